Context: an optimization exercise on an open-source flow, tuned for small area, a short achievable clock period and few clock cycles. The choices shown serve that exercise and are no tape-out recipe. At most, simulation tests tie the RTL to the original design; equivalence was not proved. The runs stand in the order in which they began. Some may have run side by side, so a run need not build on the results above it, and the first need not be the original design. Some runs may be left out. An edit can pass the tests and still lose a function that they never use. The RTL of runs 1, 4, 5, 8 to 13 and 17 was laid out without a check of its function. Power and IR drop assume default switching activity.

===== flow/config.mk =====
export PLATFORM = sky130hd
export DESIGN_NAME = idex_unit
export DESIGN_NICKNAME = idex_unit
export VERILOG_FILES = /design/flow/design.v
export SDC_FILE = /design/flow/constraint.sdc
export NUM_CORES = 4
export LEC_CHECK = 0
export CAP_MARGIN = 20
export CORE_MARGIN = 2
export CORE_UTILIZATION = 30
export SLEW_MARGIN = 20

===== flow/constraint.sdc =====
create_clock -name core_clock -period 6.5 [get_ports {clk_i}]
set_input_delay 1.3000 -clock core_clock [delete_from_list [all_inputs] [get_ports {clk_i}]]
set_output_delay 1.3000 -clock core_clock [all_outputs]
set_load 0.01 [all_outputs]

===== flow/design.v =====
package rv_isa_pkg;
    localparam logic [6:0] OPC_OP_IMM = 7'b0010011;
    localparam logic [6:0] OPC_OP     = 7'b0110011;
    localparam logic [6:0] OPC_LUI    = 7'b0110111;
    localparam logic [6:0] OPC_AUIPC  = 7'b0010111;
    localparam logic [6:0] OPC_JAL    = 7'b1101111;
    localparam logic [6:0] OPC_JALR   = 7'b1100111;
    localparam logic [6:0] OPC_BRANCH = 7'b1100011;
    localparam logic [6:0] OPC_FENCE  = 7'b0001111;
endpackage
package idex_ctrl_pkg;
    localparam int XLEN = 32;
    typedef logic [XLEN-1:0] word_t;
    typedef logic [4:0]      reg_addr_t;
endpackage
module idex_decoder (
    input  idex_ctrl_pkg::word_t inst_i,
    output logic                 b_reg_o,      
    output logic                 sub_o,        
    output logic                 sel_alu_o,    
    output logic                 sel_lui_o,    
    output logic                 sel_auipc_o,  
    output logic                 sel_link_o,   
    output logic                 is_jal_o,
    output logic                 is_jalr_o,
    output logic                 is_br_o,
    output logic                 we_o,
    output logic                 illegal_o
);
    logic [6:0] opc;
    logic [2:0] f3;
    logic       f7_ok;
    logic       op_imm, op, lui, auipc, jal, jalr, br, fence;
    assign opc   = inst_i[6:0];
    assign f3    = inst_i[14:12];
    assign f7_ok = (inst_i[31] == 1'b0) && (inst_i[29:25] == 5'b00000);
    assign op_imm = (opc == rv_isa_pkg::OPC_OP_IMM);
    assign op     = (opc == rv_isa_pkg::OPC_OP) && f7_ok;
    assign lui    = (opc == rv_isa_pkg::OPC_LUI);
    assign auipc  = (opc == rv_isa_pkg::OPC_AUIPC);
    assign jal    = (opc == rv_isa_pkg::OPC_JAL);
    assign jalr   = (opc == rv_isa_pkg::OPC_JALR) && (f3 == 3'b000);
    assign br     = (opc == rv_isa_pkg::OPC_BRANCH) && (f3[2:1] != 2'b01);
    assign fence  = (opc == rv_isa_pkg::OPC_FENCE);
    assign b_reg_o = opc[5] & ~opc[2];
    assign sub_o   = opc[4] ? ((f3 != 3'b000) | (opc[5] & inst_i[30])) : ~opc[2];
    assign sel_alu_o   = op_imm | op;
    assign sel_lui_o   = lui;
    assign sel_auipc_o = auipc;
    assign sel_link_o  = jal | jalr;
    assign is_jal_o    = jal;
    assign is_jalr_o   = jalr;
    assign is_br_o     = br;
    assign we_o        = op_imm | op | lui | auipc | jal | jalr;
    assign illegal_o   = ~(we_o | br | fence);
endmodule
module int_alu (
    input  idex_ctrl_pkg::word_t a_i,
    input  idex_ctrl_pkg::word_t b_i,
    input  logic                 sub_i,
    input  logic [2:0]           f3_i,
    input  logic                 alt_i,      
    output idex_ctrl_pkg::word_t sum_o,
    output logic                 eq_o,
    output logic                 lt_o,
    output logic                 ltu_o,
    output idex_ctrl_pkg::word_t result_o
);
    idex_ctrl_pkg::word_t bx;
    idex_ctrl_pkg::word_t x_xor;
    idex_ctrl_pkg::word_t a_rev;
    idex_ctrl_pkg::word_t sh_in;
    idex_ctrl_pkg::word_t sh_out;
    idex_ctrl_pkg::word_t sh_rev;
    logic                 cout;
    logic                 fill;
    logic [32:0]          sh_ext;
    assign bx = b_i ^ {32{sub_i}};
    assign {cout, sum_o} = {1'b0, a_i} + {1'b0, bx} + {32'd0, sub_i};
    assign x_xor = a_i ^ b_i;
    assign eq_o  = ~|x_xor;
    assign ltu_o = ~cout;
    assign lt_o  = ~cout ^ a_i[31] ^ b_i[31];
    always_comb begin
        for (int i = 0; i < 32; i++) begin
            a_rev[i]  = a_i[31-i];
            sh_rev[i] = sh_out[31-i];
        end
    end
    assign sh_in  = f3_i[2] ? a_i : a_rev;
    assign fill   = f3_i[2] & alt_i & a_i[31];
    assign sh_ext = $signed({fill, sh_in}) >>> b_i[4:0];
    assign sh_out = sh_ext[31:0];
    always_comb begin
        case (f3_i)
            3'b000:  result_o = sum_o;
            3'b001:  result_o = sh_rev;
            3'b010:  result_o = {31'd0, lt_o};
            3'b011:  result_o = {31'd0, ltu_o};
            3'b100:  result_o = x_xor;
            3'b101:  result_o = sh_out;
            3'b110:  result_o = a_i | b_i;
            default: result_o = a_i & b_i;
        endcase
    end
endmodule
module branch_unit (
    input  idex_ctrl_pkg::word_t inst_i,
    input  idex_ctrl_pkg::word_t pc_i,
    input  logic                 eq_i,
    input  logic                 lt_i,
    input  logic                 ltu_i,
    output idex_ctrl_pkg::word_t pc4_o,
    output idex_ctrl_pkg::word_t pc_imm_o,
    output logic                 cond_o      
);
    idex_ctrl_pkg::word_t imm_b;
    idex_ctrl_pkg::word_t imm_u;
    idex_ctrl_pkg::word_t imm_j;
    idex_ctrl_pkg::word_t imm;
    logic [2:0]           f3;
    assign f3 = inst_i[14:12];
    assign imm_b = {{19{inst_i[31]}}, inst_i[31], inst_i[7], inst_i[30:25], inst_i[11:8], 1'b0};
    assign imm_u = {inst_i[31:12], 12'h000};
    assign imm_j = {{11{inst_i[31]}}, inst_i[31], inst_i[19:12], inst_i[20], inst_i[30:21], 1'b0};
    assign imm = inst_i[3] ? imm_j : (inst_i[4] ? imm_u : imm_b);
    assign pc_imm_o = pc_i + imm;
    assign pc4_o    = {pc_i[31:2] + 30'd1, pc_i[1:0]};
    assign cond_o = (f3[2] ? (f3[1] ? ltu_i : lt_i) : eq_i) ^ f3[0];
endmodule
module retire_ctrl (
    input  logic                 rst_n_i,
    input  logic                 req_i,
    input  idex_ctrl_pkg::word_t inst_i,
    input  logic                 sel_alu_i,
    input  logic                 sel_lui_i,
    input  logic                 sel_auipc_i,
    input  logic                 sel_link_i,
    input  logic                 is_jal_i,
    input  logic                 is_jalr_i,
    input  logic                 is_br_i,
    input  logic                 cond_i,
    input  logic                 we_i,
    input  logic                 illegal_i,
    input  idex_ctrl_pkg::word_t alu_result_i,
    input  idex_ctrl_pkg::word_t sum_i,
    input  idex_ctrl_pkg::word_t pc4_i,
    input  idex_ctrl_pkg::word_t pc_imm_i,
    output logic                 ack_o,
    output logic                 rd_we_o,
    output idex_ctrl_pkg::reg_addr_t rd_addr_o,
    output idex_ctrl_pkg::word_t rd_data_o,
    output idex_ctrl_pkg::word_t pc_next_o,
    output logic                 inst_err_o
);
    logic to_imm;
    assign ack_o      = req_i & rst_n_i;
    assign rd_we_o    = we_i;
    assign rd_addr_o  = inst_i[11:7] & {5{we_i}};
    assign inst_err_o = illegal_i;
    assign rd_data_o = ({32{sel_alu_i}}   & alu_result_i)
                     | ({32{sel_lui_i}}   & {inst_i[31:12], 12'h000})
                     | ({32{sel_auipc_i}} & pc_imm_i)
                     | ({32{sel_link_i}}  & pc4_i);
    assign to_imm = is_jal_i | (is_br_i & cond_i);
    always_comb begin
        if (illegal_i)      pc_next_o = '0;
        else if (is_jalr_i) pc_next_o = sum_i;
        else if (to_imm)    pc_next_o = pc_imm_i;
        else                pc_next_o = pc4_i;
    end
endmodule
module idex_unit (
    input  logic                     clk_i,
    input  logic                     rst_n_i,
    input  logic                     req_i,
    input  idex_ctrl_pkg::word_t     inst_i,
    input  idex_ctrl_pkg::word_t     pc_i,
    input  idex_ctrl_pkg::word_t     rs1_data_i,
    input  idex_ctrl_pkg::word_t     rs2_data_i,
    output idex_ctrl_pkg::reg_addr_t rs1_addr_o,
    output idex_ctrl_pkg::reg_addr_t rs2_addr_o,
    output logic                     ack_o,
    output logic                     rd_we_o,
    output idex_ctrl_pkg::reg_addr_t rd_addr_o,
    output idex_ctrl_pkg::word_t     rd_data_o,
    output idex_ctrl_pkg::word_t     pc_next_o,
    output logic                     inst_err_o
);
    logic b_reg, sub, sel_alu, sel_lui, sel_auipc, sel_link;
    logic is_jal, is_jalr, is_br, we, illegal;
    logic eq, lt, ltu, cond;
    idex_ctrl_pkg::word_t imm_i;
    idex_ctrl_pkg::word_t op_b;
    idex_ctrl_pkg::word_t sum;
    idex_ctrl_pkg::word_t alu_result;
    idex_ctrl_pkg::word_t pc4;
    idex_ctrl_pkg::word_t pc_imm;
    assign rs1_addr_o = inst_i[19:15];
    assign rs2_addr_o = inst_i[24:20];
    idex_decoder u_decoder (
        .inst_i      (inst_i),
        .b_reg_o     (b_reg),
        .sub_o       (sub),
        .sel_alu_o   (sel_alu),
        .sel_lui_o   (sel_lui),
        .sel_auipc_o (sel_auipc),
        .sel_link_o  (sel_link),
        .is_jal_o    (is_jal),
        .is_jalr_o   (is_jalr),
        .is_br_o     (is_br),
        .we_o        (we),
        .illegal_o   (illegal)
    );
    assign imm_i = {{20{inst_i[31]}}, inst_i[31:20]};
    assign op_b  = b_reg ? rs2_data_i : imm_i;
    int_alu u_alu (
        .a_i      (rs1_data_i),
        .b_i      (op_b),
        .sub_i    (sub),
        .f3_i     (inst_i[14:12]),
        .alt_i    (inst_i[30]),
        .sum_o    (sum),
        .eq_o     (eq),
        .lt_o     (lt),
        .ltu_o    (ltu),
        .result_o (alu_result)
    );
    branch_unit u_bru (
        .inst_i   (inst_i),
        .pc_i     (pc_i),
        .eq_i     (eq),
        .lt_i     (lt),
        .ltu_i    (ltu),
        .pc4_o    (pc4),
        .pc_imm_o (pc_imm),
        .cond_o   (cond)
    );
    retire_ctrl u_retire (
        .rst_n_i      (rst_n_i),
        .req_i        (req_i),
        .inst_i       (inst_i),
        .sel_alu_i    (sel_alu),
        .sel_lui_i    (sel_lui),
        .sel_auipc_i  (sel_auipc),
        .sel_link_i   (sel_link),
        .is_jal_i     (is_jal),
        .is_jalr_i    (is_jalr),
        .is_br_i      (is_br),
        .cond_i       (cond),
        .we_i         (we),
        .illegal_i    (illegal),
        .alu_result_i (alu_result),
        .sum_i        (sum),
        .pc4_i        (pc4),
        .pc_imm_i     (pc_imm),
        .ack_o        (ack_o),
        .rd_we_o      (rd_we_o),
        .rd_addr_o    (rd_addr_o),
        .rd_data_o    (rd_data_o),
        .pc_next_o    (pc_next_o),
        .inst_err_o   (inst_err_o)
    );
endmodule

===== flow/run.sh =====
#!/bin/bash
# synth_recipe.tcl (not shown) runs the flow's synth.tcl, then flattens the netlist and writes it again
# the make line also repeats each setting of config.mk as NAME=value (left out here)
make -C /OpenROAD-flow-scripts/flow DESIGN_CONFIG=/design/flow/config.mk WORK_HOME=/design/flow/orfs CLKGATE_MAP_FILE= SYNTH_SCRIPT=/design/flow/synth_recipe.tcl finish

==> results of run 1 <==
-- cells by family after synthesis --
group | after synthesis | synth area share (%)
compound gates | 548 | 33.1
xor+xnor | 120 | 9.70
fa+ha+maj | 129 | 15.0
buf+inv | 194 | 7.61
mux | 130 | 15.3
simple gates | 448 | 19.3
-- layer usage --
| metal | global-route usage [%] | up-vias |
|---|---|---|
| met3 | 6.23 | 181 |
| met5 | 0 | - |
| li1 | - | 7238 |
| met2 | 55.5 | 931 |
| met4 | 13.5 | 0 |
| met1 | 50.2 | 7921 |
-- power groups by stage --
stage	combinational (uW)	clock (uW)	sequential [uW]
after CTS	2290	0	0
after global routing	2620	0	0
after global placement	2100	0	0
final	2510	0.0000207	0
after detailed placement	2100	0	0
after floorplan	906	0	0
-- worst max-delay path, stage by stage --
cell,delay [ps]
buf_8,100
nor3_4,300
a31oi_4,130
buf_12,160
buf_12,150
buf_6,130
xnor2_2,130
ha_1,310
nand4_1,140
or4_4,530
nor2_2,100
o211ai_1,160
and3_4,240
a211oi_4,260
buf_6,160
xnor2_4,70
a22oi_4,300
buf_12,170
buf_8,120
buf_4,110
mux2i_1,180
o22ai_1,110
buf_2,170
-- area by class of cell --
cell class	count	area, sq um	area share, %
Antenna cell	1	2.50	0.0132
Tap cell	461	577	3.03
Inverter	80	305	1.60
Multi-Input combinational cell	1375	11400	59.8
Timing Repair Buffer	812	6770	35.6
-- cell usage in the layout (no fill, tap or decap), types with 15 or more instances in the layout --
cell and n:
nand4_1 16, a21o_1 53, inv_1 74, and2_1 18
nor2_1 112, xor2_1 29, o211ai_1 18, and3_1 19
nor3_1 19, mux2i_1 69, clkdlybuf4s50_1 141, o22ai_1 16
buf_4 555, xnor2_1 62, mux4_2 26, a31oi_1 23
buf_6 34, buf_2 41, ha_1 120, o21ai_0 84
nand2_1 152, xnor2_2 20, o21ai_1 15, a21oi_2 22
nand3_1 32, a21oi_1 115
-- worst paths after layout --
check,from,end,slack [ps],depth (start not counted)
worst min-delay path,inst_i[23],rd_data_o[23],3310,5
worst max-delay path,inst_i[12],pc_next_o[7],-350,23
-- through the flow --
stage	area [sq um]	TNS (ps)	worst slack, ps
floorplan	10900	0	14.1
global placement	17200	-49090	-1030
detailed placement	17200	-49040	-1060
CTS	18400	-7250	-331
global route	19000	-14100	-490
finish	19000	-8870	-352
-- what timing repair did --
action,in CTS,in global routing
gates cloned,5,0
pin swaps,93,104
endpoints found under the setup margin,63,62
resized for setup,403,138
setup buffers,44,28
==> impl_metrics.toml, run 1 <==
[outcome]
outcome = "complete, but fails checks"
failed_checks = "setup timing"

[route]
post_drt_wl_per_cell_um = 26.5
wl_met2_um = 30900
wirelength_um = 72200
viasPerCell = 5.96
drc_errors = 0
dr_total_vias = 16300
met3_length_um = 6980
firstDrtPassIters = 7
ant_nets = 0
drt_iter0_markers = 1844
routed.top_layer = "met4"
wl_met1_um = 30800

[synthesis]
syn_inst = 1569
synth_seq_area_share_pct = 0
syn_area_per_cell_sq_um = 6.91
yosysUniqueCellTypes = 78
synth_nets = 1829
synth_area_leaders = "ha_1 15%, mux2i_1 8.2%, xnor2_1 7.0%, a21oi_1 6.7%, mux4_2 5.4%"
synth_most_common_cell = "nand2_1"
netlist.top_cell.by_area = "ha_1"
synth.top_cell.area_share_pct = 14.7
syn-cell-area_sq_mm = 0.0108
yosys_warnings = 2
synthTopCellsByCount = "154 x nand2_1, 144 x a21oi_1, 127 x ha_1"

[global_routing]
grt_overflow = 0
track_usage_pct = 36.1
grt_pass1_wl_um = 103000
grt_pass1_vias = 15800
antenna_found_initial = 0
grt_max_degree = 50

[worst_setup_path]
critPathArrivalTime_ps = 5550
critical_path_required_ps = 5200
critPathMaxFanout = 7
cp-end-kind = "primary output"
crit_type = "in -> out"
cp-start-kind = "input pin"

[sta]
hold_viol = 0
period_minus_slack_ps = 6850
final_max_slew_viol_count = 0
period_share_pct = 105
fin_ws_ps = -352
tightest_slew_ps = 760
rsz0062_at_grt = "yes"
max_freq_ghz = 0.146
slew_headroom_pct = 48.9
timing.hold.ws_ps = 3310
setup_viol = 37

[floorplan]
start_util_pct = 30.5
core_area_sq_mm = 0.0356
die_w_um = 194
die_area_sq_mm = 0.0377
ios = 213
row_count = 69
die_y_um = 194

[pwr]
p_comb_share_pct = 100.0
peakVddDrop_v = 0.000119
switchingPower_uw = 1310
seq_power_share_pct = 0
p_leak_uw = 0.00909
power.density_mw_per_mm2 = 132
power_uw = 2510
p_clk_share_pct = 0
switching_share_pct = 52.2
power.internal_uw = 1200

[placed_design]
place_hpwl_um = 59200
port_buffers = 212
place_inst = 2662
gp_congestion = 1.09

[final_layout]
finalNetCount = 2529
fin_util_pct = 53.5
nClkBuffers = 0
n_fill_cell = 3478
drive_gt1_share_pct = 39.8
final_cells = 2729
seq_area_sq_um = 0
syn2layout_area_growth_pct = 75.5
seq_cells = 0

[hold_path]
hp-class = "in -> out"

[job]
max_cap_violations = 0

[clocking]
ctsHoldBuffers = 0
==> inputs of run 2 (changes only) <==
--- a/flow/design.v
+++ b/flow/design.v
@@ -16,7 +16,8 @@
 module idex_decoder (
     input  idex_ctrl_pkg::word_t inst_i,
     output logic                 b_reg_o,      
-    output logic                 sub_o,        
+    output logic                 sub_reg_o,    
+    output logic                 sub_imm_o,    
     output logic                 sel_alu_o,    
     output logic                 sel_lui_o,    
     output logic                 sel_auipc_o,  
@@ -43,7 +44,8 @@
     assign br     = (opc == rv_isa_pkg::OPC_BRANCH) && (f3[2:1] != 2'b01);
     assign fence  = (opc == rv_isa_pkg::OPC_FENCE);
     assign b_reg_o = opc[5] & ~opc[2];
-    assign sub_o   = opc[4] ? ((f3 != 3'b000) | (opc[5] & inst_i[30])) : ~opc[2];
+    assign sub_reg_o = ~opc[4] | (~f3[2] & (f3[1] | inst_i[30]));
+    assign sub_imm_o = ~f3[2] & f3[1];    
     assign sel_alu_o   = op_imm | op;
     assign sel_lui_o   = lui;
     assign sel_auipc_o = auipc;
@@ -56,8 +58,11 @@
 endmodule
 module int_alu (
     input  idex_ctrl_pkg::word_t a_i,
-    input  idex_ctrl_pkg::word_t b_i,
-    input  logic                 sub_i,
+    input  idex_ctrl_pkg::word_t rs2_i,
+    input  idex_ctrl_pkg::word_t imm_i,
+    input  logic                 b_reg_i,    
+    input  logic                 sub_reg_i,
+    input  logic                 sub_imm_i,
     input  logic [2:0]           f3_i,
     input  logic                 alt_i,      
     output idex_ctrl_pkg::word_t sum_o,
@@ -67,29 +72,35 @@
     output idex_ctrl_pkg::word_t result_o
 );
     idex_ctrl_pkg::word_t bx;
-    idex_ctrl_pkg::word_t x_xor;
+    idex_ctrl_pkg::word_t p;
+    idex_ctrl_pkg::word_t g;
     idex_ctrl_pkg::word_t a_rev;
     idex_ctrl_pkg::word_t sh_in;
     idex_ctrl_pkg::word_t sh_out;
     idex_ctrl_pkg::word_t sh_rev;
+    logic [4:0]           shamt;
+    logic                 sub;
     logic                 cout;
     logic                 fill;
     logic [32:0]          sh_ext;
-    assign bx = b_i ^ {32{sub_i}};
-    assign {cout, sum_o} = {1'b0, a_i} + {1'b0, bx} + {32'd0, sub_i};
-    assign x_xor = a_i ^ b_i;
-    assign eq_o  = ~|x_xor;
+    assign bx  = b_reg_i ? (rs2_i ^ {32{sub_reg_i}}) : (imm_i ^ {32{sub_imm_i}});
+    assign sub = b_reg_i ? sub_reg_i : sub_imm_i;
+    assign p = a_i ^ bx;
+    assign g = a_i & bx;
+    assign {cout, sum_o} = {1'b0, a_i} + {1'b0, bx} + {32'd0, sub};
+    assign eq_o  = &p;
     assign ltu_o = ~cout;
-    assign lt_o  = ~cout ^ a_i[31] ^ b_i[31];
+    assign lt_o  = ~cout ^ a_i[31] ^ ~bx[31];
     always_comb begin
         for (int i = 0; i < 32; i++) begin
             a_rev[i]  = a_i[31-i];
             sh_rev[i] = sh_out[31-i];
         end
     end
+    assign shamt  = b_reg_i ? rs2_i[4:0] : imm_i[4:0];
     assign sh_in  = f3_i[2] ? a_i : a_rev;
     assign fill   = f3_i[2] & alt_i & a_i[31];
-    assign sh_ext = $signed({fill, sh_in}) >>> b_i[4:0];
+    assign sh_ext = $signed({fill, sh_in}) >>> shamt;
     assign sh_out = sh_ext[31:0];
     always_comb begin
         case (f3_i)
@@ -97,10 +108,10 @@
             3'b001:  result_o = sh_rev;
             3'b010:  result_o = {31'd0, lt_o};
             3'b011:  result_o = {31'd0, ltu_o};
-            3'b100:  result_o = x_xor;
+            3'b100:  result_o = p;
             3'b101:  result_o = sh_out;
-            3'b110:  result_o = a_i | b_i;
-            default: result_o = a_i & b_i;
+            3'b110:  result_o = p | g;
+            default: result_o = g;
         endcase
     end
 endmodule
@@ -187,11 +198,10 @@
     output idex_ctrl_pkg::word_t     pc_next_o,
     output logic                     inst_err_o
 );
-    logic b_reg, sub, sel_alu, sel_lui, sel_auipc, sel_link;
+    logic b_reg, sub_reg, sub_imm, sel_alu, sel_lui, sel_auipc, sel_link;
     logic is_jal, is_jalr, is_br, we, illegal;
     logic eq, lt, ltu, cond;
     idex_ctrl_pkg::word_t imm_i;
-    idex_ctrl_pkg::word_t op_b;
     idex_ctrl_pkg::word_t sum;
     idex_ctrl_pkg::word_t alu_result;
     idex_ctrl_pkg::word_t pc4;
@@ -201,7 +211,8 @@
     idex_decoder u_decoder (
         .inst_i      (inst_i),
         .b_reg_o     (b_reg),
-        .sub_o       (sub),
+        .sub_reg_o   (sub_reg),
+        .sub_imm_o   (sub_imm),
         .sel_alu_o   (sel_alu),
         .sel_lui_o   (sel_lui),
         .sel_auipc_o (sel_auipc),
@@ -213,11 +224,13 @@
         .illegal_o   (illegal)
     );
     assign imm_i = {{20{inst_i[31]}}, inst_i[31:20]};
-    assign op_b  = b_reg ? rs2_data_i : imm_i;
     int_alu u_alu (
         .a_i      (rs1_data_i),
-        .b_i      (op_b),
-        .sub_i    (sub),
+        .rs2_i    (rs2_data_i),
+        .imm_i    (imm_i),
+        .b_reg_i  (b_reg),
+        .sub_reg_i(sub_reg),
+        .sub_imm_i(sub_imm),
         .f3_i     (inst_i[14:12]),
         .alt_i    (inst_i[30]),
         .sum_o    (sum),
--- a/flow/config.mk
+++ b/flow/config.mk
@@ -5,6 +5,7 @@
 export SDC_FILE = /design/flow/constraint.sdc
 export NUM_CORES = 4
 export LEC_CHECK = 0
+export ABC_AREA = 1
 export CAP_MARGIN = 20
 export CORE_MARGIN = 2
 export CORE_UTILIZATION = 30
==> impl_metrics.toml, run 2 <==
[worst_setup_path]
critical_path_required_ps = 5200
cp-start-kind = "input pin"
cp-end-kind = "primary output"
crit_type = "in -> out"
critPathArrivalTime_ps = 5010
critPathMaxFanout = 8

[synthesis]
synth_most_common_cell = "nand2_1"
synth_nets = 2519
synthTopCellsByCount = "674 x nand2_1, 329 x inv_1, 197 x nand3_1"
syn_area_per_cell_sq_um = 5.00
synth_area_leaders = "nand2_1 22%, inv_1 11%, ha_1 10%, nand3_1 8.6%, o21ai_0 7.4%"
netlist.top_cell.by_area = "nand2_1"
syn_inst = 2290
yosysUniqueCellTypes = 50
synth_seq_area_share_pct = 0
yosys_warnings = 2
synth.top_cell.area_share_pct = 22.1
syn-cell-area_sq_mm = 0.0115

[sta]
period_minus_slack_ps = 6310
period_share_pct = 97.1
setup_viol = 0
hold_viol = 0
fin_ws_ps = 188
tightest_slew_ps = 830
final_max_slew_viol_count = 0
max_freq_ghz = 0.158
slew_headroom_pct = 44.1

[final_layout]
layout_commonest_cell = "nand2_1"
drive_gt1_share_pct = 22.2
antenna_cells = 0
design_area_sq_mm = 0.0177
seq_area_sq_um = 0
nClkBuffers = 0
seq_cells = 0
final_cells = 3360
syn2layout_area_growth_pct = 54.8
n_fill_cell = 4240
finalNetCount = 3080
layout_common_cells = "646 x nand2_1, 437 x buf_4, 326 x inv_1, 191 x nand3_1, 162 x nor2_1"

[hold_path]
hold_path.startpoint = "inst_i[20]"
whs_endpoint = "rs2_addr_o[0]"
hp-class = "in -> out"
hold_depth = 3

[placed_design]
dpl_worst_slack_ps = -573
gp_congestion = 1.06
place_inst = 3332
port_buffers = 212
place_hpwl_um = 60100
placedInstanceArea_sq_mm = 0.0170

[pwr]
p_clk_share_pct = 0
peakVddDrop_v = 0.0000336
p_leak_uw = 0.00941
seq_power_share_pct = 0
power.density_mw_per_mm2 = 105
power.internal_uw = 815
switching_share_pct = 56.4
power_uw = 1870
p_comb_share_pct = 100.0
switchingPower_uw = 1050

[floorplan]
row_count = 71
ios = 213
die_area_sq_mm = 0.0398
die_w_um = 199
die_y_um = 199
start_util_pct = 30.4
core_area_sq_mm = 0.0377

[global_routing]
antenna_found_initial = 0
grt_overflow = 0
grt_pass1_vias = 17000
track_usage_pct = 34.6
grt_max_degree = 71
grt_pass1_wl_um = 103000

[clocking]
ctsHoldBuffers = 0

[job]
max_cap_violations = 0

[route]
dr_total_vias = 17800
drt_iter0_markers = 1547
firstDrtPassIters = 5
viasPerCell = 5.29
ant_nets = 0
post_drt_wl_per_cell_um = 21.1
wirelength_um = 70900
drc_errors = 0

[outcome]
outcome = "complete, no violations"
## run 2: power groups by stage
stage	Clock, uW	Sequential [uW]	Combinational, uW
2_1_floorplan	0	0	827
3_3_place_gp	0	0	1740
3_5_place_dp	0	0	1740
4_1_cts	0	0	1780
5_1_grt	0	0	2020
6_report	0	0	1870
## run 2: how the worst max path moves through the flow
| stage | cells after the start | endpoint | startpoint |
|---|---|---|---|
| after floorplan | 29 | pc_next_o[16] | inst_i[14] |
| final | 27 | pc_next_o[15] | rs2_data_i[0] |
| after global placement | 27 | pc_next_o[12] | inst_i[2] |
| after CTS | 28 | pc_next_o[22] | inst_i[31] |
| after detailed placement | 27 | pc_next_o[12] | inst_i[2] |
| after global routing | 28 | pc_next_o[10] | rs2_data_i[0] |
## run 2: logic make-up after synthesis
kind of cell             after synthesis  synth area share (%)
multiplexers                           3                 0.262
buffers and inverters                455                  15.7
adder cells (fa/ha/maj)               98                  10.9
AO/OA/AOI/OAI                        496                  24.6
AND/OR/NAND/NOR                     1159                  42.5
XOR/XNOR                              79                  6.04
## run 2: layer usage
| metal | up-vias | global-route usage (%) | wire (um) |
|---|---|---|---|
| li1 | 8583 | - | - |
| met1 | 8178 | 43.0 | 28800 |
| met2 | 833 | 59.2 | 32200 |
| met3 | 178 | 2.18 | 4730 |
| met4 | 0 | 19.5 | 5180 |
| met5 | - | 0 | 0 |
## run 2: worst max-delay path, stage by stage
cell	delay [ps]
clkdlybuf4s50_1	440
inv_1	80
nand2_2	70
nor2_4	140
nor3_4	60
fa_2	380
fa_2	360
nand3_2	70
nand3_2	100
nand2_1	90
nand2_1	60
nand2_1	90
nand2_2	70
nand2_2	70
nand2_2	60
nand2_2	90
nand3_2	80
nand2_2	120
nand2_2	60
nand2_2	90
nand3_4	200
buf_8	210
buf_4	150
a21oi_2	120
nor2_1	50
nor2_1	110
clkdlybuf4s15_1	250
## run 2: stage by stage
step | TNS [ps] | hold WS, ps | utilization [%]
6_report | 0 | 3370 | 47.1
5_1_grt | -199 | 3390 | 47.1
4_1_cts | 0 | 3510 | 46.1
3_5_place_dp | -21490 | 3510 | 45.2
3_3_place_gp | -20390 | 3510 | 45.2
2_1_floorplan | 0 | 2690 | -
## run 2: final cells by class
cell class	count	area, sq um	share of cell area [%]
Timing Repair Buffer	668	5610	31.6
Inverter	345	1300	7.33
Multi-Input combinational cell	1836	10200	57.4
Tap cell	511	639	3.60
## run 2: what timing repair did
item | in CTS | in global routing
pin swaps | 11 | 39
cloned | 3 | 2
setup buffers | 14 | 9
resized for setup | 136 | 124
setup endpoints to repair | 56 | 46
Testbench counts for the RTL of run 2, summed over its fixed seeds: cycles 6,400.
==> inputs of run 3 (changes only) <==
==> flow/flow/run.sh (new file) <==
#!/bin/bash
# Own layout flow: the standard ORFS flow (standard.sh), unchanged except
# that the port buffers are plain buf_2 cells instead of the delay cells that
# buffer_ports picks by default. Each port still gets its own buffer.
set -euo pipefail
bash standard.sh "BUFFER_PORTS_ARGS=-buffer_cell sky130_fd_sc_hd__buf_2" finish > orfs_make.log 2>&1
==> flow/standard.sh (new file) <==
#!/bin/bash
# synth_recipe.tcl (not shown) runs the flow's synth.tcl, then flattens the netlist and writes it again
# the make line also repeats each setting of config.mk as NAME=value (left out here)
make -C /OpenROAD-flow-scripts/flow DESIGN_CONFIG=/design/flow/config.mk WORK_HOME=/design/flow/orfs CLKGATE_MAP_FILE= SYNTH_SCRIPT=/design/flow/synth_recipe.tcl "${@:-finish}"
removed: flow/run.sh
==> impl_metrics.toml, run 3 <==
[outcome]
outcome = "complete, no violations"

[final_layout]
seq_cells = 0
n_fill_cell = 4480
layout_common_cells = "672 x nand2_1, 327 x inv_1, 212 x buf_2, 196 x nand3_1, 176 x nor2_1"
multi_input_area_sq_mm = 0.00978
syn2layout_area_growth_pct = 20.2
drive_gt1_share_pct = 15.8
finalNetCount = 2744
seq_area_sq_um = 0
nClkBuffers = 0
antenna_cells = 0
design_area_sq_mm = 0.0138
layout_commonest_cell = "nand2_1"

[worst_setup_path]
crit_type = "in -> out"
cp-start-kind = "input pin"
critPathMaxFanout = 22
critical_path_required_ps = 5200
critPathArrivalTime_ps = 4990
cp-end-kind = "primary output"

[sta]
slew_headroom_pct = 30.5
fin_tns_setup_ps = 0
final_max_slew_viol_count = 0
tightest_slew_ps = 1030
period_share_pct = 96.8
hold_viol = 0
setup_viol = 0
max_freq_ghz = 0.159
period_minus_slack_ps = 6290

[route]
firstDrtPassIters = 6
post_drt_wl_per_cell_um = 21.8
drc_errors = 0
dr_total_vias = 16500
drt_iter0_markers = 1541
viasPerCell = 5.47
ant_nets = 0
wirelength_um = 65900

[synthesis]
synth-adder-area-share_pct = 10.9
synth_seq_area_share_pct = 0
synthTopCellsByCount = "674 x nand2_1, 329 x inv_1, 197 x nand3_1"
syn-cell-area_sq_mm = 0.0115
synth_nets = 2519
muxShareOfSynthArea_pct = 0.262
synth_most_common_cell = "nand2_1"
synth_area_leaders = "nand2_1 22%, inv_1 11%, ha_1 10%, nand3_1 8.6%, o21ai_0 7.4%"
yosys.area_share.simple_pct = 42.5
synth_xor_xnor_area_share_pct = 6.04
syn_area_per_cell_sq_um = 5.00
syn_inst = 2290
synth_compound_area_share_pct = 24.6
netlist.top_cell.by_area = "nand2_1"
yosys_warnings = 2
yosysUniqueCellTypes = 50
synth.top_cell.area_share_pct = 22.1
synth_comb_area_leader = "simple AND/OR/NAND/NOR gates"

[placed_design]
gp_congestion = 1.03
placedInstanceArea_sq_mm = 0.0136
place_hpwl_um = 56900
port_buffers = 212

[floorplan]
core_area_sq_mm = 0.0377
die_area_sq_mm = 0.0398
ios = 213
start_util_pct = 30.4
row_count = 71
die_w_um = 199
die_y_um = 199

[pwr]
peakVddDrop_v = 0.0000285
switchingPower_uw = 958
power.density_mw_per_mm2 = 105
p_clk_share_pct = 0
seq_power_share_pct = 0
p_leak_uw = 0.00770
power.internal_uw = 484
switching_share_pct = 66.4
p_comb_share_pct = 100.0

[global_routing]
grt_max_degree = 66
track_usage_pct = 32.3
grt_pass1_wl_um = 95700
antenna_found_initial = 0
grt_pass1_vias = 15600
grt_overflow = 0

[hold_path]
hp-class = "in -> out"

[job]
max_cap_violations = 0
==> run 3: logic make-up after synthesis <==
| family | count (synthesis) |
|---|---|
| and+or+nand+nor | 1159 |
| AOI/OAI and AO/OA | 496 |
| buffers and inverters | 455 |
| adders and majority gates | 98 |
| xor gates and xnor gates | 79 |
| muxes | 3 |
==> run 3: worst max-delay path, cell delays in order <==
cell and delay, ps:
buf_2 170, nand2_1 210, buf_4 240, nand3_2 100, buf_12 160, nand2_1 90, ha_1 440, nand2_1 140
nor2_1 210, nand2_1 140, nor2_1 300, a21oi_1 180, nand2_1 110, nand3_1 70, nand2_1 110, nand2_1 70
nand2_1 100, nand3_4 150, nand2_2 120, buf_6 150, nand2_1 60, nand3_1 70, nand2_1 80, inv_1 60
buf_2 120
==> run 3: final cells by class <==
type                            count  area share (%)
Tap cell                          511            4.64
Multi-Input combinational cell   1835            71.0
Timing Repair Buffer              333            14.9
Inverter                          345            9.45
==> run 3: metrics by stage <==
step                      cells  util [%]  setup WS (ps)  hold WS, ps  total power, uW
after floorplan            2290         -            478         2690              827
after detailed placement   3021      36.1           92.7         2840             1380
after global placement     3021      36.1            135         2840             1400
final                      3024      36.6            210         2840             1440
after CTS                  3021      36.1           91.7         2840             1390
after global routing       3024      36.6          -13.2         2860             1560
==> run 3: worst paths after layout <==
check | startpoint | endpoint | slack, ps | cells past startpoint
min | inst_i[16] | rs1_addr_o[1] | 2840 | 2
max | inst_i[5] | pc_next_o[21] | 210 | 25
==> run 3: metal layers <==
layer | routed length (um) | global-route usage (%) | up-vias | share of wire, %
met5 | 0 | 0 | - | 0
met3 | 4460 | 2.01 | 159 | 6.8
met4 | 4300 | 17.1 | 0 | 6.5
met1 | 27600 | 41.3 | 7619 | 42
met2 | 29600 | 54.6 | 849 | 45
li1 | - | - | 7921 | -
==> run 3: repair_timing <==
| action | 4_1_cts | 5_1_grt |
|---|---|---|
| hold buffers | 0 | 0 |
| setup buffers | 0 | 2 |
| gates resized for setup | 0 | 33 |
| endpoints found under the setup margin | 0 | 42 |
==> run 3: power by group through the flow <==
stage	combinational [uW]	sequential, uW	clock [uW]
5_1_grt	1560	0	0
4_1_cts	1390	0	0
6_report	1440	0	0
3_3_place_gp	1400	0	0
3_5_place_dp	1380	0	0
2_1_floorplan	827	0	0
==> inputs of run 4 (changes only) <==
==> flow/design.v (replaced) <==
package rv_isa_pkg;
    localparam logic [6:0] OPC_OP_IMM = 7'b0010011;
    localparam logic [6:0] OPC_OP     = 7'b0110011;
    localparam logic [6:0] OPC_LUI    = 7'b0110111;
    localparam logic [6:0] OPC_AUIPC  = 7'b0010111;
    localparam logic [6:0] OPC_JAL    = 7'b1101111;
    localparam logic [6:0] OPC_JALR   = 7'b1100111;
    localparam logic [6:0] OPC_BRANCH = 7'b1100011;
    localparam logic [6:0] OPC_FENCE  = 7'b0001111;
endpackage
package idex_ctrl_pkg;
    localparam int XLEN = 32;
    typedef logic [XLEN-1:0] word_t;
    typedef logic [4:0]      reg_addr_t;
endpackage
module idex_decoder (
    input  idex_ctrl_pkg::word_t inst_i,
    output logic                 b_reg_o,      
    output logic                 sub_reg_o,    
    output logic                 sub_imm_o,    
    output logic                 en_sum_o,     
    output logic                 en_p_o,       
    output logic                 en_g_o,       
    output logic                 en_shr_o,     
    output logic                 en_shl_o,     
    output logic                 en_lt_o,      
    output logic                 en_ltu_o,     
    output logic                 en_lui_o,     
    output logic                 en_auipc_o,   
    output logic                 en_link_o,    
    output logic                 pn_sum_o,     
    output logic                 pn_imm_o,     
    output logic                 pn_br_o,      
    output logic                 pn_seq_o,     
    output logic                 we_o,
    output logic                 illegal_o
);
    logic [6:0] opc;
    logic [2:0] f3;
    logic       f7_ok;
    logic       op_imm, op, lui, auipc, jal, jalr, br, fence, alu;
    assign opc   = inst_i[6:0];
    assign f3    = inst_i[14:12];
    assign f7_ok = (inst_i[31] == 1'b0) && (inst_i[29:25] == 5'b00000);
    assign op_imm = (opc == rv_isa_pkg::OPC_OP_IMM);
    assign op     = (opc == rv_isa_pkg::OPC_OP) && f7_ok;
    assign lui    = (opc == rv_isa_pkg::OPC_LUI);
    assign auipc  = (opc == rv_isa_pkg::OPC_AUIPC);
    assign jal    = (opc == rv_isa_pkg::OPC_JAL);
    assign jalr   = (opc == rv_isa_pkg::OPC_JALR) && (f3 == 3'b000);
    assign br     = (opc == rv_isa_pkg::OPC_BRANCH) && (f3[2:1] != 2'b01);
    assign fence  = (opc == rv_isa_pkg::OPC_FENCE);
    assign alu    = op_imm | op;
    assign b_reg_o = opc[5] & ~opc[2];
    assign sub_reg_o = ~opc[4] | (~f3[2] & (f3[1] | inst_i[30]));
    assign sub_imm_o = ~f3[2] & f3[1];    
    assign en_sum_o   = alu & (f3 == 3'b000);
    assign en_shl_o   = alu & (f3 == 3'b001);
    assign en_lt_o    = alu & (f3 == 3'b010);
    assign en_ltu_o   = alu & (f3 == 3'b011);
    assign en_p_o     = alu & f3[2] & ~f3[0];           
    assign en_shr_o   = alu & (f3 == 3'b101);
    assign en_g_o     = alu & f3[2] & f3[1];            
    assign en_lui_o   = lui;
    assign en_auipc_o = auipc;
    assign en_link_o  = jal | jalr;
    assign pn_sum_o = jalr;
    assign pn_imm_o = jal;
    assign pn_br_o  = br;
    assign pn_seq_o = alu | lui | auipc | fence;
    assign we_o      = alu | lui | auipc | jal | jalr;
    assign illegal_o = ~(we_o | br | fence);
endmodule
module int_alu #(
    parameter int ALU_ARCH = 0
) (
    input  idex_ctrl_pkg::word_t a_i,
    input  idex_ctrl_pkg::word_t rs2_i,
    input  idex_ctrl_pkg::word_t imm_i,
    input  logic                 b_reg_i,    
    input  logic                 sub_reg_i,
    input  logic                 sub_imm_i,
    input  logic                 left_i,     
    input  logic                 arith_i,    
    output idex_ctrl_pkg::word_t sum_o,
    output idex_ctrl_pkg::word_t p_o,        
    output idex_ctrl_pkg::word_t g_o,        
    output idex_ctrl_pkg::word_t shr_o,
    output idex_ctrl_pkg::word_t shl_o,
    output logic                 eq_o,
    output logic                 lt_o,
    output logic                 ltu_o
);
    idex_ctrl_pkg::word_t bx;
    idex_ctrl_pkg::word_t a_rev;
    idex_ctrl_pkg::word_t sh_in;
    logic [4:0]           shamt;
    logic                 sub;
    logic                 cout;
    logic                 fill;
    logic [32:0]          sh_ext;
    assign bx  = b_reg_i ? (rs2_i ^ {32{sub_reg_i}}) : (imm_i ^ {32{sub_imm_i}});
    assign sub = b_reg_i ? sub_reg_i : sub_imm_i;
    assign p_o = a_i ^ bx;
    assign g_o = a_i & bx;
    pfx_add #(.W(32), .ARCH(ALU_ARCH)) u_add (
        .a_i    (a_i),
        .b_i    (bx),
        .cin_i  (sub),
        .sum_o  (sum_o),
        .cout_o (cout)
    );
    assign eq_o  = &p_o;
    assign ltu_o = ~cout;
    assign lt_o  = ~cout ^ a_i[31] ^ ~bx[31];
    always_comb begin
        for (int i = 0; i < 32; i++) begin
            a_rev[i] = a_i[31-i];
            shl_o[i] = shr_o[31-i];
        end
    end
    assign shamt  = b_reg_i ? rs2_i[4:0] : imm_i[4:0];
    assign sh_in  = left_i ? a_rev : a_i;
    assign fill   = arith_i & a_i[31];
    assign sh_ext = $signed({fill, sh_in}) >>> shamt;
    assign shr_o  = sh_ext[31:0];
endmodule
module pfx_add #(
    parameter int W    = 32,
    parameter int ARCH = 0
) (
    input  logic [W-1:0] a_i,
    input  logic [W-1:0] b_i,
    input  logic         cin_i,
    output logic [W-1:0] sum_o,
    output logic         cout_o
);
    localparam int L  = $clog2(W);
    localparam int NL = (ARCH == 0) ? L : (ARCH == 1) ? 2 * L - 1 : W - 1;
    logic [W-1:0] p;
    logic [W-1:0] gl [0:NL];
    logic [W-1:0] pl [0:NL];
    assign p     = a_i ^ b_i;
    assign gl[0] = (a_i & b_i) | {{(W-1){1'b0}}, p[0] & cin_i};
    assign pl[0] = p;
    for (genvar l = 0; l < NL; l++) begin : g_lvl
        for (genvar i = 0; i < W; i++) begin : g_bit
            localparam int UP = (l < L) ? l : 2 * L - 2 - l;
            localparam int D  =
                (ARCH == 0) ? ((((i >> l) % 2) == 1) ? i - (((i >> l) << l) - 1) : 0) :
                (ARCH == 1) ? ((l < L) ? ((((i + 1) % (2 << l)) == 0) ? (1 << l) : 0)
                                       : ((i >= 3 * (1 << UP) - 1) && (((i + 1 - 3 * (1 << UP)) % (2 << UP)) == 0)
                                          ? (1 << UP) : 0)) :
                ((i == l + 1) ? 1 : 0);
            if (D == 0) begin : g_pass
                assign gl[l+1][i] = gl[l][i];
                assign pl[l+1][i] = pl[l][i];
            end else begin : g_op
                assign gl[l+1][i] = gl[l][i] | (pl[l][i] & gl[l][i-D]);
                assign pl[l+1][i] = pl[l][i] & pl[l][i-D];
            end
        end
    end
    assign sum_o  = p ^ {gl[NL][W-2:0], cin_i};
    assign cout_o = gl[NL][W-1];
endmodule
module branch_unit #(
    parameter int PC_ARCH  = 1,
    parameter int INC_ARCH = 1
) (
    input  idex_ctrl_pkg::word_t inst_i,
    input  idex_ctrl_pkg::word_t pc_i,
    input  logic                 eq_i,
    input  logic                 lt_i,
    input  logic                 ltu_i,
    output idex_ctrl_pkg::word_t pc4_o,
    output idex_ctrl_pkg::word_t pc_imm_o,
    output logic                 cond_o      
);
    idex_ctrl_pkg::word_t imm_b;
    idex_ctrl_pkg::word_t imm_u;
    idex_ctrl_pkg::word_t imm_j;
    idex_ctrl_pkg::word_t imm;
    logic [2:0]           f3;
    assign f3 = inst_i[14:12];
    assign imm_b = {{19{inst_i[31]}}, inst_i[31], inst_i[7], inst_i[30:25], inst_i[11:8], 1'b0};
    assign imm_u = {inst_i[31:12], 12'h000};
    assign imm_j = {{11{inst_i[31]}}, inst_i[31], inst_i[19:12], inst_i[20], inst_i[30:21], 1'b0};
    assign imm = inst_i[3] ? imm_j : (inst_i[4] ? imm_u : imm_b);
    logic unused_c1, unused_c2;
    pfx_add #(.W(31), .ARCH(PC_ARCH)) u_pc_add (
        .a_i    (pc_i[31:1]),
        .b_i    (imm[31:1]),
        .cin_i  (1'b0),
        .sum_o  (pc_imm_o[31:1]),
        .cout_o (unused_c1)
    );
    assign pc_imm_o[0] = pc_i[0];
    pfx_add #(.W(30), .ARCH(INC_ARCH)) u_pc_inc (
        .a_i    (pc_i[31:2]),
        .b_i    (30'd0),
        .cin_i  (1'b1),
        .sum_o  (pc4_o[31:2]),
        .cout_o (unused_c2)
    );
    assign pc4_o[1:0] = pc_i[1:0];
    assign cond_o = (f3[2] ? (f3[1] ? ltu_i : lt_i) : eq_i) ^ f3[0];
endmodule
module retire_ctrl (
    input  logic                 rst_n_i,
    input  logic                 req_i,
    input  idex_ctrl_pkg::word_t inst_i,
    input  logic                 en_sum_i,
    input  logic                 en_p_i,
    input  logic                 en_g_i,
    input  logic                 en_shr_i,
    input  logic                 en_shl_i,
    input  logic                 en_lt_i,
    input  logic                 en_ltu_i,
    input  logic                 en_lui_i,
    input  logic                 en_auipc_i,
    input  logic                 en_link_i,
    input  logic                 pn_sum_i,
    input  logic                 pn_imm_i,
    input  logic                 pn_br_i,
    input  logic                 pn_seq_i,
    input  logic                 cond_i,
    input  logic                 we_i,
    input  logic                 illegal_i,
    input  idex_ctrl_pkg::word_t sum_i,
    input  idex_ctrl_pkg::word_t p_i,
    input  idex_ctrl_pkg::word_t g_i,
    input  idex_ctrl_pkg::word_t shr_i,
    input  idex_ctrl_pkg::word_t shl_i,
    input  logic                 lt_i,
    input  logic                 ltu_i,
    input  idex_ctrl_pkg::word_t pc4_i,
    input  idex_ctrl_pkg::word_t pc_imm_i,
    output logic                 ack_o,
    output logic                 rd_we_o,
    output idex_ctrl_pkg::reg_addr_t rd_addr_o,
    output idex_ctrl_pkg::word_t rd_data_o,
    output idex_ctrl_pkg::word_t pc_next_o,
    output logic                 inst_err_o
);
    logic to_imm;
    logic to_seq;
    assign ack_o      = req_i & rst_n_i;
    assign rd_we_o    = we_i;
    assign rd_addr_o  = inst_i[11:7] & {5{we_i}};
    assign inst_err_o = illegal_i;
    assign rd_data_o = ({32{en_sum_i}}   & sum_i)
                     | ({32{en_p_i}}     & p_i)
                     | ({32{en_g_i}}     & g_i)
                     | ({32{en_shr_i}}   & shr_i)
                     | ({32{en_shl_i}}   & shl_i)
                     | {31'd0, (en_lt_i & lt_i) | (en_ltu_i & ltu_i)}
                     | ({32{en_lui_i}}   & {inst_i[31:12], 12'h000})
                     | ({32{en_auipc_i}} & pc_imm_i)
                     | ({32{en_link_i}}  & pc4_i);
    assign to_imm = pn_imm_i | (pn_br_i & cond_i);
    assign to_seq = pn_seq_i | (pn_br_i & ~cond_i);
    assign pc_next_o = ({32{pn_sum_i}} & sum_i)
                     | ({32{to_imm}}   & pc_imm_i)
                     | ({32{to_seq}}   & pc4_i);
endmodule
module idex_unit (
    input  logic                     clk_i,
    input  logic                     rst_n_i,
    input  logic                     req_i,
    input  idex_ctrl_pkg::word_t     inst_i,
    input  idex_ctrl_pkg::word_t     pc_i,
    input  idex_ctrl_pkg::word_t     rs1_data_i,
    input  idex_ctrl_pkg::word_t     rs2_data_i,
    output idex_ctrl_pkg::reg_addr_t rs1_addr_o,
    output idex_ctrl_pkg::reg_addr_t rs2_addr_o,
    output logic                     ack_o,
    output logic                     rd_we_o,
    output idex_ctrl_pkg::reg_addr_t rd_addr_o,
    output idex_ctrl_pkg::word_t     rd_data_o,
    output idex_ctrl_pkg::word_t     pc_next_o,
    output logic                     inst_err_o
);
    logic b_reg, sub_reg, sub_imm;
    logic en_sum, en_p, en_g, en_shr, en_shl, en_lt, en_ltu, en_lui, en_auipc, en_link;
    logic pn_sum, pn_imm, pn_br, pn_seq, we, illegal;
    logic eq, lt, ltu, cond;
    idex_ctrl_pkg::word_t imm_i;
    idex_ctrl_pkg::word_t sum, p, g, shr, shl;
    idex_ctrl_pkg::word_t pc4;
    idex_ctrl_pkg::word_t pc_imm;
    assign rs1_addr_o = inst_i[19:15];
    assign rs2_addr_o = inst_i[24:20];
    idex_decoder u_decoder (
        .inst_i     (inst_i),
        .b_reg_o    (b_reg),
        .sub_reg_o  (sub_reg),
        .sub_imm_o  (sub_imm),
        .en_sum_o   (en_sum),
        .en_p_o     (en_p),
        .en_g_o     (en_g),
        .en_shr_o   (en_shr),
        .en_shl_o   (en_shl),
        .en_lt_o    (en_lt),
        .en_ltu_o   (en_ltu),
        .en_lui_o   (en_lui),
        .en_auipc_o (en_auipc),
        .en_link_o  (en_link),
        .pn_sum_o   (pn_sum),
        .pn_imm_o   (pn_imm),
        .pn_br_o    (pn_br),
        .pn_seq_o   (pn_seq),
        .we_o       (we),
        .illegal_o  (illegal)
    );
    assign imm_i = {{20{inst_i[31]}}, inst_i[31:20]};
    int_alu u_alu (
        .a_i       (rs1_data_i),
        .rs2_i     (rs2_data_i),
        .imm_i     (imm_i),
        .b_reg_i   (b_reg),
        .sub_reg_i (sub_reg),
        .sub_imm_i (sub_imm),
        .left_i    (~inst_i[14]),
        .arith_i   (inst_i[14] & inst_i[30]),
        .sum_o     (sum),
        .p_o       (p),
        .g_o       (g),
        .shr_o     (shr),
        .shl_o     (shl),
        .eq_o      (eq),
        .lt_o      (lt),
        .ltu_o     (ltu)
    );
    branch_unit u_bru (
        .inst_i   (inst_i),
        .pc_i     (pc_i),
        .eq_i     (eq),
        .lt_i     (lt),
        .ltu_i    (ltu),
        .pc4_o    (pc4),
        .pc_imm_o (pc_imm),
        .cond_o   (cond)
    );
    retire_ctrl u_retire (
        .rst_n_i    (rst_n_i),
        .req_i      (req_i),
        .inst_i     (inst_i),
        .en_sum_i   (en_sum),
        .en_p_i     (en_p),
        .en_g_i     (en_g),
        .en_shr_i   (en_shr),
        .en_shl_i   (en_shl),
        .en_lt_i    (en_lt),
        .en_ltu_i   (en_ltu),
        .en_lui_i   (en_lui),
        .en_auipc_i (en_auipc),
        .en_link_i  (en_link),
        .pn_sum_i   (pn_sum),
        .pn_imm_i   (pn_imm),
        .pn_br_i    (pn_br),
        .pn_seq_i   (pn_seq),
        .cond_i     (cond),
        .we_i       (we),
        .illegal_i  (illegal),
        .sum_i      (sum),
        .p_i        (p),
        .g_i        (g),
        .shr_i      (shr),
        .shl_i      (shl),
        .lt_i       (lt),
        .ltu_i      (ltu),
        .pc4_i      (pc4),
        .pc_imm_i   (pc_imm),
        .ack_o      (ack_o),
        .rd_we_o    (rd_we_o),
        .rd_addr_o  (rd_addr_o),
        .rd_data_o  (rd_data_o),
        .pc_next_o  (pc_next_o),
        .inst_err_o (inst_err_o)
    );
endmodule
==> impl_metrics.toml, run 4 <==
[route]
ant_nets = 0
firstDrtPassIters = 5
viasPerCell = 5.41
dr_total_vias = 12100
wirelength_um = 45700
post_drt_wl_per_cell_um = 20.4
drc_errors = 0
drt_iter0_markers = 1159

[final_layout]
drive_gt1_share_pct = 18.4
layout_commonest_cell = "nand2_1"
layout_common_cells = "557 x nand2_1, 216 x inv_1, 212 x buf_2, 125 x nand3_1, 110 x o21ai_0"
finalNetCount = 2084
antenna_cells = 0
n_fill_cell = 3343
multi_input_area_sq_mm = 0.00755
design_area_sq_mm = 0.0105
seq_area_sq_um = 0
nClkBuffers = 0
syn2layout_area_growth_pct = 20.7
seq_cells = 0

[placed_design]
port_buffers = 212
place_hpwl_um = 39200
gp_congestion = 1.08
placedInstanceArea_sq_mm = 0.0104

[sta]
max_freq_ghz = 0.158
setup_viol = 0
fin_tns_setup_ps = 0
timing.hold.ws_ps = 2800
period_minus_slack_ps = 6350
tightest_slew_ps = 645
final_max_slew_viol_count = 0
hold_viol = 0
rsz0062_at_grt = "yes"
period_share_pct = 97.7
slew_headroom_pct = 56.9

[worst_setup_path]
crit_type = "in -> out"
critical_path_required_ps = 5200
cp-end-kind = "primary output"
critPathArrivalTime_ps = 5050
critPathMaxFanout = 14
cp-start-kind = "input pin"

[global_routing]
grt_util_met1_pct = 39.9
antenna_found_initial = 0
grt_max_degree = 47
grtUsageMet3_pct = 4.09
track_usage_pct = 28.5
grt_pass1_vias = 11200
top_usage_layer = "met2"
grt_pass1_wl_um = 66800
grtUsageMet2_pct = 43.0
grt_overflow = 0

[outcome]
outcome = "complete, no violations"

[synthesis]
synthTopCellsByCount = "559 x nand2_1, 218 x inv_1, 126 x nand3_1"
syn_area_per_cell_sq_um = 5.27
yosysUniqueCellTypes = 51
syn_inst = 1657
yosys_warnings = 10
synth_nets = 1885
synth_seq_area_share_pct = 0
synth_area_leaders = "nand2_1 24%, ha_1 11%, inv_1 9.4%, nand3_1 7.2%, o21ai_0 6.6%"
netlist.top_cell.by_area = "nand2_1"
synth_most_common_cell = "nand2_1"
synth.top_cell.area_share_pct = 24.0
syn-cell-area_sq_mm = 0.00874

[floorplan]
core_area_sq_mm = 0.0287
die_area_sq_mm = 0.0305
row_count = 62
die_y_um = 175
ios = 213
die_w_um = 175
start_util_pct = 30.4

[pwr]
peakVddDrop_v = 0.0000379
p_leak_uw = 0.00587
power.density_mw_per_mm2 = 96.3

[job]
max_cap_violations = 0

[clocking]
ctsHoldBuffers = 0

[hold_path]
hp-class = "in -> out"
-- run 4: worst paths after layout --
path                  startpoint            end  slack, ps  cells past startpoint
worst min-delay path  inst_i[21]  rs2_addr_o[1]       2800                      2
worst max-delay path  inst_i[13]  rd_data_o[17]        150                     23
-- run 4: layout make-up --
class | instances | share of cell area, %
Inverter | 232 | 8.29
Timing Repair Buffer | 281 | 15.6
Tap cell | 384 | 4.56
Multi-Input combinational cell | 1341 | 71.6
-- run 4: repair_timing --
action,CTS,global route
setup buffers,0,3
endpoints found under the setup margin,3,46
pin swaps,0,6
gates resized for setup,5,29
-- run 4: where the power goes --
group	leakage, uW	switching (uW)	internal, uW
logic	0.00587	666	350
registers	0	0	0
clock network	0	0	0
-- run 4: per-stage QoR --
step / instances / util, % / setup slack [ps] / power (uW)
2_1_floorplan: 1657 / - / 297 / 628
3_3_place_gp: 2235 / 36.3 / -83.4 / 975
3_5_place_dp: 2235 / 36.3 / -174 / 972
4_1_cts: 2235 / 36.4 / 40.0 / 980
5_1_grt: 2238 / 36.7 / -4.89 / 1110
6_report: 2238 / 36.7 / 151 / 1020
-- run 4: cell families after synthesis --
group	count (synthesis)	synth area share (%)
compound gates	375	24.9
xor+xnor	57	5.71
fa+ha+maj	97	15.7
buf+inv	316	14.8
mux	1	0.115
simple gates	811	38.8
-- run 4: critical path: stages --
cell and delay, ps:
buf_2 170, buf_4 170, inv_2 70, nor2_4 110, buf_8 180, buf_4 160, xor2_1 220, o21ai_0 120
ha_1 330, nand2_1 100, nor2_2 160, nand2_1 90, nand2_2 100, nand2_1 60, nand2_1 90, inv_1 80
fa_1 400, xor2_2 170, nor2_1 60, a2111oi_1 360, buf_4 190, nand4_1 150, buf_2 190
-- run 4: layer usage --
layer  part of all wire (%)  vias up
met3                    9.8       89
li1                       -     5854
met4                    5.4        0
met2                     42      633
met5                      0        -
met1                     43     5535
==> inputs of run 5 (changes only) <==
--- a/flow/design.v
+++ b/flow/design.v
@@ -165,8 +165,8 @@
     assign cout_o = gl[NL][W-1];
 endmodule
 module branch_unit #(
-    parameter int PC_ARCH  = 1,
-    parameter int INC_ARCH = 1
+    parameter int PC_ARCH  = 0,
+    parameter int INC_ARCH = 0
 ) (
     input  idex_ctrl_pkg::word_t inst_i,
     input  idex_ctrl_pkg::word_t pc_i,
==> impl_metrics.toml, run 5 <==
[final_layout]
nClkBuffers = 0
finalNetCount = 2225
seq_cells = 0
layout_common_cells = "606 x nand2_1, 261 x inv_1, 211 x buf_2, 189 x nand3_1, 137 x o21ai_0"
seq_area_sq_um = 0
drive_gt1_share_pct = 17.1
design_area_sq_mm = 0.0108
n_fill_cell = 3557
syn2layout_area_growth_pct = 17.6
layout_commonest_cell = "nand2_1"
fin_util_pct = 35.6

[floorplan]
die_area_sq_mm = 0.0321
die_y_um = 179
core_area_sq_mm = 0.0304
die_w_um = 179
ios = 213
start_util_pct = 30.3
row_count = 64

[global_routing]
grt_overflow = 0
antenna_found_initial = 1
grt_pass1_wl_um = 72500
grt_pass1_vias = 12200
track_usage_pct = 30.2
grt_max_degree = 40

[pwr]
peakVddDrop_v = 0.0000434
p_leak_uw = 0.00617
switching_share_pct = 67.9
power_uw = 1030
power.density_mw_per_mm2 = 95.4
switchingPower_uw = 702
power.internal_uw = 331

[worst_setup_path]
crit_type = "in -> out"
cp-end-kind = "primary output"
critPathArrivalTime_ps = 4970
critPathMaxFanout = 5
cp-start-kind = "input pin"
critical_path_required_ps = 5200

[synthesis]
synth.top_cell.area_share_pct = 24.7
synth_area_leaders = "nand2_1 25%, inv_1 11%, nand3_1 10%, ha_1 9.0%, o21ai_0 7.4%"
synth_nets = 2033
syn-cell-area_sq_mm = 0.00921
yosysUniqueCellTypes = 52
synth_most_common_cell = "nand2_1"
netlist.top_cell.by_area = "nand2_1"
synthTopCellsByCount = "607 x nand2_1, 262 x inv_1, 189 x nand3_1"
yosys_warnings = 10
synth_seq_area_share_pct = 0
syn_inst = 1825
syn_area_per_cell_sq_um = 5.05

[placed_design]
placedInstanceArea_sq_mm = 0.0107
gp_congestion = 1.07
place_hpwl_um = 42400
port_buffers = 212

[sta]
slew_headroom_pct = 27.8
max_freq_ghz = 0.159
timing.hold.ws_ps = 2800
period_minus_slack_ps = 6270
final_max_slew_viol_count = 0
tightest_slew_ps = 1080
hold_viol = 0
setup_viol = 0
period_share_pct = 96.5

[hold_path]
hp-class = "in -> out"
hold_path.startpoint = "inst_i[18]"
whs_endpoint = "rs1_addr_o[3]"
hold_depth = 2

[route]
firstDrtPassIters = 8
met3_length_um = 3740
wl_met2_um = 22600
post_drt_wl_per_cell_um = 20.5
drc_errors = 0
wirelength_um = 49500
ant_nets = 0
dr_total_vias = 13100
drt_iter0_markers = 1238
viasPerCell = 5.42
routed.top_layer = "met5"
wl_met1_um = 20200

[outcome]
outcome = "complete, no violations"

[job]
max_cap_violations = 0
==> run 5: logic make-up after synthesis <==
| family | count (synthesis) | share of synthesized area (%) |
|---|---|---|
| multiplexers | 1 | 0.109 |
| buffers and inverters | 363 | 16.6 |
| AO/OA/AOI/OAI | 352 | 21.8 |
| XOR/XNOR | 51 | 4.85 |
| AND/OR/NAND/NOR | 981 | 45.3 |
| adder cells (fa/ha/maj) | 77 | 11.4 |
==> run 5: layer usage <==
| metal | vias to the layer above | global-route usage (%) |
|---|---|---|
| met2 | 636 | 51.2 |
| met5 | - | 0 |
| met4 | 2 | 15.1 |
| li1 | 6307 | - |
| met1 | 5974 | 37.9 |
| met3 | 144 | 3.22 |
==> run 5: power by group through the flow <==
stage | Combinational, uW | Clock [uW] | Sequential (uW)
after floorplan | 642 | 0 | 0
after global placement | 996 | 0 | 0
after detailed placement | 998 | 0 | 0
after CTS | 1000 | 0 | 0
after global routing | 1130 | 0 | 0
==> run 5: what timing repair did <==
item | CTS | global route
hold buffers | 0 | 0
setup endpoints to repair | 0 | 44
gates resized for setup | 0 | 12
setup buffers | 0 | 5
==> run 5: critical path, stage by stage <==
cell	delay, ps
clkbuf_4	160
inv_2	100
nor2_8	170
inv_4	60
a21oi_1	110
o21ai_0	80
o21ai_0	80
nor2_1	100
fa_2	370
fa_2	360
nand3_1	80
nand3_1	130
nand2_1	90
nand2_1	120
fa_1	520
a22oi_1	220
nand2_1	70
a21oi_1	390
o2111ai_1	260
buf_2	210
==> run 5: worst max-delay path by stage <==
| stage | cells past startpoint | to | from |
|---|---|---|---|
| global route | 25 | rd_data_o[17] | inst_i[13] |
| finish | 20 | rd_data_o[8] | inst_i[13] |
| CTS | 26 | pc_next_o[27] | inst_i[13] |
| detailed placement | 26 | pc_next_o[27] | inst_i[13] |
| global placement | 18 | rd_data_o[8] | inst_i[13] |
| floorplan | 28 | pc_next_o[20] | inst_i[14] |
==> run 5: stage by stage <==
stage               setup TNS, ps  cells  setup slack, ps
floorplan                       0   1825              688
global placement                0   2406              239
detailed placement              0   2406              169
CTS                             0   2406              160
global route                -13.5   2411            -13.5
finish                          0   2412              227
==> run 5: area by class of cell <==
cell class	instances	area, sq um	area share (%)
antenna	1	2.50	0.0231
inverter	277	1050	9.68
multi-input combinational	1462	7730	71.4
tap	396	495	4.57
timing repair buffer	276	1560	14.4
==> inputs of run 6 (changes only) <==
--- a/flow/design.v
+++ b/flow/design.v
@@ -135,7 +135,7 @@
     output logic [W-1:0] sum_o,
     output logic         cout_o
 );
-    localparam int L  = $clog2(W);
+    localparam int L  = (W > 32) ? 6 : (W > 16) ? 5 : (W > 8) ? 4 : (W > 4) ? 3 : 2;
     localparam int NL = (ARCH == 0) ? L : (ARCH == 1) ? 2 * L - 1 : W - 1;
     logic [W-1:0] p;
     logic [W-1:0] gl [0:NL];
@@ -165,8 +165,8 @@
     assign cout_o = gl[NL][W-1];
 endmodule
 module branch_unit #(
-    parameter int PC_ARCH  = 0,
-    parameter int INC_ARCH = 0
+    parameter int PC_ARCH  = 1,
+    parameter int INC_ARCH = 1
 ) (
     input  idex_ctrl_pkg::word_t inst_i,
     input  idex_ctrl_pkg::word_t pc_i,
==> impl_metrics.toml, run 6 <==
[route]
viasPerCell = 5.41
drc_errors = 0
post_drt_wl_per_cell_um = 20.4
firstDrtPassIters = 5
dr_total_vias = 12100
wirelength_um = 45700
ant_nets = 0
drt_iter0_markers = 1159

[global_routing]
grt_pass1_vias = 11200
grtUsageMet3_pct = 4.09
grt_overflow = 0
grt_util_met1_pct = 39.9
grt_max_degree = 47
track_usage_pct = 28.5
grtUsageMet2_pct = 43.0
antenna_found_initial = 0
grt_pass1_wl_um = 66800
top_usage_layer = "met2"

[pwr]
power_uw = 1020
p_leak_uw = 0.00587
peakVddDrop_v = 0.0000379
power.density_mw_per_mm2 = 96.3

[sta]
period_share_pct = 97.7
period_minus_slack_ps = 6350
max_freq_ghz = 0.158
rsz0062_at_grt = "yes"
fin_tns_setup_ps = 0
slew_headroom_pct = 56.9
setup_viol = 0
hold_viol = 0
tightest_slew_ps = 645
final_max_slew_viol_count = 0

[synthesis]
syn-cell-area_sq_mm = 0.00874
syn_inst = 1657
netlist.top_cell.by_area = "nand2_1"
synth_most_common_cell = "nand2_1"
synth_seq_area_share_pct = 0
synth.top_cell.area_share_pct = 24.0
synthTopCellsByCount = "559 x nand2_1, 218 x inv_1, 126 x nand3_1"
yosysUniqueCellTypes = 51
synth_nets = 1885
yosys_warnings = 10
syn_area_per_cell_sq_um = 5.27
synth_area_leaders = "nand2_1 24%, ha_1 11%, inv_1 9.4%, nand3_1 7.2%, o21ai_0 6.6%"

[placed_design]
placedInstanceArea_sq_mm = 0.0104
place_hpwl_um = 39200
gp_congestion = 1.08
port_buffers = 212

[final_layout]
seq_area_sq_um = 0
n_fill_cell = 3343
seq_cells = 0
fin_util_pct = 36.7
multi_input_area_sq_mm = 0.00755
antenna_cells = 0
finalNetCount = 2084
drive_gt1_share_pct = 18.4
layout_common_cells = "557 x nand2_1, 216 x inv_1, 212 x buf_2, 125 x nand3_1, 110 x o21ai_0"
design_area_sq_mm = 0.0105
layout_commonest_cell = "nand2_1"
syn2layout_area_growth_pct = 20.7
nClkBuffers = 0

[worst_setup_path]
crit_type = "in -> out"
critPathTopFamily = "buffers and inverters"
cp-start-kind = "input pin"
cp-end-kind = "primary output"
critical_path.cell_chain = "buf_2, buf_4, inv_2, nor2_4, buf_8, buf_4, xor2_1, o21ai_0, ha_1, nand2_1, nor2_2, nand2_1, nand2_2, nand2_1, nand2_1, inv_1, fa_1, xor2_2, nor2_1, a2111oi_1, buf_4, nand4_1, buf_2"
critical_path_required_ps = 5200
critPathArrivalTime_ps = 5050
critPathMaxFanout = 14
crit_top_cell = "nand2_1"
cpPeakStageDelay_ps = 400
worst-path-buf-inv = 8
slowest_stage = "fa_1"

[hold_path]
hp-class = "in -> out"

[floorplan]
die_area_sq_mm = 0.0305
row_count = 62
die_w_um = 175
die_y_um = 175
core_area_sq_mm = 0.0287
start_util_pct = 30.4
ios = 213

[outcome]
outcome = "complete, no violations"

[job]
max_cap_violations = 0

[clocking]
ctsHoldBuffers = 0
==> run 6: per-stage QoR <==
| stage | hold slack [ps] | std cells | setup slack [ps] |
|---|---|---|---|
| after floorplan | 2690 | 1657 | 297 |
| after global placement | 2800 | 2235 | -83.4 |
| after detailed placement | 2800 | 2235 | -174 |
| after CTS | 2800 | 2235 | 40.0 |
| after global routing | 2810 | 2238 | -4.89 |
| final | 2800 | 2238 | 151 |
==> run 6: routing by layer <==
metal | wire length [um] | vias to the layer above
li1 | - | 5854
met1 | 19700 | 5535
met2 | 19000 | 633
met3 | 4460 | 89
met4 | 2480 | 0
met5 | 0 | -
==> run 6: report_power, final <==
part	switching, uW	total, uW	internal [uW]
Clock	0	0	0
Sequential	0	0	0
Combinational	666	1020	350
Total	666	1020	350
==> run 6: kinds of logic (layout without fill, tap and decap cells) <==
group | Yosys count | after routing | share of synthesized area, %
AOI/OAI and AO/OA | 375 | 375 | 24.9
adders and majority gates | 97 | 97 | 15.7
buffers and inverters | 316 | 513 | 14.8
muxes | 1 | 1 | 0.115
and+or+nand+nor | 811 | 811 | 38.8
xor gates and xnor gates | 57 | 57 | 5.71
==> run 6: what timing repair did <==
item,4_1_cts,5_1_grt
cloned,0,0
pin swaps,0,6
gates resized for setup,5,29
setup buffers,0,3
endpoints found under the setup margin,3,46
==> run 6: final timing paths <==
check | start | to | slack [ps] | cells after the start
max | inst_i[13] | rd_data_o[17] | 150 | 23
min | inst_i[21] | rs2_addr_o[1] | 2800 | 2
==> run 6: area by class of cell <==
cell class | instances | share of cell area [%]
inverters | 232 | 8.29
multi-input cells | 1341 | 71.6
well taps | 384 | 4.56
repair buffers | 281 | 15.6
Testbench counts for the RTL of run 6, summed over its fixed seeds: cycles 6,400.
==> inputs of run 7 (changes only) <==
==> flow/flow/run.sh (replaced) <==
#!/bin/bash
# Own layout flow: the standard ORFS flow (standard.sh), unchanged except
# that the port buffers are plain buf_1 cells instead of the delay cells that
# buffer_ports picks by default. Each port still gets its own buffer.
set -euo pipefail
bash standard.sh "BUFFER_PORTS_ARGS=-buffer_cell sky130_fd_sc_hd__buf_1" finish > orfs_make.log 2>&1
==> impl_metrics.toml, run 7 <==
[sta]
timing.hold.ws_ps = 2800
setup_viol = 0
period_minus_slack_ps = 6320
final_max_slew_viol_count = 0
slew_headroom_pct = 50.3
fin_ws_ps = 180
tightest_slew_ps = 745
period_share_pct = 97.2
hold_viol = 0
max_freq_ghz = 0.158

[route]
ant_nets = 0
firstDrtPassIters = 6
dr_total_vias = 12300
viasPerCell = 5.48
post_drt_wl_per_cell_um = 20.7
drc_errors = 0
drt_iter0_markers = 1356
wirelength_um = 46500

[final_layout]
finalNetCount = 2091
syn2layout_area_growth_pct = 18.1
multi_input_area_sq_mm = 0.00754
final_cells = 2245
antenna_cells = 0
layout_common_cells = "558 x nand2_1, 218 x inv_1, 208 x buf_1, 125 x nand3_1, 111 x o21ai_0"
fin_util_pct = 35.9
seq_area_sq_um = 0
n_fill_cell = 3383
drive_gt1_share_pct = 7.36
layout_commonest_cell = "nand2_1"
seq_cells = 0
nClkBuffers = 0

[pwr]
power_uw = 1010
power.density_mw_per_mm2 = 97.5
p_clk_share_pct = 0
power.internal_uw = 336
p_leak_uw = 0.00522
seq_power_share_pct = 0
switchingPower_uw = 670
switching_share_pct = 66.6
p_comb_share_pct = 100.0
peakVddDrop_v = 0.0000331

[floorplan]
die_area_sq_mm = 0.0305
core_area_sq_mm = 0.0287
row_count = 62
ios = 213
die_w_um = 175
start_util_pct = 30.4
die_y_um = 175

[synthesis]
netlist.top_cell.by_area = "nand2_1"
yosysUniqueCellTypes = 51
syn-cell-area_sq_mm = 0.00874
syn_inst = 1657
synth_most_common_cell = "nand2_1"
synthTopCellsByCount = "559 x nand2_1, 218 x inv_1, 126 x nand3_1"
yosys_warnings = 10
synth_seq_area_share_pct = 0
synth_area_leaders = "nand2_1 24%, ha_1 11%, inv_1 9.4%, nand3_1 7.2%, o21ai_0 6.6%"
syn_area_per_cell_sq_um = 5.27
synth.top_cell.area_share_pct = 24.0
synth_nets = 1885

[global_routing]
grt_pass1_vias = 10900
antenna_found_initial = 0
grt_max_degree = 51
grt_overflow = 0
track_usage_pct = 29.0
grt_pass1_wl_um = 67300

[hold_path]
hold_path.startpoint = "inst_i[24]"
hp-class = "in -> out"

[worst_setup_path]
cp-end-kind = "primary output"
crit_start = "inst_i[14]"
cp-start-kind = "input pin"
critPathMaxFanout = 34
crit_type = "in -> out"
critPathArrivalTime_ps = 5020
critical_path_required_ps = 5200

[placed_design]
dpl_worst_slack_ps = 10.3
place_inst = 2245
port_buffers = 212
gp_congestion = 1.07
place_hpwl_um = 39600

[clocking]
ctsHoldBuffers = 0
post_cts_buffers = 0

[job]
max_cap_violations = 0

[outcome]
outcome = "complete, no violations"
## run 7: area by class of cell
class                      instances  share of cell area (%)
multi-input combinational       1341                    73.1
inverter                         232                    8.44
timing repair buffer             288                    13.8
tap                              384                    4.66
## run 7: kinds of logic after synthesis
logic type | count (synthesis) | share of synthesized area (%)
AOI/OAI and AO/OA | 375 | 24.9
xor gates and xnor gates | 57 | 5.71
adders and majority gates | 97 | 15.7
buffers and inverters | 316 | 14.8
muxes | 1 | 0.115
and+or+nand+nor | 811 | 38.8
## run 7: what timing repair did
| action | in CTS | in global routing |
|---|---|---|
| pin swaps | 0 | 3 |
| resized for setup | 1 | 27 |
| endpoints found under the setup margin | 1 | 48 |
## run 7: path summary, 6_finish.rpt
| check | end | slack [ps] | depth (start not counted) |
|---|---|---|---|
| worst min-delay path | rs2_addr_o[4] | 2800 | 2 |
| worst max-delay path | rd_data_o[30] | 180 | 22 |
## run 7: power groups by stage
stage / registers [uW] / logic [uW] / clock network, uW
after floorplan: 0 / 628 / 0
after global placement: 0 / 971 / 0
after detailed placement: 0 / 965 / 0
after CTS: 0 / 972 / 0
after global routing: 0 / 1100 / 0
final: 0 / 1010 / 0
## run 7: through the flow
stage               cell area (sq um)  setup TNS [ps]
CTS                             10200               0
global route                    10300           -14.0
global placement                10200               0
finish                          10300               0
floorplan                        8740               0
detailed placement              10200               0
## run 7: layer usage
layer / up-vias / global-route usage [%] / share of wire, %
met2: 699 / 44.4 / 42
li1: 5865 / - / -
met1: 5653 / 42.0 / 43
met4: 0 / 9.58 / 4.3
met3: 75 / 3.33 / 10
met5: - / 0 / 0
## run 7: critical path: stages
cell      delay, ps
clkbuf_2        160
inv_2           150
buf_4           370
o21ai_0         160
ha_1            360
a21o_1          210
nand3_1          60
nand2_1          70
a21oi_1         150
nand2_2         110
nand2_1          80
nand2_1          80
nand2_1          60
nand2_1          90
fa_1            400
xor2_1          180
nand2_1          90
o211ai_1        120
a221oi_2        240
nand3_1         160
o21bai_2        250
buf_1           160
==> inputs of run 8 (changes only) <==
--- a/flow/design.v
+++ b/flow/design.v
@@ -99,7 +99,11 @@
     logic                 cout;
     logic                 fill;
     logic [32:0]          sh_ext;
-    assign bx  = b_reg_i ? (rs2_i ^ {32{sub_reg_i}}) : (imm_i ^ {32{sub_imm_i}});
+    logic rs2_pos, rs2_neg;
+    assign rs2_pos = b_reg_i & ~sub_reg_i;
+    assign rs2_neg = b_reg_i & sub_reg_i;
+    assign bx  = ({32{rs2_pos}} & rs2_i) | ({32{rs2_neg}} & ~rs2_i)
+               | ({32{~b_reg_i}} & (imm_i ^ {32{sub_imm_i}}));
     assign sub = b_reg_i ? sub_reg_i : sub_imm_i;
     assign p_o = a_i ^ bx;
     assign g_o = a_i & bx;
==> flow/flow/run.sh (replaced) <==
#!/bin/bash
# Own layout flow: the standard ORFS flow (standard.sh) with two changes:
#  - synthesis leaves adders to ABC (ADDER_MAP_FILE empty: no full/half
#    adder cells are extracted before technology mapping);
#  - the port buffers are plain buf_2 cells instead of the delay cells that
#    buffer_ports picks by default. Each port still gets its own buffer.
set -euo pipefail
bash standard.sh "ADDER_MAP_FILE=" \
    "BUFFER_PORTS_ARGS=-buffer_cell sky130_fd_sc_hd__buf_2" finish > orfs_make.log 2>&1
==> impl_metrics.toml, run 8 <==
[floorplan]
die_w_um = 175
core_area_sq_mm = 0.0288
die_y_um = 175
die_area_sq_mm = 0.0306
start_util_pct = 30.5
ios = 213
row_count = 62

[global_routing]
antenna_found_initial = 1
grt_pass1_wl_um = 73700
grt_overflow = 0
grt_max_degree = 63
grt_pass1_vias = 12000
track_usage_pct = 31.8

[synthesis]
syn_inst = 1830
yosysUniqueCellTypes = 57
yosys_warnings = 10
netlist.top_cell.by_area = "nand2_1"
syn-cell-area_sq_mm = 0.00877
syn_area_per_cell_sq_um = 4.79
synth_nets = 1961
synthTopCellsByCount = "611 x nand2_1, 262 x inv_1, 176 x o21ai_0"
synth.top_cell.area_share_pct = 26.1
synth_most_common_cell = "nand2_1"
synth_seq_area_share_pct = 0
synth_area_leaders = "nand2_1 26%, inv_1 11%, o21ai_0 10%, nand3_1 7.1%, nor2_1 6.2%"

[pwr]
p_comb_share_pct = 100.0
p_clk_share_pct = 0
switching_share_pct = 71.1
switchingPower_uw = 690
power.internal_uw = 281
p_leak_uw = 0.00554
seq_power_share_pct = 0
peakVddDrop_v = 0.0000289
power.density_mw_per_mm2 = 94.6

[route]
firstDrtPassIters = 7
wirelength_um = 50200
ant_nets = 0
viasPerCell = 5.49
drt_iter0_markers = 1382
dr_total_vias = 13100
drc_errors = 0
post_drt_wl_per_cell_um = 21.0

[final_layout]
finalNetCount = 2137
seq_cells = 0
drive_gt1_share_pct = 16.9
syn2layout_area_growth_pct = 17.0
nClkBuffers = 0
n_fill_cell = 3412
antenna_cells = 0
layout_commonest_cell = "nand2_1"
design_area_sq_mm = 0.0103
layout_common_cells = "610 x nand2_1, 261 x inv_1, 212 x buf_2, 172 x o21ai_0, 145 x nor2_1"
seq_area_sq_um = 0

[job]
max_cap_violations = 0

[sta]
final_max_slew_viol_count = 0
hold_viol = 0
tightest_slew_ps = 1020
rsz0062_at_grt = "no"
period_minus_slack_ps = 6280
fin_tns_setup_ps = 0
setup_viol = 0
fin_ws_ps = 218
slew_headroom_pct = 31.5
period_share_pct = 96.6
max_freq_ghz = 0.159

[hold_path]
hp-class = "in -> out"

[clocking]
post_cts_buffers = 0
ctsHoldBuffers = 0
cts_resized = 0

[placed_design]
port_buffers = 212
gp_congestion = 1.04
place_hpwl_um = 42500
dpl_worst_slack_ps = 285
placedInstanceArea_sq_mm = 0.0103

[outcome]
outcome = "complete, no violations"

[worst_setup_path]
cp-end-kind = "primary output"
critPathArrivalTime_ps = 4980
cp-start-kind = "input pin"
critical_path_required_ps = 5200
crit_type = "in -> out"
critPathMaxFanout = 25
==> run 8: final timing paths <==
check	from	to	slack, ps	depth (start not counted)
setup / recovery	inst_i[2]	rd_data_o[10]	220	15
hold / removal	inst_i[22]	rs2_addr_o[2]	2800	2
==> run 8: cells by family (layout without fill, tap and decap cells) <==
kind of cell | Yosys count | after routing | share of synthesized area, %
AND/OR/NAND/NOR | 994 | 994 | 47.9
AO/OA/AOI/OAI | 401 | 401 | 27.3
buffers and inverters | 366 | 540 | 17.5
XOR/XNOR | 65 | 65 | 6.83
multiplexers | 4 | 4 | 0.457
==> run 8: metal layers <==
layer  global-route usage (%)  vias to the layer above  routed length [um]
li1                         -                     6284                   -
met4                     11.4                        2                2300
met3                     3.22                      121                4420
met1                     43.1                     5971               21300
met2                     52.3                      733               22200
met5                        0                        -                  13
==> run 8: power groups by stage <==
stage | Combinational [uW] | Clock, uW | Sequential, uW
2_1_floorplan | 595 | 0 | 0
3_3_place_gp | 945 | 0 | 0
3_5_place_dp | 940 | 0 | 0
4_1_cts | 944 | 0 | 0
5_1_grt | 1060 | 0 | 0
6_report | 971 | 0 | 0
==> run 8: cell type report <==
cell class / instances / area [sq um] / area share [%]
multi-input cells: 1464 / 7250 / 70.7
well taps: 384 / 480 / 4.68
inverters: 279 / 1060 / 10.3
repair buffers: 261 / 1470 / 14.3
==> run 8: worst max-delay path, stage by stage <==
cell and delay, ps:
buf_2 140, inv_1 90, nand2_1 280, nand2_1 140, o21ai_2 120, clkinvlp_4 380, o21ai_0 300, o21ai_0 300
o21ai_0 340, mux2i_1 190, o21ai_0 470, o2111ai_1 210, a31oi_1 340, o211ai_1 180, buf_2 180
==> run 8: through the flow <==
step,cells,hold WS (ps),power [uW],utilization (%)
CTS,2388,2800,944,35.6
detailed placement,2388,2800,940,35.6
finish,2388,2800,971,35.6
global placement,2388,2800,945,35.6
floorplan,1830,2690,595,-
global route,2388,2810,1060,35.6
==> inputs of run 9 (changes only) <==
--- a/flow/config.mk
+++ b/flow/config.mk
@@ -9,4 +9,5 @@
 export CAP_MARGIN = 20
 export CORE_MARGIN = 2
 export CORE_UTILIZATION = 30
+export SETUP_SLACK_MARGIN = 0.6
 export SLEW_MARGIN = 20
==> impl_metrics.toml, run 9 <==
[synthesis]
syn-cell-area_sq_mm = 0.00877
netlist.top_cell.by_area = "nand2_1"
synth.top_cell.area_share_pct = 26.1
syn_area_per_cell_sq_um = 4.79
yosysUniqueCellTypes = 57
synth_seq_area_share_pct = 0
synth_most_common_cell = "nand2_1"
yosys_warnings = 10
synth_nets = 1961
syn_inst = 1830
synthTopCellsByCount = "611 x nand2_1, 262 x inv_1, 176 x o21ai_0"
synth_area_leaders = "nand2_1 26%, inv_1 11%, o21ai_0 10%, nand3_1 7.1%, nor2_1 6.2%"

[sta]
fin_tns_setup_ps = 0
hold_viol = 0
setup_viol = 0
period_share_pct = 91.4
tightest_slew_ps = 1040
rsz0062_at_grt = "yes"
slew_headroom_pct = 30.1
period_minus_slack_ps = 5940
final_max_slew_viol_count = 0
max_freq_ghz = 0.168

[pwr]
p_clk_share_pct = 0
p_comb_share_pct = 100.0
power.density_mw_per_mm2 = 95.0
peakVddDrop_v = 0.0000327
power.internal_uw = 331
switching_share_pct = 69.3
switchingPower_uw = 749
seq_power_share_pct = 0
p_leak_uw = 0.00596

[final_layout]
syn2layout_area_growth_pct = 29.6
finalNetCount = 2188
final_cells = 2439
seq_area_sq_um = 0
layout_commonest_cell = "nand2_1"
seq_cells = 0
layout_common_cells = "580 x nand2_1, 254 x inv_1, 208 x buf_2, 150 x o21ai_0, 135 x nor2_1"
drive_gt1_share_pct = 22.7
antenna_cells = 0
nClkBuffers = 0

[worst_setup_path]
critPathArrivalTime_ps = 4640
crit_top_cell = "o21ai_0"
cpPeakStageDelay_ps = 480
critical_path_required_ps = 5200
crit_type = "in -> out"
critPathMaxFanout = 5
critical_path.cell_chain = "buf_2, buf_4, clkinvlp_4, nor2_1, o21ai_0, o21ai_0, o21ai_0, mux2i_1, o21ai_1, o2111ai_1, a31oi_2, o211ai_1, buf_2"
slowest_stage = "o21ai_0"
cp-start-kind = "input pin"
cp-end-kind = "primary output"

[placed_design]
gp_congestion = 1.04
place_inst = 2388
port_buffers = 212
place_hpwl_um = 42500

[global_routing]
grt_max_degree = 63
track_usage_pct = 32.0
grt_pass1_vias = 12100
antenna_found_initial = 1
grt_pass1_wl_um = 74000
grt_overflow = 0

[route]
viasPerCell = 5.62
dr_total_vias = 13700
firstDrtPassIters = 6
ant_nets = 0
drc_errors = 0
wirelength_um = 54100
post_drt_wl_per_cell_um = 22.2
drt_iter0_markers = 1508

[clocking]
ctsHoldBuffers = 0

[floorplan]
die_area_sq_mm = 0.0306
die_y_um = 175
core_area_sq_mm = 0.0288
start_util_pct = 30.5
ios = 213
row_count = 62
die_w_um = 175

[hold_path]
hp-class = "in -> out"

[job]
max_cap_violations = 0

[outcome]
outcome = "complete, no violations"
[run 9: cell counts after synthesis]
Identical to the previous run, type by type.
[run 9: cells by family after synthesis]
| group | count (synthesis) | share of synthesized area [%] |
|---|---|---|
| buf+inv | 366 | 17.5 |
| compound gates | 401 | 27.3 |
| xor+xnor | 65 | 6.83 |
| mux | 4 | 0.457 |
| simple gates | 994 | 47.9 |
[run 9: area by class of cell]
cell class	instances	area [sq um]
inverters	279	1100
multi-input cells	1466	7720
well taps	384	480
repair inverters	6	57.6
fillers	3320	17400
repair buffers	304	2010
[run 9: critical path, delay by kind of cell]
kind | cells | cell delay [ps]
AO/OA/AOI/OAI | 7 | 1700
AND/OR/NAND/NOR | 1 | 440
buffers and inverters | 4 | 800
multiplexers | 1 | 400
[run 9: timing repair]
action	CTS	global route
setup buffers	2	32
resized for setup	24	143
endpoints found under the setup margin	61	62
cloned	1	16
pin swaps	1	26
[run 9: path summary, 6_finish.rpt]
| path | endpoint | startpoint | cells after the start |
|---|---|---|---|
| max | rd_data_o[10] | inst_i[30] | 13 |
| min | rs2_addr_o[2] | inst_i[22] | 2 |
[run 9: power by group through the flow]
stage / sequential, uW / combinational [uW] / clock [uW]
floorplan: 0 / 595 / 0
global placement: 0 / 945 / 0
detailed placement: 0 / 940 / 0
CTS: 0 / 953 / 0
global route: 0 / 1160 / 0
finish: 0 / 1080 / 0
[run 9: metal layers]
layer	track usage (%)	share of wire (%)	wire length, um	vias up
li1	-	-	-	6413
met1	43.2	41	22200	6224
met2	52.6	43	23400	902
met3	3.50	11	5830	154
met4	11.1	4.9	2670	2
met5	0	0.024	13	-
[run 9: through the flow]
step,area (sq um),total power [uW],setup slack (ps),utilization (%),hold slack [ps]
global route,11400,1160,549,39.5,2810
detailed placement,10300,940,285,35.6,2800
finish,11400,1080,558,39.5,2800
floorplan,8770,595,1470,-,2690
CTS,10400,953,609,36.0,2800
global placement,10300,945,199,35.6,2800
==> inputs of run 10 (changes only) <==
--- a/flow/config.mk
+++ b/flow/config.mk
@@ -9,5 +9,5 @@
 export CAP_MARGIN = 20
 export CORE_MARGIN = 2
 export CORE_UTILIZATION = 30
-export SETUP_SLACK_MARGIN = 0.6
+export SETUP_SLACK_MARGIN = 1.2
 export SLEW_MARGIN = 20
==> impl_metrics.toml, run 10 <==
[job]
max_cap_violations = 0

[synthesis]
syn-cell-area_sq_mm = 0.00877
yosys_warnings = 10
syn_area_per_cell_sq_um = 4.79
syn_inst = 1830
synth.top_cell.area_share_pct = 26.1
synth_nets = 1961
netlist.top_cell.by_area = "nand2_1"
synth_seq_area_share_pct = 0
synth_most_common_cell = "nand2_1"
synth_area_leaders = "nand2_1 26%, inv_1 11%, o21ai_0 10%, nand3_1 7.1%, nor2_1 6.2%"
yosysUniqueCellTypes = 57
synthTopCellsByCount = "611 x nand2_1, 262 x inv_1, 176 x o21ai_0"

[hold_path]
hp-class = "in -> out"
whs_endpoint = "rs2_addr_o[0]"
hold_depth = 2
hold_path.startpoint = "inst_i[20]"

[worst_setup_path]
critPathArrivalTime_ps = 4460
cp-start-kind = "input pin"
crit_type = "in -> out"
critical_path_required_ps = 5200
slowest_stage = "o21ai_2"
critPathMaxFanout = 14
cp-end-kind = "primary output"
cpPeakStageDelay_ps = 230

[placed_design]
placedInstanceArea_sq_mm = 0.0103
gp_congestion = 1.04
port_buffers = 212
place_inst = 2388
place_hpwl_um = 42500

[sta]
slew_headroom_pct = 30.9
setup_viol = 0
max_freq_ghz = 0.174
hold_viol = 0
rsz0062_at_grt = "yes"
period_share_pct = 88.6
tightest_slew_ps = 1030
final_max_slew_viol_count = 0
fin_tns_setup_ps = 0
period_minus_slack_ps = 5760

[outcome]
outcome = "complete, no violations"

[final_layout]
seq_cells = 0
n_fill_cell = 3124
layout_commonest_cell = "nand2_1"
finalNetCount = 2278
antenna_cells = 0
layout_common_cells = "503 x nand2_1, 241 x inv_1, 177 x buf_2, 134 x buf_4, 115 x nor2_1"
drive_gt1_share_pct = 37.5
nClkBuffers = 0
seq_area_sq_um = 0
design_area_sq_mm = 0.0138
syn2layout_area_growth_pct = 57.6
final_cells = 2529

[global_routing]
track_usage_pct = 35.0
grt_overflow = 0
antenna_found_initial = 1
grt_max_degree = 63
grt_pass1_vias = 13300
grt_pass1_wl_um = 81000

[pwr]
power.density_mw_per_mm2 = 101
peakVddDrop_v = 0.0000398
power_uw = 1390
p_leak_uw = 0.00707

[route]
post_drt_wl_per_cell_um = 22.2
drt_iter0_markers = 1805
wirelength_um = 56200
firstDrtPassIters = 6
viasPerCell = 5.67
ant_nets = 0
drc_errors = 0
dr_total_vias = 14300

[floorplan]
die_area_sq_mm = 0.0306
start_util_pct = 30.5
die_y_um = 175
row_count = 62
core_area_sq_mm = 0.0288
ios = 213
die_w_um = 175

[clocking]
ctsHoldBuffers = 0
## run 10: cell count changes in the layout (fill, tap and decap cells not counted), moves of 26 or more
cell	delta
nand2_1	-77
o21ai_0	-61
buf_4	+59
buf_6	+50
nand2_2	+50
o21ai_2	+37
nand3_1	-36
nand3_2	+35
buf_2	-31
nand2_4	+26
## run 10: how the worst max path moves through the flow
| stage | startpoint | end | slack (ps) | cells past startpoint |
|---|---|---|---|---|
| 5_1_grt | inst_i[13] | pc_next_o[30] | 580 | 26 |
| 3_5_place_dp | inst_i[2] | rd_data_o[5] | 290 | 15 |
| 6_report | inst_i[13] | pc_next_o[3] | 740 | 26 |
| 2_1_floorplan | inst_i[13] | pc_next_o[10] | 1470 | 28 |
| 3_3_place_gp | inst_i[2] | rd_data_o[5] | 200 | 15 |
| 4_1_cts | inst_i[14] | pc_next_o[19] | 920 | 28 |
## run 10: per-layer routing
| layer | GRT usage (%) | vias to the layer above | share of wire, % |
|---|---|---|---|
| met5 | 0 | - | 0 |
| met4 | 17.8 | 0 | 6.7 |
| met3 | 5.92 | 220 | 10 |
| met2 | 54.8 | 906 | 43 |
| met1 | 46.1 | 6612 | 40 |
| li1 | - | 6601 | - |
## run 10: cell type report
| type | instances | area [sq um] | area share (%) |
|---|---|---|---|
| Timing Repair Buffer | 395 | 3180 | 23.0 |
| Timing Repair inverter | 7 | 66.3 | 0.480 |
| Tap cell | 384 | 480 | 3.48 |
| Inverter | 279 | 1140 | 8.22 |
| Multi-Input combinational cell | 1464 | 8960 | 64.8 |
## run 10: where the power goes
part	internal [uW]	switching, uW
combinational	505	884
sequential	0	0
clock	0	0
## run 10: what timing repair did
item,CTS,global route
cloned,16,3
setup buffers,98,24
pin swaps,74,69
hold endpoints to repair,0,0
setup endpoints to repair,64,64
resized for setup,406,215
## run 10: per-stage QoR
stage / hold slack [ps] / utilization (%) / setup slack (ps)
after floorplan: 2690 / - / 1470
after global placement: 2800 / 35.6 / 199
after detailed placement: 2800 / 35.6 / 285
after CTS: 2810 / 44.4 / 917
after global routing: 2830 / 48.0 / 581
final: 2820 / 48.0 / 742
## run 10: kinds of logic (layout without fill, tap and decap cells)
kind of cell    after synthesis  in the layout  share of synthesized area [%]
compound gates              401            401                           27.3
xor+xnor                     65             65                           6.83
buf+inv                     366            681                           17.5
mux                           4              4                          0.457
simple gates                994            994                           47.9
## run 10: critical path, delay by kind of cell
family                    cells  cell delay, ps
AOI/OAI and AO/OA             3             600
xor gates and xnor gates      1             110
buffers and inverters         8            1070
and+or+nand+nor              14            1330
==> inputs of run 11 (changes only) <==
==> flow/flow/run.sh (replaced) <==
#!/bin/bash
# Own layout flow: the standard ORFS flow (standard.sh) with two changes:
#  - synthesis leaves adders to ABC (ADDER_MAP_FILE empty: no full/half
#    adder cells are extracted before technology mapping);
#  - the port buffers are plain buf_1 cells instead of the delay cells that
#    buffer_ports picks by default. Each port still gets its own buffer.
set -euo pipefail
bash standard.sh "ADDER_MAP_FILE=" \
    "BUFFER_PORTS_ARGS=-buffer_cell sky130_fd_sc_hd__buf_1" finish > orfs_make.log 2>&1
--- a/flow/config.mk
+++ b/flow/config.mk
@@ -9,5 +9,5 @@
 export CAP_MARGIN = 20
 export CORE_MARGIN = 2
 export CORE_UTILIZATION = 30
-export SETUP_SLACK_MARGIN = 1.2
+export SETUP_SLACK_MARGIN = 0.9
 export SLEW_MARGIN = 20
==> impl_metrics.toml, run 11 <==
[floorplan]
die_area_sq_mm = 0.0306
ios = 213
die_y_um = 175
core_area_sq_mm = 0.0288
die_w_um = 175
row_count = 62
start_util_pct = 30.5

[worst_setup_path]
critical_path_required_ps = 5200
crit_type = "in -> out"
cp-start-kind = "input pin"
critPathMaxFanout = 7
cp-end-kind = "primary output"
critPathArrivalTime_ps = 4460

[final_layout]
layout_common_cells = "548 x nand2_1, 252 x inv_1, 168 x buf_1, 147 x o21ai_0, 122 x nor2_1"
n_fill_cell = 3271
nClkBuffers = 0
syn2layout_area_growth_pct = 35.0
final_cells = 2480
seq_area_sq_um = 0
multi_input_area_sq_mm = 0.00797
layout_commonest_cell = "nand2_1"
finalNetCount = 2228
seq_cells = 0
fin_util_pct = 41.1
drive_gt1_share_pct = 20.1

[synthesis]
yosys_warnings = 10
synth.top_cell.area_share_pct = 26.1
synthTopCellsByCount = "611 x nand2_1, 262 x inv_1, 176 x o21ai_0"
netlist.top_cell.by_area = "nand2_1"
synth_area_leaders = "nand2_1 26%, inv_1 11%, o21ai_0 10%, nand3_1 7.1%, nor2_1 6.2%"
synth_most_common_cell = "nand2_1"
yosysUniqueCellTypes = 57
syn_area_per_cell_sq_um = 4.79
syn_inst = 1830
synth_seq_area_share_pct = 0
synth_nets = 1961
syn-cell-area_sq_mm = 0.00877

[outcome]
outcome = "complete, no violations"

[sta]
slew_headroom_pct = 24.7
setup_viol = 0
tightest_slew_ps = 1120
fin_tns_setup_ps = 0
period_minus_slack_ps = 5760
rsz0062_at_grt = "yes"
timing.hold.ws_ps = 2810
final_max_slew_viol_count = 0
period_share_pct = 88.5
max_freq_ghz = 0.174
hold_viol = 0
fin_ws_ps = 744

[placed_design]
gp_congestion = 1.15
port_buffers = 212
place_inst = 2400
place_hpwl_um = 41400
dpl_worst_slack_ps = 190

[route]
drt_iter0_markers = 1673
dr_total_vias = 14000
ant_nets = 0
post_drt_wl_per_cell_um = 21.0
drc_errors = 0
viasPerCell = 5.63
firstDrtPassIters = 7
wirelength_um = 52100

[global_routing]
track_usage_pct = 31.6
grt_pass1_wl_um = 73500
antenna_found_initial = 2
grt_pass1_vias = 12600
grt_max_degree = 63
grt_overflow = 0

[pwr]
power.density_mw_per_mm2 = 95.0
p_leak_uw = 0.00584
peakVddDrop_v = 0.0000319

[job]
max_cap_violations = 0

[hold_path]
hp-class = "in -> out"

[clocking]
ctsHoldBuffers = 0
-- run 11: cell counts after synthesis --
No cell type changed its count.
-- run 11: through the flow --
step	instance area [sq um]	total power [uW]
2_1_floorplan	8770	595
3_3_place_gp	10100	926
3_5_place_dp	10100	922
4_1_cts	10900	1000
5_1_grt	11800	1200
6_report	11800	1120
-- run 11: path summary, 6_finish.rpt --
path | from | cells after the start | to
worst max-delay path | inst_i[30] | 28 | pc_next_o[16]
worst min-delay path | inst_i[20] | 2 | rs2_addr_o[0]
-- run 11: logic make-up after synthesis --
logic type,share of synthesized area (%)
and+or+nand+nor,47.9
AOI/OAI and AO/OA,27.3
muxes,0.457
xor gates and xnor gates,6.83
buffers and inverters,17.5
-- run 11: power breakdown --
group / switching (uW) / leakage, uW / internal, uW
logic: 760 / 0.00584 / 364
registers: 0 / 0 / 0
clock network: 0 / 0.00000000348 / 0.00000974
total: 760 / 0.00584 / 364
-- run 11: layout make-up --
| class | instances | share of cell area, % |
|---|---|---|
| diodes | 1 | 0.0211 |
| inverters | 279 | 9.28 |
| multi-input cells | 1465 | 67.3 |
| well taps | 384 | 4.06 |
| repair buffers | 347 | 19.0 |
| repair inverters | 4 | 0.307 |
-- run 11: per-layer routing --
| layer | vias to the layer above | global-route usage, % | part of all wire (%) |
|---|---|---|---|
| li1 | 6499 | - | - |
| met1 | 6284 | 41.1 | 39 |
| met2 | 936 | 49.1 | 42 |
| met3 | 232 | 4.98 | 11 |
| met4 | 0 | 19.0 | 7.8 |
| met5 | - | 0 | 0 |
-- run 11: worst max-delay path, cell delays in order --
cell and delay, ps:
buf_2 140, o21ai_4 180, buf_6 130, nand3_4 60, buf_12 160, o211ai_1 310, nor2_1 120, inv_1 110
nand2_2 60, nor2_1 80, nand2_1 100, nor2_2 170, nand2_2 80, nor2_4 140, nand2_2 70, nand2_2 80
nand2_2 70, nand3_2 70, nand2_2 80, nand2_2 80, nand2_2 50, nand3_2 90, nand2_4 110, buf_12 160
clkbuf_16 170, nand2_2 70, nand3_2 80, buf_6 130
-- run 11: timing repair --
action	CTS	global route
gates resized for setup	107	225
setup buffers	44	24
gates cloned	7	4
pin swaps	24	49
endpoints found under the setup margin	64	63
==> inputs of run 12 (changes only) <==
--- a/flow/design.v
+++ b/flow/design.v
@@ -82,6 +82,7 @@
     input  logic                 sub_imm_i,
     input  logic                 left_i,     
     input  logic                 arith_i,    
+    input  logic                 sh_reg_i,   
     output idex_ctrl_pkg::word_t sum_o,
     output idex_ctrl_pkg::word_t p_o,        
     output idex_ctrl_pkg::word_t g_o,        
@@ -123,7 +124,7 @@
             shl_o[i] = shr_o[31-i];
         end
     end
-    assign shamt  = b_reg_i ? rs2_i[4:0] : imm_i[4:0];
+    assign shamt  = sh_reg_i ? rs2_i[4:0] : imm_i[4:0];
     assign sh_in  = left_i ? a_rev : a_i;
     assign fill   = arith_i & a_i[31];
     assign sh_ext = $signed({fill, sh_in}) >>> shamt;
@@ -327,6 +328,7 @@
         .sub_imm_i (sub_imm),
         .left_i    (~inst_i[14]),
         .arith_i   (inst_i[14] & inst_i[30]),
+        .sh_reg_i  (inst_i[5]),      
         .sum_o     (sum),
         .p_o       (p),
         .g_o       (g),
--- a/flow/config.mk
+++ b/flow/config.mk
@@ -9,5 +9,4 @@
 export CAP_MARGIN = 20
 export CORE_MARGIN = 2
 export CORE_UTILIZATION = 30
-export SETUP_SLACK_MARGIN = 0.9
 export SLEW_MARGIN = 20
==> impl_metrics.toml, run 12 <==
[synthesis]
syn_area_per_cell_sq_um = 4.71
synth_seq_area_share_pct = 0
yosysUniqueCellTypes = 50
synth_nets = 1981
synth_area_leaders = "nand2_1 27%, inv_1 12%, o21ai_0 11%, nand3_1 6.8%, nor2_1 5.9%"
synthTopCellsByCount = "638 x nand2_1, 272 x inv_1, 183 x o21ai_0"
syn-cell-area_sq_mm = 0.00871
synth_most_common_cell = "nand2_1"
syn_inst = 1850
netlist.top_cell.by_area = "nand2_1"
yosys_warnings = 10
synth.top_cell.area_share_pct = 27.5

[sta]
period_share_pct = 96.2
final_max_slew_viol_count = 0
max_freq_ghz = 0.160
tightest_slew_ps = 857
fin_tns_setup_ps = 0
period_minus_slack_ps = 6250
rsz0062_at_grt = "no"
fin_ws_ps = 247
setup_viol = 0
hold_viol = 0
slew_headroom_pct = 42.8

[final_layout]
drive_gt1_share_pct = 5.26
layout_commonest_cell = "nand2_1"
nClkBuffers = 0
n_fill_cell = 3421
syn2layout_area_growth_pct = 13.9
final_cells = 2401
finalNetCount = 2150
seq_area_sq_um = 0
seq_cells = 0
antenna_cells = 0
fin_util_pct = 34.7
layout_common_cells = "637 x nand2_1, 272 x inv_1, 211 x buf_1, 180 x o21ai_0, 137 x nor2_1"
design_area_sq_mm = 0.00993

[floorplan]
die_w_um = 174
row_count = 62
start_util_pct = 30.4
ios = 213
core_area_sq_mm = 0.0286
die_y_um = 174
die_area_sq_mm = 0.0304

[route]
ant_nets = 0
viasPerCell = 5.43
firstDrtPassIters = 9
post_drt_wl_per_cell_um = 18.7
drt_iter0_markers = 1536
dr_total_vias = 13000
wirelength_um = 45000
drc_errors = 0

[placed_design]
place_hpwl_um = 37900
place_inst = 2401
port_buffers = 212
dpl_worst_slack_ps = 282
placedInstanceArea_sq_mm = 0.00992
gp_congestion = 1.13

[worst_setup_path]
slowest_stage = "nand3_2"
crit_type = "in -> out"
critPathMaxFanout = 32
cp-end-kind = "primary output"
crit_top_cell = "nand2_1"
worst-path-buf-inv = 7
critPathTopFamily = "simple AND/OR/NAND/NOR gates"
critical_path.cell_chain = "clkbuf_2, inv_2, nand2_2, inv_2, nand2_1, nand3_2, buf_12, o211ai_1, nand2_1, nand2_1, nor2_1, nand3_1, nor2_1, buf_4, nand4_1, o21ai_1, nand2_1, nand2_1, nand3_1, nand2_2, buf_12, nand2_1, nand3_1, buf_1"
critPathArrivalTime_ps = 4950
critical_path_required_ps = 5200
cpPeakStageDelay_ps = 300
cp-start-kind = "input pin"

[global_routing]
antenna_found_initial = 0
grt_max_degree = 65
grt_pass1_vias = 11700
grt_overflow = 0
grt_pass1_wl_um = 67200
track_usage_pct = 28.1

[outcome]
outcome = "complete, no violations"

[pwr]
p_leak_uw = 0.00487
power.density_mw_per_mm2 = 90.6
peakVddDrop_v = 0.0000439

[hold_path]
hp-class = "in -> out"

[job]
max_cap_violations = 0
## run 12: cell count changes after synthesis, moves of 6 or more
| cell | previous run | this run |
|---|---|---|
| inv_1 | 262 | 272 |
| nand3_1 | 124 | 118 |
| a21oi_1 | 80 | 91 |
| o211ai_1 | 33 | 41 |
| nor2_1 | 146 | 137 |
| nand2_1 | 611 | 638 |
| or2_1 | 5 | 11 |
| o21ai_0 | 176 | 183 |
| buf_6 | 11 | 4 |
## run 12: repair_timing
item                       in CTS  in global routing
setup buffers                   0                  0
hold buffers                    0                  0
resized for setup               0                  2
setup endpoints to repair       0                 18
## run 12: cell families after synthesis
family	share of synthesized area (%)
compound gates	28.1
xor+xnor	6.49
buf+inv	17.2
mux	0.460
simple gates	47.7
## run 12: final cells by class
| type | count | area [sq um] | share of cell area [%] |
|---|---|---|---|
| Multi-Input combinational cell | 1479 | 7230 | 72.8 |
| Timing Repair Buffer | 253 | 1140 | 11.5 |
| Inverter | 285 | 1070 | 10.8 |
| Tap cell | 384 | 480 | 4.84 |
## run 12: path summary, 6_finish.rpt
path | depth (start not counted) | endpoint | start | slack (ps)
worst min-delay path | 2 | rs2_addr_o[4] | inst_i[24] | 2840
worst max-delay path | 24 | pc_next_o[20] | inst_i[14] | 250
## run 12: through the flow
step	hold slack, ps	total power (uW)
finish	2840	900
global route	2870	988
CTS	2850	875
detailed placement	2850	872
global placement	2850	868
floorplan	2690	586
## run 12: layer usage
metal | vias to the layer above | GRT usage (%) | wire [um] | share of wire [%]
met2 | 730 | 45.5 | 19500 | 43
met5 | - | 0 | 0 | 0
li1 | 6330 | - | - | -
met3 | 114 | 3.35 | 4230 | 9.4
met4 | 0 | 8.51 | 1610 | 3.6
met1 | 5855 | 38.9 | 19600 | 44
## run 12: report_power, final
group | internal [uW] | leakage [uW] | switching, uW
clock | 0 | 0 | 0
combinational | 254 | 0.00487 | 645
sequential | 0 | 0 | 0
total | 254 | 0.00487 | 645
==> inputs of run 13 (changes only) <==
--- a/flow/config.mk
+++ b/flow/config.mk
@@ -8,5 +8,5 @@
 export ABC_AREA = 1
 export CAP_MARGIN = 20
 export CORE_MARGIN = 2
-export CORE_UTILIZATION = 30
+export CORE_UTILIZATION = 40
 export SLEW_MARGIN = 20
==> impl_metrics.toml, run 13 <==
[synthesis]
yosys_warnings = 10
synth_most_common_cell = "nand2_1"
synth.top_cell.area_share_pct = 27.5
syn-cell-area_sq_mm = 0.00871
synth_seq_area_share_pct = 0
syn_area_per_cell_sq_um = 4.71
yosysUniqueCellTypes = 50
synth_nets = 1981
syn_inst = 1850
netlist.top_cell.by_area = "nand2_1"
synthTopCellsByCount = "638 x nand2_1, 272 x inv_1, 183 x o21ai_0"
synth_area_leaders = "nand2_1 27%, inv_1 12%, o21ai_0 11%, nand3_1 6.8%, nor2_1 5.9%"

[final_layout]
finalNetCount = 2158
layout_commonest_cell = "nand2_1"
layout_common_cells = "637 x nand2_1, 272 x inv_1, 210 x buf_1, 180 x o21ai_0, 137 x nor2_1"
seq_area_sq_um = 0
syn2layout_area_growth_pct = 13.1
nClkBuffers = 0
seq_cells = 0
design_area_sq_mm = 0.00986
drive_gt1_share_pct = 5.58

[sta]
period_share_pct = 93.8
tightest_slew_ps = 861
final_max_slew_viol_count = 0
fin_tns_setup_ps = 0
max_freq_ghz = 0.164
period_minus_slack_ps = 6100
setup_viol = 0
hold_viol = 0
slew_headroom_pct = 42.6
rsz0062_at_grt = "no"

[global_routing]
top_usage_layer = "met2"
grt_overflow = 0
grt_pass1_vias = 11200
track_usage_pct = 38.3
grtUsageMet3_pct = 6.20
grt_max_degree = 65
grt_pass1_wl_um = 66000
grtUsageMet2_pct = 59.5
grt_util_met1_pct = 53.4
antenna_found_initial = 1

[placed_design]
placedInstanceArea_sq_mm = 0.00985
port_buffers = 212
place_hpwl_um = 38400
gp_congestion = 1.05

[worst_setup_path]
crit_type = "in -> out"
critPathArrivalTime_ps = 4800
critPathMaxFanout = 22
cp-end-kind = "primary output"
critical_path_required_ps = 5200
cp-start-kind = "input pin"

[route]
drt_iter0_markers = 1215
firstDrtPassIters = 6
post_drt_wl_per_cell_um = 19.7
wirelength_um = 45400
viasPerCell = 5.63
drc_errors = 0
ant_nets = 0
dr_total_vias = 13000

[hold_path]
hp-class = "in -> out"

[pwr]
peakVddDrop_v = 0.0000504
power.density_mw_per_mm2 = 92.8
p_leak_uw = 0.00491

[floorplan]
die_y_um = 152
die_w_um = 152
ios = 213
start_util_pct = 41.1
row_count = 53
die_area_sq_mm = 0.0230
core_area_sq_mm = 0.0212

[job]
max_cap_violations = 0

[clocking]
post_cts_buffers = 0

[outcome]
outcome = "complete, no violations"
-- run 13: cell counts after synthesis --
No cell type changed its count.
-- run 13: metrics by stage --
stage / total power, uW / utilization [%] / setup WS (ps) / hold slack, ps / cells
2_1_floorplan: 586 / - / 1560 / 2690 / 1850
3_3_place_gp: 882 / 46.4 / 342 / 2820 / 2300
3_5_place_dp: 883 / 46.4 / 334 / 2820 / 2300
4_1_cts: 887 / 46.4 / 333 / 2820 / 2300
5_1_grt: 1000 / 46.4 / 61.1 / 2830 / 2300
6_report: 915 / 46.4 / 404 / 2820 / 2301
-- run 13: what timing repair did --
action / CTS / global route
hold buffers: 0 / 0
endpoints found under the setup margin: 0 / 16
resized for setup: 0 / 2
-- run 13: power by group --
part	internal, uW	switching, uW	total [uW]
logic	257	658	915
registers	0	0	0
clock network	0.0000104	0	0.0000104
-- run 13: layout make-up --
class / instances / area (sq um)
multi-input cells: 1479 / 7220
well taps: 275 / 344
inverters: 285 / 1070
repair buffers: 261 / 1220
fillers: 2572 / 11400
diodes: 1 / 2.50
-- run 13: layer usage --
layer	wire (um)	share of wire, %
met4	1890	4.2
met5	0	0
met2	19200	42
met1	19400	43
met3	4930	11
-- run 13: logic make-up after synthesis --
family          after synthesis  share of synthesized area, %
buf+inv                     371                          17.2
mux                           4                         0.460
compound gates              416                          28.1
simple gates                997                          47.7
xor+xnor                     62                          6.49
-- run 13: worst max-delay path: stages --
cell,delay (ps)
clkbuf_2,170
o21ai_2,240
nand2_1,110
nand2_2,120
buf_12,180
or2_1,140
nand3_1,70
nand2_1,170
nand2_1,200
nor2_2,220
nand3_1,110
nor2_1,150
nand2_1,60
nor2_1,170
nand2_1,80
o21ai_1,280
nand2_1,120
nand2_1,70
nand3_1,80
nand2_2,190
buf_4,220
nand2_1,70
nand3_1,80
buf_1,160
-- run 13: path summary, 6_finish.rpt --
path            end  startpoint  cells past startpoint  slack (ps)
max    pc_next_o[6]  inst_i[13]                     24         400
min   rs2_addr_o[4]  inst_i[24]                      2        2820
==> inputs of run 14 (changes only) <==
==> flow/design.v (replaced) <==
package rv_isa_pkg;
    localparam logic [6:0] OPC_OP_IMM = 7'b0010011;
    localparam logic [6:0] OPC_OP     = 7'b0110011;
    localparam logic [6:0] OPC_LUI    = 7'b0110111;
    localparam logic [6:0] OPC_AUIPC  = 7'b0010111;
    localparam logic [6:0] OPC_JAL    = 7'b1101111;
    localparam logic [6:0] OPC_JALR   = 7'b1100111;
    localparam logic [6:0] OPC_BRANCH = 7'b1100011;
    localparam logic [6:0] OPC_FENCE  = 7'b0001111;
endpackage
package idex_ctrl_pkg;
    localparam int XLEN = 32;
    typedef logic [XLEN-1:0] word_t;
    typedef logic [4:0]      reg_addr_t;
endpackage
module idex_decoder (
    input  idex_ctrl_pkg::word_t inst_i,
    output logic                 a_pc_o,       
    output logic                 b_reg_o,      
    output logic                 sub_reg_o,    
    output logic                 sub_imm_o,    
    output logic                 fmt_i_o,      
    output logic                 fmt_u_o,      
    output logic                 fmt_j_o,      
    output logic                 en_sum_o,     
    output logic                 en_p_o,       
    output logic                 en_g_o,       
    output logic                 en_shr_o,     
    output logic                 en_shl_o,     
    output logic                 en_lt_o,      
    output logic                 en_ltu_o,     
    output logic                 en_lui_o,     
    output logic                 en_link_o,    
    output logic                 pn_sum_o,     
    output logic                 pn_br_o,      
    output logic                 pn_seq_o,     
    output logic                 we_o,
    output logic                 illegal_o
);
    logic [6:0] opc;
    logic [2:0] f3;
    logic       f7_ok;
    logic       op_imm, op, lui, auipc, jal, jalr, br, fence, alu;
    assign opc   = inst_i[6:0];
    assign f3    = inst_i[14:12];
    assign f7_ok = (inst_i[31] == 1'b0) && (inst_i[29:25] == 5'b00000);
    assign op_imm = (opc == rv_isa_pkg::OPC_OP_IMM);
    assign op     = (opc == rv_isa_pkg::OPC_OP) && f7_ok;
    assign lui    = (opc == rv_isa_pkg::OPC_LUI);
    assign auipc  = (opc == rv_isa_pkg::OPC_AUIPC);
    assign jal    = (opc == rv_isa_pkg::OPC_JAL);
    assign jalr   = (opc == rv_isa_pkg::OPC_JALR) && (f3 == 3'b000);
    assign br     = (opc == rv_isa_pkg::OPC_BRANCH) && (f3[2:1] != 2'b01);
    assign fence  = (opc == rv_isa_pkg::OPC_FENCE);
    assign alu    = op_imm | op;
    assign a_pc_o  = (opc[2] ^ opc[6]) | opc[3];
    assign b_reg_o = opc[5] & opc[4];
    assign sub_reg_o = ~f3[2] & (f3[1] | inst_i[30]);
    assign sub_imm_o = ~opc[6] & ~opc[2] & ~f3[2] & f3[1];
    assign fmt_j_o   = opc[3];
    assign fmt_u_o   = opc[2] & ~opc[3] & ~opc[6];
    assign fmt_i_o   = ~opc[3] & ~(opc[2] ^ opc[6]);
    assign en_sum_o  = (alu & (f3 == 3'b000)) | auipc;
    assign en_shl_o  = alu & (f3 == 3'b001);
    assign en_lt_o   = alu & (f3 == 3'b010);
    assign en_ltu_o  = alu & (f3 == 3'b011);
    assign en_p_o    = alu & f3[2] & ~f3[0];           
    assign en_shr_o  = alu & (f3 == 3'b101);
    assign en_g_o    = alu & f3[2] & f3[1];            
    assign en_lui_o  = lui;
    assign en_link_o = jal | jalr;
    assign pn_sum_o = jal | jalr;
    assign pn_br_o  = br;
    assign pn_seq_o = alu | lui | auipc | fence;
    assign we_o      = alu | lui | auipc | jal | jalr;
    assign illegal_o = ~(we_o | br | fence);
endmodule
module int_alu #(
    parameter int ALU_ARCH = 1
) (
    input  idex_ctrl_pkg::word_t inst_i,
    input  idex_ctrl_pkg::word_t pc_i,
    input  idex_ctrl_pkg::word_t rs1_i,
    input  idex_ctrl_pkg::word_t rs2_i,
    input  logic                 a_pc_i,
    input  logic                 b_reg_i,
    input  logic                 sub_reg_i,
    input  logic                 sub_imm_i,
    input  logic                 fmt_i_i,
    input  logic                 fmt_u_i,
    input  logic                 fmt_j_i,
    output idex_ctrl_pkg::word_t sum_o,
    output idex_ctrl_pkg::word_t p_o,        
    output idex_ctrl_pkg::word_t g_o,        
    output idex_ctrl_pkg::word_t shr_o,
    output idex_ctrl_pkg::word_t shl_o,
    output logic                 lt_o,       
    output logic                 ltu_o       
);
    idex_ctrl_pkg::word_t imm;
    idex_ctrl_pkg::word_t a;
    idex_ctrl_pkg::word_t bx;
    idex_ctrl_pkg::word_t a_rev;
    idex_ctrl_pkg::word_t sh_in;
    logic [4:0]           shamt;
    logic                 sub;
    logic                 cout;
    logic                 fill;
    logic                 fmt_b;
    logic [32:0]          sh_ext;
    logic                 s;
    assign s     = inst_i[31];
    assign fmt_b = ~fmt_i_i & ~fmt_u_i & ~fmt_j_i;
    assign imm[0]     = fmt_i_i & inst_i[20];
    assign imm[4:1]   = fmt_u_i ? 4'd0 : (fmt_b ? inst_i[11:8] : inst_i[24:21]);
    assign imm[10:5]  = fmt_u_i ? 6'd0 : inst_i[30:25];
    assign imm[11]    = fmt_u_i ? 1'b0 : fmt_j_i ? inst_i[20] : fmt_i_i ? s : inst_i[7];
    assign imm[19:12] = (fmt_u_i | fmt_j_i) ? inst_i[19:12] : {8{s}};
    assign imm[30:20] = fmt_u_i ? inst_i[30:20] : {11{s}};
    assign imm[31]    = s;
    assign a   = a_pc_i ? pc_i : rs1_i;
    logic rs2_pos, rs2_neg;
    assign rs2_pos = b_reg_i & ~sub_reg_i;
    assign rs2_neg = b_reg_i & sub_reg_i;
    assign bx  = ({32{rs2_pos}} & rs2_i) | ({32{rs2_neg}} & ~rs2_i)
               | ({32{~b_reg_i}} & (imm ^ {32{sub_imm_i}}));
    assign sub = b_reg_i ? sub_reg_i : sub_imm_i;
    assign p_o = a ^ bx;
    assign g_o = a & bx;
    pfx_add #(.W(32), .ARCH(ALU_ARCH)) u_add (
        .a_i    (a),
        .b_i    (bx),
        .cin_i  (sub),
        .sum_o  (sum_o),
        .cout_o (cout)
    );
    assign ltu_o = ~cout;
    assign lt_o  = ~cout ^ a[31] ^ ~bx[31];
    always_comb begin
        for (int i = 0; i < 32; i++) begin
            a_rev[i] = rs1_i[31-i];
            shl_o[i] = shr_o[31-i];
        end
    end
    assign shamt  = inst_i[5] ? rs2_i[4:0] : inst_i[24:20];    
    assign sh_in  = inst_i[14] ? rs1_i : a_rev;
    assign fill   = inst_i[14] & inst_i[30] & rs1_i[31];
    assign sh_ext = $signed({fill, sh_in}) >>> shamt;
    assign shr_o  = sh_ext[31:0];
endmodule
module pfx_add #(
    parameter int W    = 32,
    parameter int ARCH = 0
) (
    input  logic [W-1:0] a_i,
    input  logic [W-1:0] b_i,
    input  logic         cin_i,
    output logic [W-1:0] sum_o,
    output logic         cout_o
);
    localparam int L  = (W > 32) ? 6 : (W > 16) ? 5 : (W > 8) ? 4 : (W > 4) ? 3 : 2;
    localparam int NL = (ARCH == 0) ? L : (ARCH == 1) ? 2 * L - 1 : W - 1;
    logic [W-1:0] p;
    logic [W-1:0] gl [0:NL];
    logic [W-1:0] pl [0:NL];
    assign p     = a_i ^ b_i;
    assign gl[0] = (a_i & b_i) | {{(W-1){1'b0}}, p[0] & cin_i};
    assign pl[0] = p;
    for (genvar l = 0; l < NL; l++) begin : g_lvl
        for (genvar i = 0; i < W; i++) begin : g_bit
            localparam int UP = (l < L) ? l : 2 * L - 2 - l;
            localparam int D  =
                (ARCH == 0) ? ((((i >> l) % 2) == 1) ? i - (((i >> l) << l) - 1) : 0) :
                (ARCH == 1) ? ((l < L) ? ((((i + 1) % (2 << l)) == 0) ? (1 << l) : 0)
                                       : ((i >= 3 * (1 << UP) - 1) && (((i + 1 - 3 * (1 << UP)) % (2 << UP)) == 0)
                                          ? (1 << UP) : 0)) :
                ((i == l + 1) ? 1 : 0);
            if (D == 0) begin : g_pass
                assign gl[l+1][i] = gl[l][i];
                assign pl[l+1][i] = pl[l][i];
            end else begin : g_op
                assign gl[l+1][i] = gl[l][i] | (pl[l][i] & gl[l][i-D]);
                assign pl[l+1][i] = pl[l][i] & pl[l][i-D];
            end
        end
    end
    assign sum_o  = p ^ {gl[NL][W-2:0], cin_i};
    assign cout_o = gl[NL][W-1];
endmodule
module branch_unit #(
    parameter int CMP_ARCH = 1,
    parameter int INC_ARCH = 2
) (
    input  idex_ctrl_pkg::word_t inst_i,
    input  idex_ctrl_pkg::word_t pc_i,
    input  idex_ctrl_pkg::word_t rs1_i,
    input  idex_ctrl_pkg::word_t rs2_i,
    output idex_ctrl_pkg::word_t pc4_o,
    output logic                 cond_o      
);
    idex_ctrl_pkg::word_t diff;
    logic [2:0]           f3;
    logic                 no_borrow;
    logic                 eq;
    logic                 lt;
    logic                 ltu;
    logic                 unused_c;
    assign f3 = inst_i[14:12];
    pfx_add #(.W(32), .ARCH(CMP_ARCH)) u_cmp (
        .a_i    (rs1_i),
        .b_i    (~rs2_i),
        .cin_i  (1'b1),
        .sum_o  (diff),
        .cout_o (no_borrow)
    );
    assign eq  = &(rs1_i ^ ~rs2_i);
    assign ltu = ~no_borrow;
    assign lt  = ltu ^ rs1_i[31] ^ rs2_i[31];
    assign cond_o = (f3[2] ? (f3[1] ? ltu : lt) : eq) ^ f3[0];
    pfx_add #(.W(30), .ARCH(INC_ARCH)) u_pc_inc (
        .a_i    (pc_i[31:2]),
        .b_i    (30'd0),
        .cin_i  (1'b1),
        .sum_o  (pc4_o[31:2]),
        .cout_o (unused_c)
    );
    assign pc4_o[1:0] = pc_i[1:0];
endmodule
module retire_ctrl (
    input  logic                 rst_n_i,
    input  logic                 req_i,
    input  idex_ctrl_pkg::word_t inst_i,
    input  logic                 en_sum_i,
    input  logic                 en_p_i,
    input  logic                 en_g_i,
    input  logic                 en_shr_i,
    input  logic                 en_shl_i,
    input  logic                 en_lt_i,
    input  logic                 en_ltu_i,
    input  logic                 en_lui_i,
    input  logic                 en_link_i,
    input  logic                 pn_sum_i,
    input  logic                 pn_br_i,
    input  logic                 pn_seq_i,
    input  logic                 cond_i,
    input  logic                 we_i,
    input  logic                 illegal_i,
    input  idex_ctrl_pkg::word_t sum_i,
    input  idex_ctrl_pkg::word_t p_i,
    input  idex_ctrl_pkg::word_t g_i,
    input  idex_ctrl_pkg::word_t shr_i,
    input  idex_ctrl_pkg::word_t shl_i,
    input  logic                 lt_i,
    input  logic                 ltu_i,
    input  idex_ctrl_pkg::word_t pc4_i,
    output logic                 ack_o,
    output logic                 rd_we_o,
    output idex_ctrl_pkg::reg_addr_t rd_addr_o,
    output idex_ctrl_pkg::word_t rd_data_o,
    output idex_ctrl_pkg::word_t pc_next_o,
    output logic                 inst_err_o
);
    logic to_sum;
    logic to_seq;
    assign ack_o      = req_i & rst_n_i;
    assign rd_we_o    = we_i;
    assign rd_addr_o  = inst_i[11:7] & {5{we_i}};
    assign inst_err_o = illegal_i;
    assign rd_data_o = ({32{en_sum_i}}  & sum_i)
                     | ({32{en_p_i}}    & p_i)
                     | ({32{en_g_i}}    & g_i)
                     | ({32{en_shr_i}}  & shr_i)
                     | ({32{en_shl_i}}  & shl_i)
                     | {31'd0, (en_lt_i & lt_i) | (en_ltu_i & ltu_i)}
                     | ({32{en_lui_i}}  & {inst_i[31:12], 12'h000})
                     | ({32{en_link_i}} & pc4_i);
    assign to_sum = pn_sum_i | (pn_br_i & cond_i);
    assign to_seq = pn_seq_i | (pn_br_i & ~cond_i);
    assign pc_next_o = ({32{to_sum}} & sum_i)
                     | ({32{to_seq}} & pc4_i);
endmodule
module idex_unit (
    input  logic                     clk_i,
    input  logic                     rst_n_i,
    input  logic                     req_i,
    input  idex_ctrl_pkg::word_t     inst_i,
    input  idex_ctrl_pkg::word_t     pc_i,
    input  idex_ctrl_pkg::word_t     rs1_data_i,
    input  idex_ctrl_pkg::word_t     rs2_data_i,
    output idex_ctrl_pkg::reg_addr_t rs1_addr_o,
    output idex_ctrl_pkg::reg_addr_t rs2_addr_o,
    output logic                     ack_o,
    output logic                     rd_we_o,
    output idex_ctrl_pkg::reg_addr_t rd_addr_o,
    output idex_ctrl_pkg::word_t     rd_data_o,
    output idex_ctrl_pkg::word_t     pc_next_o,
    output logic                     inst_err_o
);
    logic a_pc, b_reg, sub_reg, sub_imm, fmt_i, fmt_u, fmt_j;
    logic en_sum, en_p, en_g, en_shr, en_shl, en_lt, en_ltu, en_lui, en_link;
    logic pn_sum, pn_br, pn_seq, we, illegal;
    logic lt, ltu, cond;
    idex_ctrl_pkg::word_t sum, p, g, shr, shl;
    idex_ctrl_pkg::word_t pc4;
    assign rs1_addr_o = inst_i[19:15];
    assign rs2_addr_o = inst_i[24:20];
    idex_decoder u_decoder (
        .inst_i     (inst_i),
        .a_pc_o     (a_pc),
        .b_reg_o    (b_reg),
        .sub_reg_o  (sub_reg),
        .sub_imm_o  (sub_imm),
        .fmt_i_o    (fmt_i),
        .fmt_u_o    (fmt_u),
        .fmt_j_o    (fmt_j),
        .en_sum_o   (en_sum),
        .en_p_o     (en_p),
        .en_g_o     (en_g),
        .en_shr_o   (en_shr),
        .en_shl_o   (en_shl),
        .en_lt_o    (en_lt),
        .en_ltu_o   (en_ltu),
        .en_lui_o   (en_lui),
        .en_link_o  (en_link),
        .pn_sum_o   (pn_sum),
        .pn_br_o    (pn_br),
        .pn_seq_o   (pn_seq),
        .we_o       (we),
        .illegal_o  (illegal)
    );
    int_alu u_alu (
        .inst_i    (inst_i),
        .pc_i      (pc_i),
        .rs1_i     (rs1_data_i),
        .rs2_i     (rs2_data_i),
        .a_pc_i    (a_pc),
        .b_reg_i   (b_reg),
        .sub_reg_i (sub_reg),
        .sub_imm_i (sub_imm),
        .fmt_i_i   (fmt_i),
        .fmt_u_i   (fmt_u),
        .fmt_j_i   (fmt_j),
        .sum_o     (sum),
        .p_o       (p),
        .g_o       (g),
        .shr_o     (shr),
        .shl_o     (shl),
        .lt_o      (lt),
        .ltu_o     (ltu)
    );
    branch_unit u_bru (
        .inst_i (inst_i),
        .pc_i   (pc_i),
        .rs1_i  (rs1_data_i),
        .rs2_i  (rs2_data_i),
        .pc4_o  (pc4),
        .cond_o (cond)
    );
    retire_ctrl u_retire (
        .rst_n_i    (rst_n_i),
        .req_i      (req_i),
        .inst_i     (inst_i),
        .en_sum_i   (en_sum),
        .en_p_i     (en_p),
        .en_g_i     (en_g),
        .en_shr_i   (en_shr),
        .en_shl_i   (en_shl),
        .en_lt_i    (en_lt),
        .en_ltu_i   (en_ltu),
        .en_lui_i   (en_lui),
        .en_link_i  (en_link),
        .pn_sum_i   (pn_sum),
        .pn_br_i    (pn_br),
        .pn_seq_i   (pn_seq),
        .cond_i     (cond),
        .we_i       (we),
        .illegal_i  (illegal),
        .sum_i      (sum),
        .p_i        (p),
        .g_i        (g),
        .shr_i      (shr),
        .shl_i      (shl),
        .lt_i       (lt),
        .ltu_i      (ltu),
        .pc4_i      (pc4),
        .ack_o      (ack_o),
        .rd_we_o    (rd_we_o),
        .rd_addr_o  (rd_addr_o),
        .rd_data_o  (rd_data_o),
        .pc_next_o  (pc_next_o),
        .inst_err_o (inst_err_o)
    );
endmodule
--- a/flow/config.mk
+++ b/flow/config.mk
@@ -8,5 +8,5 @@
 export ABC_AREA = 1
 export CAP_MARGIN = 20
 export CORE_MARGIN = 2
-export CORE_UTILIZATION = 40
+export CORE_UTILIZATION = 30
 export SLEW_MARGIN = 20
==> impl_metrics.toml, run 14 <==
[pwr]
p_leak_uw = 0.00464
switchingPower_uw = 648
switching_share_pct = 72.4
peakVddDrop_v = 0.0000427
power.internal_uw = 246
power.density_mw_per_mm2 = 93.5

[final_layout]
multi_input_area_sq_mm = 0.00705
design_area_sq_mm = 0.00956
finalNetCount = 2017
layout_commonest_cell = "nand2_1"
syn2layout_area_growth_pct = 14.1
layout_common_cells = "534 x nand2_1, 241 x o21ai_0, 212 x inv_1, 211 x buf_1, 128 x nor2_1"
drive_gt1_share_pct = 8.33
final_cells = 2264
seq_cells = 0
n_fill_cell = 3312
nClkBuffers = 0
fin_util_pct = 34.6
seq_area_sq_um = 0

[hold_path]
whs_endpoint = "rs1_addr_o[2]"
hold_depth = 2
hp-class = "in -> out"
hold_path.startpoint = "inst_i[17]"

[placed_design]
gp_congestion = 1.09
place_inst = 2262
place_hpwl_um = 40500
port_buffers = 212
placedInstanceArea_sq_mm = 0.00954

[sta]
tightest_slew_ps = 850
slew_headroom_pct = 42.7
fin_tns_setup_ps = 0
period_share_pct = 94.4
setup_viol = 0
period_minus_slack_ps = 6140
final_max_slew_viol_count = 0
hold_viol = 0
max_freq_ghz = 0.163
rsz0062_at_grt = "no"

[route]
drt_iter0_markers = 1444
viasPerCell = 5.55
drc_errors = 0
wirelength_um = 48200
firstDrtPassIters = 8
dr_total_vias = 12600
ant_nets = 0
post_drt_wl_per_cell_um = 21.3

[synthesis]
netlist.top_cell.by_area = "nand2_1"
synth_seq_area_share_pct = 0
syn_area_per_cell_sq_um = 4.89
synth.top_cell.area_share_pct = 23.9
syn_inst = 1714
synth_nets = 1845
synth_most_common_cell = "nand2_1"
yosys_warnings = 7
synthTopCellsByCount = "534 x nand2_1, 243 x o21ai_0, 212 x inv_1"
syn-cell-area_sq_mm = 0.00838
synth_area_leaders = "nand2_1 24%, o21ai_0 15%, inv_1 9.5%, nand3_1 7.5%, nor2_1 5.7%"
yosysUniqueCellTypes = 60

[job]
max_cap_violations = 0

[global_routing]
grt_pass1_wl_um = 70200
grt_overflow = 0
grt_max_degree = 67
grt_pass1_vias = 11500
track_usage_pct = 32.0
antenna_found_initial = 3

[clocking]
ctsHoldBuffers = 0

[floorplan]
start_util_pct = 30.3
row_count = 61
die_w_um = 171
die_y_um = 171
core_area_sq_mm = 0.0276
ios = 213
die_area_sq_mm = 0.0293

[worst_setup_path]
critPathArrivalTime_ps = 4840
cp-start-kind = "input pin"
critical_path_required_ps = 5200
cp-end-kind = "primary output"
critPathMaxFanout = 34
crit_type = "in -> out"

[outcome]
outcome = "complete, no violations"
-- run 14: worst max path at each step --
stage | depth (start not counted) | slack, ps | startpoint | endpoint
finish | 28 | 360 | inst_i[13] | rd_data_o[31]
global route | 23 | 40 | rs1_data_i[31] | pc_next_o[5]
CTS | 13 | 400 | inst_i[5] | rd_data_o[22]
detailed placement | 13 | 420 | inst_i[5] | rd_data_o[22]
global placement | 27 | 470 | inst_i[13] | rd_data_o[23]
floorplan | 23 | 1670 | inst_i[6] | pc_next_o[27]
-- run 14: critical path, stage by stage --
cell and delay (ps):
buf_1 420, nand2_2 180, nor2_4 360, inv_4 220, nand2_1 120, nand3_1 160
nand3_1 170, nand3_2 110, nand2_1 80, nand2_2 70, nand2_1 100, nand2_1 80
nand2_2 90, nand2_1 90, nand2_2 100, nand2_1 90, nand2_2 120, nand2_2 80
nand2_2 90, nand2_2 70, nand2_2 100, nand2_1 80, nand2_1 80, nand2_2 70
nand3_2 70, nand3_1 60, nand3_1 80, buf_1 150
-- run 14: cell families (layout without fill, tap and decap cells) --
family | after synthesis | count (layout) | synth area share (%)
xor+xnor | 43 | 43 | 4.76
buf+inv | 315 | 485 | 16.1
compound gates | 440 | 440 | 30.7
other cells | 0 | 2 | 0
mux | 4 | 4 | 0.478
simple gates | 912 | 912 | 48.0
-- run 14: repair_timing --
action                     CTS  global route
setup buffers                0             0
hold endpoints to repair     0             0
setup endpoints to repair    0             1
gates resized for setup      0             2
-- run 14: layer usage --
layer | global-route usage [%] | vias up | part of all wire, %
met5 | 0 | - | 0.025
met4 | 18.0 | 2 | 6.7
met3 | 4.74 | 137 | 10
met2 | 50.2 | 722 | 42
met1 | 41.9 | 5699 | 41
li1 | - | 5997 | -
-- run 14: metrics by stage --
stage	power, uW	hold slack, ps	setup slack [ps]
2_1_floorplan	568	2690	1670
3_3_place_gp	861	2800	471
3_5_place_dp	865	2800	425
4_1_cts	868	2800	404
5_1_grt	980	2810	35.6
6_report	894	2800	362
-- run 14: final cells by class --
cell class	count	share of cell area (%)
multi-input cells	1399	73.8
diodes	2	0.0524
well taps	378	4.95
repair buffers	258	12.2
inverters	227	8.99
-- run 14: power groups by stage --
stage          registers [uW]  logic [uW]  clock network [uW]
4_1_cts                     0         868                   0
5_1_grt                     0         980                   0
3_5_place_dp                0         865                   0
2_1_floorplan               0         568                   0
3_3_place_gp                0         861                   0
Testbench counts for the RTL of run 14, summed over its fixed seeds: cycles 6,400.
==> inputs of run 15 (changes only) <==
--- a/flow/config.mk
+++ b/flow/config.mk
@@ -8,5 +8,5 @@
 export ABC_AREA = 1
 export CAP_MARGIN = 20
 export CORE_MARGIN = 2
-export CORE_UTILIZATION = 30
+export CORE_UTILIZATION = 48
 export SLEW_MARGIN = 20
==> impl_metrics.toml, run 15 <==
[sta]
period_share_pct = 95.2
rsz0062_at_grt = "no"
final_max_slew_viol_count = 0
tightest_slew_ps = 960
period_minus_slack_ps = 6190
hold_viol = 0
fin_tns_setup_ps = 0
setup_viol = 0
max_freq_ghz = 0.162
slew_headroom_pct = 36.0

[final_layout]
nClkBuffers = 0
layout_common_cells = "534 x nand2_1, 241 x o21ai_0, 212 x inv_1, 211 x buf_1, 128 x nor2_1"
n_fill_cell = 2015
finalNetCount = 2004
final_cells = 2097
syn2layout_area_growth_pct = 10.4
layout_commonest_cell = "nand2_1"
seq_cells = 0
seq_area_sq_um = 0
drive_gt1_share_pct = 7.75

[route]
wirelength_um = 43000
drt_iter0_markers = 1743
dr_total_vias = 12600
met3_length_um = 6220
wl_met1_um = 16000
post_drt_wl_per_cell_um = 20.5
routed.top_layer = "met5"
firstDrtPassIters = 6
drc_errors = 0
wl_met2_um = 17900
ant_nets = 0
viasPerCell = 6.02

[pwr]
switchingPower_uw = 623
power.internal_uw = 243
power.density_mw_per_mm2 = 93.6
p_clk_share_pct = 0
switching_share_pct = 71.9
p_comb_share_pct = 100.0
peakVddDrop_v = 0.0000439
p_leak_uw = 0.00457
seq_power_share_pct = 0

[synthesis]
synth_most_common_cell = "nand2_1"
synth_seq_area_share_pct = 0
synthTopCellsByCount = "534 x nand2_1, 243 x o21ai_0, 212 x inv_1"
syn_inst = 1714
synth.top_cell.area_share_pct = 23.9
syn-cell-area_sq_mm = 0.00838
synth_area_leaders = "nand2_1 24%, o21ai_0 15%, inv_1 9.5%, nand3_1 7.5%, nor2_1 5.7%"
syn_area_per_cell_sq_um = 4.89
netlist.top_cell.by_area = "nand2_1"
synth_nets = 1845
yosys_warnings = 7
yosysUniqueCellTypes = 60

[floorplan]
start_util_pct = 48.8
die_area_sq_mm = 0.0185
ios = 213
row_count = 48
core_area_sq_mm = 0.0172
die_w_um = 136
die_y_um = 136

[worst_setup_path]
cpPeakStageDelay_ps = 660
critical_path.cell_chain = "buf_1, inv_1, nor2_1, nor2_1, o21ai_0, nor2_1, nand4_1, nor4_1, and3_1, nand2_1, nand2_1, a21oi_1, o21ai_0, nand3_1, nand3_1, nand2_1, inv_1, o21ai_0, buf_1"
critical_path_required_ps = 5200
slowest_stage = "inv_1"
critPathMaxFanout = 25
critPathArrivalTime_ps = 4890
cp-end-kind = "primary output"
crit_type = "in -> out"
cp-start-kind = "input pin"

[placed_design]
gp_congestion = 1.13
place_hpwl_um = 35700
port_buffers = 212
place_inst = 2096

[outcome]
outcome = "complete, no violations"

[global_routing]
grt_pass1_vias = 11100
antenna_found_initial = 2
grt_max_degree = 65
grt_overflow = 0
grt_pass1_wl_um = 63300
track_usage_pct = 45.0

[job]
max_cap_violations = 0

[hold_path]
hp-class = "in -> out"
-- run 15: cell types whose count changed in the layout (fill, tap and decap cells not counted) --
cell	before	now
diode_2	2	1
buf_4	44	32
buf_12	2	1
o21ai_1	27	26
nand2_4	5	4
nand2_2	30	31
o21ai_2	15	16
-- run 15: final cells by class --
class              instances  area [sq um]  area share (%)
repair buffers           245          1060            11.4
diodes                     1          2.50          0.0270
multi-input cells       1399          7050            76.2
well taps                225           282            3.04
inverters                227           860            9.29
-- run 15: cells by family after synthesis --
family | count (synthesis) | share of synthesized area [%]
compound gates | 440 | 30.7
xor+xnor | 43 | 4.76
buf+inv | 315 | 16.1
mux | 4 | 0.478
simple gates | 912 | 48.0
-- run 15: timing repair --
action | in CTS | in global routing
setup buffers | 0 | 0
gates resized for setup | 0 | 1
hold buffers | 0 | 0
setup endpoints to repair | 0 | 1
-- run 15: power by group through the flow --
stage / clock network, uW / registers [uW] / logic (uW)
after floorplan: 0 / 0 / 568
after global placement: 0 / 0 / 824
after detailed placement: 0 / 0 / 830
after CTS: 0 / 0 / 833
after global routing: 0 / 0 / 944
final: 0.00000555 / 0 / 866
-- run 15: metal layers --
layer	global-route usage, %	vias up
li1	-	5970
met1	57.7	5554
met2	68.4	928
met3	11.5	168
met4	24.8	2
met5	0	-
-- run 15: worst paths after layout --
path | cells past startpoint | endpoint | startpoint | slack (ps)
worst max-delay path | 19 | pc_next_o[3] | rs2_data_i[31] | 310
worst min-delay path | 2 | rs1_addr_o[2] | inst_i[17] | 2800
-- run 15: worst max-delay path: cells and delay by family --
family | cells | cell delay [ps]
buf+inv | 4 | 1100
simple gates | 11 | 1790
compound gates | 4 | 670
-- run 15: metrics by stage --
stage	setup WS (ps)	power, uW	util [%]	hold WS, ps	instance area, sq um
floorplan	1670	568	-	2690	8380
global placement	495	824	53.8	2800	9250
detailed placement	475	830	53.8	2810	9250
CTS	467	833	53.8	2810	9250
global route	44.4	944	53.9	2820	9250
finish	312	866	53.9	2800	9250
==> inputs of run 16 (changes only) <==
--- a/flow/config.mk
+++ b/flow/config.mk
@@ -8,5 +8,5 @@
 export ABC_AREA = 1
 export CAP_MARGIN = 20
 export CORE_MARGIN = 2
-export CORE_UTILIZATION = 48
+export CORE_UTILIZATION = 40
 export SLEW_MARGIN = 20
==> impl_metrics.toml, run 16 <==
[outcome]
outcome = "complete, no violations"

[hold_path]
hp-class = "in -> out"
hold_path.startpoint = "inst_i[17]"

[synthesis]
synth.top_cell.area_share_pct = 23.9
synth_area_leaders = "nand2_1 24%, o21ai_0 15%, inv_1 9.5%, nand3_1 7.5%, nor2_1 5.7%"
netlist.top_cell.by_area = "nand2_1"
synth_xor_xnor_area_share_pct = 4.76
synth_most_common_cell = "nand2_1"
synth_seq_area_share_pct = 0
syn_inst = 1714
yosys.area_share.simple_pct = 48.0
synth-adder-area-share_pct = 0
synthTopCellsByCount = "534 x nand2_1, 243 x o21ai_0, 212 x inv_1"
synth_nets = 1845
synth_compound_area_share_pct = 30.7
yosys_warnings = 7
yosysUniqueCellTypes = 60
syn_area_per_cell_sq_um = 4.89
syn-cell-area_sq_mm = 0.00838
synth_comb_area_leader = "simple AND/OR/NAND/NOR gates"
muxShareOfSynthArea_pct = 0.478

[final_layout]
layout_common_cells = "534 x nand2_1, 241 x o21ai_0, 212 x inv_1, 210 x buf_1, 128 x nor2_1"
seq_area_sq_um = 0
finalNetCount = 2012
layout_commonest_cell = "nand2_1"
fin_util_pct = 45.8
syn2layout_area_growth_pct = 11.6
seq_cells = 0
drive_gt1_share_pct = 8.14
nClkBuffers = 0

[global_routing]
grt_pass1_vias = 11300
grt_pass1_wl_um = 67000
track_usage_pct = 40.2
grt_max_degree = 67
grt_overflow = 0
antenna_found_initial = 5

[route]
ant_nets = 0
viasPerCell = 5.77
post_drt_wl_per_cell_um = 21.3
firstDrtPassIters = 6
wirelength_um = 45700
drt_iter0_markers = 1044
drc_errors = 0
dr_total_vias = 12400

[sta]
fin_tns_setup_ps = 0
final_max_slew_viol_count = 0
tightest_slew_ps = 904
period_share_pct = 94.2
rsz0062_at_grt = "no"
max_freq_ghz = 0.163
hold_viol = 0
setup_viol = 0
timing.hold.ws_ps = 2800
slew_headroom_pct = 39.1
period_minus_slack_ps = 6120

[worst_setup_path]
crit_top_cell = "nand2_1"
cp-end-kind = "primary output"
critPathArrivalTime_ps = 4820
critical_path_required_ps = 5200
crit_type = "in -> out"
critical_path.cell_chain = "buf_1, o21ai_2, nor2_2, buf_4, o21ai_0, nand2_1, or2_0, nand2_1, o21ai_1, nand2_1, nand2_1, inv_2, nor2_1, nor2_2, nand2_2, nand2_2, nand2_2, nand3_1, nand2_1, nand2_1, nand4_1, nand3_1, buf_1"
critPathMaxFanout = 19
cp-start-kind = "input pin"
crit_start = "inst_i[13]"
slowest_stage = "nor2_2"
cpPeakStageDelay_ps = 410

[pwr]
switchingPower_uw = 631
p_leak_uw = 0.00460
switching_share_pct = 72.1
power.internal_uw = 245
peakVddDrop_v = 0.0000393
power.density_mw_per_mm2 = 93.7

[job]
max_cap_violations = 0

[placed_design]
place_hpwl_um = 38600
port_buffers = 212
gp_congestion = 1.11

[floorplan]
ios = 213
row_count = 52
die_w_um = 149
core_area_sq_mm = 0.0204
die_y_um = 149
start_util_pct = 41.0
die_area_sq_mm = 0.0221

[clocking]
ctsHoldBuffers = 0
run 16: what timing repair did:
| action | CTS | global route |
|---|---|---|
| setup buffers | 0 | 0 |
| resized for setup | 0 | 1 |
| endpoints found under the setup margin | 0 | 1 |
run 16: layout make-up:
class,instances,area (sq um)
repair buffers,253,1110
fillers,2440,11100
multi-input cells,1399,7040
inverters,227,860
diodes,2,5.00
well taps,270,338
run 16: cell families after synthesis:
| group | count (synthesis) |
|---|---|
| AOI/OAI and AO/OA | 440 |
| xor gates and xnor gates | 43 |
| buffers and inverters | 315 |
| muxes | 4 |
| and+or+nand+nor | 912 |
run 16: per-layer routing:
layer,part of all wire (%),vias up,track usage [%]
li1,-,5999,-
met1,40,5586,50.4
met2,44,679,66.1
met3,9.9,147,7.49
met4,6.1,2,20.3
met5,0.024,-,0
run 16: power by group through the flow:
stage / combinational (uW) / clock [uW] / sequential, uW
floorplan: 568 / 0 / 0
CTS: 853 / 0 / 0
detailed placement: 850 / 0 / 0
global placement: 848 / 0 / 0
global route: 963 / 0 / 0
run 16: worst paths after layout:
kind                       endpoint  slack [ps]  depth (start not counted)
worst max-delay path   rd_data_o[0]         380                         23
worst min-delay path  rs1_addr_o[2]        2800                          2
run 16: worst max-delay path, delay by kind of cell:
family | cells | cell delay, ps
AND/OR/NAND/NOR | 16 | 2080
buffers and inverters | 4 | 840
AO/OA/AOI/OAI | 3 | 610
run 16: metrics by stage:
stage | instances | power [uW] | instance area, sq um | worst slack [ps]
6_report | 2151 | 876 | 9350 | 379
3_5_place_dp | 2149 | 850 | 9350 | 474
3_3_place_gp | 2149 | 848 | 9350 | 455
2_1_floorplan | 1714 | 568 | 8380 | 1670
5_1_grt | 2149 | 963 | 9350 | 101
4_1_cts | 2149 | 853 | 9350 | 465
==> inputs of run 17 (changes only) <==
--- a/flow/design.v
+++ b/flow/design.v
@@ -107,7 +107,6 @@
     logic                 cout;
     logic                 fill;
     logic                 fmt_b;
-    logic [32:0]          sh_ext;
     logic                 s;
     assign s     = inst_i[31];
     assign fmt_b = ~fmt_i_i & ~fmt_u_i & ~fmt_j_i;
@@ -145,8 +144,25 @@
     assign shamt  = inst_i[5] ? rs2_i[4:0] : inst_i[24:20];    
     assign sh_in  = inst_i[14] ? rs1_i : a_rev;
     assign fill   = inst_i[14] & inst_i[30] & rs1_i[31];
-    assign sh_ext = $signed({fill, sh_in}) >>> shamt;
-    assign shr_o  = sh_ext[31:0];
+    logic [3:0]           d0;
+    logic [3:0]           d1;
+    logic [1:0]           d2;
+    logic [34:0]          x0;
+    logic [43:0]          x1;
+    logic [47:0]          x2;
+    idex_ctrl_pkg::word_t st1;
+    idex_ctrl_pkg::word_t st2;
+    assign d0 = {shamt[1:0] == 2'd3, shamt[1:0] == 2'd2, shamt[1:0] == 2'd1, shamt[1:0] == 2'd0};
+    assign d1 = {shamt[3:2] == 2'd3, shamt[3:2] == 2'd2, shamt[3:2] == 2'd1, shamt[3:2] == 2'd0};
+    assign d2 = {shamt[4], ~shamt[4]};
+    assign x0 = {{3{fill}}, sh_in};
+    assign x1 = {{12{fill}}, st1};
+    assign x2 = {{16{fill}}, st2};
+    for (genvar i = 0; i < 32; i++) begin : g_sh
+        assign st1[i]   = |(d0 & {x0[i+3], x0[i+2], x0[i+1], x0[i]});
+        assign st2[i]   = |(d1 & {x1[i+12], x1[i+8], x1[i+4], x1[i]});
+        assign shr_o[i] = |(d2 & {x2[i+16], x2[i]});
+    end
 endmodule
 module pfx_add #(
     parameter int W    = 32,
==> impl_metrics.toml, run 17 <==
[outcome]
outcome = "complete, no violations"

[floorplan]
die_y_um = 148
row_count = 52
ios = 213
core_area_sq_mm = 0.0202
start_util_pct = 40.8
die_area_sq_mm = 0.0218
die_w_um = 148

[synthesis]
synth_area_leaders = "nand2_1 25%, o21ai_0 11%, inv_1 10%, nand3_1 6.6%, nor2_1 5.6%"
syn-cell-area_sq_mm = 0.00826
yosysUniqueCellTypes = 61
yosys_warnings = 7
synthTopCellsByCount = "540 x nand2_1, 223 x inv_1, 187 x o21ai_0"
synth.top_cell.area_share_pct = 24.5
synth_seq_area_share_pct = 0
syn_area_per_cell_sq_um = 4.90
synth_most_common_cell = "nand2_1"
syn_inst = 1685
netlist.top_cell.by_area = "nand2_1"
synth_nets = 1816

[sta]
period_minus_slack_ps = 6270
hold_viol = 0
tightest_slew_ps = 935
slew_headroom_pct = 37.0
period_share_pct = 96.5
setup_viol = 0
timing.hold.ws_ps = 2840
max_freq_ghz = 0.159
rsz0062_at_grt = "no"
fin_tns_setup_ps = 0
final_max_slew_viol_count = 0

[route]
viasPerCell = 5.98
ant_nets = 0
dr_total_vias = 12900
firstDrtPassIters = 5
post_drt_wl_per_cell_um = 21.7
drt_iter0_markers = 1449
wirelength_um = 46700
drc_errors = 0

[clocking]
ctsHoldBuffers = 0
cts_resized = 0
post_cts_buffers = 0

[final_layout]
antenna_cells = 0
n_fill_cell = 2418
seq_area_sq_um = 0
syn2layout_area_growth_pct = 14.6
layout_common_cells = "540 x nand2_1, 223 x inv_1, 211 x buf_1, 187 x o21ai_0, 122 x nor2_1"
finalNetCount = 2013
layout_commonest_cell = "nand2_1"
seq_cells = 0
fin_util_pct = 46.8
design_area_sq_mm = 0.00947
nClkBuffers = 0
drive_gt1_share_pct = 7.50

[placed_design]
placedInstanceArea_sq_mm = 0.00946
gp_congestion = 1.07
place_hpwl_um = 38700
port_buffers = 212

[pwr]
power.density_mw_per_mm2 = 95.4
peakVddDrop_v = 0.0000640
p_leak_uw = 0.00452

[hold_path]
hp-class = "in -> out"
hold_path.startpoint = "inst_i[19]"

[global_routing]
grt_max_degree = 68
antenna_found_initial = 1
grt_pass1_vias = 11500
grt_pass1_wl_um = 69000
track_usage_pct = 41.1
grt_overflow = 0

[worst_setup_path]
cp-end-kind = "primary output"
crit_start = "rs1_data_i[31]"
cp-start-kind = "input pin"
critPathArrivalTime_ps = 4970
crit_type = "in -> out"
critPathMaxFanout = 6
critical_path_required_ps = 5200

[job]
max_cap_violations = 0
==> run 17: cells by family (layout without fill, tap and decap cells) <==
| logic type | after synthesis | in the layout | synth area share [%] |
|---|---|---|---|
| AOI/OAI and AO/OA | 412 | 412 | 30.7 |
| and+or+nand+nor | 910 | 910 | 48.3 |
| xor gates and xnor gates | 46 | 46 | 4.88 |
| buffers and inverters | 317 | 512 | 16.1 |
==> run 17: final cells by class <==
cell class / count / area, sq um / area share (%)
Timing Repair Buffer: 278 / 1310 / 13.8
Inverter: 234 / 886 / 9.36
Multi-Input combinational cell: 1368 / 6940 / 73.3
Tap cell: 270 / 338 / 3.57
==> run 17: report_power, final <==
part           leakage, uW  internal, uW  switching [uW]  total (uW)
combinational      0.00452           265             638         903
clock                    0             0               0           0
sequential               0             0               0           0
==> run 17: worst paths after layout <==
path | to | slack, ps | cells past startpoint
min | rs1_addr_o[4] | 2840 | 2
max | pc_next_o[3] | 230 | 21
==> run 17: critical path, stage by stage <==
cell and delay, ps:
buf_1 110, inv_1 180, nor2_1 80, nor2_1 240, nand3b_1 150, nor2_1 110, nand3_1 100, nor4_2 440
and3_1 330, o21ai_0 130, nand2_1 120, a21oi_1 60, o21ai_0 120, nand2_1 90, nand2_1 80, nand3_1 80
nand2_1 340, inv_1 110, buf_4 180, o21ai_0 390, buf_1 210
==> run 17: metrics by stage <==
stage	setup slack (ps)	total power, uW	instances
6_report	225	903	2150
5_1_grt	91.4	982	2150
4_1_cts	154	874	2150
3_5_place_dp	169	870	2150
3_3_place_gp	52.5	870	2150
2_1_floorplan	1630	560	1685
==> run 17: routing by layer <==
| metal | track usage [%] | vias to the layer above | routed length [um] |
|---|---|---|---|
| met3 | 6.33 | 121 | 4960 |
| li1 | - | 6028 | - |
| met1 | 54.1 | 5919 | 18600 |
| met2 | 67.7 | 799 | 20900 |
| met5 | 0 | - | 0 |
| met4 | 15.8 | 0 | 2270 |
==> inputs of run 18 (changes only) <==
--- a/flow/design.v
+++ b/flow/design.v
@@ -107,6 +107,7 @@
     logic                 cout;
     logic                 fill;
     logic                 fmt_b;
+    logic [32:0]          sh_ext;
     logic                 s;
     assign s     = inst_i[31];
     assign fmt_b = ~fmt_i_i & ~fmt_u_i & ~fmt_j_i;
@@ -144,25 +145,8 @@
     assign shamt  = inst_i[5] ? rs2_i[4:0] : inst_i[24:20];    
     assign sh_in  = inst_i[14] ? rs1_i : a_rev;
     assign fill   = inst_i[14] & inst_i[30] & rs1_i[31];
-    logic [3:0]           d0;
-    logic [3:0]           d1;
-    logic [1:0]           d2;
-    logic [34:0]          x0;
-    logic [43:0]          x1;
-    logic [47:0]          x2;
-    idex_ctrl_pkg::word_t st1;
-    idex_ctrl_pkg::word_t st2;
-    assign d0 = {shamt[1:0] == 2'd3, shamt[1:0] == 2'd2, shamt[1:0] == 2'd1, shamt[1:0] == 2'd0};
-    assign d1 = {shamt[3:2] == 2'd3, shamt[3:2] == 2'd2, shamt[3:2] == 2'd1, shamt[3:2] == 2'd0};
-    assign d2 = {shamt[4], ~shamt[4]};
-    assign x0 = {{3{fill}}, sh_in};
-    assign x1 = {{12{fill}}, st1};
-    assign x2 = {{16{fill}}, st2};
-    for (genvar i = 0; i < 32; i++) begin : g_sh
-        assign st1[i]   = |(d0 & {x0[i+3], x0[i+2], x0[i+1], x0[i]});
-        assign st2[i]   = |(d1 & {x1[i+12], x1[i+8], x1[i+4], x1[i]});
-        assign shr_o[i] = |(d2 & {x2[i+16], x2[i]});
-    end
+    assign sh_ext = $signed({fill, sh_in}) >>> shamt;
+    assign shr_o  = sh_ext[31:0];
 endmodule
 module pfx_add #(
     parameter int W    = 32,
--- a/flow/config.mk
+++ b/flow/config.mk
@@ -9,4 +9,5 @@
 export CAP_MARGIN = 20
 export CORE_MARGIN = 2
 export CORE_UTILIZATION = 40
+export SETUP_SLACK_MARGIN = 0.3
 export SLEW_MARGIN = 20
==> impl_metrics.toml, run 18 <==
[route]
dr_total_vias = 12400
ant_nets = 0
post_drt_wl_per_cell_um = 21.4
drt_iter0_markers = 1191
wirelength_um = 46200
viasPerCell = 5.77
drc_errors = 0
firstDrtPassIters = 6

[sta]
rsz0062_at_grt = "no"
slew_headroom_pct = 36.2
setup_viol = 0
period_minus_slack_ps = 6150
tightest_slew_ps = 948
max_freq_ghz = 0.162
period_share_pct = 94.7
fin_ws_ps = 345
fin_tns_setup_ps = 0
final_max_slew_viol_count = 0
hold_viol = 0

[final_layout]
seq_cells = 0
layout_common_cells = "534 x nand2_1, 240 x o21ai_0, 212 x inv_1, 208 x buf_1, 127 x nor2_1"
finalNetCount = 2016
syn2layout_area_growth_pct = 12.2
layout_commonest_cell = "nand2_1"
seq_area_sq_um = 0
drive_gt1_share_pct = 8.50
design_area_sq_mm = 0.00940
nClkBuffers = 0

[floorplan]
core_area_sq_mm = 0.0204
die_y_um = 149
start_util_pct = 41.0
ios = 213
die_w_um = 149
row_count = 52
die_area_sq_mm = 0.0221

[worst_setup_path]
crit_type = "in -> out"
critical_path.cell_chain = "clkbuf_2, buf_4, o21ai_0, o21ai_0, o21ai_0, o21ai_0, o21ai_0, o21ai_0, nor2_1, a2111oi_0, o221ai_1, buf_1"
critPathArrivalTime_ps = 4850
critical_path_required_ps = 5200
cp-end-kind = "primary output"
cp-start-kind = "input pin"
slowest_stage = "a2111oi_0"
crit_top_cell = "o21ai_0"
cpPeakStageDelay_ps = 600
critPathMaxFanout = 66

[clocking]
ctsHoldBuffers = 0

[outcome]
outcome = "complete, no violations"

[pwr]
power.density_mw_per_mm2 = 93.8
switchingPower_uw = 636
p_leak_uw = 0.00463
peakVddDrop_v = 0.0000403
power_uw = 882
power.internal_uw = 246
switching_share_pct = 72.1

[global_routing]
track_usage_pct = 40.2
grt_pass1_vias = 11300
antenna_found_initial = 5
grt_overflow = 0
grt_max_degree = 67
grt_pass1_wl_um = 67000

[synthesis]
synth_nets = 1845
synth_seq_area_share_pct = 0
synth_area_leaders = "nand2_1 24%, o21ai_0 15%, inv_1 9.5%, nand3_1 7.5%, nor2_1 5.7%"
syn_inst = 1714
yosysUniqueCellTypes = 60
netlist.top_cell.by_area = "nand2_1"
synthTopCellsByCount = "534 x nand2_1, 243 x o21ai_0, 212 x inv_1"
syn-cell-area_sq_mm = 0.00838
yosys_warnings = 7
synth.top_cell.area_share_pct = 23.9
syn_area_per_cell_sq_um = 4.89
synth_most_common_cell = "nand2_1"

[placed_design]
port_buffers = 212
place_hpwl_um = 38600
dpl_worst_slack_ps = 474
gp_congestion = 1.11
placedInstanceArea_sq_mm = 0.00935

[hold_path]
hold_path.startpoint = "inst_i[17]"
whs_endpoint = "rs1_addr_o[2]"
hp-class = "in -> out"
hold_depth = 2

[job]
max_cap_violations = 0
run 18: area by class of cell:
cell class | count | area (sq um)
Antenna cell | 3 | 7.51
Multi-Input combinational cell | 1400 | 7070
Fill cell | 2437 | 11000
Inverter | 227 | 860
Timing Repair Buffer | 256 | 1130
Tap cell | 270 | 338
run 18: critical path: cells and delay by family:
kind                   cells  cell delay [ps]
AOI/OAI and AO/OA          8             2680
buffers and inverters      3              740
and+or+nand+nor            1              120
run 18: metal layers:
metal  wire length, um  vias up  global-route usage (%)
met4              2610        2                    20.3
met2             20500      667                    66.1
met5                11        -                       0
li1                  -     6000                       -
met1             18800     5644                    50.4
met3              4340      130                    7.49
run 18: worst max-delay path by stage:
stage,startpoint,endpoint,slack [ps],cells past startpoint
3_3_place_gp,inst_i[6],rd_data_o[0],460,27
3_5_place_dp,inst_i[6],rd_data_o[0],470,27
6_report,inst_i[14],rd_data_o[17],350,12
2_1_floorplan,inst_i[6],pc_next_o[27],1670,23
5_1_grt,inst_i[14],rd_data_o[17],300,12
4_1_cts,inst_i[6],rd_data_o[0],460,27
run 18: what timing repair did:
item,4_1_cts,5_1_grt
resized for setup,0,7
endpoints found under the setup margin,0,15
setup buffers,0,3
run 18: cell families after synthesis:
| group | count (synthesis) | share of synthesized area (%) |
|---|---|---|
| muxes | 4 | 0.478 |
| buffers and inverters | 315 | 16.1 |
| xor gates and xnor gates | 43 | 4.76 |
| and+or+nand+nor | 912 | 48.0 |
| AOI/OAI and AO/OA | 440 | 30.7 |
run 18: power by group through the flow:
stage | Sequential, uW | Clock [uW] | Combinational (uW)
2_1_floorplan | 0 | 0 | 568
3_3_place_gp | 0 | 0 | 848
3_5_place_dp | 0 | 0 | 850
4_1_cts | 0 | 0 | 853
5_1_grt | 0 | 0 | 967
run 18: through the flow:
stage / cells / utilization, % / hold WS (ps)
final: 2156 / 46.0 / 2800
after CTS: 2149 / 45.7 / 2800
after floorplan: 1714 / - / 2690
after global placement: 2149 / 45.7 / 2800
after detailed placement: 2149 / 45.7 / 2800
after global routing: 2153 / 46.0 / 2820
Testbench counts for the RTL of run 18, summed over its fixed seeds: cycles 6,400.
==> inputs of run 19 (changes only) <==
--- a/flow/config.mk
+++ b/flow/config.mk
@@ -9,5 +9,5 @@
 export CAP_MARGIN = 20
 export CORE_MARGIN = 2
 export CORE_UTILIZATION = 40
-export SETUP_SLACK_MARGIN = 0.3
+export SETUP_SLACK_MARGIN = 0.5
 export SLEW_MARGIN = 20
==> impl_metrics.toml, run 19 <==
[sta]
slew_headroom_pct = 48.4
rsz0062_at_grt = "yes"
period_share_pct = 90.9
tightest_slew_ps = 766
final_max_slew_viol_count = 0
fin_tns_setup_ps = 0
period_minus_slack_ps = 5910
hold_viol = 0
max_freq_ghz = 0.169
setup_viol = 0

[final_layout]
layout_common_cells = "530 x nand2_1, 232 x o21ai_0, 212 x inv_1, 207 x buf_1, 126 x nand3_1"
seq_cells = 0
multi_input_area_sq_mm = 0.00711
finalNetCount = 2021
nClkBuffers = 0
layout_commonest_cell = "nand2_1"
syn2layout_area_growth_pct = 13.3
drive_gt1_share_pct = 9.27
n_fill_cell = 2427
seq_area_sq_um = 0
final_cells = 2161

[global_routing]
antenna_found_initial = 5
track_usage_pct = 40.2
grt_overflow = 0
grt_max_degree = 67
grt_pass1_wl_um = 67000
grt_pass1_vias = 11300

[synthesis]
synth_most_common_cell = "nand2_1"
synth_area_leaders = "nand2_1 24%, o21ai_0 15%, inv_1 9.5%, nand3_1 7.5%, nor2_1 5.7%"
synthTopCellsByCount = "534 x nand2_1, 243 x o21ai_0, 212 x inv_1"
syn_inst = 1714
yosys_warnings = 7
synth.top_cell.area_share_pct = 23.9
yosysUniqueCellTypes = 60
synth_seq_area_share_pct = 0
netlist.top_cell.by_area = "nand2_1"
syn-cell-area_sq_mm = 0.00838
synth_nets = 1845
syn_area_per_cell_sq_um = 4.89

[pwr]
power.internal_uw = 250
switching_share_pct = 71.9
peakVddDrop_v = 0.0000403
switchingPower_uw = 640
p_leak_uw = 0.00467
power.density_mw_per_mm2 = 93.7

[worst_setup_path]
critPathTopFamily = "simple AND/OR/NAND/NOR gates"
critical_path_required_ps = 5200
cp-end-kind = "primary output"
critPathArrivalTime_ps = 4610
crit_type = "in -> out"
slowest_stage = "or2_1"
crit_top_cell = "nand2_1"
cpPeakStageDelay_ps = 280
worst-path-buf-inv = 5
cp-start-kind = "input pin"
critPathMaxFanout = 18

[floorplan]
die_y_um = 149
core_area_sq_mm = 0.0204
start_util_pct = 41.0
die_area_sq_mm = 0.0221
row_count = 52
die_w_um = 149
ios = 213

[placed_design]
place_hpwl_um = 38600
gp_congestion = 1.11
place_inst = 2149
port_buffers = 212

[route]
drt_iter0_markers = 1178
wirelength_um = 46500
drc_errors = 0
viasPerCell = 5.80
post_drt_wl_per_cell_um = 21.5
ant_nets = 0
dr_total_vias = 12500
firstDrtPassIters = 6

[job]
max_cap_violations = 0

[outcome]
outcome = "complete, no violations"

[hold_path]
hold_depth = 2
whs_endpoint = "rs1_addr_o[2]"
hold_path.startpoint = "inst_i[17]"
hp-class = "in -> out"
-- run 19: kinds of logic (layout without fill, tap and decap cells) --
kind of cell           count (synthesis)  after routing  synth area share [%]
buffers and inverters                315            487                  16.1
XOR/XNOR                              43             43                  4.76
AND/OR/NAND/NOR                      912            914                  48.0
AO/OA/AOI/OAI                        440            440                  30.7
multiplexers                           4              4                 0.478
other                                  0              3                     0
-- run 19: how the worst max path moves through the flow --
stage	depth (start not counted)	end	slack, ps	start
2_1_floorplan	23	pc_next_o[27]	1670	inst_i[6]
3_3_place_gp	27	rd_data_o[0]	460	inst_i[6]
3_5_place_dp	27	rd_data_o[0]	470	inst_i[6]
4_1_cts	22	rd_data_o[0]	550	inst_i[13]
5_1_grt	25	rd_data_o[0]	430	inst_i[14]
6_report	25	rd_data_o[0]	590	inst_i[14]
-- run 19: power groups by stage --
stage          clock (uW)  sequential (uW)  combinational (uW)
2_1_floorplan           0                0                 568
3_3_place_gp            0                0                 848
3_5_place_dp            0                0                 850
4_1_cts                 0                0                 853
5_1_grt                 0                0                 974
-- run 19: timing repair --
action | in CTS | in global routing
hold buffers | 0 | 0
setup buffers | 0 | 7
pin swaps | 0 | 4
cloned | 0 | 2
gates resized for setup | 1 | 29
setup endpoints to repair | 1 | 45
-- run 19: metrics by stage --
step | hold slack (ps) | total power, uW | setup slack, ps | area [sq um] | utilization, %
finish | 2800 | 889 | 595 | 9500 | 46.5
CTS | 2800 | 853 | 552 | 9350 | 45.8
detailed placement | 2800 | 850 | 474 | 9350 | 45.7
floorplan | 2690 | 568 | 1670 | 8380 | -
global route | 2820 | 974 | 433 | 9490 | 46.4
global placement | 2800 | 848 | 455 | 9350 | 45.7
-- run 19: final cells by class --
class	count	share of cell area, %
diodes	3	0.0791
inverters	227	9.08
multi-input cells	1401	74.9
well taps	270	3.56
repair buffers	260	12.4
-- run 19: metal layers --
| layer | wire length, um | vias to the layer above | GRT usage (%) |
|---|---|---|---|
| met5 | 11 | - | 0 |
| met4 | 2960 | 2 | 20.3 |
| met3 | 4570 | 157 | 7.49 |
| met2 | 20500 | 701 | 66.1 |
| met1 | 18400 | 5658 | 50.4 |
| li1 | - | 6017 | - |
==> inputs of run 20 (changes only) <==
--- a/flow/config.mk
+++ b/flow/config.mk
@@ -9,5 +9,5 @@
 export CAP_MARGIN = 20
 export CORE_MARGIN = 2
 export CORE_UTILIZATION = 40
-export SETUP_SLACK_MARGIN = 0.5
+export SETUP_SLACK_MARGIN = 0.9
 export SLEW_MARGIN = 20
==> impl_metrics.toml, run 20 <==
[sta]
tightest_slew_ps = 794
rsz0062_at_grt = "yes"
timing.hold.ws_ps = 2800
hold_viol = 0
slew_headroom_pct = 46.5
setup_viol = 0
period_minus_slack_ps = 5610
fin_tns_setup_ps = 0
max_freq_ghz = 0.178
period_share_pct = 86.3
final_max_slew_viol_count = 0

[synthesis]
syn-cell-area_sq_mm = 0.00838
syn_inst = 1714
netlist.top_cell.by_area = "nand2_1"
yosysUniqueCellTypes = 60
yosys_warnings = 7
synthTopCellsByCount = "534 x nand2_1, 243 x o21ai_0, 212 x inv_1"
synth_nets = 1845
synth.top_cell.area_share_pct = 23.9
synth_area_leaders = "nand2_1 24%, o21ai_0 15%, inv_1 9.5%, nand3_1 7.5%, nor2_1 5.7%"
syn_area_per_cell_sq_um = 4.89
synth_seq_area_share_pct = 0
synth_most_common_cell = "nand2_1"

[worst_setup_path]
worst-path-buf-inv = 2
critPathArrivalTime_ps = 4310
critical_path_required_ps = 5200
crit_type = "in -> out"
cpPeakStageDelay_ps = 510
critical_path.cell_chain = "clkbuf_4, o21ai_4, nor2_4, o21ai_0, nand2_1, nand2_2, nand2_2, nor2_4, nand2_1, nor2_2, nand2_4, nand2_4, nand2_4, nand2_4, nand2_4, nand2_4, nand2_2, nand2_2, nand2_2, nand3_2, nand3_1, nand3_1, buf_2"
slowest_stage = "o21ai_0"
crit_top_cell = "nand2_4"
critPathMaxFanout = 8
critPathTopFamily = "simple AND/OR/NAND/NOR gates"
cp-end-kind = "primary output"
cp-start-kind = "input pin"

[final_layout]
final_cells = 2190
seq_cells = 0
seq_area_sq_um = 0
drive_gt1_share_pct = 15.6
syn2layout_area_growth_pct = 23.0
fin_util_pct = 50.5
nClkBuffers = 0
finalNetCount = 2052
layout_common_cells = "504 x nand2_1, 208 x inv_1, 195 x o21ai_0, 185 x buf_1, 121 x nor2_1"
layout_commonest_cell = "nand2_1"

[global_routing]
grt_pass1_wl_um = 68000
grt_overflow = 0
track_usage_pct = 40.8
grt_pass1_vias = 11500
grt_max_degree = 67
antenna_found_initial = 0

[placed_design]
gp_congestion = 1.11
port_buffers = 212
place_hpwl_um = 38600
place_inst = 2149

[route]
post_drt_wl_per_cell_um = 21.8
dr_total_vias = 12800
drt_iter0_markers = 1166
viasPerCell = 5.85
firstDrtPassIters = 6
wirelength_um = 47700
drc_errors = 0
ant_nets = 0

[floorplan]
row_count = 52
ios = 213
die_w_um = 149
die_y_um = 149
start_util_pct = 41.0
core_area_sq_mm = 0.0204
die_area_sq_mm = 0.0221

[hold_path]
hold_depth = 2
hold_path.startpoint = "inst_i[17]"
whs_endpoint = "rs1_addr_o[2]"
hp-class = "in -> out"

[pwr]
switching_share_pct = 70.5
switchingPower_uw = 689
power.internal_uw = 288
power.density_mw_per_mm2 = 94.8
p_leak_uw = 0.00507
peakVddDrop_v = 0.0000421

[outcome]
outcome = "complete, no violations"

[clocking]
ctsHoldBuffers = 0

[job]
max_cap_violations = 0
-- run 20: cell types whose count changed in the layout (fill, tap and decap cells not counted), moves of 14 or more --
cell,delta
buf_1,-22
clkbuf_2,+14
nand2_1,-26
nand2_2,+16
o21ai_0,-37
o21ai_1,+15
o21ai_2,+17
-- run 20: power groups by stage --
stage	registers, uW	clock network, uW	logic [uW]
2_1_floorplan	0	0	568
3_3_place_gp	0	0	848
3_5_place_dp	0	0	850
4_1_cts	0	0	863
5_1_grt	0	0	1060
-- run 20: through the flow --
stage	cell area (sq um)	setup slack (ps)	power (uW)
floorplan	8380	1670	568
global placement	9350	455	848
detailed placement	9350	474	850
CTS	9460	842	863
global route	10300	817	1060
finish	10300	889	978
-- run 20: what timing repair did --
item | CTS | global route
cloned | 2 | 3
pin swaps | 3 | 33
endpoints found under the hold margin | 0 | 0
setup buffers | 4 | 31
endpoints found under the setup margin | 48 | 58
gates resized for setup | 32 | 201
-- run 20: kinds of logic (layout without fill, tap and decap cells) --
kind of cell              after synthesis  count (layout)  synth area share, %
xor gates and xnor gates               43              43                 4.76
other                                   0               1                    0
AOI/OAI and AO/OA                     440             440                 30.7
muxes                                   4               4                0.478
buffers and inverters                 315             517                 16.1
and+or+nand+nor                       912             915                 48.0
-- run 20: layer usage --
| layer | wire length [um] | up-vias | global-route usage (%) |
|---|---|---|---|
| met2 | 21300 | 760 | 67.5 |
| met1 | 18600 | 5796 | 49.9 |
| met3 | 4800 | 172 | 8.44 |
| met4 | 3000 | 0 | 21.5 |
| met5 | 0 | - | 0 |
| li1 | - | 6078 | - |
-- run 20: worst max-delay path by stage --
stage / start / endpoint / slack [ps] / cells after the start
2_1_floorplan: inst_i[6] / pc_next_o[27] / 1670 / 23
3_3_place_gp: inst_i[6] / rd_data_o[0] / 460 / 27
3_5_place_dp: inst_i[6] / rd_data_o[0] / 470 / 27
4_1_cts: inst_i[6] / rd_data_o[0] / 840 / 29
5_1_grt: inst_i[14] / rd_data_o[31] / 820 / 27
6_report: inst_i[13] / rd_data_o[31] / 890 / 23
-- run 20: cell type report --
type	count	area, sq um
Fill cell	2365	10100
Multi-Input combinational cell	1402	7520
Timing Repair Buffer	289	1550
Inverter	227	892
Tap cell	270	338
Timing Repair inverter	1	8.76
Antenna cell	1	2.50
==> inputs of run 21 (changes only) <==
--- a/flow/config.mk
+++ b/flow/config.mk
@@ -9,5 +9,5 @@
 export CAP_MARGIN = 20
 export CORE_MARGIN = 2
 export CORE_UTILIZATION = 40
-export SETUP_SLACK_MARGIN = 0.9
+export SETUP_SLACK_MARGIN = 0.7
 export SLEW_MARGIN = 20
==> impl_metrics.toml, run 21 <==
[outcome]
outcome = "complete, no violations"

[route]
dr_total_vias = 12600
firstDrtPassIters = 8
ant_nets = 0
wirelength_um = 46900
post_drt_wl_per_cell_um = 21.6
drc_errors = 0
drt_iter0_markers = 1278
viasPerCell = 5.81

[worst_setup_path]
cp-end-kind = "primary output"
cpPeakStageDelay_ps = 600
critical_path.cell_chain = "buf_1, buf_4, nand2_1, o21ai_2, buf_4, o21ai_0, nand2_1, o21ai_0, o21ai_0, o21ai_0, o21ai_1, nor2_1, a2111oi_1, nand3_1, buf_1"
critPathTopFamily = "compound AO/OA/AOI/OAI gates"
critical_path_required_ps = 5200
crit_start = "inst_i[5]"
critPathMaxFanout = 27
cp-start-kind = "input pin"
cp.depth = 15
crit_type = "in -> out"
cp-endpoint = "rd_data_o[30]"
crit_top_cell = "o21ai_0"
critPathArrivalTime_ps = 4450
worst-path-buf-inv = 4
slowest_stage = "a2111oi_1"

[final_layout]
layout_commonest_cell = "nand2_1"
design_area_sq_mm = 0.00969
layout_common_cells = "522 x nand2_1, 219 x o21ai_0, 211 x inv_1, 203 x buf_1, 126 x nor2_1"
finalNetCount = 2031
final_cells = 2169
syn2layout_area_growth_pct = 15.7
seq_area_sq_um = 0
drive_gt1_share_pct = 10.7
n_fill_cell = 2423
nClkBuffers = 0
seq_cells = 0

[pwr]
power.internal_uw = 260
p_leak_uw = 0.00477
peakVddDrop_v = 0.0000414
power.density_mw_per_mm2 = 94.3
switchingPower_uw = 654
switching_share_pct = 71.6
power_uw = 914

[synthesis]
synth_nets = 1845
synth_most_common_cell = "nand2_1"
yosys_warnings = 7
syn_inst = 1714
synthTopCellsByCount = "534 x nand2_1, 243 x o21ai_0, 212 x inv_1"
synth_seq_area_share_pct = 0
synth_area_leaders = "nand2_1 24%, o21ai_0 15%, inv_1 9.5%, nand3_1 7.5%, nor2_1 5.7%"
syn-cell-area_sq_mm = 0.00838
syn_area_per_cell_sq_um = 4.89
netlist.top_cell.by_area = "nand2_1"
yosysUniqueCellTypes = 60
synth.top_cell.area_share_pct = 23.9

[sta]
slew_headroom_pct = 50.5
period_minus_slack_ps = 5750
final_max_slew_viol_count = 0
rsz0062_at_grt = "yes"
max_freq_ghz = 0.174
period_share_pct = 88.5
hold_viol = 0
fin_tns_setup_ps = 0
setup_viol = 0
tightest_slew_ps = 742

[placed_design]
port_buffers = 212
place_inst = 2149
place_hpwl_um = 38600
gp_congestion = 1.11
placedInstanceArea_sq_mm = 0.00935

[global_routing]
grt_max_degree = 67
grt_pass1_vias = 11400
track_usage_pct = 40.7
grt_overflow = 0
antenna_found_initial = 2
grt_pass1_wl_um = 67700

[floorplan]
core_area_sq_mm = 0.0204
die_y_um = 149
row_count = 52
ios = 213
die_area_sq_mm = 0.0221
die_w_um = 149
start_util_pct = 41.0

[job]
max_cap_violations = 0

[hold_path]
hold_depth = 2
hp-class = "in -> out"

[clocking]
ctsHoldBuffers = 0
## run 21: what timing repair did
item	4_1_cts	5_1_grt
cloned	2	2
setup buffers	3	12
endpoints found under the hold margin	0	0
endpoints found under the setup margin	16	52
pin swaps	3	8
resized for setup	11	71
## run 21: through the flow
step	utilization [%]	hold WS (ps)	worst slack [ps]
CTS	46.1	2800	671
floorplan	-	2690	1670
global placement	45.7	2800	455
global route	47.4	2820	665
finish	47.5	2800	750
detailed placement	45.7	2800	474
## run 21: power by group through the flow
| stage | Combinational, uW | Clock, uW | Sequential [uW] |
|---|---|---|---|
| 5_1_grt | 997 | 0 | 0 |
| 2_1_floorplan | 568 | 0 | 0 |
| 4_1_cts | 859 | 0 | 0 |
| 3_3_place_gp | 848 | 0 | 0 |
| 3_5_place_dp | 850 | 0 | 0 |
## run 21: routing by layer
metal	global-route usage [%]	up-vias	part of all wire, %
li1	-	6035	-
met1	50.7	5640	40
met2	67.4	755	44
met3	7.31	166	9.8
met4	20.7	2	6.5
met5	0	-	0.032
## run 21: worst min path at each step
stage	startpoint	endpoint	slack, ps
floorplan	rst_n_i	ack_o	2690
global placement	inst_i[17]	rs1_addr_o[2]	2800
detailed placement	inst_i[17]	rs1_addr_o[2]	2800
CTS	inst_i[17]	rs1_addr_o[2]	2800
global route	inst_i[17]	rs1_addr_o[2]	2820
finish	inst_i[17]	rs1_addr_o[2]	2800
## run 21: kinds of logic after synthesis
| logic type | synth area share (%) |
|---|---|
| compound gates | 30.7 |
| xor+xnor | 4.76 |
| buf+inv | 16.1 |
| mux | 0.478 |
| simple gates | 48.0 |
## run 21: area by class of cell
cell class | count | area, sq um | share of cell area [%]
antenna | 1 | 2.50 | 0.0258
inverter | 227 | 885 | 9.12
multi-input combinational | 1402 | 7200 | 74.3
tap | 270 | 338 | 3.48
timing repair buffer | 268 | 1260 | 13.0
timing repair inverter | 1 | 8.76 | 0.0903
